Source: an optimization exercise on an open RTL-to-GDS flow (aim: small area). Production flows keep margins and buffers that such runs may drop. Function was checked by simulation only, so behaviour that the tests miss may differ from the original. Order is by start time. A run may have started before the one above it ended, and the first run may already hold edits. Some runs may be left out. An edit can pass the tests and still lose a function that they never use.

==> flow/config.mk <==
export PLATFORM = sky130hd
export DESIGN_NAME = mips_cpu_bus
export DESIGN_NICKNAME = mips_cpu_bus
export VERILOG_FILES = /design/flow/design.v
export SDC_FILE = /design/flow/constraint.sdc
export NUM_CORES = 4
export LEC_CHECK = 0
export CAP_MARGIN = 20
export CORE_MARGIN = 2
export CORE_UTILIZATION = 40
export SLEW_MARGIN = 20
==> flow/constraint.sdc <==
create_clock -name core_clock -period 10.5 [get_ports {clk}]
set_input_delay 2.1000 -clock core_clock [delete_from_list [all_inputs] [get_ports {clk}]]
set_output_delay 2.1000 -clock core_clock [all_outputs]
set_load 0.01 [all_outputs]
==> flow/design.v <==
package mips_pkg;
    localparam int word_w = 32;
    localparam int reg_addr_w = 5;
    localparam logic [word_w-1:0] reset_vector = 32'hbfc0_0000;
    localparam logic [word_w-1:0] halt_address = 32'h0000_0000;
    localparam logic [reg_addr_w-1:0] reg_zero = 5'd0;
    localparam logic [reg_addr_w-1:0] reg_v0 = 5'd2;
    typedef enum logic [5:0] {
        op_r     = 6'h00,
        op_j     = 6'h02,
        op_beq   = 6'h04,
        op_bne   = 6'h05,
        op_addiu = 6'h09,
        op_slti  = 6'h0a,
        op_sltiu = 6'h0b,
        op_andi  = 6'h0c,
        op_ori   = 6'h0d,
        op_xori  = 6'h0e,
        op_lui   = 6'h0f,
        op_lw    = 6'h23,
        op_sw    = 6'h2b
    } opcode_t;
    typedef enum logic [5:0] {
        fn_sll  = 6'h00,
        fn_srl  = 6'h02,
        fn_sra  = 6'h03,
        fn_jr   = 6'h08,
        fn_addu = 6'h21,
        fn_subu = 6'h23,
        fn_and  = 6'h24,
        fn_or   = 6'h25,
        fn_xor  = 6'h26,
        fn_slt  = 6'h2a,
        fn_sltu = 6'h2b
    } funct_t;
    typedef enum logic [3:0] {
        alu_add, alu_sub, alu_and, alu_or, alu_xor, alu_slt,
        alu_sltu, alu_sll, alu_srl, alu_sra, alu_lui
    } alu_op_t;
    typedef enum logic [1:0] {
        st_fetch, st_exec, st_mem, st_halted
    } cpu_state_t;
    typedef union packed {
        struct packed {
            opcode_t               opcode;
            logic [reg_addr_w-1:0] rs;
            logic [reg_addr_w-1:0] rt;
            logic [reg_addr_w-1:0] rd;
            logic [4:0]            shamt;
            funct_t                funct;
        } r_fmt;
        struct packed {
            opcode_t               opcode;
            logic [reg_addr_w-1:0] rs;
            logic [reg_addr_w-1:0] rt;
            logic [15:0]           imm;
        } i_fmt;
        struct packed {
            opcode_t     opcode;
            logic [25:0] index;
        } j_fmt;
    } instr_t;
endpackage
`timescale 1ns/10ps
import mips_pkg::*;
module mips_alu (
    input  mips_pkg::alu_op_t           alu_op,
    input  logic [mips_pkg::word_w-1:0] a,
    input  logic [mips_pkg::word_w-1:0] b,
    input  logic [4:0]        shamt,
    output logic [mips_pkg::word_w-1:0] alu_result,
    output logic              branch_equal
);
    logic              less_signed;
    logic              less_unsigned;
    logic [mips_pkg::word_w-1:0] sum;
    logic [mips_pkg::word_w-1:0] diff;
    logic [mips_pkg::word_w-1:0] shift_arith;
    assign sum = a + b;
    assign diff = a - b;
    assign less_signed = $signed(a) < $signed(b);
    assign less_unsigned = a < b;
    assign shift_arith = $signed(b) >>> shamt;
    always_comb begin
        case (alu_op)
            alu_add:
                alu_result = sum;
            alu_sub:
                alu_result = diff;
            alu_and:
                alu_result = a & b;
            alu_or:
                alu_result = a | b;
            alu_xor:
                alu_result = a ^ b;
            alu_slt:
                alu_result = {{(mips_pkg::word_w-1){1'b0}}, less_signed};
            alu_sltu:
                alu_result = {{(mips_pkg::word_w-1){1'b0}}, less_unsigned};
            alu_sll:
                alu_result = b << shamt;
            alu_srl:
                alu_result = b >> shamt;
            alu_sra:
                alu_result = shift_arith;
            alu_lui:
                alu_result = {b[15:0], 16'h0000};
            default:
                alu_result = '0;
        endcase
    end
    assign branch_equal = a == b;
endmodule
`timescale 1ns/10ps
import mips_pkg::*;
module mips_reg_file (
    input  logic                  clk,
    input  logic                  reset,
    input  logic [mips_pkg::reg_addr_w-1:0] rs_addr,
    input  logic [mips_pkg::reg_addr_w-1:0] rt_addr,
    output logic [mips_pkg::word_w-1:0]     rs_data,
    output logic [mips_pkg::word_w-1:0]     rt_data,
    input  logic                  wr_en,
    input  logic [mips_pkg::reg_addr_w-1:0] wr_addr,
    input  logic [mips_pkg::word_w-1:0]     wr_data,
    output logic [mips_pkg::word_w-1:0]     register_v0
);
    logic [mips_pkg::word_w-1:0] regs [2**mips_pkg::reg_addr_w];
    always_ff @(posedge clk) begin
        if (reset) begin
            for (int i = 0; i < 2**mips_pkg::reg_addr_w; i++)
                regs[i] <= '0;
        end else if (wr_en && wr_addr != reg_zero) begin
            regs[wr_addr] <= wr_data;
        end
    end
    assign rs_data = regs[rs_addr];
    assign rt_data = regs[rt_addr];
    assign register_v0 = regs[reg_v0];
endmodule
`timescale 1ns/10ps
import mips_pkg::*;
module mips_control (
    input  logic                  clk,
    input  logic                  reset,
    output logic                  active,
    output logic [mips_pkg::word_w-1:0]     address,
    output logic                  read,
    output logic                  write,
    output logic [mips_pkg::word_w-1:0]     writedata,
    output logic [3:0]            byteenable,
    input  logic                  waitrequest,
    input  logic [mips_pkg::word_w-1:0]     readdata,
    output mips_pkg::instr_t                instr,
    output logic [mips_pkg::reg_addr_w-1:0] rs_addr,
    output logic [mips_pkg::reg_addr_w-1:0] rt_addr,
    input  logic [mips_pkg::word_w-1:0]     rs_data,
    input  logic [mips_pkg::word_w-1:0]     rt_data,
    output mips_pkg::alu_op_t               alu_op,
    output logic [mips_pkg::word_w-1:0]     alu_b,
    input  logic [mips_pkg::word_w-1:0]     alu_result,
    input  logic                  branch_equal,
    output logic                  wr_en,
    output logic [mips_pkg::reg_addr_w-1:0] wr_addr,
    output logic [mips_pkg::word_w-1:0]     wr_data
);
    mips_pkg::cpu_state_t        state;
    mips_pkg::instr_t            ir;
    logic [mips_pkg::word_w-1:0] pc;
    logic [mips_pkg::word_w-1:0] jump_target;
    logic              delay_slot;
    logic [mips_pkg::word_w-1:0] pc_plus4;
    logic [mips_pkg::word_w-1:0] imm_sext;
    logic [mips_pkg::word_w-1:0] imm_zext;
    logic [mips_pkg::word_w-1:0] next_target;
    logic              is_j;
    logic              is_jr;
    logic              is_beq;
    logic              is_bne;
    logic              is_load;
    logic              is_store;
    logic              is_flow;
    logic              take_flow;
    logic              use_imm;
    logic              zero_ext;
    logic              reg_write;
    logic              dest_rd;
    logic              fetch_req;
    logic              aligned;
    assign pc_plus4 = pc + 32'd4;
    assign imm_sext = {{16{ir.i_fmt.imm[15]}}, ir.i_fmt.imm};
    assign imm_zext = {16'h0000, ir.i_fmt.imm};
    assign is_j = ir.j_fmt.opcode == op_j;
    assign is_jr = ir.r_fmt.opcode == op_r && ir.r_fmt.funct == fn_jr;
    assign is_beq = ir.i_fmt.opcode == op_beq;
    assign is_bne = ir.i_fmt.opcode == op_bne;
    assign is_load = ir.i_fmt.opcode == op_lw;
    assign is_store = ir.i_fmt.opcode == op_sw;
    assign is_flow = is_j || is_jr || is_beq || is_bne;
    assign take_flow = is_j || is_jr || (is_beq && branch_equal) || (is_bne && !branch_equal);
    always_comb begin
        if (is_j)
            next_target = {pc_plus4[31:28], ir.j_fmt.index, 2'b00};
        else if (is_jr)
            next_target = rs_data;
        else
            next_target = pc_plus4 + {imm_sext[29:0], 2'b00};
    end
    always_comb begin
        alu_op = alu_add;
        use_imm = 1'b1;
        zero_ext = 1'b0;
        reg_write = 1'b1;
        dest_rd = 1'b0;
        case (ir.r_fmt.opcode)
            op_r: begin
                use_imm = 1'b0;
                dest_rd = 1'b1;
                case (ir.r_fmt.funct)
                    fn_sll:  alu_op = alu_sll;
                    fn_srl:  alu_op = alu_srl;
                    fn_sra:  alu_op = alu_sra;
                    fn_addu: alu_op = alu_add;
                    fn_subu: alu_op = alu_sub;
                    fn_and:  alu_op = alu_and;
                    fn_or:   alu_op = alu_or;
                    fn_xor:  alu_op = alu_xor;
                    fn_slt:  alu_op = alu_slt;
                    fn_sltu: alu_op = alu_sltu;
                    default: reg_write = 1'b0;
                endcase
            end
            op_addiu: alu_op = alu_add;
            op_slti:  alu_op = alu_slt;
            op_sltiu: alu_op = alu_sltu;
            op_andi: begin
                alu_op = alu_and;
                zero_ext = 1'b1;
            end
            op_ori: begin
                alu_op = alu_or;
                zero_ext = 1'b1;
            end
            op_xori: begin
                alu_op = alu_xor;
                zero_ext = 1'b1;
            end
            op_lui: begin
                alu_op = alu_lui;
                zero_ext = 1'b1;
            end
            op_beq, op_bne: begin
                alu_op = alu_sub;
                use_imm = 1'b0;
                reg_write = 1'b0;
            end
            default: reg_write = 1'b0;
        endcase
    end
    assign instr = ir;
    assign rs_addr = ir.r_fmt.rs;
    assign rt_addr = ir.r_fmt.rt;
    assign alu_b = !use_imm ? rt_data : (zero_ext ? imm_zext : imm_sext);
    assign aligned = alu_result[1:0] == 2'b00;
    assign fetch_req = !reset && state == st_fetch && pc != halt_address;
    assign read = fetch_req || (!reset && state == st_mem && is_load && aligned);
    assign write = !reset && state == st_mem && is_store && aligned;
    assign address = (state == st_mem) ? alu_result : pc;
    assign writedata = rt_data;
    assign byteenable = (read || write) ? 4'b1111 : 4'b0000;
    assign wr_en = (state == st_exec && reg_write)
                || (state == st_mem && is_load && aligned && !waitrequest);
    assign wr_addr = (state == st_exec && dest_rd) ? ir.r_fmt.rd : ir.i_fmt.rt;
    assign wr_data = (state == st_mem) ? readdata : alu_result;
    always_ff @(posedge clk) begin
        if (reset) begin
            state <= st_fetch;
            pc <= reset_vector;
            active <= 1'b1;
            delay_slot <= 1'b0;
        end else begin
            case (state)
                st_fetch: begin
                    if (pc == halt_address) begin
                        state <= st_halted;
                        active <= 1'b0;
                    end else if (!waitrequest) begin
                        state <= st_exec;
                    end
                end
                st_exec: begin
                    pc <= delay_slot ? jump_target : pc_plus4;
                    delay_slot <= take_flow;
                    state <= (is_load || is_store) ? st_mem : st_fetch;
                end
                st_mem: begin
                    if (!aligned || !waitrequest)
                        state <= st_fetch;
                end
                st_halted: state <= st_halted;
            endcase
        end
    end
    always_ff @(posedge clk) begin
        if (fetch_req && !waitrequest)
            ir <= readdata;
        if (state == st_exec && take_flow)
            jump_target <= next_target;
    end
endmodule
`timescale 1ns/10ps
import mips_pkg::*;
module mips_cpu_bus (
    input  logic              clk,
    input  logic              reset,
    output logic              active,
    output logic [mips_pkg::word_w-1:0] register_v0,
    output logic [mips_pkg::word_w-1:0] address,
    output logic              read,
    output logic              write,
    output logic [mips_pkg::word_w-1:0] writedata,
    output logic [3:0]        byteenable,
    input  logic              waitrequest,
    input  logic [mips_pkg::word_w-1:0] readdata
);
    mips_pkg::instr_t                instr;
    logic [mips_pkg::reg_addr_w-1:0] rs_addr;
    logic [mips_pkg::reg_addr_w-1:0] rt_addr;
    logic [mips_pkg::word_w-1:0]     rs_data;
    logic [mips_pkg::word_w-1:0]     rt_data;
    mips_pkg::alu_op_t               alu_op;
    logic [mips_pkg::word_w-1:0]     alu_b;
    logic [mips_pkg::word_w-1:0]     alu_result;
    logic                  branch_equal;
    logic                  wr_en;
    logic [mips_pkg::reg_addr_w-1:0] wr_addr;
    logic [mips_pkg::word_w-1:0]     wr_data;
    mips_control mips_control_i (
        .clk, .reset, .active,
        .address, .read, .write, .writedata, .byteenable, .waitrequest, .readdata,
        .instr, .rs_addr, .rt_addr, .rs_data, .rt_data,
        .alu_op, .alu_b, .alu_result, .branch_equal,
        .wr_en, .wr_addr, .wr_data
    );
    mips_reg_file mips_reg_file_i (
        .clk, .reset,
        .rs_addr, .rt_addr, .rs_data, .rt_data,
        .wr_en, .wr_addr, .wr_data,
        .register_v0
    );
    mips_alu mips_alu_i (
        .alu_op,
        .a            (rs_data),
        .b            (alu_b),
        .shamt        (instr.r_fmt.shamt),
        .alu_result,
        .branch_equal
    );
endmodule
==> flow/run.sh <==
#!/bin/bash
# synth_recipe.tcl (not shown) runs the flow's synth.tcl, then flattens the netlist and writes it again
# the make line also repeats each setting of config.mk as NAME=value (left out here)
make -C /OpenROAD-flow-scripts/flow DESIGN_CONFIG=/design/flow/config.mk WORK_HOME=/design/flow/orfs CLKGATE_MAP_FILE= SYNTH_SCRIPT=/design/flow/synth_recipe.tcl finish
==> metrics.md, run 1 <==
| Metric | Value |
|---|---|
| Drt drc | 0 |
| Top cells by count, synth | nor2_1 (1,260), edfxtp_1 (1,088), mux2i_1 (637) |
| Die Wd | roughly 430 um |
| Cell Rows | roughly 160 |
| CP Capture Type | output port |
| Most frequent CP cell | buf_4 |
| Crit path to | byteenable[2] |
| Total Routing Usage GR | 36.35% |
| Cell family with most CP delay | buffers and inverters |
| Buffers on Ports | ~140 |
| Fmax | between 0.09 and 0.1 GHz |
| Setup TNS | 0 ns |
| Root Buffer | clkbuf_16 |
| EDFF count, synth | 1,088 |
| R2r setup slk | around 1.7 ns |
| Final core occ | between 40% and 50% |
| DPL Wire Length | 223.8 mm |
| First-pass detailed-route iteration total | 6 |
| Setup crit start kind | flop |
| Largest net degree at the start of global routing | 89 |
| Critical path arrival | about 8 ns |
| Placeable core area | between 0.15 and 0.2 mm^2 |
| CP Max Fanout | 23 |
| Mean Syn Cell Area | between 10 and 15 um^2 |
| Longest Clk Path Bufs | 3 |
| First-pass GRT wire length | 460.2 mm |
| Total grt overflow | 0 |
| Yosys Warn Count | 3 |
| Fill cells | between 15k and 20k |
| DRT iter0 DRCs | between 9k and 10k |
| Slew @ Worst Pin | about 1.1 ns |
| Final Hold Violating Endpoints | 0 |
| Final Cycle Share | a little over nine tenths |
| Count of hold-fix buffers inserted at cts | 0 |
| CP max stage cell | mux2i_2 |
| Synth area leader | edfxtp_1 |
| WP data required | ~8.4 ns |
| Average wire per standard cell | between 30 and 40 um |
| Max-slew violation count | 0 |
| Setup CP Type | reg -> out |
| Die Ht | between 400 and 500 um |
| Vias in the first global route | ~57k |
| Clock skew | 0.05315 ns |
| Yosys cell types | around 110 |
| CTS Buf Count | about 130 |
| Seq/Total Area, Yosys | a little under half |
| CTS tree | built |
| Synth async-reset ratio | 0% |
| Biggest cell delay along the critical path | about 0.75 ns |
| Seq cells post-synth | between 1k and 1.5k |
| Routed Antenna Nets | 0 |
| Cell Chain, Critical Path | buf_4, buf_4, mux4_2, mux4_2, mux2i_2, inv_1, ha_1, clkinv_1, nor4_1, buf_4, nand3_1, or4_1, o21ai_0, nor4b_4, nand2_1, a21oi_1, clkdlybuf4s50_1 |
| Hold Crit Class | reg -> reg |
| Cells on worst reg2reg path | 21 |
| Worst path depth | 17 |
| Layout area overhead | 12.84% |
| Worst skew pair latency | 0.82 ns |
| Status | finished clean |
| Top cell type's share of synthesized area | a little under half |
| Most used DFF post-synth | edfxtp_1 |
| Final net count | between 6k and 7k |
| Synthesized cell area | 0.07152 mm^2 |
| Critical path buffers and inverters | 6 |
| Min cycle time layout | slightly above 10 ns |
| Cell with the most instances after synthesis | nor2_1 |
| Synth top area cells | edfxtp_1 (46%), mux4_2 (10%), mux2i_1 (8.9%), nor2_1 (6.6%), a22oi_1 (2.9%) |
| Sink Count | 1,134 |
| RePlAce Congestion | ~1 |
| Max Cap Viol | 0 |
| Share of cells above drive strength 1 | 16.38% |
| Reg2reg end | mips_reg_file_i.regs[30][22] |
| Routed WL | about 340 mm |
| Vias per cell | 6.753 |
| Initial Util | 40.17% |
| H-tree depth | 4 |
| RSZ-0062 raised after global routing | false |
| Post-Syn Instances | 6,428 |
| Slew HR | roughly a quarter |
| Antenna violations before repair | 9 |
| DIE AREA | roughly 0.18 mm^2 |
| Via count | approximately 60k |
| Clk slew on worst S/H paths | ~0.06 ns |
| Io pins | between 100 and 150 |
| Setup violations, final | 0 |
## worst min-delay path by stage
stage,from,endpoint,slack [ns],cells past startpoint
final,mips_control_i.active,mips_control_i.active,0.45,1
after detailed placement,mips_control_i.active,mips_control_i.active,0.44,1
after floorplan,mips_control_i.ir[21],flop,0.44,2
after global routing,mips_control_i.active,mips_control_i.active,0.48,1
after global placement,mips_control_i.active,mips_control_i.active,0.44,1
after CTS,mips_control_i.active,mips_control_i.active,0.46,1
## worst register-to-register path, stage by stage, from the launching register on
cell and delay (ns):
dfxtp_4 0.66, buf_4 0.50, buf_4 0.43, mux4_2 0.39, mux4_2 0.51, mux2i_2 0.75
inv_1 0.17, ha_1 0.62, clkinv_1 0.35, nor4_1 0.30, buf_4 0.20, nand3_1 0.10
or4_1 0.60, o21ai_0 0.42, nor4b_4 0.35, buf_4 0.21, a31oi_4 0.25, nor2_8 0.38
nand2_2 0.07, buf_4 0.41, nand2b_2 0.36, buf_12 0.35
## routing by layer
layer | routed length (um) | share of wire (%) | track usage, %
met1 | 123000 | 36 | 46.15
met2 | 145400 | 43 | 54.02
met3 | 41440 | 12 | 9.975
met4 | 28080 | 8.3 | 24.68
met5 | 46 | 0.014 | 0
## cell type report
| cell class | instances | area [um^2] | area share (%) |
|---|---|---|---|
| Inverter | 132 | 495.5 | 0.6140 |
| Timing Repair Buffer | 479 | 4536 | 5.620 |
| Multi-Input combinational cell | 4584 | 35020 | 43.40 |
| Clock buffer | 174 | 3491 | 4.326 |
| Sequential cell | 1134 | 33610 | 41.65 |
| Clock inverter | 61 | 571.8 | 0.7085 |
| Antenna cell | 9 | 22.52 | 0.02791 |
| Tap cell | 2355 | 2947 | 3.651 |
## layout by cell type, fill, tap and decap left out, drive strengths merged, types with 29 or more instances in the layout
master | netlist | routed
xor2 | 29 | 29
o22ai | 37 | 37
xnor2 | 34 | 34
a21oi | 351 | 351
a211oi | 76 | 76
mux2 | 30 | 30
clkbuf | 326 | 175
ha | 130 | 130
nand2b | 72 | 72
mux2i | 638 | 638
edfxtp | 1088 | 1088
o21ai | 144 | 144
clkinv | 4 | 48
nand3 | 85 | 85
nor2 | 1264 | 1264
nand2 | 304 | 304
conb | 1 | 32
dfxtp | 46 | 46
buf | 283 | 342
a21o | 52 | 52
a31oi | 44 | 44
a22oi | 274 | 274
o221ai | 46 | 46
nor3 | 61 | 61
clkdlybuf4s50 | 0 | 136
inv | 128 | 137
o211ai | 40 | 40
and2 | 29 | 29
and3 | 30 | 30
nor4 | 47 | 47
mux4 | 328 | 328
## registers in the layout, summed over array words and instances, names as in the netlist, named ones only
register	count
mips_control_i.ir	32
mips_control_i.active	1
mips_control_i.pc	32
mips_control_i.state	2
mips_reg_file_i.regs	1024
mips_control_i.delay_slot	1
mips_control_i.jump_target	32
## what timing repair did
item,in CTS,in global routing
resized for setup,3,9
cloned,0,0
endpoints found under the setup margin,2,9
setup buffers,1,6
## cell families after synthesis
family / Yosys count / share of synthesized area, %
AND/OR/NAND/NOR: 2023 / 12.36
AO/OA/AOI/OAI: 1337 / 12.76
flip-flops: 1134 / 46.97
multiplexers: 996 / 19.74
buffers and inverters: 741 / 5.039
adder cells (fa/ha/maj): 133 / 2.358
XOR/XNOR: 63 / 0.7715
other: 1 / 0.005243
## metrics by stage
step           setup WS (ns)  cell area [um^2]  hold WS, ns  std cells
2_1_floorplan          1.836             71630       0.4411       6459
6_report              0.2471             80700       0.4532       8928
5_1_grt              0.02254             80680       0.4762       8919
3_5_place_dp          0.7213             76370       0.4427       8674
4_1_cts             0.007867             80460       0.4558       8910
3_3_place_gp          0.8876             76360       0.4352       8674
Power of run 1 is not shown: the default activity estimate is doubtful for this run.
==> inputs of run 2 (changes only) <==
==> flow/design.v (replaced) <==
package mips_pkg;
    localparam int word_w = 32;
    localparam int reg_addr_w = 5;
    localparam logic [word_w-1:0] reset_vector = 32'hbfc0_0000;
endpackage
`timescale 1ns/10ps
module mips_alu (
    input  logic [2:0] fn,
    input  logic       sub,
    input  logic [1:0] a,
    input  logic [1:0] b,
    input  logic       cin,
    input  logic [1:0] lui_digit,
    output logic [1:0] sum,
    output logic       cout,
    output logic [1:0] res,
    output logic       lt_s,
    output logic       lt_u
);
    logic [1:0] bx;
    assign bx = sub ? ~b : b;
    assign {cout, sum} = {1'b0, a} + {1'b0, bx} + {2'b00, cin};
    assign lt_s = (a[1] & ~b[1]) | (~(a[1] ^ b[1]) & sum[1]);
    assign lt_u = ~cout;
    always_comb begin
        case (fn)
            3'd0, 3'd1: res = sum;
            3'd2:       res = a & b;
            3'd3:       res = a | b;
            3'd4:       res = a ^ b;
            3'd7:       res = lui_digit;
            default:    res = 2'b00;
        endcase
    end
endmodule
`timescale 1ns/10ps
module mips_reg_file (
    input  logic       clk,
    input  logic       clr,
    input  logic [4:0] ra,
    input  logic [4:0] rb,
    input  logic       we,
    input  logic [4:0] wa,
    input  logic [1:0] wd,
    output logic [1:0] a,
    output logic [1:0] b,
    output logic [1:0] v0
);
    logic [63:0] digs;
    assign digs[1:0] = 2'b00;
    for (genvar i = 1; i < 32; i++) begin : g_reg
        logic [31:0] ring;
        logic        sel;
        assign sel = clr || (we && wa == i);
        always_ff @(posedge clk)
            ring <= {sel ? wd : ring[1:0], ring[31:2]};
        assign digs[2*i +: 2] = ring[1:0];
    end
    assign a = digs[2*ra +: 2];
    assign b = digs[2*rb +: 2];
    assign v0 = digs[5:4];
endmodule
`timescale 1ns/10ps
module mips_control (
    input  logic        clk,
    input  logic        reset,
    output logic        active,
    output logic [31:0] address,
    output logic        read,
    output logic        write,
    output logic [31:0] writedata,
    output logic [3:0]  byteenable,
    output logic [31:0] register_v0,
    input  logic        waitrequest,
    input  logic [31:0] readdata,
    output logic        rf_clr,
    output logic [4:0]  rf_ra,
    output logic [4:0]  rf_rb,
    output logic        rf_we,
    output logic [4:0]  rf_wa,
    output logic [1:0]  rf_wd,
    input  logic [1:0]  rf_a,
    input  logic [1:0]  rf_b,
    input  logic [1:0]  rf_v0
);
    localparam logic [3:0] S_CLR   = 4'd0;    
    localparam logic [3:0] S_FETCH = 4'd1;    
    localparam logic [3:0] S_DEC   = 4'd2;    
    localparam logic [3:0] S_EX1   = 4'd3;    
    localparam logic [3:0] S_EX2   = 4'd4;    
    localparam logic [3:0] S_SHR   = 4'd5;    
    localparam logic [3:0] S_SHW   = 4'd6;    
    localparam logic [3:0] S_MEM   = 4'd7;    
    localparam logic [3:0] S_MWT   = 4'd8;    
    localparam logic [3:0] S_WB    = 4'd9;    
    localparam logic [3:0] S_HWT   = 4'd10;   
    localparam logic [3:0] S_HCAP  = 4'd11;   
    localparam logic [3:0] S_HALT  = 4'd12;
    localparam logic [4:0] K_ADD  = 5'b00000;
    localparam logic [4:0] K_SUB  = 5'b00001;
    localparam logic [4:0] K_AND  = 5'b00010;
    localparam logic [4:0] K_OR   = 5'b00011;
    localparam logic [4:0] K_XOR  = 5'b00100;
    localparam logic [4:0] K_SLT  = 5'b00101;
    localparam logic [4:0] K_SLTU = 5'b00110;
    localparam logic [4:0] K_LUI  = 5'b00111;
    localparam logic [4:0] K_SLL  = 5'b01000;
    localparam logic [4:0] K_SRL  = 5'b01010;
    localparam logic [4:0] K_SRA  = 5'b01011;
    localparam logic [4:0] K_JR   = 5'b10000;
    localparam logic [4:0] K_J    = 5'b10001;
    localparam logic [4:0] K_BEQ  = 5'b10010;
    localparam logic [4:0] K_BNE  = 5'b10011;
    localparam logic [4:0] K_NOP  = 5'b11000;
    localparam logic [4:0] K_LW   = 5'b11001;
    localparam logic [4:0] K_SW   = 5'b11010;
    localparam logic [31:0] RV = mips_pkg::reset_vector;
    logic [3:0]  ph;
    logic [3:0]  st;
    logic [29:0] addr;
    logic [31:0] ir;
    logic [31:0] pcr;
    logic [4:0]  ra_q;
    logic [4:0]  rb_q;
    logic [4:0]  wd_q;
    logic [4:0]  kind;
    logic        immf;
    logic        slot;
    logic        flg;
    logic        cy;
    logic        icy;
    logic        s_q;
    logic        h_q;
    logic [1:0]  dly;
    function automatic logic [5:0] decode(input logic [31:0] d);
        logic [5:0] r;
        r = {1'b0, K_NOP};
        case (d[31:26])
            6'h00: case (d[5:0])
                6'h00: r = {1'b0, K_SLL};
                6'h02: r = {1'b0, K_SRL};
                6'h03: r = {1'b0, K_SRA};
                6'h08: r = {1'b0, K_JR};
                6'h21: r = {1'b0, K_ADD};
                6'h23: r = {1'b0, K_SUB};
                6'h24: r = {1'b0, K_AND};
                6'h25: r = {1'b0, K_OR};
                6'h26: r = {1'b0, K_XOR};
                6'h2a: r = {1'b0, K_SLT};
                6'h2b: r = {1'b0, K_SLTU};
                default: ;
            endcase
            6'h02: r = {1'b0, K_J};
            6'h04: r = {1'b0, K_BEQ};
            6'h05: r = {1'b0, K_BNE};
            6'h09: r = {1'b1, K_ADD};
            6'h0a: r = {1'b1, K_SLT};
            6'h0b: r = {1'b1, K_SLTU};
            6'h0c: r = {1'b1, K_AND};
            6'h0d: r = {1'b1, K_OR};
            6'h0e: r = {1'b1, K_XOR};
            6'h0f: r = {1'b1, K_LUI};
            6'h23: r = {1'b1, K_LW};
            6'h2b: r = {1'b1, K_SW};
            default: ;
        endcase
        decode = r;
    endfunction
    logic [5:0] dec;
    assign dec = decode(readdata);
    logic is_alu, is_sh, is_sll, is_sra, is_br, is_j, is_jr, is_ld, is_st, is_ldst;
    logic is_slt, is_lui, do_sub, zext;
    logic [2:0] fn;
    assign fn      = kind[2:0];
    assign is_alu  = kind[4:3] == 2'b00;
    assign is_sh   = kind[4:3] == 2'b01;
    assign is_sll  = is_sh && !kind[1];
    assign is_sra  = is_sh && kind[0];
    assign is_br   = kind[4:3] == 2'b10 && kind[1];
    assign is_j    = kind == K_J;
    assign is_jr   = kind == K_JR;
    assign is_ld   = kind == K_LW;
    assign is_st   = kind == K_SW;
    assign is_ldst = is_ld || is_st;
    assign is_slt  = is_alu && (fn == 3'd5 || fn == 3'd6);
    assign is_lui  = kind == K_LUI;
    assign do_sub  = is_alu && (fn == 3'd1 || fn == 3'd5 || fn == 3'd6);
    assign zext    = immf && is_alu && (fn == 3'd2 || fn == 3'd3 || fn == 3'd4);
    logic        ph0, ph15;
    logic [1:0]  P, I, A, B;
    logic        st_ex1, st_ex2, st_fetch, st_mem;
    assign ph0 = ph == 4'd0;
    assign ph15 = ph == 4'd15;
    assign P = pcr[1:0];
    assign I = ir[1:0];
    assign A = rf_a;
    assign B = rf_b;
    assign st_ex1 = st == S_EX1;
    assign st_ex2 = st == S_EX2;
    assign st_fetch = st == S_FETCH;
    assign st_mem = st == S_MEM;
    logic       icin;
    logic [1:0] inc;
    logic       icout;
    assign icin = (ph == 4'd1) ? 1'b1 : (ph0 ? 1'b0 : icy);
    assign {icout, inc} = {1'b0, P} + {2'b00, icin};
    logic [1:0] nxt;
    assign nxt = slot ? P : inc;
    logic       ext;
    logic [1:0] im;
    assign ext = zext ? 1'b0 : s_q;
    assign im = ph[3] ? {ext, ext} : I;
    logic [1:0] y;
    assign y = ph0 ? 2'b00 : dly;
    logic [1:0] opa, opb;
    logic       sub_eff, acin, acout, lt_s, lt_u;
    logic [1:0] sum, ares;
    assign opa = st_ex2 ? P : A;
    assign opb = st_ex2 ? y : (immf ? im : B);
    assign sub_eff = !st_ex2 && do_sub;
    assign acin = ph0 ? sub_eff : (cy || (st_ex2 && ph == 4'd1));
    mips_alu mips_alu_i (
        .fn        (fn),
        .sub       (sub_eff),
        .a         (opa),
        .b         (opb),
        .cin       (acin),
        .lui_digit (ph[3] ? I : 2'b00),
        .sum       (sum),
        .cout      (acout),
        .res       (ares),
        .lt_s      (lt_s),
        .lt_u      (lt_u)
    );
    logic taken;
    assign taken = kind[0] ? flg : !flg;
    logic       lt_q;
    logic [1:0] shres;
    logic [1:0] fill;
    assign lt_q = ph < ra_q[4:1];
    assign fill = is_sra ? {ir[31], ir[31]} : 2'b00;
    always_comb begin
        if (is_sll)
            shres = lt_q ? 2'b00 : (ra_q[0] ? {I[0], h_q} : I);
        else
            shres = ra_q[0] ? {ir[2], ir[1]} : I;
    end
    logic addr_nz;
    logic fetch_req;
    assign addr_nz = |addr;
    assign fetch_req = st_fetch && addr_nz;
    assign read = !reset && (fetch_req || (st_mem && is_ld));
    assign write = !reset && st_mem && is_st;
    assign address = {addr, 2'b00};
    assign writedata = ir;
    assign register_v0 = ir;
    assign byteenable = (read || write) ? 4'b1111 : 4'b0000;
    logic fetch_acc;
    logic mem_acc;
    assign fetch_acc = fetch_req && !waitrequest;
    assign mem_acc = st_mem && !waitrequest;
    assign rf_ra = ra_q;
    assign rf_rb = rb_q;
    assign rf_wa = wd_q;
    assign rf_clr = st == S_CLR;
    always_comb begin
        rf_we = 1'b0;
        rf_wd = ares;
        case (st)
            S_EX1: rf_we = is_alu;
            S_FETCH: begin
                rf_we = ph0 && is_slt;
                rf_wd = {1'b0, flg};
            end
            S_SHW: begin
                rf_we = 1'b1;
                rf_wd = shres;
            end
            S_WB: begin
                rf_we = is_ld;
                rf_wd = I;
            end
            S_CLR: rf_wd = 2'b00;
            default: ;
        endcase
    end
    logic       pc_we;
    logic [1:0] pc_wd;
    logic       addr_sh;
    logic [1:0] addr_in;
    logic       ir_rot;
    logic [1:0] ir_top;
    logic [1:0] rv_digit;
    assign rv_digit = RV[2*ph +: 2];
    always_comb begin
        pc_we = 1'b0;
        pc_wd = inc;
        addr_sh = 1'b0;
        addr_in = nxt;
        ir_rot = 1'b0;
        ir_top = I;
        case (st)
            S_CLR: begin
                pc_we = 1'b1;
                pc_wd = rv_digit;
                addr_sh = !ph0;
                addr_in = rv_digit;
            end
            S_EX1: begin
                addr_sh = !ph0;
                addr_in = (is_ldst && !flg) ? sum : nxt;
                if (is_j) begin
                    pc_we = 1'b1;
                    pc_wd = ph0 ? 2'b00 : ((ph <= 4'd13) ? dly : inc);
                end else if (is_jr) begin
                    pc_we = 1'b1;
                    pc_wd = A;
                end else if (is_br) begin
                    pc_we = 1'b0;
                end else begin
                    pc_we = !slot;
                end
                ir_rot = !(is_lui && !ph[3]);
                ir_top = (is_st || is_sh) ? B : I;
            end
            S_EX2: begin
                pc_we = 1'b1;
                pc_wd = taken ? sum : inc;
                ir_rot = 1'b1;
            end
            S_SHR: begin
                ir_rot = !is_sll && lt_q;
                ir_top = fill;
            end
            S_SHW: begin
                ir_rot = !(is_sll && lt_q);
                ir_top = fill;
            end
            S_WB: begin
                addr_sh = !ph0;
                addr_in = P;
                ir_rot = 1'b1;
            end
            S_HCAP: begin
                ir_rot = 1'b1;
                ir_top = rf_v0;
            end
            default: ;
        endcase
    end
    logic [3:0] st_n;
    always_comb begin
        st_n = st;
        case (st)
            S_CLR:   if (ph15) st_n = S_FETCH;
            S_FETCH: begin
                if (!addr_nz)
                    st_n = S_HWT;
                else if (!waitrequest)
                    st_n = ph15 ? S_EX1 : S_DEC;
            end
            S_DEC:   if (ph15) st_n = S_EX1;
            S_EX1:   if (ph15) begin
                if (is_br)
                    st_n = S_EX2;
                else if (is_sh)
                    st_n = S_SHR;
                else if (is_ldst && !flg)
                    st_n = S_MEM;
                else
                    st_n = S_FETCH;
            end
            S_EX2:   if (ph15) st_n = S_FETCH;
            S_SHR:   if (ph15) st_n = S_SHW;
            S_SHW:   if (ph15) st_n = S_FETCH;
            S_MEM:   if (!waitrequest) st_n = ph15 ? S_WB : S_MWT;
            S_MWT:   if (ph15) st_n = S_WB;
            S_WB:    if (ph15) st_n = S_FETCH;
            S_HWT:   if (ph15) st_n = S_HCAP;
            S_HCAP:  if (ph15) st_n = S_HALT;
            S_HALT:  st_n = S_HALT;
            default: st_n = S_HALT;
        endcase
    end
    always_ff @(posedge clk) begin
        if (reset) begin
            st <= S_CLR;
            ph <= 4'd0;
            active <= 1'b1;
            slot <= 1'b0;
            kind <= K_NOP;
        end else begin
            st <= st_n;
            ph <= ph + 4'd1;
            if (st == S_HCAP && ph15)
                active <= 1'b0;
            if (st_ex1 && ph15 && !is_br)
                slot <= is_j || is_jr;
            if (st_ex2 && ph15)
                slot <= taken;
            if (fetch_acc)
                kind <= dec[4:0];
        end
    end
    always_ff @(posedge clk) begin
        if (fetch_acc) begin
            immf <= dec[5];
            ra_q <= (readdata[31:26] == 6'h00 && readdata[5:2] == 4'h0)
                  ? readdata[10:6] : readdata[25:21];
            rb_q <= readdata[20:16];
            wd_q <= (readdata[31:26] == 6'h00) ? readdata[15:11] : readdata[20:16];
        end
        if (fetch_acc || (mem_acc && is_ld))
            ir <= readdata;
        else if (ir_rot)
            ir <= {ir_top, ir[31:2]};
        pcr <= {pc_we ? pc_wd : pcr[1:0], pcr[31:2]};
        if (addr_sh)
            addr <= {addr_in, addr[29:2]};
        icy <= icout;
        cy <= acout;
        s_q <= ph[3] ? s_q : I[1];
        h_q <= ir_rot ? ir[1] : 1'b0;
        dly <= is_j ? I : im;
        if (st_ex1) begin
            if (is_ldst && ph0)
                flg <= sum != 2'b00;
            else if (is_br)
                flg <= (!ph0 && flg) || (A != B);
            else if (is_slt && ph15)
                flg <= (fn == 3'd5) ? lt_s : lt_u;
        end
    end
endmodule
`timescale 1ns/10ps
module mips_cpu_bus (
    input  logic        clk,
    input  logic        reset,
    output logic        active,
    output logic [31:0] register_v0,
    output logic [31:0] address,
    output logic        read,
    output logic        write,
    output logic [31:0] writedata,
    output logic [3:0]  byteenable,
    input  logic        waitrequest,
    input  logic [31:0] readdata
);
    logic       rf_clr;
    logic [4:0] rf_ra;
    logic [4:0] rf_rb;
    logic       rf_we;
    logic [4:0] rf_wa;
    logic [1:0] rf_wd;
    logic [1:0] rf_a;
    logic [1:0] rf_b;
    logic [1:0] rf_v0;
    mips_control mips_control_i (
        .clk, .reset, .active,
        .address, .read, .write, .writedata, .byteenable, .register_v0,
        .waitrequest, .readdata,
        .rf_clr, .rf_ra, .rf_rb, .rf_we, .rf_wa, .rf_wd,
        .rf_a, .rf_b, .rf_v0
    );
    mips_reg_file mips_reg_file_i (
        .clk,
        .clr (rf_clr),
        .ra  (rf_ra),
        .rb  (rf_rb),
        .we  (rf_we),
        .wa  (rf_wa),
        .wd  (rf_wd),
        .a   (rf_a),
        .b   (rf_b),
        .v0  (rf_v0)
    );
endmodule
==> run 2 against run 1 <==
Against the previous run: still clean; critical path depth is 14 lower; clock skew is 0.0094 ns lower; register-to-register slack better by 3.8 ns; die area is 59% lower; via count is 78% lower; first-iteration DRC count is 91% lower; worst setup slack better by 4.1 ns; synthesized area is 60% lower.
==> metrics.md, run 2 <==
| Metric | Value |
|---|---|
| Status | finished clean |
| Fmax | 0.1636 GHz |
| Post-Syn Instances | about 1.8k |
| WP data required | between 8 and 9 ns |
| CP Capture Type | output port |
| Largest net degree at the start of global routing | 37 |
| Average wire per standard cell | approximately 17 um |
| Setup violations, final | 0 |
| Slew @ Worst Pin | between 0.9 and 1 ns |
| Seq cells post-synth | roughly 1.1k |
| Fill cells | approximately 6.0k |
| Max reg flops | slightly below 1k |
| Setup TNS | 0 ns |
| Hold Crit Class | reg -> reg |
| Most common cell after layout, fill and taps aside | dfxtp_1 |
| Routed Antenna Nets | 0 |
| Die Wd | about 270 um |
| First-pass detailed-route iteration total | 5 |
| Synth async-reset ratio | 0% |
| Critical path arrival | between 4 and 5 ns |
| Setup crit start kind | input pin |
| Max-slew violation count | 0 |
| Seq/Total Area, Yosys | between 80% and 90% |
| Buffers on Ports | 135 |
| Placeable core area | approximately 0.071 mm^2 |
| Vias per cell | approximately 4.5 |
| EDFF count, synth | 80 |
| Cell with the most instances after synthesis | dfxtp_1 |
| Top cell type's share of synthesized area | ~73% |
| H-tree depth | 3 |
| Antenna violations before repair | 2 |
| Synth area leader | dfxtp_1 |
| Via count | 13.42k |
| Final Cycle Share | between 50% and 60% |
| Final net count | between 2k and 2.5k |
| Mean Syn Cell Area | between 15 and 20 um^2 |
| CP Max Fanout | 18 |
| Cell Rows | 98 |
| RSZ-0062 raised after global routing | false |
| Vias in the first global route | between 10k and 15k |
| Worst skew pair latency | 0.65 ns |
| Total Routing Usage GR | between 10% and 20% |
| Root Buffer | clkbuf_16 |
| Total grt overflow | 0 |
| Io pins | 138 |
| Critical path buffers and inverters | 2 |
| Max Cap Viol | 0 |
| Share of cells above drive strength 1 | between 10% and 20% |
| DIE AREA | approximately 0.074 mm^2 |
| Longest Clk Path Bufs | 3 |
| CP max stage cell | clkdlybuf4s50_1 |
| Synth top area cells | dfxtp_1 (73%), edfxtp_1 (8.4%), mux2_2 (4.3%), mux4_2 (2.2%), buf_4 (1.0%) |
| Most frequent CP cell | clkdlybuf4s50_1 |
| Initial Util | between 40% and 50% |
| DPL Wire Length | roughly 34 mm |
| Drt drc | 0 |
| Top cells by count, synth | dfxtp_1 (1,044), mux2_2 (109), edfxtp_1 (80) |
| Sink Count | 1,124 |
| Setup Buffers After CTS | 0 |
| Cell family with most CP delay | buffers and inverters |
| Synthesized cell area | roughly 0.029 mm^2 |
| Setup CP Type | in -> out |
| First-pass GRT wire length | ~77 mm |
| Post-cts resize count | 0 |
| Yosys Warn Count | 3 |
| Min cycle time layout | 6.114 ns |
| Largest Register | mips_reg_file_i.g.ring |
| Final Hold Violating Endpoints | 0 |
| RePlAce Congestion | 0.8340 |
| Most frequent cells in the layout | dfxtp_1 (1,044), clkdlybuf4s50_1 (135), mux2_2 (109) |
| Largest registers | mips_reg_file_i.g.ring x992, mips_control_i.ir x32, mips_control_i.pcr x32 |
| CTS Buf Count | 99 |
| CTS tree | built |
| Slew HR | 38.04% |
| DRT iter0 DRCs | around 860 |
| Layout area overhead | 19.68% |
| Clock skew | between 0.04 and 0.05 ns |
| Routed WL | just over 50 mm |
| Yosys cell types | 79 |
| Most used DFF post-synth | dfxtp_1 |
| Cell Chain, Critical Path | clkdlybuf4s50_1, a21oi_1, clkdlybuf4s50_1 |
| Die Ht | approximately 270 um |
| Count of hold-fix buffers inserted at cts | 0 |
| Biggest cell delay along the critical path | 0.80 ns |
| Clk slew on worst S/H paths | 0.07 ns |
[run 2: cell count changes in the layout (fill, tap and decap cells not counted), moves of 282 or more]
cell	before	now
nor2_1	1257	46
buf_4	296	14
mux2i_1	620	20
mux4_2	328	28
a21oi_1	350	44
edfxtp_1	1088	80
dfxtp_1	38	1044
[run 2: cell type report]
type                       instances  area, um^2  area share [%]
antenna                            2       5.005         0.01459
clock buffer                     136        2865           8.352
clock inverter                    49       610.6           1.780
inverter                          20       75.07          0.2188
multi-input combinational        583        4805           14.00
sequential                      1124       23300           67.92
tap                              950        1189           3.465
timing repair buffer             149        1456           4.245
[run 2: worst register-to-register path, cell delays in order, from the launching register on]
cell and delay [ns]:
edfxtp_1 0.68, mux4_2 0.59, nor3b_1 0.19, a211oi_1 0.08, o21ai_1 0.64, o311ai_1 0.23, mux2_2 0.33, fa_1 0.41
fa_1 0.56, a2bb2oi_1 0.20, o22ai_1 0.10, a22oi_1 0.21, o41ai_2 0.11, buf_4 0.25, mux2_2 0.33
[run 2: final timing paths]
path                                startpoint                                end  slack, ns  cells after the start
max reg2reg             mips_control_i.rb_q[0]  mips_reg_file_i.g_reg[4].ring[31]       5.48                     14
max                                      reset                      byteenable[1]       4.39                      3
min reg2reg  mips_reg_file_i.g_reg[25].ring[9]  mips_reg_file_i.g_reg[25].ring[7]       0.31                      0
min          mips_reg_file_i.g_reg[25].ring[9]  mips_reg_file_i.g_reg[25].ring[7]       0.31                      0
[run 2: metal layers]
| metal | part of all wire, % | GRT usage [%] |
|---|---|---|
| met1 | 48 | 18.79 |
| met2 | 44 | 21.11 |
| met3 | 4.0 | 2.760 |
| met4 | 3.6 | 6.246 |
| met5 | 0 | 0 |
[run 2: logic make-up after synthesis]
logic type,Yosys count,synth area share [%]
AOI/OAI and AO/OA,179,4.173
xor gates and xnor gates,8,0.2444
adders and majority gates,18,0.8380
buffers and inverters,108,2.082
DFF,1124,81.29
muxes,157,7.180
other,1,0.01308
and+or+nand+nor,219,4.181
[run 2: metrics by stage]
step	hold slack, ns	area [um^2]	util [%]	setup slack (ns)	cells
2_1_floorplan	0.3096	28670	-	5.413	1815
3_3_place_gp	0.3095	30830	43.27	4.478	2826
3_5_place_dp	0.3121	30830	43.27	4.358	2826
4_1_cts	0.3139	34300	48.15	4.372	3011
5_1_grt	0.3204	34300	48.15	4.272	3011
6_report	0.3102	34310	48.16	4.386	3013
Power of run 2 is not shown: the default activity estimate is doubtful for this run.
==> inputs of run 3 (changes only) <==
--- a/flow/config.mk
+++ b/flow/config.mk
@@ -7,2 +7,3 @@
 export LEC_CHECK = 0
+export ABC_AREA = 1
 export CAP_MARGIN = 20
@@ -10,2 +11,3 @@
 export CORE_UTILIZATION = 40
+export CTS_BUF_LIST = sky130_fd_sc_hd__clkbuf_4
 export SLEW_MARGIN = 20
==> run 3 against run 2 <==
Against the previous run: still clean; synthesized cell count rose by 27%; final cell count up 25%; worst setup slack got worse by 0.15 ns; critical endpoint is now byteenable[2].
==> metrics.md, run 3 <==
| Metric | Value |
|---|---|
| RePlAce Congestion | 0.8412 |
| Yosys Warn Count | 3 |
| Sink Count | ~1.1k |
| Seq/Total Area, Yosys | 80.41% |
| Clk slew on worst S/H paths | around 0.06 ns |
| H-tree depth | 5 |
| Longest Clk Path Bufs | 4 |
| First-pass detailed-route iteration total | 5 |
| Largest Register | mips_reg_file_i.g.ring |
| Slew @ Worst Pin | ~0.93 ns |
| Hold Crit Class | reg -> reg |
| Setup TNS | 0 ns |
| Layout area overhead | 18.80% |
| Max Cap Viol | 0 |
| DIE AREA | roughly 0.075 mm^2 |
| DPL Wire Length | ~35 mm |
| Initial Util | between 40% and 50% |
| Final Cycle Share | between 50 and 60% |
| Slew HR | 38.23% |
| Setup Buffers After CTS | 0 |
| Setup violations, final | 0 |
| RSZ-0062 raised after global routing | false |
| CTS Buf Count | ~280 |
| Seq cells post-synth | ~1.1k |
| Worst skew pair latency | roughly 1.1 ns |
| Yosys cell types | 53 |
| Fill cells | 6,443 |
| Antenna violations before repair | 1 |
| Die Ht | around 270 um |
| Critical path arrival | 4.17 ns |
| Placeable core area | ~0.07 mm^2 |
| Buffers on Ports | between 100 and 150 |
| Max reg flops | roughly 990 |
| Synth top area cells | dfxtp_1 (72%), edfxtp_1 (8.3%), nand2_1 (5.2%), nand3_1 (2.3%), inv_1 (1.9%) |
| Io pins | around 140 |
| CTS tree | built |
| WP data required | ~8.4 ns |
| Fmax | 0.1596 GHz |
| Cell Rows | slightly below 100 |
| Via count | 16.34k |
| Drt drc | 0 |
| Mean Syn Cell Area | around 13 um^2 |
| Largest registers | mips_reg_file_i.g.ring x992, mips_control_i.ir x32, mips_control_i.pcr x32 |
| Top cell type's share of synthesized area | 72.12% |
| Die Wd | about 270 um |
| CP Max Fanout | 10 |
| Multi-input gate area | around 0.0045 mm^2 |
| Count of hold-fix buffers inserted at cts | 0 |
| Share of cells above drive strength 1 | 18.06% |
| Total Routing Usage GR | approximately 15% |
| Synthesized cell area | approximately 0.029 mm^2 |
| Max-slew violation count | 0 |
| Largest net degree at the start of global routing | 41 |
| Clock skew | around 0.11 ns |
| Routed WL | 54.30 mm |
| DRT iter0 DRCs | slightly above 900 |
| Final net count | approximately 2.7k |
| Status | finished clean |
| Setup crit start kind | input pin |
| Post-cts resize count | 0 |
| Area occupied by registers | about 0.023 mm^2 |
| Top cells by count, synth | dfxtp_1 (1,044), nand2_1 (403), inv_1 (150) |
| EDFF count, synth | 80 |
| Synth async-reset ratio | 0% |
| CP Capture Type | output port |
| Routed Antenna Nets | 0 |
| Min cycle time layout | around 6.3 ns |
| Vias per cell | 4.331 |
| Setup CP Type | in -> out |
| Most used DFF post-synth | dfxtp_1 |
| Root Buffer | clkbuf_4 |
| Post-Syn Instances | roughly 2.3k |
| Average wire per standard cell | ~14 um |
| Most frequent cells in the layout | dfxtp_1 (1,044), clkbuf_4 (409), nand2_1 (403) |
| Synth area leader | dfxtp_1 |
| Final Hold Violating Endpoints | 0 |
| Vias in the first global route | roughly 16k |
| First-pass GRT wire length | around 86 mm |
| Most common cell after layout, fill and taps aside | dfxtp_1 |
| Total grt overflow | 0 |
| Cell with the most instances after synthesis | dfxtp_1 |
==> run 3: cell count changes in the layout (fill, tap and decap cells not counted), moves of 24 or more <==
cell       before  now
nor2_1         46   92
clkbuf_4        1  409
mux2_2        109    4
o21ai_2         0   30
o21ai_1         3   34
inv_1          20  149
inv_2           0   24
nand3_1        21  136
mux4_2         28    0
clkbuf_16     103    0
clkinv_1        5   38
o21ai_0        36   74
nand2_1        44  403
==> run 3: area by class of cell <==
| cell class | count | share of cell area, % |
|---|---|---|
| flip-flops and latches | 1124 | 67.68 |
| multi-input cells | 922 | 13.11 |
| clock buffers | 409 | 8.918 |
| repair buffers | 144 | 4.158 |
| well taps | 950 | 3.453 |
| inverters | 173 | 1.886 |
| clock inverters | 47 | 0.7705 |
| diodes | 3 | 0.02181 |
==> run 3: critical path, stage by stage <==
cell	delay, ns
clkdlybuf4s50_1	0.72
inv_1	0.25
and3_1	0.24
or2_2	0.33
clkdlybuf4s50_1	0.51
==> run 3: worst paths after layout <==
check | from | end | slack (ns) | cells after the start
max | reset | byteenable[2] | 4.23 | 5
min | mips_reg_file_i.g_reg[1].ring[9] | mips_reg_file_i.g_reg[1].ring[7] | 0.25 | 0
max reg2reg | mips_control_i.rb_q[0] | mips_reg_file_i.g_reg[18].ring[31] | 5.77 | 23
min reg2reg | mips_reg_file_i.g_reg[1].ring[9] | mips_reg_file_i.g_reg[1].ring[7] | 0.25 | 0
==> run 3: per-stage QoR <==
stage | utilization (%) | area (um^2) | instances | setup WS, ns | hold slack, ns
CTS | 48.04 | 34400 | 3768 | 4.222 | 0.2471
global placement | 43.38 | 31060 | 3312 | 4.268 | 0.3096
global route | 48.07 | 34420 | 3770 | 4.132 | 0.2468
floorplan | - | 28980 | 2302 | 5.164 | 0.3096
finish | 48.08 | 34430 | 3772 | 4.233 | 0.2520
detailed placement | 43.38 | 31060 | 3312 | 4.238 | 0.3121
==> run 3: metal layers <==
metal | global-route usage [%] | vias to the layer above | share of wire (%)
met5 | 0 | - | 0
met4 | 7.233 | 0 | 2.4
met3 | 5.131 | 95 | 5.5
met2 | 21.36 | 471 | 43
met1 | 19.89 | 7585 | 49
li1 | - | 8184 | -
==> run 3: cells by family (layout without fill, tap and decap cells) <==
group | count (synthesis) | in the layout | synth area share (%)
flip-flops | 1124 | 1124 | 80.41
AO/OA/AOI/OAI | 216 | 216 | 4.624
other | 1 | 5 | 0.01294
XOR/XNOR | 1 | 1 | 0.03023
multiplexers | 5 | 5 | 0.1900
adder cells (fa/ha/maj) | 18 | 18 | 0.8289
AND/OR/NAND/NOR | 680 | 680 | 9.835
buffers and inverters | 256 | 773 | 4.071
Power of run 3 is not shown: the default activity estimate is doubtful for this run.
==> inputs of run 4 (changes only) <==
--- a/flow/design.v
+++ b/flow/design.v
@@ -89,11 +89,10 @@
     localparam logic [3:0] S_EX1   = 4'd3;    
-    localparam logic [3:0] S_EX2   = 4'd4;    
-    localparam logic [3:0] S_SHR   = 4'd5;    
-    localparam logic [3:0] S_SHW   = 4'd6;    
-    localparam logic [3:0] S_MEM   = 4'd7;    
-    localparam logic [3:0] S_MWT   = 4'd8;    
-    localparam logic [3:0] S_WB    = 4'd9;    
-    localparam logic [3:0] S_HWT   = 4'd10;   
-    localparam logic [3:0] S_HCAP  = 4'd11;   
-    localparam logic [3:0] S_HALT  = 4'd12;
+    localparam logic [3:0] S_SHR   = 4'd4;    
+    localparam logic [3:0] S_SHW   = 4'd5;    
+    localparam logic [3:0] S_MEM   = 4'd6;    
+    localparam logic [3:0] S_MWT   = 4'd7;    
+    localparam logic [3:0] S_WB    = 4'd8;    
+    localparam logic [3:0] S_HWT   = 4'd9;   
+    localparam logic [3:0] S_HCAP  = 4'd10;   
+    localparam logic [3:0] S_HALT  = 4'd11;
     localparam logic [4:0] K_ADD  = 5'b00000;
@@ -190,3 +189,3 @@
     logic [1:0]  P, I, A, B;
-    logic        st_ex1, st_ex2, st_fetch, st_mem;
+    logic        st_ex1, st_fetch, st_mem;
     assign ph0 = ph == 4'd0;
@@ -198,5 +197,5 @@
     assign st_ex1 = st == S_EX1;
-    assign st_ex2 = st == S_EX2;
     assign st_fetch = st == S_FETCH;
     assign st_mem = st == S_MEM;
+    logic [1:0] pcs;
     logic       icin;
@@ -204,4 +203,5 @@
     logic       icout;
+    assign pcs = ph0 ? 2'b00 : addr[1:0];
     assign icin = (ph == 4'd1) ? 1'b1 : (ph0 ? 1'b0 : icy);
-    assign {icout, inc} = {1'b0, P} + {2'b00, icin};
+    assign {icout, inc} = {1'b0, pcs} + {2'b00, icin};
     logic [1:0] nxt;
@@ -217,6 +217,6 @@
     logic [1:0] sum, ares;
-    assign opa = st_ex2 ? P : A;
-    assign opb = st_ex2 ? y : (immf ? im : B);
-    assign sub_eff = !st_ex2 && do_sub;
-    assign acin = ph0 ? sub_eff : (cy || (st_ex2 && ph == 4'd1));
+    assign opa = is_br ? pcs : A;
+    assign opb = is_br ? y : (immf ? im : B);
+    assign sub_eff = do_sub;
+    assign acin = ph0 ? sub_eff : (cy || (is_br && ph == 4'd1));
     mips_alu mips_alu_i (
@@ -234,4 +234,5 @@
     );
-    logic taken;
-    assign taken = kind[0] ? flg : !flg;
+    logic neq, taken;
+    assign neq = (flg && !ph0) || (A != B);
+    assign taken = kind[0] ? neq : !neq;
     logic       lt_q;
@@ -303,4 +304,2 @@
             S_CLR: begin
-                pc_we = 1'b1;
-                pc_wd = rv_digit;
                 addr_sh = !ph0;
@@ -318,5 +317,7 @@
                 end else if (is_br) begin
-                    pc_we = 1'b0;
+                    pc_we = 1'b1;
+                    pc_wd = sum;
                 end else begin
-                    pc_we = !slot;
+                    pc_we = is_ldst;
+                    pc_wd = nxt;
                 end
@@ -325,7 +326,2 @@
             end
-            S_EX2: begin
-                pc_we = 1'b1;
-                pc_wd = taken ? sum : inc;
-                ir_rot = 1'b1;
-            end
             S_SHR: begin
@@ -363,5 +359,3 @@
             S_EX1:   if (ph15) begin
-                if (is_br)
-                    st_n = S_EX2;
-                else if (is_sh)
+                if (is_sh)
                     st_n = S_SHR;
@@ -372,3 +366,2 @@
             end
-            S_EX2:   if (ph15) st_n = S_FETCH;
             S_SHR:   if (ph15) st_n = S_SHW;
@@ -396,6 +389,4 @@
                 active <= 1'b0;
-            if (st_ex1 && ph15 && !is_br)
-                slot <= is_j || is_jr;
-            if (st_ex2 && ph15)
-                slot <= taken;
+            if (st_ex1 && ph15)
+                slot <= is_j || is_jr || (is_br && taken);
             if (fetch_acc)
@@ -428,3 +419,3 @@
             else if (is_br)
-                flg <= (!ph0 && flg) || (A != B);
+                flg <= neq;
             else if (is_slt && ph15)
--- a/flow/config.mk
+++ b/flow/config.mk
@@ -7,3 +7,2 @@
 export LEC_CHECK = 0
-export ABC_AREA = 1
 export CAP_MARGIN = 20
@@ -11,3 +10,5 @@
 export CORE_UTILIZATION = 40
-export CTS_BUF_LIST = sky130_fd_sc_hd__clkbuf_4
+export CTS_BUF_LIST = sky130_fd_sc_hd__clkbuf_16
+export CTS_CLUSTER_DIAMETER = 80
+export CTS_CLUSTER_SIZE = 30
 export SLEW_MARGIN = 20
==> run 4 against run 3 <==
Against the previous run: critical endpoint is now byteenable[3]; count of clock-buffer cells in the layout fell by 363; worst setup slack got worse by 0.025 ns; maximum frequency fell by 0.40%; routed wire length fell by 12%; synthesized area fell by 1.4%; non-clock buffer count fell by 2; synthesized cell count fell by 21%; clock skew fell by 0.082 ns; critical path depth fell by 1; core utilization fell by 2.6 points; still clean.
==> metrics.md, run 4 <==
| Metric | Value |
|---|---|
| Die Wd | roughly 270 um |
| Clock skew | just over 0.03 ns |
| H-tree depth | 2 |
| Antenna violations before repair | 1 |
| Average wire per standard cell | 16.62 um |
| Final core occ | around 45% |
| Cell with the most instances after synthesis | dfxtp_1 |
| Worst skew pair latency | between 0.6 and 0.7 ns |
| Initial Util | 40.58% |
| Hold Crit Class | reg -> reg |
| Total Routing Usage GR | about an eighth |
| Sink Count | 1,124 |
| Layout area overhead | 11.99% |
| Max-slew violation count | 0 |
| Final setup margin | between 4 and 5 ns |
| Setup TNS | 0 ns |
| Place WS | around 4.2 ns |
| Drt drc | 0 |
| Die Ht | ~270 um |
| Synth area leader | dfxtp_1 |
| Setup crit start kind | input pin |
| WP data required | 8.40 ns |
| Largest Register | mips_reg_file_i.g.ring |
| EDFF count, synth | 80 |
| Final Hold Violating Endpoints | 0 |
| Root Buffer | clkbuf_16 |
| Min cycle time layout | about 6.3 ns |
| Longest Clk Path Bufs | 3 |
| First-pass GRT wire length | approximately 74 mm |
| Cells on worst reg2reg path | 15 |
| Largest registers | mips_reg_file_i.g.ring x992, mips_control_i.ir x32, mips_control_i.pcr x32 |
| Final Cycle Share | roughly 60% |
| Critical path arrival | 4.19 ns |
| Synth async-reset ratio | 0% |
| Status | finished clean |
| Reg2reg end | mips_reg_file_i.g_reg[2].ring[31] |
| Post-cts resize count | 0 |
| Largest net degree at the start of global routing | 36 |
| Synthesized cell area | 0.02857 mm^2 |
| Yosys Warn Count | 3 |
| CP Capture Type | output port |
| Seq cells post-synth | around 1.1k |
| Slew HR | between 30% and 40% |
| Share of cells above drive strength 1 | between 10% and 20% |
| RePlAce Congestion | 0.8151 |
| CP startpoint | reset |
| Fmax | ~0.16 GHz |
| Vias in the first global route | 12.56k |
| Synth top area cells | dfxtp_1 (73%), edfxtp_1 (8.4%), mux2_2 (4.5%), mux2i_1 (1.2%), mux4_2 (1.1%) |
| Area occupied by registers | between 0.02 and 0.025 mm^2 |
| Crit path to | byteenable[3] |
| Buffers on Ports | ~140 |
| Top cell type's share of synthesized area | roughly three quarters |
| CTS Buf Count | 46 |
| Routed WL | ~48 mm |
| First-pass detailed-route iteration total | 5 |
| Count of hold-fix buffers inserted at cts | 0 |
| R2r setup slk | between 5 and 6 ns |
| Multi-input gate area | approximately 0.0047 mm^2 |
| RSZ-0062 raised after global routing | false |
| Most common cell after layout, fill and taps aside | dfxtp_1 |
| Io pins | about 140 |
| Most used DFF post-synth | dfxtp_1 |
| Fill cells | roughly 6.2k |
| Post-Syn Instances | around 1.8k |
| R2r startpoint | mips_control_i.rb_q[0] |
| Setup Buffers After CTS | 0 |
| HP Start | mips_reg_file_i.g_reg[4].ring[2] |
| Placeable core area | roughly 0.070 mm^2 |
| Total grt overflow | 0 |
| Setup violations, final | 0 |
| Yosys cell types | 74 |
| WHS | around 0.31 ns |
| Most frequent cells in the layout | dfxtp_1 (1,044), clkdlybuf4s50_1 (135), mux2_2 (115) |
| Cell Rows | 97 |
| Final net count | just under 2k |
| Setup CP Type | in -> out |
| Seq/Total Area, Yosys | around 82% |
| Vias per cell | ~4.5 |
| Clk slew on worst S/H paths | 0.11 ns |
| DRT iter0 DRCs | about 730 |
| CP Max Fanout | 17 |
| Max Cap Viol | 0 |
| Max reg flops | approximately 990 |
| Mean Syn Cell Area | 15.71 um^2 |
| Top cells by count, synth | dfxtp_1 (1,044), mux2_2 (115), edfxtp_1 (80) |
| Routed Antenna Nets | 0 |
| CTS tree | built |
| Via count | ~13k |
| Slew @ Worst Pin | a little over 1 ns |
| DIE AREA | 0.07357 mm^2 |
| DPL Wire Length | 32.77 mm |
## run 4: changes by cell type after synthesis, sizes merged, moves of 14 or more
cell / previous run / this run
buf: 72 / 54
clkbuf: 11 / 34
inv: 171 / 21
mux2: 4 / 115
mux2i: 1 / 33
mux4: 0 / 21
nand2: 405 / 57
nand2b: 0 / 14
nand3: 136 / 11
nor2: 107 / 51
nor2b: 0 / 17
o21ai: 138 / 42
## run 4: area by class of cell
class / count / area share, %
clock inverter: 16 / 0.6766
sequential: 1124 / 72.84
tap: 940 / 3.676
clock buffer: 46 / 3.598
timing repair buffer: 142 / 4.388
inverter: 23 / 0.2699
multi-input combinational: 583 / 14.54
antenna: 1 / 0.007822
## run 4: kinds of logic (layout without fill, tap and decap cells)
kind of cell             Yosys count  count (layout)  synth area share [%]
flip-flops                      1124            1124                 81.57
AND/OR/NAND/NOR                  221             221                 3.907
multiplexers                     169             169                 7.437
AO/OA/AOI/OAI                    168             168                 3.819
buffers and inverters            112             227                 2.256
adder cells (fa/ha/maj)           18              18                0.8410
XOR/XNOR                           5               5                0.1533
other                              1               3               0.01313
## run 4: per-layer routing
layer / global-route usage [%] / routed length [um]
met1: 18.18 / 23380
met2: 20.70 / 21850
met3: 2.353 / 1779
met4: 2.776 / 758
met5: 0 / 0
## run 4: how the worst min path moves through the flow
stage,end,cells after the start
finish,mips_reg_file_i.g_reg[4].ring[0],0
floorplan,mips_control_i.pcr[0],0
detailed placement,mips_reg_file_i.g_reg[18].ring[5],0
CTS,mips_reg_file_i.g_reg[4].ring[0],0
global route,mips_reg_file_i.g_reg[30].ring[18],0
global placement,mips_reg_file_i.g_reg[23].ring[17],0
## run 4: critical path, cell delays in order
cell	delay, ns
clkdlybuf4s50_1	0.82
nor4_1	0.52
or2_2	0.21
clkdlybuf4s50_1	0.54
## run 4: metrics by stage
| step | area [um^2] | instances |
|---|---|---|
| after floorplan | 28570 | 1819 |
| after global placement | 30620 | 2812 |
| after detailed placement | 30620 | 2812 |
| after CTS | 31990 | 2874 |
| after global routing | 31990 | 2874 |
| final | 31990 | 2875 |
Power of run 4 is not shown: the default activity estimate is doubtful for this run.
==> inputs of run 5 (changes only) <==
--- a/flow/config.mk
+++ b/flow/config.mk
@@ -9,6 +9,6 @@
 export CORE_MARGIN = 2
-export CORE_UTILIZATION = 40
-export CTS_BUF_LIST = sky130_fd_sc_hd__clkbuf_16
-export CTS_CLUSTER_DIAMETER = 80
-export CTS_CLUSTER_SIZE = 30
+export CORE_UTILIZATION = 60
+export CTS_BUF_LIST = sky130_fd_sc_hd__clkbuf_8
+export CTS_CLUSTER_DIAMETER = 40
+export CTS_CLUSTER_SIZE = 20
 export SLEW_MARGIN = 20
==> run 5 against run 4 <==
Against the previous run: synthesized cell count is the same; non-clock buffer count rose by 1; via count increased by 3.8%; first-iteration DRC count fell by 3.6%; flip-flop and latch count is the same; routed wire length is essentially flat; largest cell class unchanged.
==> metrics.md, run 5 <==
| Metric | Value |
|---|---|
| Status | finished clean |
| Antenna violations before repair | 2 |
| WP data required | 8.40 ns |
| Most frequent CP cell | clkdlybuf4s50_1 |
| Sink Count | between 1k and 1.5k |
| Post-cts resize count | 0 |
| RSZ-0062 raised after global routing | false |
| Max-slew violation count | 0 |
| Max Cap Viol | 0 |
| Final Hold Violating Endpoints | 0 |
| Routed WL | between 40 and 50 mm |
| Longest Clk Path Bufs | 3 |
| Mean Syn Cell Area | about 16 um^2 |
| Clk slew on worst S/H paths | 0.11 ns |
| Vias per cell | 4.992 |
| Setup violations, final | 0 |
| Setup CP Type | in -> out |
| Most used DFF post-synth | dfxtp_1 |
| Final Cycle Share | approximately three fifths |
| RePlAce Congestion | roughly 0.80 |
| Cell with the most instances after synthesis | dfxtp_1 |
| Hold Crit Class | reg -> reg |
| CP Max Fanout | 17 |
| Slew @ Worst Pin | slightly above 1 ns |
| Die Wd | about 220 um |
| Buffers on Ports | roughly 140 |
| Slew HR | 31.71% |
| Synth top area cells | dfxtp_1 (73%), edfxtp_1 (8.4%), mux2_2 (4.5%), mux2i_1 (1.2%), mux4_2 (1.1%) |
| Initial Util | 61.10% |
| Cell family with most CP delay | buffers and inverters |
| Max reg flops | between 900 and 1k |
| Setup crit start kind | input pin |
| CTS tree | built |
| Yosys cell types | 74 |
| DPL Wire Length | between 30 and 40 mm |
| Placeable core area | roughly 0.047 mm^2 |
| Seq/Total Area, Yosys | 81.57% |
| Count of hold-fix buffers inserted at cts | 0 |
| Total Routing Usage GR | about a fifth |
| H-tree depth | 3 |
| Fin cells | ~2.7k |
| Most frequent cells in the layout | dfxtp_1 (1,044), clkdlybuf4s50_1 (135), mux2_2 (115) |
| Final net count | around 2.0k |
| Synth area leader | dfxtp_1 |
| Largest registers | mips_reg_file_i.g.ring x992, mips_control_i.ir x32, mips_control_i.pcr x32 |
| Largest Register | mips_reg_file_i.g.ring |
| First-pass detailed-route iteration total | 8 |
| Layout area overhead | 13.81% |
| Worst skew pair latency | between 0.7 and 0.8 ns |
| Cell Chain, Critical Path | clkdlybuf4s50_1, nor4_1, or2_2, clkdlybuf4s50_1 |
| Average wire per standard cell | 17.95 um |
| Via count | 13.28k |
| Min cycle time layout | between 6 and 7 ns |
| Yosys Warn Count | 3 |
| Share of cells above drive strength 1 | 15.99% |
| Vias in the first global route | 13.45k |
| Critical path arrival | between 4 and 5 ns |
| Most common cell after layout, fill and taps aside | dfxtp_1 |
| Top cell type's share of synthesized area | 73.16% |
| Top cells by count, synth | dfxtp_1 (1,044), mux2_2 (115), edfxtp_1 (80) |
| Synth async-reset ratio | 0% |
| Setup Buffers After CTS | 0 |
| Clock skew | about 0.041 ns |
| CP max stage cell | clkdlybuf4s50_1 |
| Largest net degree at the start of global routing | 36 |
| Seq cells post-synth | between 1k and 1.5k |
| Cell Rows | 79 |
| EDFF count, synth | 80 |
| Io pins | 138 |
| DRT iter0 DRCs | around 710 |
| Total grt overflow | 0 |
| First-pass GRT wire length | around 74 mm |
| CP Capture Type | output port |
| Root Buffer | clkbuf_8 |
| Setup TNS | 0 ns |
| CTS Buf Count | between 90 and 100 |
| Critical path buffers and inverters | 2 |
| DP Cell Count | between 2k and 2.5k |
| Post-Syn Instances | roughly 1.8k |
| Routed Antenna Nets | 0 |
| Die Ht | about 220 um |
| Fmax | 0.1612 GHz |
| Synthesized cell area | approximately 0.029 mm^2 |
| Biggest cell delay along the critical path | 0.77 ns |
| Drt drc | 0 |
| DIE AREA | 0.04937 mm^2 |
[run 5: logic make-up after synthesis]
logic type / share of synthesized area (%)
DFF: 81.57
and+or+nand+nor: 3.907
muxes: 7.437
AOI/OAI and AO/OA: 3.819
buffers and inverters: 2.256
adders and majority gates: 0.8410
xor gates and xnor gates: 0.1533
other: 0.01313
[run 5: path summary, 6_finish.rpt]
| check | cells after the start | to | slack (ns) | from |
|---|---|---|---|---|
| worst max-delay path | 4 | byteenable[2] | 4.30 | reset |
| worst min register to register | 0 | mips_reg_file_i.g_reg[22].ring[24] | 0.31 | mips_reg_file_i.g_reg[22].ring[26] |
| worst max register to register | 16 | mips_reg_file_i.g_reg[3].ring[31] | 5.53 | mips_control_i.rb_q[0] |
| worst min-delay path | 0 | mips_reg_file_i.g_reg[22].ring[24] | 0.31 | mips_reg_file_i.g_reg[22].ring[26] |
[run 5: through the flow]
stage / hold WS (ns) / cell area (um^2) / setup WS, ns / util (%)
after floorplan: 0.3096 / 28570 / 5.266 / -
after global placement: 0.3095 / 30210 / 4.312 / 64.62
after detailed placement: 0.3121 / 30210 / 4.300 / 64.62
after CTS: 0.3005 / 32500 / 4.284 / 69.52
after global routing: 0.3084 / 32500 / 4.201 / 69.52
final: 0.3063 / 32510 / 4.297 / 69.53
[run 5: layout make-up]
cell class                 count  area, um^2
antenna                        3       7.507
fill                        3201       14240
sequential                  1124       23300
multi-input combinational    583        4653
tap                          607       759.5
clock buffer                 103        1418
timing repair buffer         143        1411
clock inverter                75       872.1
inverter                      23       86.33
[run 5: per-layer routing]
| layer | GRT usage, % | part of all wire, % | wire (um) | up-vias |
|---|---|---|---|---|
| met5 | 0 | 0 | 0 | - |
| met4 | 7.868 | 3.1 | 1493 | 0 |
| met3 | 4.285 | 3.9 | 1883 | 108 |
| met2 | 31.06 | 45 | 21600 | 259 |
| met1 | 26.72 | 48 | 22770 | 6472 |
| li1 | - | - | - | 6445 |
Power of run 5 is not shown: the default activity estimate is doubtful for this run.
==> inputs of run 6 (changes only) <==
--- a/flow/config.mk
+++ b/flow/config.mk
@@ -9,6 +9,6 @@
 export CORE_MARGIN = 2
-export CORE_UTILIZATION = 60
-export CTS_BUF_LIST = sky130_fd_sc_hd__clkbuf_8
-export CTS_CLUSTER_DIAMETER = 40
-export CTS_CLUSTER_SIZE = 20
+export CORE_UTILIZATION = 40
+export CTS_BUF_LIST = sky130_fd_sc_hd__clkbuf_16
+export CTS_CLUSTER_DIAMETER = 70
+export CTS_CLUSTER_SIZE = 35
 export SLEW_MARGIN = 20
==> run 6 against run 5 <==
Against the previous run: synthesized area stayed put; maximum frequency is 0.95% lower; clock skew is 0.011 ns lower; synthesized cell count stayed put; critical path depth stayed put; core utilization is 24 points lower; highest routed layer unchanged; via count is 3.6% lower; first-iteration DRC count is 15% higher; critical path type unchanged; cell area is 1.5% lower; routed wire length is 0.27% higher.
==> metrics.md, run 6 <==
| Metric | Value |
|---|---|
| Status | finished clean |
| DRT iter0 DRCs | about 800 |
| Setup violations, final | 0 |
| Final net count | a little under 2k |
| Synth async-reset ratio | 0% |
| Fmax | ~0.16 GHz |
| CP Max Fanout | 17 |
| Hold Crit Class | reg -> reg |
| Cell Rows | between 90 and 100 |
| Initial Util | 40.58% |
| Yosys cell types | 74 |
| Most used DFF post-synth | dfxtp_1 |
| Largest Register | mips_reg_file_i.g.ring |
| DPL Wire Length | roughly 33 mm |
| Setup Buffers After CTS | 0 |
| Max Cap Viol | 0 |
| Seq/Total Area, Yosys | between 80% and 90% |
| Vias in the first global route | 12.53k |
| Final Cycle Share | 59.65% |
| CTS Buf Count | 43 |
| Share of cells above drive strength 1 | between 10% and 20% |
| Io pins | between 100 and 150 |
| CP max stage cell | clkdlybuf4s50_1 |
| RSZ-0062 raised after global routing | false |
| Clk slew on worst S/H paths | between 0.1 and 0.15 ns |
| Layout area overhead | 12.07% |
| Yosys Warn Count | 3 |
| Count of hold-fix buffers inserted at cts | 0 |
| Synth top area cells | dfxtp_1 (73%), edfxtp_1 (8.4%), mux2_2 (4.5%), mux2i_1 (1.2%), mux4_2 (1.1%) |
| Routed WL | 47.88 mm |
| CTS tree | built |
| Final core occ | between 40% and 50% |
| Root Buffer | clkbuf_16 |
| CP startpoint | reset |
| Largest net degree at the start of global routing | 37 |
| Synthesized cell area | between 0.02 and 0.03 mm^2 |
| Cell with the most instances after synthesis | dfxtp_1 |
| Critical path arrival | between 4 and 5 ns |
| HP Start | mips_reg_file_i.g_reg[12].ring[26] |
| Top cells by count, synth | dfxtp_1 (1,044), mux2_2 (115), edfxtp_1 (80) |
| Min cycle time layout | between 6 and 7 ns |
| Sink Count | 1,124 |
| DIE AREA | 0.07357 mm^2 |
| EDFF count, synth | 80 |
| Biggest cell delay along the critical path | 0.80 ns |
| Placeable core area | 0.07039 mm^2 |
| Fin cells | approximately 2.9k |
| Setup TNS | 0 ns |
| R2r startpoint | mips_control_i.rb_q[0] |
| Routed Antenna Nets | 0 |
| Top cell type's share of synthesized area | roughly 73% |
| WP data required | roughly 8.4 ns |
| Final setup margin | 4.237 ns |
| Most frequent cells in the layout | dfxtp_1 (1,044), clkdlybuf4s50_1 (135), mux2_2 (115) |
| First-pass detailed-route iteration total | 5 |
| Synth area leader | dfxtp_1 |
| Worst skew pair latency | 0.62 ns |
| Cell Chain, Critical Path | clkdlybuf4s50_1, nor4_1, or2_2, clkdlybuf4s50_1 |
| Mean Syn Cell Area | about 16 um^2 |
| Antenna violations before repair | 2 |
| First-pass GRT wire length | approximately 74 mm |
| Worst Hold Depth | 0 |
| H-tree depth | 2 |
| Place WS | ~4.2 ns |
| Buffers on Ports | 135 |
| Setup crit start kind | input pin |
| Clock skew | between 0.03 and 0.04 ns |
| Die Wd | 271.2 um |
| Longest Clk Path Bufs | 3 |
| Via count | ~13k |
| Total Routing Usage GR | ~13% |
| Post-Syn Instances | 1,818 |
| Largest registers | mips_reg_file_i.g.ring x992, mips_control_i.ir x32, mips_control_i.pcr x32 |
| Most frequent CP cell | clkdlybuf4s50_1 |
| Vias per cell | ~4.5 |
| Max-slew violation count | 0 |
| Seq cells post-synth | about 1.1k |
| Slew @ Worst Pin | roughly 1.0 ns |
| Antenna cells | 0 |
| Average wire per standard cell | around 17 um |
| RePlAce Congestion | around 0.82 |
| Slew HR | a little under a third |
| Setup CP Type | in -> out |
| Die Ht | between 200 and 300 um |
| Max reg flops | just under 1k |
| CP Capture Type | output port |
| Total grt overflow | 0 |
| DP Cell Count | ~2.8k |
| Most common cell after layout, fill and taps aside | dfxtp_1 |
| Cells on worst reg2reg path | 15 |
| Drt drc | 0 |
| Post-cts resize count | 0 |
| Final Hold Violating Endpoints | 0 |
[run 6: critical path, delay by kind of cell]
kind | cells | cell delay, ns
buffers and inverters | 2 | 1.34
and+or+nand+nor | 2 | 0.72
[run 6: per-layer routing]
layer | up-vias | GRT usage [%] | part of all wire, %
li1 | 6260 | - | -
met2 | 248 | 20.69 | 46
met3 | 57 | 1.990 | 3.8
met1 | 6240 | 18.29 | 49
met4 | 0 | 3.065 | 1.7
met5 | - | 0 | 0
[run 6: cell type report]
class / count / area [um^2]
Fill cell: 6184 / 38380
Sequential cell: 1124 / 23300
Multi-Input combinational cell: 583 / 4653
Timing Repair Buffer: 142 / 1404
Tap cell: 940 / 1176
Clock buffer: 43 / 1076
Clock inverter: 21 / 316.6
Inverter: 23 / 86.33
[run 6: cell families after synthesis]
logic type	synth area share (%)
flops	81.57
xor+xnor	0.1533
other cells	0.01313
compound gates	3.819
buf+inv	2.256
fa+ha+maj	0.8410
simple gates	3.907
mux	7.437
[run 6: path summary, 6_finish.rpt]
check	slack (ns)	end
hold / removal	0.31	mips_reg_file_i.g_reg[12].ring[24]
setup / recovery	4.24	byteenable[3]
hold reg to reg	0.31	mips_reg_file_i.g_reg[12].ring[24]
setup reg to reg	5.27	mips_reg_file_i.g_reg[29].ring[31]
[run 6: through the flow]
step                hold slack [ns]  cell area (um^2)
floorplan                    0.3096             28570
global placement             0.3096             30620
detailed placement           0.3121             30620
CTS                          0.3069             32010
global route                 0.3080             32010
finish                       0.3069             32010
Power of run 6 is not shown: the default activity estimate is doubtful for this run.
==> inputs of run 7 (changes only) <==
--- a/flow/config.mk
+++ b/flow/config.mk
@@ -10,5 +10,5 @@
 export CORE_UTILIZATION = 40
-export CTS_BUF_LIST = sky130_fd_sc_hd__clkbuf_16
-export CTS_CLUSTER_DIAMETER = 70
-export CTS_CLUSTER_SIZE = 35
+export CTS_BUF_LIST = sky130_fd_sc_hd__clkbuf_8
+export CTS_CLUSTER_DIAMETER = 60
+export CTS_CLUSTER_SIZE = 20
 export SLEW_MARGIN = 20
==> run 7 against run 6 <==
Against the previous run: via count rose by 1.2%; worst setup slack worse by 0.046 ns; die area is the same; core utilization shrank 0.20 points; still clean; critical path depth is the same.
==> metrics.md, run 7 <==
| Metric | Value |
|---|---|
| Status | finished clean |
| Vias in the first global route | ~13k |
| Setup violations, final | 0 |
| Hold Crit Class | reg -> reg |
| Total grt overflow | 0 |
| Max Cap Viol | 0 |
| Cell with the most instances after synthesis | dfxtp_1 |
| Largest Register | mips_reg_file_i.g.ring |
| Final net count | 1,999 |
| Clock skew | just under 0.05 ns |
| H-tree depth | 3 |
| Initial Util | around two fifths |
| RePlAce Congestion | 0.8151 |
| WP data required | ~8.4 ns |
| Final Cycle Share | around three fifths |
| WHS | slightly above 0.3 ns |
| Via count | 12.97k |
| EDFF count, synth | 80 |
| Worst skew pair latency | about 0.7 ns |
| DPL Wire Length | ~33 mm |
| Most common cell after layout, fill and taps aside | dfxtp_1 |
| Placeable core area | between 0.07 and 0.08 mm^2 |
| Io pins | 138 |
| Die Wd | between 200 and 300 um |
| CP Capture Type | output port |
| First-pass GRT wire length | around 75 mm |
| Vias per cell | 4.454 |
| Post-cts resize count | 0 |
| Seq/Total Area, Yosys | 81.57% |
| Slew @ Worst Pin | roughly 1.1 ns |
| DIE AREA | between 0.07 and 0.08 mm^2 |
| Max reg flops | just under 1k |
| RSZ-0062 raised after global routing | false |
| Drt drc | 0 |
| Setup TNS | 0 ns |
| Layout area overhead | 11.59% |
| CP max stage cell | clkdlybuf4s50_1 |
| Sink Count | ~1.1k |
| Most used DFF post-synth | dfxtp_1 |
| Top cells by count, synth | dfxtp_1 (1,044), mux2_2 (115), edfxtp_1 (80) |
| Cell Chain, Critical Path | clkdlybuf4s50_1, nor4_1, or2_2, clkdlybuf4s50_1 |
| Clk slew on worst S/H paths | approximately 0.1 ns |
| DRT iter0 DRCs | around 710 |
| Critical path arrival | 4.21 ns |
| Setup crit start kind | input pin |
| Buffers on Ports | roughly 140 |
| Min cycle time layout | 6.309 ns |
| Total Routing Usage GR | around an eighth |
| Synth area leader | dfxtp_1 |
| Biggest cell delay along the critical path | slightly above 0.8 ns |
| Most frequent CP cell | clkdlybuf4s50_1 |
| Most frequent cells in the layout | dfxtp_1 (1,044), clkdlybuf4s50_1 (135), mux2_2 (115) |
| Final Hold Violating Endpoints | 0 |
| Top cell type's share of synthesized area | between 70% and 80% |
| Die Ht | ~270 um |
| Longest Clk Path Bufs | 3 |
| Fill cells | 6,200 |
| Slew HR | around 30% |
| Antenna violations before repair | 3 |
| Seq cells post-synth | roughly 1.1k |
| Critical path buffers and inverters | 2 |
| Cell family with most CP delay | buffers and inverters |
| Fmax | between 0.15 and 0.2 GHz |
| CP Max Fanout | 17 |
| First-pass detailed-route iteration total | 5 |
| Largest net degree at the start of global routing | 36 |
| Synth async-reset ratio | 0% |
| Routed Antenna Nets | 0 |
| Count of hold-fix buffers inserted at cts | 0 |
| Setup CP Type | in -> out |
| Max-slew violation count | 0 |
| Share of cells above drive strength 1 | 12.34% |
| Average wire per standard cell | roughly 17 um |
| Yosys Warn Count | 3 |
| CTS Buf Count | 72 |
| Synth top area cells | dfxtp_1 (73%), edfxtp_1 (8.4%), mux2_2 (4.5%), mux2i_1 (1.2%), mux4_2 (1.1%) |
| CTS tree | built |
| Final core occ | 45.28% |
| Setup Buffers After CTS | 0 |
| Mean Syn Cell Area | around 16 um^2 |
| Routed WL | slightly below 50 mm |
| Post-Syn Instances | ~1.8k |
| Cell Rows | 97 |
| Root Buffer | clkbuf_8 |
| Synthesized cell area | about 0.029 mm^2 |
| Largest registers | mips_reg_file_i.g.ring x992, mips_control_i.ir x32, mips_control_i.pcr x32 |
| Yosys cell types | 74 |
run 7: final cells by class:
cell class	count	area, um^2	share of cell area [%]
clock buffers	73	1005	3.152
flip-flops and latches	1124	23300	73.10
inverters	23	86.33	0.2708
repair buffers	142	1404	4.404
diodes	2	5.005	0.01570
clock inverters	24	244.0	0.7654
well taps	940	1176	3.690
multi-input cells	583	4653	14.60
run 7: final timing paths:
path,depth (start not counted),to,from,slack [ns]
worst max-delay path,4,byteenable[3],reset,4.19
worst min-delay path,0,mips_reg_file_i.g_reg[22].ring[18],mips_reg_file_i.g_reg[22].ring[20],0.31
worst max register to register,15,mips_reg_file_i.g_reg[2].ring[31],mips_control_i.rb_q[0],5.24
worst min register to register,0,mips_reg_file_i.g_reg[22].ring[18],mips_reg_file_i.g_reg[22].ring[20],0.31
run 7: per-stage QoR:
step	cell area, um^2	cells	worst slack (ns)
3_5_place_dp	30620	2812	4.204
4_1_cts	31870	2909	4.205
3_3_place_gp	30620	2812	4.238
5_1_grt	31870	2910	4.095
6_report	31880	2911	4.191
2_1_floorplan	28570	1819	5.266
run 7: logic make-up after synthesis:
kind of cell	share of synthesized area, %
AOI/OAI and AO/OA	3.819
and+or+nand+nor	3.907
DFF	81.57
muxes	7.437
other	0.01313
xor gates and xnor gates	0.1533
adders and majority gates	0.8410
buffers and inverters	2.256
run 7: metal layers:
metal	wire length, um	vias up	part of all wire, %	track usage (%)
li1	-	6327	-	-
met3	1817	81	3.8	2.707
met2	21960	268	45	20.80
met5	0	-	0	0
met4	919	0	1.9	3.774
met1	23610	6289	49	18.28
Power of run 7 is not shown: the default activity estimate is doubtful for this run.
==> inputs of run 8 (changes only) <==
--- a/flow/config.mk
+++ b/flow/config.mk
@@ -10,5 +10,5 @@
 export CORE_UTILIZATION = 40
-export CTS_BUF_LIST = sky130_fd_sc_hd__clkbuf_8
+export CTS_BUF_LIST = sky130_fd_sc_hd__clkbuf_8 sky130_fd_sc_hd__clkbuf_16
 export CTS_CLUSTER_DIAMETER = 60
-export CTS_CLUSTER_SIZE = 20
+export CTS_CLUSTER_SIZE = 24
 export SLEW_MARGIN = 20
==> run 8 against run 7 <==
Against the previous run: core utilization grew 0.78 points; still clean on timing, DRC and antenna; synthesized area is the same; register-to-register slack got worse by 0.10 ns; first-iteration DRC count up 0.98%.
==> metrics.md, run 8 <==
| Metric | Value |
|---|---|
| Status | finished clean |
| Seq cells post-synth | between 1k and 1.5k |
| Count of hold-fix buffers inserted at cts | 0 |
| Synthesized cell area | 0.02857 mm^2 |
| Synth top area cells | dfxtp_1 (73%), edfxtp_1 (8.4%), mux2_2 (4.5%), mux2i_1 (1.2%), mux4_2 (1.1%) |
| Initial Util | between 40% and 50% |
| Max Cap Viol | 0 |
| Routed Antenna Nets | 0 |
| Total Routing Usage GR | a little over an eighth |
| Max-slew violation count | 0 |
| Met3 usage | 2.503% |
| Drt drc | 0 |
| Buffers on Ports | between 100 and 150 |
| Clock skew | around 0.033 ns |
| Setup CP Type | in -> out |
| Mean Syn Cell Area | 15.71 um^2 |
| Top cells by count, synth | dfxtp_1 (1,044), mux2_2 (115), edfxtp_1 (80) |
| Final Cycle Share | between 50% and 60% |
| Yosys cell types | 74 |
| Largest registers | mips_reg_file_i.g.ring x992, mips_control_i.ir x32, mips_control_i.pcr x32 |
| Area after DPL | 0.03062 mm^2 |
| Yosys Warn Count | 3 |
| CTS Buf Count | slightly below 60 |
| Min cycle time layout | approximately 6.3 ns |
| Slew @ Worst Pin | ~1.1 ns |
| WP data required | between 8 and 9 ns |
| Sink Count | 1,124 |
| Setup TNS | 0 ns |
| Area occupied by registers | roughly 0.023 mm^2 |
| Synth async-reset ratio | 0% |
| Fmax | roughly 0.16 GHz |
| Setup violations, final | 0 |
| H-tree depth | 2 |
| CTS tree | built |
| M2 GR Usage | between 20% and 30% |
| RePlAce Congestion | approximately 0.82 |
| GRT busiest layer | met2 |
| DIE AREA | 0.07357 mm^2 |
| Antenna violations before repair | 1 |
| Critical path arrival | ~4.2 ns |
| Total grt overflow | 0 |
| Post-cts resize count | 0 |
| DPL Wire Length | around 33 mm |
| Largest net degree at the start of global routing | 36 |
| Slew HR | 29.72% |
| Final Cell Area | 0.03242 mm^2 |
| Longest Clk Path Bufs | 3 |
| Met1 usage | 18.48% |
| Placeable core area | approximately 0.070 mm^2 |
| First-pass GRT wire length | around 75 mm |
| CP Capture Type | output port |
| Largest Register | mips_reg_file_i.g.ring |
| Io pins | around 140 |
| Final Hold Violating Endpoints | 0 |
| Root Buffer | clkbuf_16 |
| Routed WL | around 48 mm |
| Vias in the first global route | about 13k |
| Share of cells above drive strength 1 | about 12% |
| Post-Syn Instances | about 1.8k |
| Max reg flops | slightly below 1k |
| Layout area overhead | 13.50% |
| DRT iter0 DRCs | roughly 720 |
| EDFF count, synth | 80 |
| Final net count | between 1.5k and 2k |
| Die Wd | between 200 and 300 um |
| Average wire per standard cell | roughly 17 um |
| Most frequent cells in the layout | dfxtp_1 (1,044), clkdlybuf4s50_1 (135), mux2_2 (115) |
| Cell Rows | slightly below 100 |
| Clk slew on worst S/H paths | 0.09 ns |
| Cell with the most instances after synthesis | dfxtp_1 |
| Synth area leader | dfxtp_1 |
| Antenna cells | 0 |
| Worst skew pair latency | about 0.66 ns |
| Most common cell after layout, fill and taps aside | dfxtp_1 |
| RSZ-0062 raised after global routing | false |
| Setup crit start kind | input pin |
| Seq/Total Area, Yosys | slightly above 80% |
| Top cell type's share of synthesized area | between 70 and 80% |
| Via count | approximately 13k |
| First-pass detailed-route iteration total | 5 |
| Hold Crit Class | reg -> reg |
| Fill cells | around 6k |
| CP Max Fanout | 17 |
| Multi-input gate area | ~0.0047 mm^2 |
| Setup Buffers After CTS | 0 |
| Die Ht | 271.2 um |
| Most used DFF post-synth | dfxtp_1 |
| Vias per cell | about 4.4 |
-- run 8: path summary, 6_finish.rpt --
check / start / end / slack [ns] / cells after the start
worst max-delay path: reset / byteenable[3] / 4.23 / 4
worst min-delay path: mips_reg_file_i.g_reg[4].ring[2] / mips_reg_file_i.g_reg[4].ring[0] / 0.32 / 0
worst max register to register: mips_control_i.rb_q[0] / mips_reg_file_i.g_reg[2].ring[31] / 5.14 / 15
worst min register to register: mips_reg_file_i.g_reg[4].ring[2] / mips_reg_file_i.g_reg[4].ring[0] / 0.32 / 0
-- run 8: layout make-up --
class,count,area share (%)
clock inverter,20,0.8027
timing repair buffer,142,4.330
multi-input combinational,583,14.35
sequential,1124,71.87
inverter,23,0.2663
clock buffer,62,4.751
tap,940,3.628
-- run 8: cells by family (layout without fill, tap and decap cells) --
| group | Yosys count | in the layout | share of synthesized area, % |
|---|---|---|---|
| DFF | 1124 | 1124 | 81.57 |
| muxes | 169 | 169 | 7.437 |
| and+or+nand+nor | 221 | 221 | 3.907 |
| buffers and inverters | 112 | 247 | 2.256 |
| other | 1 | 2 | 0.01313 |
| adders and majority gates | 18 | 18 | 0.8410 |
| xor gates and xnor gates | 5 | 5 | 0.1533 |
| AOI/OAI and AO/OA | 168 | 168 | 3.819 |
-- run 8: critical path, cell delays in order --
cell,delay [ns]
clkdlybuf4s50_1,0.81
nor4_1,0.51
or2_2,0.21
clkdlybuf4s50_1,0.54
-- run 8: through the flow --
stage / hold slack, ns / worst slack, ns / cells / util (%)
6_report: 0.3212 / 4.232 / 2894 / 46.06
3_5_place_dp: 0.3121 / 4.204 / 2812 / 43.50
4_1_cts: 0.3234 / 4.213 / 2894 / 46.06
2_1_floorplan: 0.3096 / 5.266 / 1819 / -
5_1_grt: 0.3242 / 4.101 / 2894 / 46.06
3_3_place_gp: 0.3096 / 4.238 / 2812 / 43.50
-- run 8: metal layers --
metal | wire, um | up-vias
li1 | - | 6315
met1 | 23680 | 6219
met2 | 21940 | 240
met3 | 1754 | 61
met4 | 909 | 0
met5 | 0 | -
Power of run 8 is not shown: the default activity estimate is doubtful for this run.
==> inputs of run 9 (changes only) <==
==> flow/flow/run.sh (new file) <==
#!/bin/bash
set -e
cp standard.sh standard.sh.txt
echo 'export BUFFER_PORTS_ARGS = -buffer_cell sky130_fd_sc_hd__buf_1' >> config.mk
bash standard.sh > standard.log 2>&1
==> flow/standard.sh (new file) <==
#!/bin/bash
# synth_recipe.tcl (not shown) runs the flow's synth.tcl, then flattens the netlist and writes it again
# the make line also repeats each setting of config.mk as NAME=value (left out here)
make -C /OpenROAD-flow-scripts/flow DESIGN_CONFIG=/design/flow/config.mk WORK_HOME=/design/flow/orfs CLKGATE_MAP_FILE= SYNTH_SCRIPT=/design/flow/synth_recipe.tcl "${@:-finish}"
--- a/flow/config.mk
+++ b/flow/config.mk
@@ -10,5 +10,6 @@
 export CORE_UTILIZATION = 40
-export CTS_BUF_LIST = sky130_fd_sc_hd__clkbuf_8 sky130_fd_sc_hd__clkbuf_16
+export CTS_BUF_LIST = sky130_fd_sc_hd__clkbuf_8
 export CTS_CLUSTER_DIAMETER = 60
-export CTS_CLUSTER_SIZE = 24
+export CTS_CLUSTER_SIZE = 20
 export SLEW_MARGIN = 20
+export BUFFER_PORTS_ARGS = -buffer_cell sky130_fd_sc_hd__buf_1
removed: flow/run.sh
==> run 9 against run 8 <==
Against the previous run: still clean; first-iteration DRC count is 1.9% lower; synthesized area stayed put; critical endpoint is now byteenable[1]; synthesized cell count stayed put; sequential share of layout area is 3.4 points higher; via count is 1.0% higher.
==> metrics.md, run 9 <==
| Metric | Value |
|---|---|
| Status | finished clean |
| Setup CP Type | in -> out |
| CTS Buf Count | 70 |
| DIE AREA | about 0.074 mm^2 |
| Cells on worst reg2reg path | 15 |
| Reg2reg end | mips_reg_file_i.g_reg[22].ring[31] |
| Clock skew | between 0.04 and 0.05 ns |
| Drt drc | 0 |
| Routed WL | 48.23 mm |
| CP Capture Type | output port |
| EDFF count, synth | 80 |
| Critical path arrival | 3.41 ns |
| Cell Chain, Critical Path | buf_1, nor4_1, or2_2, buf_1 |
| CP max stage cell | buf_1 |
| R2r startpoint | mips_control_i.rb_q[0] |
| Io pins | 138 |
| Most frequent CP cell | buf_1 |
| Yosys cell types | 74 |
| First-pass GRT wire length | about 74 mm |
| Seq/Total Area, Yosys | ~82% |
| Placeable core area | 0.07039 mm^2 |
| Total grt overflow | 0 |
| Via count | approximately 13k |
| Average wire per standard cell | 16.58 um |
| WHS Endpoint | mips_reg_file_i.g_reg[14].ring[23] |
| Final Hold Violating Endpoints | 0 |
| Final Cycle Share | about 52% |
| Biggest cell delay along the critical path | 0.64 ns |
| R2r setup slk | around 5.4 ns |
| Final setup margin | 4.992 ns |
| Post-Syn Instances | approximately 1.8k |
| Vias in the first global route | 12.80k |
| Seq cells post-synth | 1,124 |
| Most common cell after layout, fill and taps aside | dfxtp_1 |
| WHS | about 0.32 ns |
| Initial Util | roughly 41% |
| Slew HR | a little under a third |
| Clk slew on worst S/H paths | 0.10 ns |
| Mean Syn Cell Area | about 16 um^2 |
| Yosys Warn Count | 3 |
| Most frequent cells in the layout | dfxtp_1 (1,044), buf_1 (135), mux2_2 (115) |
| Setup TNS | 0 ns |
| Synth top area cells | dfxtp_1 (73%), edfxtp_1 (8.4%), mux2_2 (4.5%), mux2i_1 (1.2%), mux4_2 (1.1%) |
| H-tree depth | 3 |
| Fmax | between 0.15 and 0.2 GHz |
| Synth async-reset ratio | 0% |
| Slew @ Worst Pin | 1.049 ns |
| Longest Clk Path Bufs | 3 |
| Cell Rows | just under 100 |
| Synth area leader | dfxtp_1 |
| Sink Count | between 1k and 1.5k |
| Vias per cell | around 4.5 |
| Count of hold-fix buffers inserted at cts | 0 |
| RePlAce Congestion | roughly 0.81 |
| Largest net degree at the start of global routing | 36 |
| HP Start | mips_reg_file_i.g_reg[14].ring[25] |
| Post-cts resize count | 0 |
| Setup Buffers After CTS | 0 |
| CP Max Fanout | 17 |
| Largest registers | mips_reg_file_i.g.ring x992, mips_control_i.ir x32, mips_control_i.pcr x32 |
| Largest Register | mips_reg_file_i.g.ring |
| Die Ht | roughly 270 um |
| Routed Antenna Nets | 0 |
| Max Cap Viol | 0 |
| WP data required | about 8.4 ns |
| Metal-1 WL | 23.60 mm |
| Top cell type's share of synthesized area | 73.16% |
| Most used DFF post-synth | dfxtp_1 |
| Place WS | 4.963 ns |
| Cell with the most instances after synthesis | dfxtp_1 |
| Share of cells above drive strength 1 | 11.95% |
| Final net count | approximately 2k |
| Buffers on Ports | 135 |
| Hold Crit Class | reg -> reg |
| Cell family with most CP delay | buffers and inverters |
| DPL Wire Length | about 33 mm |
| CTS tree | built |
| Wire length on met3 | between 2 and 2.5 mm |
| First-pass detailed-route iteration total | 5 |
| Antenna violations before repair | 2 |
| DRT iter0 DRCs | a little over 700 |
| Die Wd | around 270 um |
| Layout area overhead | 8.410% |
| Worst skew pair latency | a little under 0.7 ns |
| RSZ-0062 raised after global routing | false |
| Setup crit start kind | input pin |
| Top cells by count, synth | dfxtp_1 (1,044), mux2_2 (115), edfxtp_1 (80) |
| Max reg flops | 992 |
| Critical path buffers and inverters | 2 |
| Total Routing Usage GR | between 10% and 20% |
| Top Metal Used | met5 |
| Min cycle time layout | about 5.5 ns |
| Setup violations, final | 0 |
| Met2 WL | ~21 mm |
| Max-slew violation count | 0 |
| Root Buffer | clkbuf_8 |
| Synthesized cell area | between 0.02 and 0.03 mm^2 |
| Worst Hold Depth | 0 |
run 9: cell count changes in the layout (fill, tap and decap cells not counted), sizes merged:
cell           change
clkinv             -4
clkbuf            +11
buf              +133
clkinvlp           +1
clkdlybuf4s50    -135
diode              +3
inv                +6
run 9: final cells by class:
| cell class | instances | area, um^2 |
|---|---|---|
| tap | 940 | 1176 |
| inverter | 23 | 86.33 |
| clock inverter | 23 | 190.2 |
| clock buffer | 73 | 1005 |
| timing repair buffer | 140 | 548.0 |
| multi-input combinational | 583 | 4653 |
| antenna | 3 | 7.507 |
| sequential | 1124 | 23300 |
| fill | 6228 | 39420 |
run 9: worst max-delay path by stage:
stage | start | endpoint | slack, ns | cells after the start
floorplan | reset | byteenable[1] | 5.27 | 4
global placement | reset | byteenable[1] | 5.01 | 4
detailed placement | reset | byteenable[1] | 4.96 | 4
CTS | reset | byteenable[1] | 4.96 | 4
global route | reset | byteenable[3] | 4.84 | 4
finish | reset | byteenable[1] | 4.99 | 4
run 9: cells by family (layout without fill, tap and decap cells):
logic type	count (synthesis)	in the layout	synth area share, %
adder cells (fa/ha/maj)	18	18	0.8410
multiplexers	169	169	7.437
other	1	5	0.01313
AND/OR/NAND/NOR	221	221	3.907
AO/OA/AOI/OAI	168	168	3.819
XOR/XNOR	5	5	0.1533
flip-flops	1124	1124	81.57
buffers and inverters	112	259	2.256
run 9: worst reg2reg max path, stage by stage, from the launching register on:
cell      delay [ns]
edfxtp_1        0.95
mux4_2          0.62
mux2i_1         0.21
o32ai_1         0.14
a211oi_2        0.36
o21ai_0         0.14
a22o_1          0.24
xnor2_1         0.16
fa_1            0.40
inv_1           0.08
fa_1            0.50
a21oi_1         0.18
o22ai_1         0.09
a221o_1         0.37
buf_4           0.26
mux2_2          0.33
run 9: routing by layer:
layer	global-route usage, %	up-vias
met5	0	-
met4	4.931	2
met3	3.016	103
met2	19.77	295
met1	18.13	6253
li1	-	6310
run 9: through the flow:
stage / std cells / area (um^2) / util [%]
after floorplan: 1819 / 28570 / -
after global placement: 2809 / 29750 / 42.27
after detailed placement: 2809 / 29750 / 42.27
after CTS: 2905 / 30950 / 43.97
after global routing: 2906 / 30960 / 43.98
final: 2909 / 30970 / 43.99
Power of run 9 is not shown: the default activity estimate is doubtful for this run.
==> inputs of run 10 (changes only) <==
==> flow/flow/run.sh (replaced) <==
#!/bin/bash
set -e
cat >> config.mk <<'EOT'
export BUFFER_PORTS_ARGS = -buffer_cell sky130_fd_sc_hd__buf_1
export CTS_ARGS = -sink_clustering_enable -repair_clock_nets -buf_list sky130_fd_sc_hd__clkbuf_8 -sink_clustering_size 20 -sink_clustering_max_diameter 60 -dont_use_dummy_load
EOT
bash standard.sh > standard.log 2>&1
--- a/flow/config.mk
+++ b/flow/config.mk
@@ -15 +15,2 @@
 export BUFFER_PORTS_ARGS = -buffer_cell sky130_fd_sc_hd__buf_1
+export CTS_ARGS = -sink_clustering_enable -repair_clock_nets -buf_list sky130_fd_sc_hd__clkbuf_8 -sink_clustering_size 20 -sink_clustering_max_diameter 60 -dont_use_dummy_load
==> run 10 against run 9 <==
Against the previous run: still clean; first-iteration DRC count down 3.8%; maximum frequency down 0.24%; hold slack got worse by 0.039 ns; flip-flop and latch count did not move; sequential share of layout area rose by 0.57 points; worst setup slack lost 0.013 ns; via count fell by 0.40%; non-clock buffer count stayed put; clock skew rose by 0.067 ns; core utilization decreased by 0.33 points; count of clock-buffer cells in the layout shrank 3; largest cell class unchanged.
==> metrics.md, run 10 <==
| Metric | Value |
|---|---|
| Fill cells | 6,224 |
| Seq/Total Area, Yosys | 81.57% |
| Synth top area cells | dfxtp_1 (73%), edfxtp_1 (8.4%), mux2_2 (4.5%), mux2i_1 (1.2%), mux4_2 (1.1%) |
| Cell Rows | 97 |
| CP startpoint | reset |
| R2r startpoint | mips_control_i.rb_q[0] |
| Fmax | between 0.15 and 0.2 GHz |
| H-tree depth | 3 |
| Most frequent CP cell | buf_1 |
| Final Cell Area | about 0.03 mm^2 |
| EDFF count, synth | 80 |
| Slew HR | 30.50% |
| Buffers on Ports | ~140 |
| Yosys cell types | 74 |
| Largest family of logic cells by synthesized area | multiplexers |
| Max-slew violation count | 0 |
| Root Buffer | clkbuf_8 |
| DPL Wire Length | 32.63 mm |
| Sink Count | 1,124 |
| Critical path buffers and inverters | 2 |
| DIE AREA | between 0.07 and 0.08 mm^2 |
| Synth area leader | dfxtp_1 |
| Wire length on met3 | roughly 2.1 mm |
| Largest net degree at the start of global routing | 36 |
| Clock skew | roughly 0.11 ns |
| First-pass GRT wire length | approximately 74 mm |
| Area after DPL | 0.02975 mm^2 |
| Antenna violations before repair | 2 |
| Top Metal Used | met5 |
| Average wire per standard cell | between 15 and 20 um |
| Post-Syn Instances | 1,818 |
| Status | finished clean |
| Top cell type's share of synthesized area | 73.16% |
| Io pins | 138 |
| Met2 WL | around 21 mm |
| Most frequent cells in the layout | dfxtp_1 (1,044), buf_1 (135), mux2_2 (115) |
| Min cycle time layout | between 5 and 6 ns |
| Most used DFF post-synth | dfxtp_1 |
| Synth async-reset ratio | 0% |
| Cell with the most instances after synthesis | dfxtp_1 |
| Worst skew pair latency | between 0.6 and 0.7 ns |
| Routed Antenna Nets | 0 |
| Largest registers | mips_reg_file_i.g.ring x992, mips_control_i.ir x32, mips_control_i.pcr x32 |
| Routed WL | ~48 mm |
| Drt drc | 0 |
| Final Cycle Share | 52.59% |
| Vias in the first global route | 12.73k |
| Adder-cell area share of the yosys netlist | less than 1% |
| Cell Chain, Critical Path | buf_1, nor4_1, or2_2, buf_1 |
| CP Max Fanout | 17 |
| Vias per cell | around 4.5 |
| WP data required | about 8.4 ns |
| Max reg flops | around 990 |
| CP max stage cell | buf_1 |
| Die Wd | approximately 270 um |
| Setup crit start kind | input pin |
| Total Routing Usage GR | about an eighth |
| Longest Clk Path Bufs | 3 |
| Die Ht | about 270 um |
| Setup Buffers After CTS | 0 |
| Initial Util | 40.58% |
| Compound-Gate Fraction of Synth Area | approximately 3.8% |
| Setup TNS | 0 ns |
| DRT iter0 DRCs | 680 |
| Setup CP Type | in -> out |
| Total grt overflow | 0 |
| XOR/XNOR Fraction of Synth Area | 0.1533% |
| Count of hold-fix buffers inserted at cts | 0 |
| Placeable core area | between 0.07 and 0.08 mm^2 |
| Clk slew on worst S/H paths | ~0.10 ns |
| Most common cell after layout, fill and taps aside | dfxtp_1 |
| Final net count | around 2.0k |
| CTS tree | built |
| Biggest cell delay along the critical path | between 0.6 and 0.7 ns |
| HP Start | mips_reg_file_i.g_reg[14].ring[25] |
| Setup violations, final | 0 |
| Slew @ Worst Pin | ~1.0 ns |
| Hold Crit Class | reg -> reg |
| Max Cap Viol | 0 |
| Simple-Gate Fraction of Synth Area | around 3.9% |
| RePlAce Congestion | between 0.8 and 0.9 |
| Share of cells above drive strength 1 | ~11% |
| Synthesized cell area | between 0.02 and 0.03 mm^2 |
| Cell family with most CP delay | buffers and inverters |
| Layout area overhead | 7.599% |
| CP Capture Type | output port |
| Metal-1 WL | between 20 and 25 mm |
| RSZ-0062 raised after global routing | false |
| Yosys Warn Count | 3 |
| Top cells by count, synth | dfxtp_1 (1,044), mux2_2 (115), edfxtp_1 (80) |
| CTS Buf Count | 70 |
| Post-synthesis mux area share | under 10% |
| Final Hold Violating Endpoints | 0 |
| Via count | approximately 13k |
| Largest Register | mips_reg_file_i.g.ring |
| First-pass detailed-route iteration total | 5 |
| Mean Syn Cell Area | 15.71 um^2 |
| Post-cts resize count | 0 |
| Seq cells post-synth | 1,124 |
| Critical path arrival | roughly 3.4 ns |
## run 10: cell counts after synthesis
No cell type changed its count.
## run 10: cells by family after synthesis
| family | after synthesis |
|---|---|
| AND/OR/NAND/NOR | 221 |
| multiplexers | 169 |
| buffers and inverters | 112 |
| AO/OA/AOI/OAI | 168 |
| XOR/XNOR | 5 |
| other | 1 |
| flip-flops | 1124 |
| adder cells (fa/ha/maj) | 18 |
## run 10: path summary, 6_finish.rpt
check / end / slack (ns) / depth (start not counted)
setup / recovery: byteenable[1] / 4.98 / 4
hold / removal: mips_reg_file_i.g_reg[14].ring[23] / 0.28 / 0
setup reg to reg: mips_reg_file_i.g_reg[22].ring[31] / 5.31 / 15
hold reg to reg: mips_reg_file_i.g_reg[14].ring[23] / 0.28 / 0
## run 10: cell type report
class,instances,area [um^2],area share [%]
Antenna cell,3,7.507,0.02442
Timing Repair Buffer,140,548.0,1.783
Multi-Input combinational cell,583,4653,15.14
Sequential cell,1124,23300,75.81
Clock buffer,70,963.4,3.134
Inverter,23,86.33,0.2809
Tap cell,940,1176,3.826
## run 10: per-layer routing
metal / vias to the layer above / global-route usage, %
li1: 6276 / -
met2: 290 / 19.72
met1: 6234 / 18.11
met4: 2 / 4.916
met5: - / 0
met3: 109 / 2.972
## run 10: through the flow
| stage | instances | util [%] | hold slack, ns | worst slack (ns) |
|---|---|---|---|---|
| finish | 2883 | 43.67 | 0.2821 | 4.978 |
| global route | 2880 | 43.65 | 0.2838 | 4.849 |
| CTS | 2879 | 43.64 | 0.2808 | 4.961 |
| detailed placement | 2809 | 42.27 | 0.3121 | 4.963 |
| global placement | 2809 | 42.27 | 0.3096 | 5.006 |
| floorplan | 1819 | - | 0.3096 | 5.266 |
Power of run 10 is not shown: the default activity estimate is doubtful for this run.
==> inputs of run 11 (changes only) <==
--- a/flow/design.v
+++ b/flow/design.v
@@ -27,5 +27,5 @@
             3'd0, 3'd1: res = sum;
-            3'd2:       res = a & b;
-            3'd3:       res = a | b;
-            3'd4:       res = a ^ b;
+            3'd4:       res = a & b;
+            3'd5:       res = a | b;
+            3'd6:       res = a ^ b;
             3'd7:       res = lui_digit;
@@ -97,9 +97,9 @@
     localparam logic [3:0] S_HALT  = 4'd11;
-    localparam logic [4:0] K_ADD  = 5'b00000;
-    localparam logic [4:0] K_SUB  = 5'b00001;
-    localparam logic [4:0] K_AND  = 5'b00010;
-    localparam logic [4:0] K_OR   = 5'b00011;
-    localparam logic [4:0] K_XOR  = 5'b00100;
-    localparam logic [4:0] K_SLT  = 5'b00101;
-    localparam logic [4:0] K_SLTU = 5'b00110;
+    localparam logic [4:0] K_SUB  = 5'b00000;
+    localparam logic [4:0] K_ADD  = 5'b00001;
+    localparam logic [4:0] K_SLT  = 5'b00010;
+    localparam logic [4:0] K_SLTU = 5'b00011;
+    localparam logic [4:0] K_AND  = 5'b00100;
+    localparam logic [4:0] K_OR   = 5'b00101;
+    localparam logic [4:0] K_XOR  = 5'b00110;
     localparam logic [4:0] K_LUI  = 5'b00111;
@@ -183,6 +183,6 @@
     assign is_ldst = is_ld || is_st;
-    assign is_slt  = is_alu && (fn == 3'd5 || fn == 3'd6);
+    assign is_slt  = is_alu && fn[2:1] == 2'b01;
     assign is_lui  = kind == K_LUI;
-    assign do_sub  = is_alu && (fn == 3'd1 || fn == 3'd5 || fn == 3'd6);
-    assign zext    = immf && is_alu && (fn == 3'd2 || fn == 3'd3 || fn == 3'd4);
+    assign do_sub  = is_alu && !fn[2] && fn != 3'd1;
+    assign zext    = immf && is_alu && fn[2] && fn != 3'd7;
     logic        ph0, ph15;
@@ -301,3 +301,3 @@
         ir_rot = 1'b0;
-        ir_top = I;
+        ir_top = B;
         case (st)
@@ -324,3 +324,2 @@
                 ir_rot = !(is_lui && !ph[3]);
-                ir_top = (is_st || is_sh) ? B : I;
             end
@@ -421,3 +420,3 @@
             else if (is_slt && ph15)
-                flg <= (fn == 3'd5) ? lt_s : lt_u;
+                flg <= fn[0] ? lt_u : lt_s;
         end
--- a/flow/config.mk
+++ b/flow/config.mk
@@ -7,3 +7,3 @@
 export LEC_CHECK = 0
-export CAP_MARGIN = 20
+export CAP_MARGIN = 0
 export CORE_MARGIN = 2
@@ -13,3 +13,3 @@
 export CTS_CLUSTER_SIZE = 20
-export SLEW_MARGIN = 20
+export SLEW_MARGIN = 0
 export BUFFER_PORTS_ARGS = -buffer_cell sky130_fd_sc_hd__buf_1
==> run 11 against run 10 <==
Against the previous run: count of clock-buffer cells in the layout stayed put; flip-flop and latch count unchanged; global-route usage rose by 0.50 points; maximum frequency up 0.17%; largest cell class unchanged; highest routed layer is now met4; register-to-register slack better by 0.09 ns; non-clock buffer count up 4; sequential share of layout area increased by 0.35 points; final cell count is 1.7% higher; die area decreased by 0.77%; synthesized cell count increased by 2.5%; critical endpoint unchanged; clock skew is 0.029 ns lower.
==> metrics.md, run 11 <==
| Metric | Value |
|---|---|
| First-pass detailed-route iteration total | 5 |
| Die Ht | about 270 um |
| CP max stage cell | buf_1 |
| Placeable core area | 0.07015 mm^2 |
| Initial Util | approximately 40% |
| Count of hold-fix buffers inserted at cts | 0 |
| Die Wd | between 200 and 300 um |
| Vias per cell | between 4 and 5 |
| Synth area leader | dfxtp_1 |
| Routed WL | slightly below 50 mm |
| Largest net degree at the start of global routing | 39 |
| Worst skew pair latency | ~0.7 ns |
| WP data required | around 8.4 ns |
| Total grt overflow | 0 |
| Total Routing Usage GR | between 10% and 20% |
| Cell with the most instances after synthesis | dfxtp_1 |
| Worst Hold Depth | 0 |
| Hold Crit Class | reg -> reg |
| Vias in the first global route | approximately 13k |
| Top cells by count, synth | dfxtp_1 (1,044), nand2_1 (134), edfxtp_1 (80) |
| Yosys cell types | 74 |
| Mean Syn Cell Area | around 15 um^2 |
| Final Cycle Share | roughly 52% |
| Synth top area cells | dfxtp_1 (74%), edfxtp_1 (8.5%), mux2_1 (2.5%), nand2_1 (1.8%), mux2i_1 (1.0%) |
| Most frequent CP cell | buf_1 |
| WHS Endpoint | mips_reg_file_i.g_reg[16].ring[16] |
| Slew HR | 19.41% |
| Clk slew on worst S/H paths | 0.11 ns |
| Most common cell after layout, fill and taps aside | dfxtp_1 |
| Final Hold Violating Endpoints | 0 |
| Routed Antenna Nets | 0 |
| RePlAce Congestion | approximately 0.86 |
| Min cycle time layout | 5.512 ns |
| Layout area overhead | 7.950% |
| Drt drc | 0 |
| Seq cells post-synth | between 1k and 1.5k |
| Setup CP Type | in -> out |
| Area occupied by registers | approximately 0.023 mm^2 |
| Cells on worst reg2reg path | 16 |
| Fmax | between 0.15 and 0.2 GHz |
| First-pass GRT wire length | about 75 mm |
| Synth async-reset ratio | 0% |
| Critical path arrival | around 3.4 ns |
| Setup crit start kind | input pin |
| Root Buffer | clkbuf_8 |
| Biggest cell delay along the critical path | about 0.62 ns |
| Synthesized cell area | 0.02834 mm^2 |
| EDFF count, synth | 80 |
| Final net count | 2,042 |
| Fill cells | approximately 6.3k |
| CTS tree | built |
| HP Start | mips_reg_file_i.g_reg[16].ring[18] |
| R2r setup slk | 5.40 ns |
| Buffers on Ports | 135 |
| Yosys Warn Count | 3 |
| Setup violations, final | 0 |
| Most used DFF post-synth | dfxtp_1 |
| Post-Syn Instances | roughly 1.9k |
| Cell Rows | a little under 100 |
| Sink Count | 1,124 |
| R2r startpoint | mips_control_i.ra_q[1] |
| Slew @ Worst Pin | 1.192 ns |
| Setup Buffers After CTS | 0 |
| Share of cells above drive strength 1 | 6.341% |
| CP Capture Type | output port |
| Antenna violations before repair | 6 |
| Average wire per standard cell | 16.93 um |
| DIE AREA | between 0.07 and 0.08 mm^2 |
| Reg2reg end | mips_reg_file_i.g_reg[1].ring[31] |
| Largest Register | mips_reg_file_i.g.ring |
| Seq/Total Area, Yosys | about 80% |
| Setup TNS | 0 ns |
| DRT iter0 DRCs | between 1k and 1.5k |
| Most frequent cells in the layout | dfxtp_1 (1,044), buf_1 (135), nand2_1 (134) |
| Post-cts resize count | 0 |
| DPL Wire Length | ~34 mm |
| Status | finished clean |
| Multi-input gate area | 0.004464 mm^2 |
| Io pins | roughly 140 |
| Clock skew | 0.07993 ns |
| Longest Clk Path Bufs | 3 |
| H-tree depth | 3 |
| Max Cap Viol | 0 |
| Max reg flops | between 900 and 1k |
| Top cell type's share of synthesized area | 73.74% |
| Via count | 13.34k |
| Cell Chain, Critical Path | buf_1, nor2_1, or2_2, buf_1 |
| CP Max Fanout | 18 |
| Largest registers | mips_reg_file_i.g.ring x992, mips_control_i.ir x32, mips_control_i.pcr x32 |
| Max-slew violation count | 0 |
| RSZ-0062 raised after global routing | false |
| CTS Buf Count | 70 |
## run 11: cell types whose count changed in the layout (fill, tap and decap cells not counted), moves of 5 or more
cell / delta
and2_1: -5
buf_4: +5
mux2_1: +62
mux2_2: -95
nand2_1: +78
nand2b_1: -8
nand3_1: +8
nor2_1: -5
o21ai_0: -17
o21ai_1: +25
## run 11: cells by family (layout without fill, tap and decap cells)
group                    count (synthesis)  in the layout  share of synthesized area (%)
AO/OA/AOI/OAI                          179            179                          3.991
AND/OR/NAND/NOR                        286            286                          4.675
other                                    1              8                        0.01323
adder cells (fa/ha/maj)                 18             18                         0.8476
multiplexers                           130            130                          5.884
buffers and inverters                  119            241                          2.159
XOR/XNOR                                 7              7                         0.2163
flip-flops                            1124           1124                          82.21
## run 11: stage by stage
step	setup WS, ns	cells	utilization (%)	hold WS [ns]	area [um^2]
3_5_place_dp	5.000	2857	42.22	0.3121	29620
5_1_grt	4.877	2929	43.60	0.2664	30590
4_1_cts	4.980	2927	43.60	0.2725	30580
3_3_place_gp	5.032	2857	42.22	0.3096	29620
6_report	4.988	2933	43.62	0.2683	30600
2_1_floorplan	5.210	1865	-	0.3096	28350
## run 11: how the worst max path moves through the flow
stage,startpoint,endpoint,depth (start not counted)
after floorplan,reset,byteenable[1],4
after global placement,reset,byteenable[1],4
after detailed placement,reset,byteenable[1],4
after CTS,reset,byteenable[1],4
after global routing,reset,byteenable[1],4
final,reset,byteenable[1],4
## run 11: area by class of cell
cell class | instances | share of cell area (%)
timing repair buffer | 144 | 1.877
sequential | 1124 | 76.16
clock buffer | 70 | 3.149
inverter | 27 | 0.3312
tap | 940 | 3.844
antenna | 6 | 0.04907
multi-input combinational | 622 | 14.59
## run 11: critical path: cells and delay by family
| kind | cells | cell delay, ns |
|---|---|---|
| buffers and inverters | 2 | 0.77 |
| and+or+nand+nor | 2 | 0.54 |
## run 11: metal layers
metal / up-vias / global-route usage (%) / part of all wire (%)
met5: - / 0 / 0
met1: 6457 / 19.05 / 48
met2: 375 / 20.39 / 43
met3: 109 / 2.987 / 5.1
met4: 0 / 4.827 / 3.2
li1: 6398 / - / -
Power of run 11 is not shown: the default activity estimate is doubtful for this run.
==> inputs of run 12 (changes only) <==
--- a/flow/config.mk
+++ b/flow/config.mk
@@ -7,3 +7,3 @@
 export LEC_CHECK = 0
-export CAP_MARGIN = 0
+export CAP_MARGIN = 20
 export CORE_MARGIN = 2
@@ -13,3 +13,3 @@
 export CTS_CLUSTER_SIZE = 20
-export SLEW_MARGIN = 0
+export SLEW_MARGIN = 20
 export BUFFER_PORTS_ARGS = -buffer_cell sky130_fd_sc_hd__buf_1
==> run 12 against run 11 <==
Against the previous run: worst setup slack got worse by 0.017 ns; critical endpoint unchanged; highest routed layer unchanged; die area did not move; flip-flop and latch count did not move.
==> metrics.md, run 12 <==
| Metric | Value |
|---|---|
| Critical path buffers and inverters | 2 |
| Worst Hold Depth | 0 |
| Setup violations, final | 0 |
| Seq cells post-synth | roughly 1.1k |
| Cell Rows | a little under 100 |
| Post-Syn Instances | between 1.5k and 2k |
| Root Buffer | clkbuf_8 |
| Average wire per standard cell | approximately 17 um |
| H-tree depth | 3 |
| Cell with the most instances after synthesis | dfxtp_1 |
| Largest registers | mips_reg_file_i.g.ring x992, mips_control_i.ir x32, mips_control_i.pcr x32 |
| Yosys cell types | 74 |
| Final Cycle Share | 52.66% |
| Drt drc | 0 |
| Critical path arrival | roughly 3.4 ns |
| R2r setup slk | approximately 5.4 ns |
| First-pass detailed-route iteration total | 5 |
| WP data required | 8.40 ns |
| Share of cells above drive strength 1 | between 6 and 7% |
| Max-slew violation count | 0 |
| Largest net degree at the start of global routing | 39 |
| Max Cap Viol | 0 |
| Synth async-reset ratio | 0% |
| Vias in the first global route | between 10k and 15k |
| Total grt overflow | 0 |
| Final Hold Violating Endpoints | 0 |
| Synth top area cells | dfxtp_1 (74%), edfxtp_1 (8.5%), mux2_1 (2.5%), nand2_1 (1.8%), mux2i_1 (1.0%) |
| Most frequent CP cell | buf_1 |
| Layout area overhead | 8.083% |
| Mean Syn Cell Area | ~15 um^2 |
| Routed Antenna Nets | 0 |
| Reg2reg end | mips_reg_file_i.g_reg[23].ring[31] |
| Seq/Total Area, Yosys | 82.21% |
| Count of hold-fix buffers inserted at cts | 0 |
| CTS Buf Count | between 70 and 80 |
| DRT iter0 DRCs | 1,078 |
| Io pins | around 140 |
| Min cycle time layout | approximately 5.5 ns |
| DPL Wire Length | about 34 mm |
| RSZ-0062 raised after global routing | false |
| Vias per cell | 4.495 |
| Biggest cell delay along the critical path | approximately 0.63 ns |
| Final net count | 2,044 |
| DIE AREA | 0.07300 mm^2 |
| Initial Util | 40.40% |
| CP max stage cell | buf_1 |
| Clk slew on worst S/H paths | 0.10 ns |
| HP Start | mips_reg_file_i.g_reg[26].ring[25] |
| Antenna violations before repair | 7 |
| Fmax | 0.1809 GHz |
| Via count | about 13k |
| CP Capture Type | output port |
| Yosys Warn Count | 3 |
| Total Routing Usage GR | between 10% and 20% |
| Synth area leader | dfxtp_1 |
| Die Wd | between 200 and 300 um |
| Clock skew | about 0.10 ns |
| Setup CP Type | in -> out |
| Placeable core area | approximately 0.070 mm^2 |
| Die Ht | approximately 270 um |
| First-pass GRT wire length | between 70 and 80 mm |
| CP Max Fanout | 18 |
| Routed WL | 49.62 mm |
| Slew HR | 31.13% |
| Setup Buffers After CTS | 0 |
| Longest Clk Path Bufs | 3 |
| EDFF count, synth | 80 |
| WHS Endpoint | mips_reg_file_i.g_reg[26].ring[23] |
| Cells on worst reg2reg path | 16 |
| Most frequent cells in the layout | dfxtp_1 (1,044), buf_1 (135), nand2_1 (134) |
| RePlAce Congestion | roughly 0.86 |
| CTS tree | built |
| Most common cell after layout, fill and taps aside | dfxtp_1 |
| Most used DFF post-synth | dfxtp_1 |
| Top cell type's share of synthesized area | about three quarters |
| Buffers on Ports | around 140 |
| Cell Chain, Critical Path | buf_1, nor2_1, or2_2, buf_1 |
| Synthesized cell area | 0.02834 mm^2 |
| Status | finished clean |
| Top cells by count, synth | dfxtp_1 (1,044), nand2_1 (134), edfxtp_1 (80) |
| Post-cts resize count | 0 |
| Setup TNS | 0 ns |
| Worst skew pair latency | approximately 0.7 ns |
| Max reg flops | about 990 |
| Largest Register | mips_reg_file_i.g.ring |
| Setup crit start kind | input pin |
| Sink Count | about 1.1k |
| Cell family with most CP delay | buffers and inverters |
| Hold Crit Class | reg -> reg |
| Slew @ Worst Pin | 1.033 ns |
| R2r startpoint | mips_control_i.ra_q[1] |
run 12: cell counts after synthesis:
No cell type changed its count.
run 12: cell type report:
| cell class | instances | area, um^2 |
|---|---|---|
| Fill cell | 6312 | 39520 |
| Sequential cell | 1124 | 23300 |
| Multi-Input combinational cell | 622 | 4472 |
| Tap cell | 940 | 1176 |
| Clock buffer | 72 | 991.0 |
| Timing Repair Buffer | 144 | 574.3 |
| Inverter | 27 | 101.3 |
| Antenna cell | 7 | 17.52 |
run 12: layer usage:
| layer | track usage [%] | vias up | wire [um] |
|---|---|---|---|
| li1 | - | 6403 | - |
| met2 | 20.29 | 362 | 21410 |
| met3 | 2.969 | 92 | 2739 |
| met5 | 0 | - | 0 |
| met4 | 5.001 | 0 | 1491 |
| met1 | 18.96 | 6339 | 23970 |
run 12: kinds of logic after synthesis:
group | Yosys count | synth area share (%)
flops | 1124 | 82.21
buf+inv | 119 | 2.159
simple gates | 286 | 4.675
xor+xnor | 7 | 0.2163
fa+ha+maj | 18 | 0.8476
compound gates | 179 | 3.991
mux | 130 | 5.884
other cells | 1 | 0.01323
run 12: worst reg2reg max path, cell delays in order, from the launching register on:
cell and delay, ns:
edfxtp_1 1.05, mux2i_1 0.15, mux2_2 0.29, o2111ai_1 0.18, o32ai_1 0.10, a221oi_1 0.64, nand2_1 0.10, and2_1 0.23
fa_1 0.42, inv_1 0.08, fa_1 0.50, mux2i_1 0.16, o32ai_1 0.12, a22oi_1 0.24, o21ai_2 0.08, buf_4 0.24
mux2_1 0.36
run 12: worst max-delay path by stage:
stage          cells past startpoint  slack (ns)  start             to
2_1_floorplan                      4        5.21  reset  byteenable[1]
3_3_place_gp                       4        5.03  reset  byteenable[1]
3_5_place_dp                       4        4.98  reset  byteenable[1]
4_1_cts                            4        4.98  reset  byteenable[1]
5_1_grt                            4        4.88  reset  byteenable[1]
6_report                           4        4.97  reset  byteenable[1]
run 12: per-stage QoR:
stage                     cell area [um^2]  setup slack (ns)  util [%]  hold WS (ns)  cells
after floorplan                      28350             5.210         -        0.3096   1865
after global placement               29620             5.032     42.22        0.3096   2857
after detailed placement             29620             4.980     42.23        0.3121   2857
after CTS                            30620             4.979     43.64        0.2434   2929
after global routing                 30620             4.875     43.65        0.2417   2931
final                                30630             4.971     43.67        0.2443   2936
Power of run 12 is not shown: the default activity estimate is doubtful for this run.
==> inputs of run 13 (changes only) <==
--- a/flow/design.v
+++ b/flow/design.v
@@ -97,17 +97,17 @@
     localparam logic [3:0] S_HALT  = 4'd11;
-    localparam logic [4:0] K_SUB  = 5'b00000;
-    localparam logic [4:0] K_ADD  = 5'b00001;
-    localparam logic [4:0] K_SLT  = 5'b00010;
-    localparam logic [4:0] K_SLTU = 5'b00011;
-    localparam logic [4:0] K_AND  = 5'b00100;
-    localparam logic [4:0] K_OR   = 5'b00101;
-    localparam logic [4:0] K_XOR  = 5'b00110;
-    localparam logic [4:0] K_LUI  = 5'b00111;
-    localparam logic [4:0] K_SLL  = 5'b01000;
-    localparam logic [4:0] K_SRL  = 5'b01010;
-    localparam logic [4:0] K_SRA  = 5'b01011;
-    localparam logic [4:0] K_JR   = 5'b10000;
-    localparam logic [4:0] K_J    = 5'b10001;
-    localparam logic [4:0] K_BEQ  = 5'b10010;
-    localparam logic [4:0] K_BNE  = 5'b10011;
+    localparam logic [2:0] F_SUB  = 3'd0;
+    localparam logic [2:0] F_ADD  = 3'd1;
+    localparam logic [2:0] F_SLT  = 3'd2;
+    localparam logic [2:0] F_SLTU = 3'd3;
+    localparam logic [2:0] F_AND  = 3'd4;
+    localparam logic [2:0] F_OR   = 3'd5;
+    localparam logic [2:0] F_XOR  = 3'd6;
+    localparam logic [2:0] F_LUI  = 3'd7;
+    localparam logic [4:0] K_SLL  = 5'b10000;
+    localparam logic [4:0] K_SRL  = 5'b10010;
+    localparam logic [4:0] K_SRA  = 5'b10011;
+    localparam logic [4:0] K_JR   = 5'b10100;
+    localparam logic [4:0] K_J    = 5'b10101;
+    localparam logic [4:0] K_BEQ  = 5'b10110;
+    localparam logic [4:0] K_BNE  = 5'b10111;
     localparam logic [4:0] K_NOP  = 5'b11000;
@@ -125,3 +125,2 @@
     logic [4:0]  kind;
-    logic        immf;
     logic        slot;
@@ -133,32 +132,27 @@
     logic [1:0]  dly;
-    function automatic logic [5:0] decode(input logic [31:0] d);
-        logic [5:0] r;
-        r = {1'b0, K_NOP};
+    function automatic logic [4:0] decode(input logic [31:0] d);
+        logic [4:0] r;
+        r = K_NOP;
         case (d[31:26])
             6'h00: case (d[5:0])
-                6'h00: r = {1'b0, K_SLL};
-                6'h02: r = {1'b0, K_SRL};
-                6'h03: r = {1'b0, K_SRA};
-                6'h08: r = {1'b0, K_JR};
-                6'h21: r = {1'b0, K_ADD};
-                6'h23: r = {1'b0, K_SUB};
-                6'h24: r = {1'b0, K_AND};
-                6'h25: r = {1'b0, K_OR};
-                6'h26: r = {1'b0, K_XOR};
-                6'h2a: r = {1'b0, K_SLT};
-                6'h2b: r = {1'b0, K_SLTU};
+                6'h00: r = K_SLL;
+                6'h02: r = K_SRL;
+                6'h03: r = K_SRA;
+                6'h08: r = K_JR;
+                6'h21: r = {2'b00, F_ADD};
+                6'h23: r = {2'b00, F_SUB};
+                6'h24: r = {2'b00, F_AND};
+                6'h25: r = {2'b00, F_OR};
+                6'h26: r = {2'b00, F_XOR};
+                6'h2a: r = {2'b00, F_SLT};
+                6'h2b: r = {2'b00, F_SLTU};
                 default: ;
             endcase
-            6'h02: r = {1'b0, K_J};
-            6'h04: r = {1'b0, K_BEQ};
-            6'h05: r = {1'b0, K_BNE};
-            6'h09: r = {1'b1, K_ADD};
-            6'h0a: r = {1'b1, K_SLT};
-            6'h0b: r = {1'b1, K_SLTU};
-            6'h0c: r = {1'b1, K_AND};
-            6'h0d: r = {1'b1, K_OR};
-            6'h0e: r = {1'b1, K_XOR};
-            6'h0f: r = {1'b1, K_LUI};
-            6'h23: r = {1'b1, K_LW};
-            6'h2b: r = {1'b1, K_SW};
+            6'h02: r = K_J;
+            6'h04: r = K_BEQ;
+            6'h05: r = K_BNE;
+            6'h09, 6'h0a, 6'h0b, 6'h0c, 6'h0d, 6'h0e, 6'h0f:
+                   r = {2'b01, d[28:26]};
+            6'h23: r = K_LW;
+            6'h2b: r = K_SW;
             default: ;
@@ -167,13 +161,13 @@
     endfunction
-    logic [5:0] dec;
+    logic [4:0] dec;
     assign dec = decode(readdata);
     logic is_alu, is_sh, is_sll, is_sra, is_br, is_j, is_jr, is_ld, is_st, is_ldst;
-    logic is_slt, is_lui, do_sub, zext;
+    logic is_slt, is_lui, do_sub, zext, immf;
     logic [2:0] fn;
     assign fn      = kind[2:0];
-    assign is_alu  = kind[4:3] == 2'b00;
-    assign is_sh   = kind[4:3] == 2'b01;
+    assign is_alu  = !kind[4];
+    assign is_sh   = kind[4:2] == 3'b100;
     assign is_sll  = is_sh && !kind[1];
     assign is_sra  = is_sh && kind[0];
-    assign is_br   = kind[4:3] == 2'b10 && kind[1];
+    assign is_br   = kind[4:1] == 4'b1011;
     assign is_j    = kind == K_J;
@@ -184,3 +178,4 @@
     assign is_slt  = is_alu && fn[2:1] == 2'b01;
-    assign is_lui  = kind == K_LUI;
+    assign is_lui  = is_alu && fn == F_LUI;
+    assign immf    = kind[4:3] == 2'b01 || is_ldst;
     assign do_sub  = is_alu && !fn[2] && fn != 3'd1;
@@ -391,3 +386,3 @@
             if (fetch_acc)
-                kind <= dec[4:0];
+                kind <= dec;
         end
@@ -396,3 +391,2 @@
         if (fetch_acc) begin
-            immf <= dec[5];
             ra_q <= (readdata[31:26] == 6'h00 && readdata[5:2] == 4'h0)
==> run 13 against run 12 <==
Against the previous run: still clean; global-route usage increased by 0.88 points; hold slack improved by 0.039 ns; register-to-register slack worse by 0.35 ns; critical path depth did not move; core utilization is essentially flat; cell area shrank 0.28%; critical endpoint is now byteenable[0]; largest cell class unchanged.
==> metrics.md, run 13 <==
| Metric | Value |
|---|---|
| RSZ-0062 raised after global routing | false |
| Cell Rows | 97 |
| Synthesized cell area | approximately 0.028 mm^2 |
| Worst Hold Depth | 0 |
| Max reg flops | 992 |
| Routed WL | between 50 and 60 mm |
| Clk slew on worst S/H paths | around 0.11 ns |
| Top cells by count, synth | dfxtp_1 (1,044), nand2_1 (125), edfxtp_1 (79) |
| Setup violations, final | 0 |
| Synth async-reset ratio | 0% |
| Count of hold-fix buffers inserted at cts | 0 |
| Die Wd | approximately 270 um |
| Die Ht | 270.2 um |
| Setup Buffers After CTS | 0 |
| Routed Antenna Nets | 0 |
| Hold Crit Class | reg -> reg |
| HP Start | mips_reg_file_i.g_reg[18].ring[18] |
| R2r setup slk | a little over 5 ns |
| Final Hold Violating Endpoints | 0 |
| Largest Register | mips_reg_file_i.g.ring |
| First-pass GRT wire length | between 70 and 80 mm |
| Longest Clk Path Bufs | 3 |
| Most frequent cells in the layout | dfxtp_1 (1,044), buf_1 (135), nand2_1 (124) |
| Synth area leader | dfxtp_1 |
| RePlAce Congestion | roughly 0.9 |
| DPL Wire Length | between 30 and 40 mm |
| Vias in the first global route | 12.84k |
| CP Max Fanout | 18 |
| Via count | 13.38k |
| CP Capture Type | output port |
| Mean Syn Cell Area | 15.42 um^2 |
| Yosys cell types | 74 |
| CTS Buf Count | 73 |
| Slew @ Worst Pin | approximately 0.97 ns |
| Synth top area cells | dfxtp_1 (74%), edfxtp_1 (8.4%), mux2_2 (3.0%), nand2_1 (1.7%), mux4_2 (1.2%) |
| Seq cells post-synth | 1,123 |
| Max Cap Viol | 0 |
| Cells on worst reg2reg path | 17 |
| R2r startpoint | mips_control_i.rb_q[0] |
| Total Routing Usage GR | between 10% and 20% |
| Io pins | roughly 140 |
| Drt drc | 0 |
| CTS tree | built |
| Vias per cell | around 4.6 |
| Buffers on Ports | 135 |
| Min cycle time layout | about 5.5 ns |
| Root Buffer | clkbuf_8 |
| Final net count | 2,023 |
| Share of cells above drive strength 1 | around a tenth |
| Worst skew pair latency | approximately 0.67 ns |
| Slew HR | a little over a third |
| Most used DFF post-synth | dfxtp_1 |
| Final Cycle Share | a little over half |
| Placeable core area | roughly 0.07 mm^2 |
| DIE AREA | approximately 0.073 mm^2 |
| EDFF count, synth | 79 |
| Initial Util | 40.46% |
| WHS Endpoint | mips_reg_file_i.g_reg[18].ring[16] |
| Largest net degree at the start of global routing | 36 |
| Antenna violations before repair | 3 |
| First-pass detailed-route iteration total | 5 |
| Setup crit start kind | input pin |
| WP data required | around 8.4 ns |
| Clock skew | about 0.068 ns |
| Status | finished clean |
| Top cell type's share of synthesized area | between 70% and 80% |
| Most common cell after layout, fill and taps aside | dfxtp_1 |
| Post-Syn Instances | roughly 1.8k |
| Setup TNS | 0 ns |
| Fmax | about 0.18 GHz |
| Critical path arrival | 3.43 ns |
| Largest registers | mips_reg_file_i.g.ring x992, mips_control_i.ir x32, mips_control_i.pcr x32 |
| Average wire per standard cell | 18.02 um |
| Seq/Total Area, Yosys | just over 80% |
| Reg2reg end | mips_reg_file_i.g_reg[20].ring[31] |
| Max-slew violation count | 0 |
| Layout area overhead | 7.816% |
| Sink Count | 1,123 |
| DRT iter0 DRCs | approximately 800 |
| H-tree depth | 3 |
| Setup CP Type | in -> out |
| Cell with the most instances after synthesis | dfxtp_1 |
| Total grt overflow | 0 |
| Yosys Warn Count | 3 |
| Post-cts resize count | 0 |
-- run 13: final cells by class --
class,instances,area (um^2)
timing repair buffer,142,559.3
multi-input combinational,601,4418
antenna,4,10.01
tap,940,1176
inverter,29,108.9
sequential,1123,23270
clock buffer,73,1005
fill,6280,39480
-- run 13: cells by family (layout without fill, tap and decap cells) --
logic type	count (synthesis)	count (layout)	share of synthesized area, %
xor+xnor	6	6	0.1855
simple gates	286	286	4.774
mux	122	122	5.820
compound gates	167	167	3.868
other cells	1	6	0.01323
flops	1123	1123	82.13
buf+inv	114	244	2.358
fa+ha+maj	18	18	0.8478
-- run 13: worst max path at each step --
stage / cells after the start / to / slack [ns] / startpoint
floorplan: 4 / byteenable[1] / 5.48 / reset
global placement: 4 / byteenable[0] / 5.02 / reset
detailed placement: 4 / byteenable[0] / 4.98 / reset
CTS: 4 / byteenable[0] / 4.97 / reset
global route: 17 / mips_reg_file_i.g_reg[20].ring[31] / 4.79 / mips_control_i.rb_q[0]
finish: 4 / byteenable[0] / 4.97 / reset
-- run 13: stage by stage --
step,instance area [um^2],setup slack (ns),utilization [%],instances,hold slack (ns)
finish,30550,4.967,43.62,2912,0.2835
global route,30540,4.790,43.61,2909,0.2837
CTS,30530,4.972,43.60,2908,0.2799
detailed placement,29520,4.975,42.16,2835,0.3121
global placement,29520,5.021,42.16,2835,0.3096
floorplan,28340,5.484,-,1838,0.3096
-- run 13: worst max-delay path, stage by stage --
cell and delay [ns]:
buf_1 0.61, nor3_1 0.20, or2_2 0.38, buf_1 0.15
-- run 13: layer usage --
metal  share of wire, %  track usage [%]
met4                2.5            5.190
met1                 50            20.64
met5              0.025                0
met2                 43            21.45
met3                4.9            2.774
Power of run 13 is not shown: the default activity estimate is doubtful for this run.
==> inputs of run 14 (changes only) <==
==> flow/flow/run.sh (replaced) <==
#!/bin/bash
set -e
cat >> config.mk <<'EOT'
export BUFFER_PORTS_ARGS = -buffer_cell sky130_fd_sc_hd__buf_1
export CTS_ARGS = -sink_clustering_enable -repair_clock_nets -buf_list sky130_fd_sc_hd__clkbuf_8 -sink_clustering_size 22 -sink_clustering_max_diameter 50 -dont_use_dummy_load
EOT
bash standard.sh > standard.log 2>&1
--- a/flow/config.mk
+++ b/flow/config.mk
@@ -15,2 +15,2 @@
 export BUFFER_PORTS_ARGS = -buffer_cell sky130_fd_sc_hd__buf_1
-export CTS_ARGS = -sink_clustering_enable -repair_clock_nets -buf_list sky130_fd_sc_hd__clkbuf_8 -sink_clustering_size 20 -sink_clustering_max_diameter 60 -dont_use_dummy_load
+export CTS_ARGS = -sink_clustering_enable -repair_clock_nets -buf_list sky130_fd_sc_hd__clkbuf_8 -sink_clustering_size 22 -sink_clustering_max_diameter 50 -dont_use_dummy_load
==> run 14 against run 13 <==
Against the previous run: critical path depth is the same; register-to-register slack is essentially flat; core utilization grew 0.19 points; cell area increased by 0.44%; die area did not move; routed wire length down 0.27%; final cell count increased by 0.31%; synthesized area unchanged; clock skew increased by 0.017 ns; count of clock-buffer cells in the layout rose by 10; critical path type unchanged; largest cell class unchanged.
==> metrics.md, run 14 <==
| Metric | Value |
|---|---|
| CTS Buf Count | 83 |
| Total Routing Usage GR | between 10% and 20% |
| Share of cells above drive strength 1 | roughly a tenth |
| Synth top area cells | dfxtp_1 (74%), edfxtp_1 (8.4%), mux2_2 (3.0%), nand2_1 (1.7%), mux4_2 (1.2%) |
| Root Buffer | clkbuf_8 |
| Seq cells post-synth | about 1.1k |
| Max reg flops | around 990 |
| CP max stage cell | buf_1 |
| Antenna violations before repair | 4 |
| Biggest cell delay along the critical path | 0.61 ns |
| Final Cell Area | between 0.03 and 0.04 mm^2 |
| Top cell type's share of synthesized area | ~74% |
| DPL Wire Length | approximately 37 mm |
| Final Hold Violating Endpoints | 0 |
| Top cells by count, synth | dfxtp_1 (1,044), nand2_1 (125), edfxtp_1 (79) |
| Io pins | 138 |
| Setup violations, final | 0 |
| Most frequent cells in the layout | dfxtp_1 (1,044), buf_1 (135), nand2_1 (124) |
| Worst skew pair latency | between 0.6 and 0.7 ns |
| Status | finished clean |
| Vias in the first global route | roughly 13k |
| DIE AREA | 0.07298 mm^2 |
| Post-cts resize count | 0 |
| CP Capture Type | output port |
| Cells on worst reg2reg path | 17 |
| Layout area overhead | 8.293% |
| Slew HR | roughly a third |
| Reg2reg end | mips_reg_file_i.g_reg[26].ring[31] |
| First-pass detailed-route iteration total | 5 |
| Die Ht | approximately 270 um |
| Total grt overflow | 0 |
| Synthesized cell area | between 0.02 and 0.03 mm^2 |
| Mean Syn Cell Area | roughly 15 um^2 |
| Post-Syn Instances | 1,837 |
| Met3 usage | just over 3% |
| M2 GR Usage | between 20% and 30% |
| Fmax | between 0.15 and 0.2 GHz |
| RePlAce Congestion | between 0.9 and 1 |
| RSZ-0062 raised after global routing | false |
| Cell family with most CP delay | buffers and inverters |
| Largest Register | mips_reg_file_i.g.ring |
| Placeable core area | between 0.07 and 0.08 mm^2 |
| Final Cycle Share | between 50 and 60% |
| Setup crit start kind | input pin |
| Routed WL | approximately 52 mm |
| Worst Hold Depth | 0 |
| Min cycle time layout | between 5 and 6 ns |
| WP data required | between 8 and 9 ns |
| Largest net degree at the start of global routing | 36 |
| R2r startpoint | mips_control_i.rb_q[0] |
| DRT iter0 DRCs | 827 |
| Yosys Warn Count | 3 |
| Hold Crit Class | reg -> reg |
| H-tree depth | 3 |
| Setup Buffers After CTS | 0 |
| Initial Util | between 40% and 50% |
| Cell Rows | slightly below 100 |
| Die Wd | 270.2 um |
| WHS Endpoint | mips_reg_file_i.g_reg[18].ring[17] |
| Place WS | around 5.0 ns |
| Clk slew on worst S/H paths | 0.11 ns |
| Most frequent CP cell | buf_1 |
| Via count | ~13k |
| Synth async-reset ratio | 0% |
| Longest Clk Path Bufs | 3 |
| Cell Chain, Critical Path | buf_1, nor3_1, or2_2, buf_1 |
| Average wire per standard cell | 17.92 um |
| EDFF count, synth | 79 |
| Max Cap Viol | 0 |
| Synth area leader | dfxtp_1 |
| Seq/Total Area, Yosys | between 80% and 90% |
| R2r setup slk | between 5 and 6 ns |
| Final core occ | about 44% |
| Cell with the most instances after synthesis | dfxtp_1 |
| Met1 usage | 20.56% |
| Vias per cell | about 4.6 |
| Max-slew violation count | 0 |
| Critical path arrival | roughly 3.4 ns |
| CP Max Fanout | 18 |
| Most common cell after layout, fill and taps aside | dfxtp_1 |
| HP Start | mips_reg_file_i.g_reg[18].ring[19] |
| Final net count | around 2.0k |
| Largest registers | mips_reg_file_i.g.ring x992, mips_control_i.ir x32, mips_control_i.pcr x32 |
| First-pass GRT wire length | slightly below 80 mm |
| CTS tree | built |
| Drt drc | 0 |
| Critical path buffers and inverters | 2 |
| Yosys cell types | 74 |
| Buffers on Ports | 135 |
| Sink Count | between 1k and 1.5k |
| Clock skew | ~0.085 ns |
| Setup CP Type | in -> out |
| GRT busiest layer | met2 |
| Slew @ Worst Pin | just under 1 ns |
| Setup TNS | 0 ns |
| Routed Antenna Nets | 0 |
| Count of hold-fix buffers inserted at cts | 0 |
| Most used DFF post-synth | dfxtp_1 |
| Final setup margin | about 5.0 ns |
| Area after DPL | 0.02952 mm^2 |
-- run 14: changes by cell type in the layout (fill, tap and decap cells not counted), sizes merged --
cell    change
clkbuf     +10
diode       -1
-- run 14: worst max-delay path by stage --
stage,startpoint,to,cells past startpoint
after detailed placement,reset,byteenable[0],4
after CTS,reset,byteenable[0],4
after global placement,reset,byteenable[0],4
after floorplan,reset,byteenable[1],4
final,reset,byteenable[0],4
after global routing,mips_control_i.rb_q[0],mips_reg_file_i.g_reg[26].ring[31],17
-- run 14: kinds of logic after synthesis --
| logic type | count (synthesis) | synth area share [%] |
|---|---|---|
| other | 1 | 0.01323 |
| multiplexers | 122 | 5.820 |
| AND/OR/NAND/NOR | 286 | 4.774 |
| buffers and inverters | 114 | 2.358 |
| adder cells (fa/ha/maj) | 18 | 0.8478 |
| flip-flops | 1123 | 82.13 |
| AO/OA/AOI/OAI | 167 | 3.868 |
| XOR/XNOR | 6 | 0.1855 |
-- run 14: cell type report --
type | count | area (um^2)
repair buffers | 142 | 559.3
inverters | 29 | 108.9
fillers | 6259 | 39340
clock buffers | 83 | 1142
flip-flops and latches | 1123 | 23270
well taps | 940 | 1176
multi-input cells | 601 | 4418
diodes | 3 | 7.507
-- run 14: metal layers --
metal / wire (um) / share of wire, %
met2: 22150 / 42
met3: 2766 / 5.3
met5: 17 / 0.032
met1: 26120 / 50
met4: 1294 / 2.5
-- run 14: stage by stage --
stage          hold WS, ns  std cells
2_1_floorplan       0.3096       1838
3_3_place_gp        0.3096       2835
3_5_place_dp        0.3121       2835
4_1_cts             0.2364       2918
5_1_grt             0.2336       2919
6_report            0.2436       2921
Power of run 14 is not shown: the default activity estimate is doubtful for this run.
==> inputs of run 15 (changes only) <==
==> flow/flow/run.sh (replaced) <==
#!/bin/bash
set -e
cat >> config.mk <<'EOT'
export BUFFER_PORTS_ARGS = -buffer_cell sky130_fd_sc_hd__buf_1
export CTS_ARGS = -sink_clustering_enable -repair_clock_nets -buf_list sky130_fd_sc_hd__clkbuf_8 -sink_clustering_size 20 -sink_clustering_max_diameter 70 -dont_use_dummy_load
EOT
bash standard.sh > standard.log 2>&1
--- a/flow/config.mk
+++ b/flow/config.mk
@@ -15,2 +15,2 @@
 export BUFFER_PORTS_ARGS = -buffer_cell sky130_fd_sc_hd__buf_1
-export CTS_ARGS = -sink_clustering_enable -repair_clock_nets -buf_list sky130_fd_sc_hd__clkbuf_8 -sink_clustering_size 22 -sink_clustering_max_diameter 50 -dont_use_dummy_load
+export CTS_ARGS = -sink_clustering_enable -repair_clock_nets -buf_list sky130_fd_sc_hd__clkbuf_8 -sink_clustering_size 20 -sink_clustering_max_diameter 70 -dont_use_dummy_load
==> run 15 against run 14 <==
Against the previous run: synthesized cell count stayed put; sequential share of layout area is 0.44 points higher; register-to-register slack better by 0.02 ns; clock skew is 0.0083 ns higher; synthesized area stayed put; count of clock-buffer cells in the layout is 13 lower; worst setup slack worse by 0.010 ns; core utilization is 0.26 points lower; final cell count is 0.45% lower; global-route usage hardly changed; cell area is 0.58% lower; highest routed layer unchanged.
==> metrics.md, run 15 <==
| Metric | Value |
|---|---|
| Sink Count | around 1.1k |
| Final net count | ~2.0k |
| Setup crit start kind | input pin |
| CP Max Fanout | 18 |
| Min cycle time layout | between 5 and 6 ns |
| Top cells by count, synth | dfxtp_1 (1,044), nand2_1 (125), edfxtp_1 (79) |
| Antenna violations before repair | 4 |
| CP max stage cell | buf_1 |
| Most common cell after layout, fill and taps aside | dfxtp_1 |
| Die Ht | ~270 um |
| RSZ-0062 raised after global routing | false |
| Largest net degree at the start of global routing | 36 |
| Average wire per standard cell | approximately 18 um |
| Synth async-reset ratio | 0% |
| Die Wd | between 200 and 300 um |
| Drt drc | 0 |
| Slew HR | around a third |
| Placeable core area | roughly 0.07 mm^2 |
| Setup violations, final | 0 |
| Final Cycle Share | 52.84% |
| Critical path arrival | 3.45 ns |
| R2r startpoint | mips_control_i.rb_q[0] |
| Most frequent cells in the layout | dfxtp_1 (1,044), buf_1 (135), nand2_1 (124) |
| Buffers on Ports | 135 |
| Routed WL | ~52 mm |
| Hold Crit Class | reg -> reg |
| Most used DFF post-synth | dfxtp_1 |
| Vias in the first global route | 12.74k |
| Clock skew | between 0.09 and 0.1 ns |
| Synth area leader | dfxtp_1 |
| First-pass GRT wire length | 78.74 mm |
| Setup Buffers After CTS | 0 |
| Slew @ Worst Pin | 0.9740 ns |
| Multi-input gate area | 0.004418 mm^2 |
| Reg2reg end | mips_reg_file_i.g_reg[18].ring[31] |
| Final Hold Violating Endpoints | 0 |
| Total grt overflow | 0 |
| Biggest cell delay along the critical path | between 0.6 and 0.7 ns |
| Worst Hold Depth | 0 |
| Worst skew pair latency | around 0.69 ns |
| Count of hold-fix buffers inserted at cts | 0 |
| Status | finished clean |
| Via count | 13.26k |
| Synthesized cell area | roughly 0.028 mm^2 |
| Share of cells above drive strength 1 | about a tenth |
| Io pins | 138 |
| RePlAce Congestion | 0.9022 |
| HP Start | mips_reg_file_i.g_reg[25].ring[18] |
| Largest registers | mips_reg_file_i.g.ring x992, mips_control_i.ir x32, mips_control_i.pcr x32 |
| Mean Syn Cell Area | ~15 um^2 |
| Vias per cell | roughly 4.6 |
| CTS tree | built |
| Max reg flops | about 990 |
| Clk slew on worst S/H paths | approximately 0.1 ns |
| Max-slew violation count | 0 |
| H-tree depth | 3 |
| CTS Buf Count | 70 |
| WHS Endpoint | mips_reg_file_i.g_reg[25].ring[16] |
| Top cell type's share of synthesized area | around 74% |
| WP data required | about 8.4 ns |
| Most frequent CP cell | buf_1 |
| Cell Rows | 97 |
| Fill cells | 6,284 |
| EDFF count, synth | slightly below 80 |
| Post-cts resize count | 0 |
| Seq/Total Area, Yosys | between 80% and 90% |
| Largest Register | mips_reg_file_i.g.ring |
| Post-Syn Instances | around 1.8k |
| Initial Util | between 40% and 50% |
| Setup TNS | 0 ns |
| Seq cells post-synth | roughly 1.1k |
| Routed Antenna Nets | 0 |
| Layout area overhead | 7.661% |
| Max Cap Viol | 0 |
| Cell Chain, Critical Path | buf_1, nor3_1, or2_2, buf_1 |
| Yosys cell types | between 70 and 80 |
| Setup CP Type | in -> out |
| Yosys Warn Count | 3 |
| CP Capture Type | output port |
| Cells on worst reg2reg path | 17 |
| Synth top area cells | dfxtp_1 (74%), edfxtp_1 (8.4%), mux2_2 (3.0%), nand2_1 (1.7%), mux4_2 (1.2%) |
| DRT iter0 DRCs | 870 |
| Longest Clk Path Bufs | 3 |
| DPL Wire Length | between 30 and 40 mm |
| Area occupied by registers | ~0.023 mm^2 |
| Fmax | about 0.18 GHz |
| R2r setup slk | slightly above 5 ns |
| DIE AREA | approximately 0.073 mm^2 |
| Total Routing Usage GR | 14.35% |
| Root Buffer | clkbuf_8 |
| First-pass detailed-route iteration total | 7 |
| Cell with the most instances after synthesis | dfxtp_1 |
-- run 15: cell counts after synthesis --
No cell type changed its count.
-- run 15: worst max-delay path: cells and delay by family --
family,cells,cell delay (ns)
buffers and inverters,2,0.76
and+or+nand+nor,2,0.59
-- run 15: logic make-up after synthesis --
logic type / share of synthesized area [%]
xor+xnor: 0.1855
mux: 5.820
other cells: 0.01323
flops: 82.13
fa+ha+maj: 0.8478
buf+inv: 2.358
compound gates: 3.868
simple gates: 4.774
-- run 15: worst max path at each step --
stage | startpoint | endpoint | slack, ns
floorplan | reset | byteenable[1] | 5.48
global placement | reset | byteenable[0] | 5.02
detailed placement | reset | byteenable[0] | 4.98
CTS | reset | byteenable[0] | 4.97
global route | mips_control_i.rb_q[0] | mips_reg_file_i.g_reg[12].ring[31] | 4.81
finish | reset | byteenable[0] | 4.95
-- run 15: final cells by class --
type,instances,share of cell area [%]
diodes,3,0.02461
clock buffers,70,3.158
inverters,29,0.3568
multi-input cells,601,14.48
flip-flops and latches,1123,76.29
well taps,940,3.855
repair buffers,142,1.833
-- run 15: routing by layer --
metal  GRT usage [%]  vias up  wire length [um]
met5               0        -                17
met4           5.336        2              1315
met3           2.800       94              2575
met2           21.30      382             22140
met1           20.77     6467             26190
li1                -     6315                 -
-- run 15: per-stage QoR --
stage | cell area, um^2 | instances | utilization (%) | hold WS (ns) | setup WS, ns
after detailed placement | 29520 | 2835 | 42.16 | 0.3121 | 4.975
after global routing | 30500 | 2907 | 43.56 | 0.2433 | 4.810
final | 30510 | 2908 | 43.56 | 0.2557 | 4.952
after global placement | 29520 | 2835 | 42.16 | 0.3096 | 5.021
after floorplan | 28340 | 1838 | - | 0.3096 | 5.484
after CTS | 30490 | 2905 | 43.54 | 0.2497 | 4.972
Power of run 15 is not shown: the default activity estimate is doubtful for this run.
==> inputs of run 16 (changes only) <==
==> flow/flow/run.sh (replaced) <==
#!/bin/bash
set -e
cat >> config.mk <<'EOT'
export BUFFER_PORTS_ARGS = -buffer_cell sky130_fd_sc_hd__buf_1
export CTS_ARGS = -sink_clustering_enable -repair_clock_nets -buf_list sky130_fd_sc_hd__clkbuf_8 -sink_clustering_size 21 -sink_clustering_max_diameter 60 -dont_use_dummy_load
EOT
bash standard.sh > standard.log 2>&1
--- a/flow/config.mk
+++ b/flow/config.mk
@@ -15,2 +15,2 @@
 export BUFFER_PORTS_ARGS = -buffer_cell sky130_fd_sc_hd__buf_1
-export CTS_ARGS = -sink_clustering_enable -repair_clock_nets -buf_list sky130_fd_sc_hd__clkbuf_8 -sink_clustering_size 20 -sink_clustering_max_diameter 70 -dont_use_dummy_load
+export CTS_ARGS = -sink_clustering_enable -repair_clock_nets -buf_list sky130_fd_sc_hd__clkbuf_8 -sink_clustering_size 21 -sink_clustering_max_diameter 60 -dont_use_dummy_load
==> run 16 against run 15 <==
Against the previous run: still clean; final cell count about the same; count of clock-buffer cells in the layout increased by 1; first-iteration DRC count is 7.8% lower; routed wire length increased by 0.47%; critical path depth stayed put; highest routed layer unchanged.
==> metrics.md, run 16 <==
| Metric | Value |
|---|---|
| Buffers on Ports | 135 |
| Top cells by count, synth | dfxtp_1 (1,044), nand2_1 (125), edfxtp_1 (79) |
| H-tree depth | 3 |
| Setup Buffers After CTS | 0 |
| Share of cells above drive strength 1 | about a tenth |
| Die Wd | around 270 um |
| Sink Count | 1,123 |
| Setup TNS | 0 ns |
| R2r startpoint | mips_control_i.rb_q[0] |
| Max reg flops | slightly below 1k |
| Routed Antenna Nets | 0 |
| Max-slew violation count | 0 |
| Antenna violations before repair | 3 |
| Fill cells | 6,280 |
| Hold Crit Class | reg -> reg |
| Setup crit start kind | input pin |
| EDFF count, synth | between 70 and 80 |
| Area after DPL | ~0.030 mm^2 |
| DRT iter0 DRCs | roughly 800 |
| RSZ-0062 raised after global routing | false |
| Fin cells | between 2k and 3k |
| Largest net degree at the start of global routing | 36 |
| Top cell type's share of synthesized area | around three quarters |
| Root Buffer | clkbuf_8 |
| Synthesized cell area | roughly 0.028 mm^2 |
| CTS tree | built |
| Final Cell Area | approximately 0.031 mm^2 |
| Synth area leader | dfxtp_1 |
| Final net count | ~2.0k |
| CP Capture Type | output port |
| Critical path arrival | ~3.4 ns |
| Yosys Warn Count | 3 |
| HP Start | mips_reg_file_i.g_reg[24].ring[27] |
| Io pins | 138 |
| Vias in the first global route | 12.80k |
| Yosys cell types | between 70 and 80 |
| Drt drc | 0 |
| Setup CP Type | in -> out |
| Synth top area cells | dfxtp_1 (74%), edfxtp_1 (8.4%), mux2_2 (3.0%), nand2_1 (1.7%), mux4_2 (1.2%) |
| Initial Util | 40.46% |
| Slew HR | between 30% and 40% |
| First-pass detailed-route iteration total | 5 |
| DP Cell Count | ~2.8k |
| CP Max Fanout | 18 |
| Most common cell after layout, fill and taps aside | dfxtp_1 |
| RePlAce Congestion | ~0.9 |
| First-pass GRT wire length | approximately 79 mm |
| R2r setup slk | just over 5 ns |
| Cell Rows | 97 |
| Final Hold Violating Endpoints | 0 |
| Final Cycle Share | 52.78% |
| Total Routing Usage GR | about 14% |
| Cell with the most instances after synthesis | dfxtp_1 |
| Seq cells post-synth | 1,123 |
| Average wire per standard cell | around 18 um |
| Post-cts resize count | 0 |
| Routed WL | ~52 mm |
| Count of hold-fix buffers inserted at cts | 0 |
| Clk slew on worst S/H paths | roughly 0.11 ns |
| Max Cap Viol | 0 |
| Slew @ Worst Pin | roughly 0.98 ns |
| Worst Hold Depth | 0 |
| Setup violations, final | 0 |
| Layout area overhead | 7.719% |
| Seq/Total Area, Yosys | approximately 82% |
| Via count | roughly 13k |
| Clock skew | about 0.098 ns |
| Synth async-reset ratio | 0% |
| Fmax | roughly 0.18 GHz |
| Worst skew pair latency | a little under 0.7 ns |
| WP data required | 8.40 ns |
| WHS Endpoint | mips_reg_file_i.g_reg[24].ring[25] |
| Largest registers | mips_reg_file_i.g.ring x992, mips_control_i.ir x32, mips_control_i.pcr x32 |
| Longest Clk Path Bufs | 3 |
| Placeable core area | approximately 0.070 mm^2 |
| DIE AREA | approximately 0.073 mm^2 |
| CTS Buf Count | just over 70 |
| Most frequent cells in the layout | dfxtp_1 (1,044), buf_1 (135), nand2_1 (124) |
| Cells on worst reg2reg path | 17 |
| Reg2reg end | mips_reg_file_i.g_reg[20].ring[31] |
| DPL Wire Length | 36.82 mm |
| Largest Register | mips_reg_file_i.g.ring |
| Total grt overflow | 0 |
| Min cycle time layout | between 5 and 6 ns |
| Die Ht | around 270 um |
| Status | finished clean |
| Post-Syn Instances | ~1.8k |
| Vias per cell | 4.568 |
| Mean Syn Cell Area | about 15 um^2 |
| Most used DFF post-synth | dfxtp_1 |
-- run 16: cell counts after synthesis --
No cell type changed its count.
-- run 16: through the flow --
stage,hold slack (ns),setup slack (ns),util (%)
2_1_floorplan,0.3096,5.484,-
3_3_place_gp,0.3096,5.021,42.16
3_5_place_dp,0.3121,4.975,42.16
4_1_cts,0.2554,4.972,43.56
5_1_grt,0.2529,4.819,43.57
6_report,0.2569,4.959,43.58
-- run 16: worst max-delay path, cell delays in order --
cell and delay (ns):
buf_1 0.61, nor3_1 0.20, or2_2 0.38, buf_1 0.15
-- run 16: cell type report --
cell class                      instances  area [um^2]  area share, %
Sequential cell                      1123        23270          76.25
Multi-Input combinational cell        601         4418          14.47
Tap cell                              940         1176          3.853
Clock buffer                           71        977.2          3.202
Timing Repair Buffer                  142        559.3          1.832
Inverter                               29        108.9         0.3566
Antenna cell                            4        10.01        0.03279
-- run 16: cell families (layout without fill, tap and decap cells) --
logic type                 Yosys count  after routing  share of synthesized area, %
other                                1              6                       0.01323
and+or+nand+nor                    286            286                         4.774
DFF                               1123           1123                         82.13
muxes                              122            122                         5.820
AOI/OAI and AO/OA                  167            167                         3.868
buffers and inverters              114            242                         2.358
adders and majority gates           18             18                        0.8478
xor gates and xnor gates             6              6                        0.1855
-- run 16: routing by layer --
metal | share of wire [%] | track usage, % | routed length (um) | vias up
li1 | - | - | - | 6322
met2 | 42 | 21.37 | 22100 | 386
met4 | 2.6 | 5.132 | 1346 | 2
met5 | 0.025 | 0 | 13 | -
met1 | 50 | 20.62 | 26420 | 6486
met3 | 5.0 | 2.898 | 2607 | 97
-- run 16: worst max-delay path by stage --
stage          cells past startpoint              startpoint  slack, ns                           endpoint
2_1_floorplan                      4                   reset       5.48                      byteenable[1]
3_3_place_gp                       4                   reset       5.02                      byteenable[0]
3_5_place_dp                       4                   reset       4.98                      byteenable[0]
4_1_cts                            4                   reset       4.97                      byteenable[0]
5_1_grt                           17  mips_control_i.rb_q[0]       4.82  mips_reg_file_i.g_reg[3].ring[31]
6_report                           4                   reset       4.96                      byteenable[0]
Power of run 16 is not shown: the default activity estimate is doubtful for this run.
==> inputs of run 17 (changes only) <==
--- a/flow/config.mk
+++ b/flow/config.mk
@@ -12,3 +12,3 @@
 export CTS_CLUSTER_DIAMETER = 60
-export CTS_CLUSTER_SIZE = 20
+export CTS_CLUSTER_SIZE = 21
 export SLEW_MARGIN = 20
==> run 17 against run 16 <==
Against the previous run: flip-flop and latch count did not move; die area did not move; cell area did not move; count of clock-buffer cells in the layout did not move; maximum frequency did not move; first-iteration DRC count did not move; synthesized cell count did not move; via count did not move; critical path depth did not move; routed wire length did not move; critical endpoint unchanged; highest routed layer unchanged.
==> metrics.md, run 17 <==
| Metric | Value |
|---|---|
| Status | finished clean |
| Top cells by count, synth | dfxtp_1 (1,044), nand2_1 (125), edfxtp_1 (79) |
| Count of hold-fix buffers inserted at cts | 0 |
| Largest net degree at the start of global routing | 36 |
| Vias in the first global route | around 13k |
| Hold Crit Class | reg -> reg |
| Fmax | about 0.18 GHz |
| Synth top area cells | dfxtp_1 (74%), edfxtp_1 (8.4%), mux2_2 (3.0%), nand2_1 (1.7%), mux4_2 (1.2%) |
| Longest Clk Path Bufs | 3 |
| Seq/Total Area, Yosys | about 82% |
| Cell Rows | 97 |
| Synthesized cell area | 0.02833 mm^2 |
| CP Capture Type | output port |
| Post-Syn Instances | roughly 1.8k |
| Max Cap Viol | 0 |
| Largest registers | mips_reg_file_i.g.ring x992, mips_control_i.ir x32, mips_control_i.pcr x32 |
| EDFF count, synth | slightly below 80 |
| DRT iter0 DRCs | between 800 and 900 |
| Average wire per standard cell | about 18 um |
| Total grt overflow | 0 |
| Synth async-reset ratio | 0% |
| Io pins | 138 |
| First-pass detailed-route iteration total | 5 |
| Setup CP Type | in -> out |
| Post-cts resize count | 0 |
| Yosys Warn Count | 3 |
| Via count | about 13k |
| Placeable core area | approximately 0.070 mm^2 |
| Most used DFF post-synth | dfxtp_1 |
| Initial Util | between 40 and 50% |
| Mean Syn Cell Area | about 15 um^2 |
| Min cycle time layout | around 5.5 ns |
| Drt drc | 0 |
| Most common cell after layout, fill and taps aside | dfxtp_1 |
| Critical path arrival | approximately 3.4 ns |
| CTS Buf Count | 71 |
| Slew @ Worst Pin | roughly 1 ns |
| Routed Antenna Nets | 0 |
| Slew HR | ~34% |
| CP Max Fanout | 18 |
| Antenna violations before repair | 3 |
| Final Hold Violating Endpoints | 0 |
| Reg2reg end | mips_reg_file_i.g_reg[20].ring[31] |
| Setup TNS | 0 ns |
| DPL Wire Length | 36.82 mm |
| Die Wd | ~270 um |
| Largest Register | mips_reg_file_i.g.ring |
| Vias per cell | roughly 4.6 |
| WP data required | 8.40 ns |
| Crit path to | byteenable[0] |
| Routed WL | roughly 52 mm |
| Synth area leader | dfxtp_1 |
| CP startpoint | reset |
| Max reg flops | between 900 and 1k |
| Setup Buffers After CTS | 0 |
| R2r setup slk | 5.05 ns |
| Yosys cell types | 74 |
| Setup violations, final | 0 |
| Die Ht | approximately 270 um |
| Layout area overhead | 7.719% |
| Max-slew violation count | 0 |
| Fill cells | ~6.3k |
| DIE AREA | 0.07298 mm^2 |
| Cell with the most instances after synthesis | dfxtp_1 |
| H-tree depth | 3 |
| Final net count | 2,021 |
| Setup crit start kind | input pin |
| Top cell type's share of synthesized area | between 70 and 80% |
| Seq cells post-synth | ~1.1k |
| Clk slew on worst S/H paths | roughly 0.11 ns |
| Share of cells above drive strength 1 | around a tenth |
| RSZ-0062 raised after global routing | false |
| Total Routing Usage GR | roughly 14% |
| Most frequent cells in the layout | dfxtp_1 (1,044), buf_1 (135), nand2_1 (124) |
| Final Cycle Share | between 50% and 60% |
| Clock skew | a little under 0.1 ns |
| Sink Count | 1,123 |
| CTS tree | built |
| Root Buffer | clkbuf_8 |
| Worst skew pair latency | ~0.7 ns |
| R2r startpoint | mips_control_i.rb_q[0] |
| First-pass GRT wire length | between 70 and 80 mm |
| Buffers on Ports | between 100 and 150 |
| RePlAce Congestion | 0.9022 |
| Cells on worst reg2reg path | 17 |
run 17: cell counts in the layout (fill, tap and decap cells not counted):
Identical to the previous run, type by type.
run 17: critical path, cell delays in order:
cell and delay (ns):
buf_1 0.61, nor3_1 0.20, or2_2 0.38, buf_1 0.15
run 17: layout make-up:
class                   instances  area, um^2  area share, %
clock buffers                  71       977.2          3.202
diodes                          4       10.01        0.03279
flip-flops and latches       1123       23270          76.25
multi-input cells             601        4418          14.47
inverters                      29       108.9         0.3566
well taps                     940        1176          3.853
repair buffers                142       559.3          1.832
run 17: worst min path at each step:
stage	from	end	cells past startpoint
3_3_place_gp	mips_reg_file_i.g_reg[12].ring[11]	mips_reg_file_i.g_reg[12].ring[9]	0
3_5_place_dp	mips_reg_file_i.g_reg[25].ring[25]	mips_reg_file_i.g_reg[25].ring[23]	0
5_1_grt	mips_reg_file_i.g_reg[24].ring[27]	mips_reg_file_i.g_reg[24].ring[25]	0
4_1_cts	mips_reg_file_i.g_reg[24].ring[27]	mips_reg_file_i.g_reg[24].ring[25]	0
6_report	mips_reg_file_i.g_reg[24].ring[27]	mips_reg_file_i.g_reg[24].ring[25]	0
2_1_floorplan	mips_control_i.pcr[2]	mips_control_i.pcr[0]	0
run 17: metrics by stage:
stage	hold WS, ns	setup slack [ns]	utilization, %	cell area [um^2]	instances
after floorplan	0.3096	5.484	-	28340	1838
after global placement	0.3096	5.021	42.16	29520	2835
after detailed placement	0.3121	4.975	42.16	29520	2835
after CTS	0.2554	4.972	43.56	30500	2906
after global routing	0.2529	4.819	43.57	30510	2907
final	0.2569	4.959	43.58	30520	2910
run 17: layer usage:
| layer | vias to the layer above | track usage, % | part of all wire (%) |
|---|---|---|---|
| met5 | - | 0 | 0.025 |
| met4 | 2 | 5.132 | 2.6 |
| met3 | 97 | 2.898 | 5.0 |
| met2 | 386 | 21.37 | 42 |
| met1 | 6486 | 20.62 | 50 |
| li1 | 6322 | - | - |
run 17: kinds of logic after synthesis:
logic type / after synthesis / share of synthesized area, %
DFF: 1123 / 82.13
and+or+nand+nor: 286 / 4.774
AOI/OAI and AO/OA: 167 / 3.868
muxes: 122 / 5.820
buffers and inverters: 114 / 2.358
adders and majority gates: 18 / 0.8478
xor gates and xnor gates: 6 / 0.1855
other: 1 / 0.01323
Power of run 17 is not shown: the default activity estimate is doubtful for this run.
==> inputs of run 18 (changes only) <==
--- a/flow/design.v
+++ b/flow/design.v
@@ -129,3 +129,2 @@
     logic        icy;
-    logic        s_q;
     logic        h_q;
@@ -205,3 +204,3 @@
     logic [1:0] im;
-    assign ext = zext ? 1'b0 : s_q;
+    assign ext = zext ? 1'b0 : dly[1];
     assign im = ph[3] ? {ext, ext} : I;
@@ -405,3 +404,2 @@
         cy <= acout;
-        s_q <= ph[3] ? s_q : I[1];
         h_q <= ir_rot ? ir[1] : 1'b0;
==> run 18 against run 17 <==
Against the previous run: still clean; die area about the same; critical path type unchanged; clock skew increased by 0.0076 ns; flip-flop and latch count decreased by 1; synthesized cell count decreased by 2.6%; sequential share of layout area decreased by 0.15 points; critical endpoint is now byteenable[1]; routed wire length decreased by 6.7%; core utilization about the same; synthesized area about the same; count of clock-buffer cells in the layout decreased by 2; non-clock buffer count decreased by 1; hold slack improved by 0.0059 ns; critical path depth unchanged.
==> metrics.md, run 18 <==
| Metric | Value |
|---|---|
| DP Cell Count | between 2k and 3k |
| EDFF count, synth | between 70 and 80 |
| Worst skew pair latency | 0.68 ns |
| R2r setup slk | between 5 and 6 ns |
| CP Capture Type | output port |
| Final Cycle Share | 53.36% |
| Slew HR | between 20% and 30% |
| Clk slew on worst S/H paths | around 0.11 ns |
| Longest Clk Path Bufs | 3 |
| DIE AREA | 0.07295 mm^2 |
| Buffers on Ports | approximately 140 |
| Multi-input gate area | between 0.004 and 0.005 mm^2 |
| Most frequent cells in the layout | dfxtp_1 (1,044), buf_1 (135), mux2_2 (112) |
| Yosys cell types | 70 |
| Die Ht | ~270 um |
| CP Max Fanout | 18 |
| Total grt overflow | 0 |
| WP data required | between 8 and 9 ns |
| Sink Count | between 1k and 1.5k |
| Mean Syn Cell Area | between 15 and 20 um^2 |
| Max-slew violation count | 0 |
| CTS Buf Count | 69 |
| Antenna violations before repair | 4 |
| Setup violations, final | 0 |
| Place WS | 4.906 ns |
| Final setup margin | a little under 5 ns |
| Synth async-reset ratio | 0% |
| Slew @ Worst Pin | about 1.1 ns |
| Average wire per standard cell | ~17 um |
| RePlAce Congestion | about 0.82 |
| Most used DFF post-synth | dfxtp_1 |
| Synth area leader | dfxtp_1 |
| Setup TNS | 0 ns |
| Area occupied by registers | between 0.02 and 0.025 mm^2 |
| Synth top area cells | dfxtp_1 (74%), edfxtp_1 (8.3%), mux2_2 (4.5%), mux4_2 (1.3%), buf_4 (1.0%) |
| DRT iter0 DRCs | 951 |
| First-pass GRT wire length | roughly 74 mm |
| Cell with the most instances after synthesis | dfxtp_1 |
| Yosys Warn Count | 3 |
| Final net count | 1,969 |
| Layout area overhead | 7.846% |
| Vias in the first global route | ~12k |
| Placeable core area | 0.07003 mm^2 |
| H-tree depth | 3 |
| Min cycle time layout | ~5.6 ns |
| Hold Crit Class | reg -> reg |
| Max Cap Viol | 0 |
| Top cells by count, synth | dfxtp_1 (1,044), mux2_2 (112), edfxtp_1 (78) |
| Top cell type's share of synthesized area | 73.80% |
| Seq cells post-synth | approximately 1.1k |
| Initial Util | approximately two fifths |
| Fin cells | around 2.9k |
| Via count | about 13k |
| Share of cells above drive strength 1 | roughly an eighth |
| Post-Syn Instances | between 1.5k and 2k |
| Synthesized cell area | roughly 0.028 mm^2 |
| Setup crit start kind | input pin |
| Io pins | ~140 |
| Final Hold Violating Endpoints | 0 |
| CTS tree | built |
| Routed Antenna Nets | 0 |
| Post-cts resize count | 0 |
| DPL Wire Length | between 30 and 40 mm |
| Status | finished clean |
| RSZ-0062 raised after global routing | false |
| Vias per cell | 4.498 |
| Total Routing Usage GR | 13.36% |
| Fill cells | 6,246 |
| Seq/Total Area, Yosys | roughly 82% |
| Largest registers | mips_reg_file_i.g.ring x992, mips_control_i.ir x32, mips_control_i.pcr x32 |
| Fmax | between 0.15 and 0.2 GHz |
| Drt drc | 0 |
| Setup CP Type | in -> out |
| Critical path arrival | 3.50 ns |
| Max reg flops | roughly 1,000 |
| First-pass detailed-route iteration total | 5 |
| Root Buffer | clkbuf_8 |
| Clock skew | approximately 0.11 ns |
| Largest Register | mips_reg_file_i.g.ring |
| Count of hold-fix buffers inserted at cts | 0 |
| Largest net degree at the start of global routing | 33 |
| Die Wd | around 270 um |
| Cell Rows | 97 |
| Setup Buffers After CTS | 0 |
| Most common cell after layout, fill and taps aside | dfxtp_1 |
| Routed WL | slightly below 50 mm |
[run 18: cell types whose count changed after synthesis, moves of 5 or more]
cell and delta:
nor2_1 +7, a21o_1 -5, and3_1 +6, mux2i_1 -5, buf_2 +5, a21oi_1 +6
mux2_2 +37, nand2b_1 +5, o21ai_0 -6, nand2_1 -86
[run 18: critical path, cell delays in order]
cell    delay, ns
buf_1        0.72
nor3_1       0.19
or2_2        0.36
buf_1        0.14
[run 18: final cells by class]
cell class,count,share of cell area (%)
Timing Repair Buffer,141,1.872
Inverter,27,0.3318
Sequential cell,1122,76.10
Multi-Input combinational cell,555,14.73
Tap cell,940,3.851
Clock buffer,69,3.109
Antenna cell,1,0.008193
[run 18: cells by family after synthesis]
kind of cell    synth area share, %
simple gates                  4.020
xor+xnor                     0.1856
compound gates                3.601
mux                           7.104
flops                         82.07
buf+inv                       2.160
other cells                 0.01324
fa+ha+maj                    0.8482
[run 18: worst paths after layout]
check,start,endpoint,depth (start not counted)
max,reset,byteenable[1],4
min reg2reg,mips_reg_file_i.g_reg[19].ring[17],mips_reg_file_i.g_reg[19].ring[15],0
min,mips_reg_file_i.g_reg[19].ring[17],mips_reg_file_i.g_reg[19].ring[15],0
max reg2reg,mips_control_i.rb_q[0],mips_reg_file_i.g_reg[12].ring[31],16
[run 18: per-layer routing]
metal  vias up  track usage (%)  part of all wire [%]
li1       6187                -                     -
met1      6215            19.01                    49
met2       335            19.56                    42
met3       102            3.183                   5.4
met4         2            5.439                   3.6
met5         -                0                 0.027
[run 18: metrics by stage]
step / hold WS [ns] / utilization [%] / area (um^2)
6_report: 0.2628 / 43.62 / 30540
5_1_grt: 0.2662 / 43.61 / 30540
3_5_place_dp: 0.3121 / 42.21 / 29560
3_3_place_gp: 0.3097 / 42.21 / 29560
4_1_cts: 0.2618 / 43.56 / 30510
2_1_floorplan: 0.3096 / - / 28320
Power of run 18 is not shown: the default activity estimate is doubtful for this run.

-- what the ideal ports hide --
The flow's constraints put no driver on any port. The routed layouts listed below were extracted and timed again, unchanged, in two steps. Step 1 sets driving cells, clkbuf_16 on the clock port and buf_2 on the other inputs (assumed; they add their load-dependent delay and slew). Step 2 moves the port delays by t, midway between the first and last clock arrival at a register: inputs arrive t later, outputs are due t later. That takes back most of the time a late clock gives input paths. a / b / c = no drivers / after step 1 / after step 2; a / b = the first two.
run	t, ns	setup slack, ns	slew at the worst register clock pin (ns)	worst slew at a driven data input, ns	cell pins on the clock port's net
run 1	0.881	0.247 / 0.159 / 1.040	0.07 / 0.07	0.05	1
run 2	0.689	4.386 / 4.358 / 4.358	0.07 / 0.07	0.06	1
run 3	1.065	4.233 / 4.201 / 4.201	0.07 / 0.07	0.06	1
run 4	0.681	4.208 / 4.180 / 4.180	0.11 / 0.11	0.06	1
run 5	0.748	4.297 / 4.270 / 4.270	0.11 / 0.11	0.05	1
run 6	0.662	4.237 / 4.209 / 4.209	0.12 / 0.12	0.06	1
run 7	0.731	4.191 / 4.163 / 4.163	0.12 / 0.12	0.06	1
run 8	0.698	4.232 / 4.202 / 4.202	0.09 / 0.09	0.06	1
run 9	0.730	4.992 / 4.958 / 4.958	0.12 / 0.12	0.06	1
run 10	0.684	4.978 / 4.944 / 4.944	0.12 / 0.12	0.06	1
run 11	0.713	4.988 / 4.961 / 4.961	0.11 / 0.11	0.09	1
run 12	0.711	4.971 / 4.944 / 4.944	0.12 / 0.12	0.09	1
run 13	0.695	4.967 / 4.937 / 4.937	0.11 / 0.11	0.11	1
run 14	0.709	4.962 / 4.933 / 4.933	0.12 / 0.12	0.11	1
run 15	0.708	4.952 / 4.923 / 4.923	0.11 / 0.11	0.11	1
run 16	0.695	4.959 / 4.929 / 4.929	0.12 / 0.12	0.11	1
run 17	0.695	4.959 / 4.929 / 4.929	0.12 / 0.12	0.11	1
run 18	0.686	4.897 / 4.865 / 4.865	0.12 / 0.12	0.10	1
After both steps setup and hold are still met in every run listed.
